This design comes from an exercise in tuning for small area, a short achievable clock period and few clock cycles per item on the open sky130 flow, not from production work.
Where RTL was checked, it was by simulation tests only, not by an equivalence proof against the original.
The runs stand in the order in which they began. Some may have run side by side, so a run need not build on the results above it, and the first need not be the original design.
Some runs may be left out. An edit can pass the tests and still lose a function that they never use.
Function not checked in runs 1 to 3 and 5: the RTL went through the layout flow alone.
Power is estimated from default activity; no workload was simulated.

==> flow/config.mk <==
export PLATFORM = sky130hd
export DESIGN_NAME = alu_seq
export DESIGN_NICKNAME = alu_seq
export VERILOG_FILES = /design/flow/design.v
export SDC_FILE = /design/flow/constraint.sdc
export NUM_CORES = 4
export LEC_CHECK = 0
export CAP_MARGIN = 20
export CORE_MARGIN = 2
export CORE_UTILIZATION = 40
export SLEW_MARGIN = 20
==> flow/run.sh <==
#!/bin/bash
# synth_recipe.tcl (not shown) runs the flow's synth.tcl, then flattens the netlist and writes it again
# the make line also repeats each setting of config.mk as NAME=value (left out here)
make -C /OpenROAD-flow-scripts/flow DESIGN_CONFIG=/design/flow/config.mk WORK_HOME=/design/flow/orfs CLKGATE_MAP_FILE= SYNTH_SCRIPT=/design/flow/synth_recipe.tcl finish
==> flow/design.v <==
module alu_seq #(
  parameter int WIDTH = 32,
  parameter int CNT_W = $clog2(WIDTH) + 1
) (
  input  logic             clk,
  input  logic             rst_n,
  input  logic             in_valid,
  output logic             in_ready,
  input  logic [WIDTH-1:0] a,
  input  logic [WIDTH-1:0] b,
  input  logic [3:0]       alu_control,
  output logic             out_valid,
  input  logic             out_ready,
  output logic [WIDTH-1:0] result,
  output logic [3:0]       alu_flags,
  output logic             busy
);
  localparam logic [3:0] OP_ADD  = 4'b0000;
  localparam logic [3:0] OP_SUB  = 4'b0001;
  localparam logic [3:0] OP_MUL  = 4'b0010;
  localparam logic [3:0] OP_DIV  = 4'b0011;
  localparam logic [3:0] OP_ASR  = 4'b1011;
  localparam logic [3:0] OP_ROTL = 4'b1100;
  localparam logic [3:0] OP_ROTR = 4'b1101;
  localparam logic [3:0] OP_ADD8 = 4'b1110;
  localparam logic [3:0] OP_MUL8 = 4'b1111;
  function automatic logic [5:0] blen(input logic [31:0] x);
    blen = '0;
    for (int i = 0; i < 32; i++) begin
      if (x[i]) blen = 6'(i + 1);
    end
  endfunction
  function automatic logic [31:0] rotl(input logic [31:0] x, input logic [4:0] k);
    rotl = x;
    if (k[0]) rotl = {rotl[30:0], rotl[31]};
    if (k[1]) rotl = {rotl[29:0], rotl[31:30]};
    if (k[2]) rotl = {rotl[27:0], rotl[31:28]};
    if (k[3]) rotl = {rotl[23:0], rotl[31:24]};
    if (k[4]) rotl = {rotl[15:0], rotl[31:16]};
  endfunction
  localparam bit SIMD = 1'b1;
  logic        v_e;
  logic [3:0]  op_e;
  logic [31:0] ra, rb, rq;
  logic [5:0]  la, lb;
  logic [4:0]  cnt;
  logic        ph;
  logic        ovf;
  logic [31:0] result_q;
  logic [1:0]  cv_q;
  logic        simd_q;
  logic        accept, w_block, e_fin, e_go;
  logic [31:0] e_res;
  logic        e_c, e_v;
  logic        is_mul, is_simd, is_sub;
  logic [31:0] pp [4];
  logic [31:0] s1, c1, s2, c2, s3, c3, c1s, c2s, c3s;
  logic [31:0] topm, keep;
  logic        lost;
  logic        mul_last;
  logic [31:0] ra_sh, rb_sh;
  always_comb begin
    topm = is_simd ? 32'h8080_8080 : 32'h8000_0000;
    keep = is_simd ? 32'hFEFE_FEFE : 32'hFFFF_FFFE;
    lost = 1'b0;
    for (int k = 0; k < 4; k++) begin
      pp[k] = '0;
      for (int j = 0; j < 32; j++) begin
        if (j + k < 32) begin
          if (is_simd && ((j + k) / 8 != j / 8)) begin
            lost = lost | (ra[j] & rb[8 * (j / 8) + k]);
          end else begin
            pp[k][j + k] = ra[j] & (is_simd ? rb[8 * (j / 8) + k] : rb[k]);
          end
        end else begin
          lost = lost | (ra[j] & (is_simd ? rb[24 + k] : rb[k]));
        end
      end
    end
    s1  = rq ^ pp[0] ^ pp[1];
    c1  = (rq & pp[0]) | (rq & pp[1]) | (pp[0] & pp[1]);
    s2  = pp[2] ^ pp[3] ^ s1;
    c2  = (pp[2] & pp[3]) | (pp[2] & s1) | (pp[3] & s1);
    c1s = (c1 << 1) & keep;
    c2s = (c2 << 1) & keep;
    s3  = s2 ^ c1s ^ c2s;
    c3  = (s2 & c1s) | (s2 & c2s) | (c1s & c2s);
    c3s = (c3 << 1) & keep;
    lost = lost | (|((c1 | c2 | c3) & topm));
    if (is_simd) begin
      for (int i = 0; i < 4; i++) begin
        ra_sh[8*i +: 8] = {ra[8*i +: 4], 4'b0};
        rb_sh[8*i +: 8] = {4'b0, rb[8*i+4 +: 4]};
        lost = lost | ((|ra[8*i+4 +: 4]) & (|rb[8*i+4 +: 4]));
      end
    end else begin
      ra_sh = {ra[27:0], 4'b0};
      rb_sh = {4'b0, rb[31:4]};
      lost  = lost | ((|ra[31:28]) & (|rb[31:4]));
    end
    mul_last = (rb_sh == '0);
  end
  logic [31:0] ad_x, ad_y;
  logic        gx;
  logic [35:0] ad_s;
  logic [31:0] sum;
  logic        cout, lane_c;
  always_comb begin
    ad_x = is_mul ? s3 : ra;
    ad_y = is_mul ? c3s : (is_sub ? ~rb : rb);
    gx   = !is_simd;
    ad_s = {1'b0, ad_x[31:24], gx, ad_x[23:16], gx, ad_x[15:8], gx, ad_x[7:0]}
         + {1'b0, ad_y[31:24], 1'b0, ad_y[23:16], 1'b0, ad_y[15:8], 1'b0, ad_y[7:0]}
         + {35'b0, is_sub};
    sum    = {ad_s[34:27], ad_s[25:18], ad_s[16:9], ad_s[7:0]};
    cout   = ad_s[35];
    lane_c = ad_s[35] | (is_simd & (ad_s[8] | ad_s[17] | ad_s[26]));
  end
  logic [6:0]  dsh;       
  logic [4:0]  rot_k;
  logic [31:0] rot_x, rot;
  logic [31:0] fillm;
  logic        sgn;
  logic [31:0] asr_res;
  always_comb begin
    dsh   = {1'b0, la} - {1'b0, lb};
    rot_x = (op_e == OP_DIV) ? rb : ra;
    case (op_e)
      OP_ROTL: rot_k = rb[4:0];
      OP_DIV:  rot_k = dsh[4:0];
      default: rot_k = 5'd0 - rb[4:0];
    endcase
    rot     = rotl(rot_x, rot_k);
    fillm   = ~(32'hFFFF_FFFF >> rb[4:0]);
    sgn     = ra[31];
    asr_res = (|rb[31:5]) ? {32{sgn}} : ((rot & ~fillm) | ({32{sgn}} & fillm));
  end
  always_comb begin
    e_fin = 1'b1;
    e_res = '0;
    e_c   = 1'b0;
    e_v   = 1'b0;
    case (op_e)
      OP_ADD: begin
        e_res = sum;
        e_c   = cout;
        e_v   = (ra[31] == rb[31]) && (sum[31] != ra[31]);
      end
      OP_SUB: begin
        e_res = sum;
        e_c   = !cout;
        e_v   = (ra[31] != rb[31]) && (sum[31] != ra[31]);
      end
      OP_DIV: begin
        if (!ph) begin
          e_fin = (lb == 6'd0) || dsh[6];
          e_res = (lb == 6'd0) ? 32'hFFFF_FFFF : 32'h0;
          e_v   = (lb == 6'd0);
        end else begin
          e_fin = (cnt == 5'd0);
          e_res = {rq[30:0], cout};
        end
      end
      4'b0100: e_res = ra | rb;
      4'b0101: e_res = ra & rb;
      4'b0110: e_res = ~ra;
      4'b0111: e_res = ~(ra | rb);
      4'b1000: e_res = ~(ra & rb);
      4'b1001: e_res = ra ^ rb;
      4'b1010: e_res = ~(ra ^ rb);
      OP_ASR:  e_res = asr_res;
      OP_ROTL: e_res = rot;
      OP_ROTR: e_res = rot;
      OP_ADD8: begin
        if (SIMD) begin
          e_res = sum;
          e_c   = lane_c;
          e_v   = lane_c;
        end
      end
      default: begin    
        if (is_mul) begin
          e_fin = mul_last;
          e_res = sum;
          e_v   = ovf | lost | lane_c;
        end
      end
    endcase
  end
  assign w_block   = out_valid && !out_ready;
  assign e_go      = v_e && e_fin && !w_block;
  assign in_ready  = !v_e || e_go;
  assign accept    = in_valid && in_ready;
  assign busy      = v_e && !out_valid;
  assign result    = result_q;
  assign alu_flags = {simd_q ? (result_q[7] | result_q[15] | result_q[23] | result_q[31])
                              : result_q[31],
                       (result_q == 32'h0), cv_q};
  always_ff @(posedge clk) begin
    if (!rst_n) begin
      v_e       <= 1'b0;
      out_valid <= 1'b0;
    end else begin
      if (accept)    v_e <= 1'b1;
      else if (e_go) v_e <= 1'b0;
      if (e_go)           out_valid <= 1'b1;
      else if (out_ready) out_valid <= 1'b0;
    end
  end
  always_ff @(posedge clk) begin
    if (e_go) begin
      result_q <= e_res;
      cv_q     <= {e_c, e_v};
      simd_q   <= is_simd;
    end
  end
  always_ff @(posedge clk) begin
    if (accept) begin
      op_e    <= alu_control;
      is_mul  <= (alu_control == OP_MUL) || (SIMD && alu_control == OP_MUL8);
      is_simd <= SIMD && ((alu_control == OP_ADD8) || (alu_control == OP_MUL8));
      is_sub  <= (alu_control == OP_SUB) || (alu_control == OP_DIV);
      ra   <= a;
      rb   <= b;
      rq   <= '0;
      la   <= blen(a);
      lb   <= blen(b);
      ph   <= 1'b0;
      ovf  <= 1'b0;
    end else if (v_e && !e_fin) begin
      if (is_mul) begin
        ra  <= ra_sh;
        rb  <= rb_sh;
        rq  <= sum;
        ovf <= ovf | lost | lane_c;
      end else if (!ph) begin
        rb  <= rot;
        cnt <= dsh[4:0];
        ph  <= 1'b1;
      end else begin
        if (cout) ra <= sum;
        rb  <= rb >> 1;
        rq  <= {rq[30:0], cout};
        cnt <= cnt - 5'd1;
      end
    end
  end
endmodule
==> flow/constraint.sdc <==
create_clock -name core_clock -period 9.0 [get_ports {clk}]
set_input_delay 1.8000 -clock core_clock [delete_from_list [all_inputs] [get_ports {clk}]]
set_output_delay 1.8000 -clock core_clock [all_outputs]
set_load 0.01 [all_outputs]
==> results of run 1 <==
==> synthesized netlist by cell type, types with 47 or more instances <==
library cell | count | area, um2
sky130_fd_sc_hd__a21oi_1 | 277 | 1390
sky130_fd_sc_hd__clkbuf_1 | 131 | 492
sky130_fd_sc_hd__edfxtp_1 | 123 | 3690
sky130_fd_sc_hd__fa_1 | 92 | 1840
sky130_fd_sc_hd__ha_1 | 110 | 1380
sky130_fd_sc_hd__inv_1 | 165 | 619
sky130_fd_sc_hd__mux2i_1 | 150 | 1500
sky130_fd_sc_hd__nand2_1 | 288 | 1080
sky130_fd_sc_hd__nand3_1 | 59 | 295
sky130_fd_sc_hd__nor2_1 | 288 | 1080
sky130_fd_sc_hd__nor3_1 | 47 | 235
sky130_fd_sc_hd__o21ai_0 | 216 | 1080
==> where the power goes <==
part,switching [uW],leakage (uW),internal (uW)
Clock,419,0.000290,375
Sequential,224,0.00148,940
Combinational,3100,0.00762,1450
==> final cells by class <==
cell class / count / area [um2]
antenna: 2 / 5.00
inverter: 171 / 644
sequential: 159 / 4420
timing repair buffer: 177 / 1650
fill: 5310 / 28900
clock inverter: 15 / 186
multi-input combinational: 2214 / 15500
clock buffer: 17 / 425
tap: 688 / 861
==> layer usage <==
metal / part of all wire (%) / vias up / wire length (um)
li1: - / 10045 / -
met1: 39 / 11613 / 43600
met4: 7.9 / 8 / 8900
met5: 0.051 / - / 58
met3: 12 / 409 / 13900
met2: 41 / 1873 / 46600
==> cells by family after synthesis <==
kind of cell,Yosys count
compound gates,937
simple gates,828
buf+inv,377
fa+ha+maj,202
mux,178
flops,159
xor+xnor,69
==> worst max-delay path, cell delays in order (launching register included) <==
cell,delay (ns)
sky130_fd_sc_hd__edfxtp_1,0.35
sky130_fd_sc_hd__buf_4,0.29
sky130_fd_sc_hd__nor2_1,0.19
sky130_fd_sc_hd__a21oi_1,0.53
sky130_fd_sc_hd__nor2_1,0.12
sky130_fd_sc_hd__fa_1,0.50
sky130_fd_sc_hd__inv_1,0.05
sky130_fd_sc_hd__fa_1,0.52
sky130_fd_sc_hd__inv_1,0.05
sky130_fd_sc_hd__fa_1,0.35
sky130_fd_sc_hd__nand2_1,0.07
sky130_fd_sc_hd__o21ai_0,0.11
sky130_fd_sc_hd__ha_1,0.44
sky130_fd_sc_hd__and4b_1,0.26
sky130_fd_sc_hd__nand3_1,0.10
sky130_fd_sc_hd__a211oi_1,0.73
sky130_fd_sc_hd__o2111ai_1,0.34
sky130_fd_sc_hd__a2111oi_1,0.87
sky130_fd_sc_hd__o31ai_1,0.41
sky130_fd_sc_hd__and2_1,0.31
sky130_fd_sc_hd__o21ai_4,0.63
sky130_fd_sc_hd__buf_16,0.24
==> through the flow <==
stage | cells | hold slack (ns) | util [%] | setup WS [ns] | total power (uW)
2_1_floorplan | 2750 | 0.464 | - | 0.975 | 3720
3_3_place_gp | 3407 | 0.483 | 43.8 | 1.46 | 5440
3_5_place_dp | 3408 | 0.486 | 43.9 | 1.45 | 5460
4_1_cts | 3440 | 0.505 | 45.0 | 1.43 | 6260
5_1_grt | 3441 | 0.532 | 45.1 | 0.912 | 6730
6_report | 3443 | 0.498 | 45.1 | 1.22 | 6510
==> flip-flops by register name, summed over array words and instances (netlist names) <==
register   flops
out_valid      1
la             6
rq            32
result_q      32
is_mul         1
is_simd        1
simd_q         1
lb             6
ovf            1
v_e            1
cnt            5
is_sub         1
ph             1
rb            32
ra            32
op_e           4
cv_q           2
==> worst paths after layout <==
kind                            slack, ns  startpoint      to
worst max-delay path                 1.22     is_simd  ra[27]
worst max register to register       1.22     is_simd  ra[27]
worst min register to register       0.50         ovf     ovf
worst min-delay path                 0.50         ovf     ovf
==> out/results.md, run 1 <==
| Step | Item | Value |
|:---|:---|:---|
| run status | Status | finished clean |
| global route | Pin count of the biggest net entering global routing | 139 |
| setup path | Depth of the worst register-to-register path | 21 |
| clock network | Number of hold-repair buffers added at the cts stage | 0 |
| cells and area | Most frequent cells in the layout | sky130_fd_sc_hd__nand2_1, sky130_fd_sc_hd__nor2_1, sky130_fd_sc_hd__a21oi_1 |
| sta | Slew margin rel. | 20.0% |
| clock network | Clock buffer count from CTS | 17 |
| setup path | Startpoint type of the worst setup path | flop |
| global route | Via count of the first global-routing pass | 22.1k |
| power and ir drop | Power density relative to cell area | 274 nW/um2 |
| cells and area | Post-route standard cell area excluding fillers | 23700 um2 |
| clock network | Number of post-CTS setup repair buffers | 0 |
| global route | Met2 Usage GRT | 57.2% |
| setup path | CP endpoint kind | flop |
| cells and area | Number of nets in the layout | 3014 |
| cells and area | Most common cell after layout, fill and taps aside | sky130_fd_sc_hd__nand2_1 |
| setup path | CP Max Fanout | 19 |
| setup path | Worst Path Arrival | 8.01 ns |
| sta | Period utilisation layout | 86.5% |
| clock network | Clock latency reported for the late side of the worst-skew pair | 0.53 ns |
| place | Number of port buffers | 110 |
| power and ir drop | Pleak | 0.00939 uW |
| die | Vertical extent of the die | 235 um |
| synth | Number of library cell types mapped by synthesis | 93 |
| synth | Dominant register cell in the synthesized netlist | sky130_fd_sc_hd__edfxtp_1 |
| route | DRC marker count from the first detailed-route iteration | 3763 |
| clock network | Number of clock sinks seen by CTS | 159 |
| global route | Aggregate global-route resource usage | 39.9% |
| synth | Complex-gate fraction of the synthesized area | 28.3% |
| route | Routed WL | 113000 um |
| clock network | H-tree levels | 4 |
| route | First drt pass iteration count | 8 |
| setup path | Critical path required time | 9.23 ns |
| global route | Congestion Overflow GR | 0 |
| synth | Post-synthesis adder-cell area fraction | 15.1% |
| place | HPWL after DPL | 85700 um |
| power and ir drop | Peak supply drop | 0.000176 V |
| flow run | Max Cap Violations | 0 |
| synth | Share of cell area taken by muxes after synthesis | 8.83% |
| synth | Number of warnings reported in the yosys synthesis log | 2 |
| global route | Antenna violations before repair | 9 |
| synth | Number of enable-type register cells in the synthesized netlist | 123 |
| clock network | Maximum count of clock buffers along a single path | 2 |
| setup path | CP Class | reg2reg |
| synth | Total standard cell area after synthesis | 21400 um2 |
| route | Detailed-route DRC error count | 0 |
| synth | Number of instances in the synthesized netlist | 2750 |
| clock network | Clock tree root driver cell | sky130_fd_sc_hd__clkbuf_16 |
| cells and area | Area growth from synthesis to layout | 11.1% |
| sta | Time the final worst path needs with I/O delays and setup | 7.78 ns |
| synth | Syn avg cell area | 7.76 um2 |
| die | CORE AREA | 52700 um2 |
| die | Floorplan die width | 235 um |
| route | Average wire per cell in the routed design | 32.8 um |
| synth | Simple-gate share of the synthesized area | 17.3% |
| global route | Wire length of the first global-routing pass | 160000 um |
| sta | RSZ-0062 raised after global routing | false |
| min path | Path type of the worst min-delay path | reg2reg |
| place | Cell area after placement | 23100 um2 |
| die | Starting utilization of the core area | 40.5% |
| sta | Worst clock skew on the final layout | 0.0264 ns |
| sta | Count of endpoints failing hold in the final timing report | 0 |
| sta | Final setup violating endpoints | 0 |
| global route | Global-route track usage on met1 | 52.5% |
| route | ANT nets after route | 0 |
| min path | Worst hold stages | 1 |
| synth | Share of flip-flops with an asynchronous set or reset | 0% |
| sta | Count of pins over their slew limit | 0 |
| cells and area | Layout cell share with drive strength beyond 1 | 6.83% |
| clock network | CTS tree | done |
| clock network | Clock edge transition at the registers on the reported setup and hold paths | 0.08 ns |
| sta | Slew @ Worst Pin | 1.19 ns |
| synth | Xor/xnor cell area share of the yosys netlist | 2.83% |
| route | Via count | 23.9k |
| route | Number of vias per cell after detailed routing | 6.96 |
| die | Top-level port count | 111 |
| place | Gpl congestion | 1.06 |
| sta | Fmax | 129 MHz |
| global route | Met3 usage | 10.4% |
| global route | Top Usage Layer GRT | met2 |
| synth | Post-synthesis net count | 3024 |
| synth | Dominant combinational cell family by area after synthesis | compound AO/OA/AOI/OAI gates |
| die | Row Count | 84 |
| synth | Sequential fraction of the synthesis area | 20.7% |
| sta | Setup tns final | 0 ns |
| clock network | Count of instances resized after the clock tree is built | 0 |
| die | Die ar. | 55200 um2 |
| synth | Flip-flop and latch count after synthesis | 159 |
==> run 2, diff against run 1 <==
--- a/flow/config.mk
+++ b/flow/config.mk
@@ -5,7 +5,9 @@
 export SDC_FILE = /design/flow/constraint.sdc
 export NUM_CORES = 4
 export LEC_CHECK = 0
+export ABC_CLOCK_PERIOD_IN_PS = 4000
 export CAP_MARGIN = 20
 export CORE_MARGIN = 2
 export CORE_UTILIZATION = 40
+export SETUP_SLACK_MARGIN = 4.5
 export SLEW_MARGIN = 20
==> run 2 against run 1 <==
Still clean. Die area did not move. Sequential share of layout area shrank 2.7 points. Area after synthesis unchanged. Register-to-register slack better by 2.1 ns. Combinational power up 48%. Worst hold slack improved by 0.011 ns. First-iteration DRC count fell by 1.7%. Final area grew 17%. Synthesized cell count unchanged. Non-clock buffer count increased by 203. Global-route usage up 4.5 points. Utilization rose by 7.5 points. Critical endpoint is now result_q[28]. Largest cell class unchanged. Highest routed layer unchanged.
==> out/results.md, run 2 <==
| Step | Item | Value | Change |
|:---|:---|:---|:---|
| run status | Status | finished clean |  |
| sta | Final-layout worst hold slack | 0.509 ns | +0.0106 ns |
| flow run | Max Cap Violations | 0 | unchanged |
| setup path | R2R Path Start | rb[0] |  |
| synth | Sequential fraction of the synthesis area | 20.7% | unchanged |
| power and ir drop | Pleak | 0.0109 uW | +16% |
| sta | Time the final worst path needs with I/O delays and setup | 5.71 ns | -2.07 ns |
| min path | Worst hold stages | 1 | unchanged |
| sta | Period utilisation layout | 63.5% | -23 points |
| route | Average wire per cell in the routed design | 34.8 um | +6.0% |
| synth | Number of enable-type register cells in the synthesized netlist | 123 | unchanged |
| setup path | Setup slack of the most critical reg-to-reg path | 3.29 ns | +2.07 ns |
| route | Number of vias per cell after detailed routing | 6.98 | +0.41% |
| sta | Slew @ Worst Pin | 1.38 ns | +0.187 ns |
| synth | Commonest cells post-synth | sky130_fd_sc_hd__nand2_1, sky130_fd_sc_hd__nor2_1, sky130_fd_sc_hd__a21oi_1 |  |
| place | Place WS | 2.07 ns | +0.623 ns |
| die | Top-level port count | 111 | unchanged |
| synth | Leading cell types by total area after synthesis | sky130_fd_sc_hd__edfxtp_1, sky130_fd_sc_hd__fa_1, sky130_fd_sc_hd__mux2i_1 |  |
| global route | Wire length of the first global-routing pass | 176000 um | +10% |
| synth | Number of instances in the synthesized netlist | 2750 | unchanged |
| place | Cell area after placement | 23300 um2 | +1.0% |
| setup path | Standard cell with the maximum stage delay on the critical path | sky130_fd_sc_hd__fa_1 |  |
| global route | Congestion Overflow GR | 0 | unchanged |
| setup path | Source of the critical timing path | rb[0] |  |
| sta | Worst clock skew on the final layout | 0.0224 ns | -0.00394 ns |
| setup path | Combined buffer and inverter count along the critical path | 4 | unchanged |
| die | Row Count | 84 | unchanged |
| clock network | Clock buffer count from CTS | 17 | unchanged |
| sta | RSZ-0062 raised after global routing | true |  |
| cells and area | Post-route standard cell area excluding fillers | 27700 um2 | +17% |
| setup path | CP top delay family | adder cells |  |
| setup path | Startpoint type of the worst setup path | flop |  |
| clock network | Clock tree root driver cell | sky130_fd_sc_hd__clkbuf_16 |  |
| clock network | CTS tree | done |  |
| place | Number of port buffers | 110 | unchanged |
| cells and area | Area growth from synthesis to layout | 29.7% |  |
| setup path | Critical path required time | 9.23 ns | about the same |
| setup path | CP Max Fanout | 6 | -13 |
| route | ANT nets after route | 0 | unchanged |
| power and ir drop | Peak supply drop | 0.000202 V | +14% |
| synth | Flip-flop and latch count after synthesis | 159 | unchanged |
| global route | Antenna violations before repair | 6 | -3 |
| die | Starting utilization of the core area | 40.5% | unchanged |
| die | Vertical extent of the die | 235 um | unchanged |
| route | Via count | 25.5k | +6.4% |
| synth | Total standard cell area after synthesis | 21400 um2 | unchanged |
| sta | Slew margin rel. | 8.15% | -12 points |
| setup path | Worst Path Arrival | 5.94 ns | -2.07 ns |
| place | Gpl congestion | 1.08 | +1.7% |
| sta | Final setup violating endpoints | 0 | unchanged |
| global route | Pin count of the biggest net entering global routing | 73 | -47% |
| route | First drt pass iteration count | 6 | -2 |
| global route | Aggregate global-route resource usage | 44.4% | +4.5 points |
| cells and area | Layout cell share with drive strength beyond 1 | 21.9% | +15 points |
| cells and area | Number of nets in the layout | 3217 | +6.7% |
| setup path | Depth of the worst register-to-register path | 21 | unchanged |
| sta | Count of endpoints failing hold in the final timing report | 0 | unchanged |
| sta | Worst setup margin | 3.29 ns | +2.07 ns |
| power and ir drop | Power density relative to cell area | 313 nW/um2 | +14% |
| setup path | Reg-to-reg critical path endpoint | result_q[28] |  |
| sta | Count of pins over their slew limit | 0 | unchanged |
| route | DRC marker count from the first detailed-route iteration | 3699 | -1.7% |
| setup path | Cell mode on critical path | sky130_fd_sc_hd__fa_1 |  |
| synth | Number of warnings reported in the yosys synthesis log | 2 | unchanged |
| place | HPWL after DPL | 90800 um | +5.9% |
| synth | Number of library cell types mapped by synthesis | 93 | unchanged |
| synth | Syn avg cell area | 7.76 um2 | unchanged |
| setup path | Peak per-stage delay on the critical path | 0.57 ns | -0.30 ns |
| synth | Post-synthesis net count | 3024 | unchanged |
| clock network | Number of clock sinks seen by CTS | 159 | unchanged |
| clock network | Maximum count of clock buffers along a single path | 2 | unchanged |
| die | Die ar. | 55200 um2 | unchanged |
| clock network | Clock edge transition at the registers on the reported setup and hold paths | 0.08 ns | about the same |
| route | Detailed-route DRC error count | 0 | unchanged |
| sta | Fmax | 175 MHz | +36% |
| min path | Hold Startpoint | ovf |  |
| setup path | CP endpoint kind | flop |  |
| setup path | Critical-path cell list | clkinv_4, nor2_4, a21oi_4, buf_4, nor2_1, fa_1, inv_1, fa_1, fa_1, a21oi_1, ha_1, a21oi_2, nand2b_1, nor3_2, o21a_2, a211o_1, and3_4, a311oi_4, buf_6, nor2_2, o31a_1 |  |
| setup path | Crit path capture | result_q[28] |  |
| global route | Via count of the first global-routing pass | 23.8k | +7.8% |
| synth | Share of the synthesized area in the top cell type | 17.3% | unchanged |
| clock network | Number of hold-repair buffers added at the cts stage | 0 | unchanged |
| setup path | Instance count on the critical path | 21 | unchanged |
| sta | Setup tns final | 0 ns | unchanged |
| power and ir drop | Total power of the final layout | 8650 uW | +33% |
| cells and area | Most frequent cells in the layout | sky130_fd_sc_hd__nand2_1, sky130_fd_sc_hd__nor2_1, sky130_fd_sc_hd__a21oi_1 |  |
| route | Routed WL | 127000 um | +12% |
| setup path | CP Class | reg2reg |  |
| min path | Path type of the worst min-delay path | reg2reg |  |
| cells and area | Most common cell after layout, fill and taps aside | sky130_fd_sc_hd__nand2_1 |  |
| die | Floorplan die width | 235 um | unchanged |
| clock network | H-tree levels | 4 | unchanged |
| synth | Dominant register cell in the synthesized netlist | sky130_fd_sc_hd__edfxtp_1 |  |
| synth | Post-synthesis cell type with the largest combined area | sky130_fd_sc_hd__edfxtp_1 |  |
| die | CORE AREA | 52700 um2 | unchanged |
| clock network | Clock latency reported for the late side of the worst-skew pair | 0.53 ns | about the same |
| synth | Share of flip-flops with an asynchronous set or reset | 0% | unchanged |
## run 2: kinds of logic (layout without fill, tap and decap cells)
| group | count (synthesis) | after routing | share of synthesized area [%] |
|---|---|---|---|
| other cells | 0 | 3 | 0 |
| mux | 178 | 178 | 8.83 |
| simple gates | 828 | 828 | 17.3 |
| buf+inv | 377 | 583 | 6.98 |
| xor+xnor | 69 | 69 | 2.83 |
| compound gates | 937 | 937 | 28.3 |
| fa+ha+maj | 202 | 202 | 15.1 |
| flops | 159 | 159 | 20.7 |
## run 2: per-layer routing
metal	track usage (%)	up-vias	share of wire, %
li1	-	10447	-
met1	55.6	12333	36
met2	64.5	2123	42
met3	13.9	564	13
met4	31.4	4	9.0
met5	0	-	0.018
## run 2: repair_timing
item,CTS,global route
resized for setup,315,145
setup buffers,141,46
cloned,4,0
setup endpoints to repair,190,145
pin swaps,121,85
## run 2: worst register-to-register path: stages (launching register included)
cell and delay (ns):
sky130_fd_sc_hd__edfxtp_1 0.49, sky130_fd_sc_hd__clkinv_4 0.14, sky130_fd_sc_hd__nor2_4 0.07, sky130_fd_sc_hd__a21oi_4 0.22, sky130_fd_sc_hd__buf_4 0.18, sky130_fd_sc_hd__nor2_1 0.05, sky130_fd_sc_hd__fa_1 0.49, sky130_fd_sc_hd__inv_1 0.06
sky130_fd_sc_hd__fa_1 0.57, sky130_fd_sc_hd__fa_1 0.43, sky130_fd_sc_hd__a21oi_1 0.19, sky130_fd_sc_hd__ha_1 0.53, sky130_fd_sc_hd__a21oi_2 0.15, sky130_fd_sc_hd__nand2b_1 0.21, sky130_fd_sc_hd__nor3_2 0.09, sky130_fd_sc_hd__o21a_2 0.24
sky130_fd_sc_hd__a211o_1 0.33, sky130_fd_sc_hd__and3_4 0.21, sky130_fd_sc_hd__a311oi_4 0.20, sky130_fd_sc_hd__buf_6 0.16, sky130_fd_sc_hd__nor2_2 0.04, sky130_fd_sc_hd__o31a_1 0.36
## run 2: layout make-up
type	instances	area [um2]
fill	4917	25000
multi-input combinational	2214	17500
sequential	159	4420
timing repair buffer	380	3600
tap	688	861
inverter	171	664
clock buffer	17	425
clock inverter	15	191
antenna	3	7.51
## run 2: stage by stage
step                std cells  util [%]
detailed placement       3421      44.3
finish                   3647      52.6
CTS                      3598      50.6
floorplan                2750         -
global route             3645      52.6
global placement         3418      44.2
## run 2: how the worst min path moves through the flow
stage	endpoint	slack (ns)
final	ovf	0.51
after global routing	rq[15]	0.53
after CTS	ovf	0.50
after detailed placement	ovf	0.49
after global placement	ovf	0.49
after floorplan	ovf	0.46
## run 2: where the power goes
group,switching (uW),leakage (uW),total (uW),internal [uW]
logic,4020,0.00908,6750,2730
clock network,418,0.000297,794,376
registers,173,0.00148,1110,940
==> run 3, diff against run 2 <==
==> flow/design.v (replaced) <==
module alu_seq #(
  parameter int WIDTH = 32,
  parameter int CNT_W = $clog2(WIDTH) + 1
) (
  input  logic             clk,
  input  logic             rst_n,
  input  logic             in_valid,
  output logic             in_ready,
  input  logic [WIDTH-1:0] a,
  input  logic [WIDTH-1:0] b,
  input  logic [3:0]       alu_control,
  output logic             out_valid,
  input  logic             out_ready,
  output logic [WIDTH-1:0] result,
  output logic [3:0]       alu_flags,
  output logic             busy
);
  localparam logic [3:0] OP_ADD  = 4'b0000;
  localparam logic [3:0] OP_SUB  = 4'b0001;
  localparam logic [3:0] OP_MUL  = 4'b0010;
  localparam logic [3:0] OP_DIV  = 4'b0011;
  localparam logic [3:0] OP_ASR  = 4'b1011;
  localparam logic [3:0] OP_ROTL = 4'b1100;
  localparam logic [3:0] OP_ROTR = 4'b1101;
  localparam logic [3:0] OP_ADD8 = 4'b1110;
  localparam logic [3:0] OP_MUL8 = 4'b1111;
  localparam bit SIMD = 1'b1;
  function automatic logic [4:0] msb_pos(input logic [31:0] x);
    logic [15:0] h16;
    logic [7:0]  h8;
    logic [3:0]  h4;
    logic [1:0]  h2;
    msb_pos[4] = |x[31:16];
    h16        = msb_pos[4] ? x[31:16] : x[15:0];
    msb_pos[3] = |h16[15:8];
    h8         = msb_pos[3] ? h16[15:8] : h16[7:0];
    msb_pos[2] = |h8[7:4];
    h4         = msb_pos[2] ? h8[7:4] : h8[3:0];
    msb_pos[1] = |h4[3:2];
    h2         = msb_pos[1] ? h4[3:2] : h4[1:0];
    msb_pos[0] = h2[1];
  endfunction
  function automatic logic [31:0] rotl(input logic [31:0] x, input logic [4:0] k);
    rotl = x;
    if (k[0]) rotl = {rotl[30:0], rotl[31]};
    if (k[1]) rotl = {rotl[29:0], rotl[31:30]};
    if (k[2]) rotl = {rotl[27:0], rotl[31:28]};
    if (k[3]) rotl = {rotl[23:0], rotl[31:24]};
    if (k[4]) rotl = {rotl[15:0], rotl[31:16]};
  endfunction
  logic        v_e;         
  logic        fin;         
  logic [1:0]  ph;          
  logic [3:0]  op_e;
  logic        is_mul, is_simd, is_sub, is_div;
  logic [31:0] ra, rb, rq, rc;
  logic [4:0]  pa, pb;      
  logic        za, zb;      
  logic [4:0]  cnt;
  logic        ovf;
  logic [31:0] result_q;
  logic [1:0]  cv_q;
  logic        simd_q;
  logic        accept, e_go;
  logic [31:0] e_res;
  logic        e_c, e_v;
  logic [31:0] pp [4];
  logic [31:0] sA, cA, sB, cB, sC, cC, sD, cD, cAs, cBs, cCs, cDs;
  logic [31:0] topm, keep;
  logic        lost;
  logic        mul_more;    
  logic [31:0] ra_sh, rb_sh;
  always_comb begin
    topm = is_simd ? 32'h8080_8080 : 32'h8000_0000;
    keep = is_simd ? 32'hFEFE_FEFE : 32'hFFFF_FFFE;
    lost = 1'b0;
    for (int k = 0; k < 4; k++) begin
      pp[k] = '0;
      for (int j = 0; j < 32; j++) begin
        if (j + k < 32) begin
          if (is_simd && ((j + k) / 8 != j / 8)) begin
            lost = lost | (ra[j] & rb[8 * (j / 8) + k]);
          end else begin
            pp[k][j + k] = ra[j] & (is_simd ? rb[8 * (j / 8) + k] : rb[k]);
          end
        end else begin
          lost = lost | (ra[j] & (is_simd ? rb[24 + k] : rb[k]));
        end
      end
    end
    sA  = rq ^ rc ^ pp[0];
    cA  = (rq & rc) | (rq & pp[0]) | (rc & pp[0]);
    sB  = pp[1] ^ pp[2] ^ pp[3];
    cB  = (pp[1] & pp[2]) | (pp[1] & pp[3]) | (pp[2] & pp[3]);
    cAs = (cA << 1) & keep;
    cBs = (cB << 1) & keep;
    sC  = sA ^ cAs ^ sB;
    cC  = (sA & cAs) | (sA & sB) | (cAs & sB);
    cCs = (cC << 1) & keep;
    sD  = sC ^ cCs ^ cBs;
    cD  = (sC & cCs) | (sC & cBs) | (cCs & cBs);
    cDs = (cD << 1) & keep;
    lost = lost | (|((cA | cB | cC | cD) & topm));
    if (is_simd) begin
      for (int i = 0; i < 4; i++) begin
        ra_sh[8*i +: 8] = {ra[8*i +: 4], 4'b0};
        rb_sh[8*i +: 8] = {4'b0, rb[8*i+4 +: 4]};
        lost = lost | ((|ra[8*i+4 +: 4]) & (|rb[8*i+4 +: 4]));
      end
    end else begin
      ra_sh = {ra[27:0], 4'b0};
      rb_sh = {4'b0, rb[31:4]};
      lost  = lost | ((|ra[31:28]) & (|rb[31:4]));
    end
    mul_more = (rb_sh != '0);
  end
  logic        mul_fin;
  logic [31:0] ad_x, ad_y;
  logic        gx;
  logic [35:0] ad_s;
  logic [31:0] sum;
  logic        cout, lane_c;
  always_comb begin
    mul_fin = is_mul && ph[0];
    ad_x = mul_fin ? rq : ra;
    ad_y = mul_fin ? rc : (is_sub ? ~rb : rb);
    gx   = !is_simd;
    ad_s = {1'b0, ad_x[31:24], gx, ad_x[23:16], gx, ad_x[15:8], gx, ad_x[7:0]}
         + {1'b0, ad_y[31:24], 1'b0, ad_y[23:16], 1'b0, ad_y[15:8], 1'b0, ad_y[7:0]}
         + {35'b0, is_sub};
    sum    = {ad_s[34:27], ad_s[25:18], ad_s[16:9], ad_s[7:0]};
    cout   = ad_s[35];
    lane_c = ad_s[35] | (is_simd & (ad_s[8] | ad_s[17] | ad_s[26]));
  end
  logic [5:0]  dsh;         
  logic        dquick;      
  logic [4:0]  rot_k;
  logic [31:0] rot_x, rot;
  logic [31:0] fillm;
  logic [31:0] sh_res;
  always_comb begin
    dsh    = {1'b0, pa} - {1'b0, pb};
    dquick = zb || za || dsh[5];
    rot_x  = is_div ? rb : ra;
    case (op_e)
      OP_ROTL: rot_k = rb[4:0];
      OP_DIV:  rot_k = {dsh[4:1], 1'b0};
      default: rot_k = 5'd0 - rb[4:0];
    endcase
    rot   = rotl(rot_x, rot_k);
    fillm = ~(32'hFFFF_FFFF >> rb[4:0]);
    if (op_e == OP_ASR)
      sh_res = (|rb[31:5]) ? {32{ra[31]}} : ((rot & ~fillm) | ({32{ra[31]}} & fillm));
    else
      sh_res = rot;
  end
  logic [33:0] dv2;
  logic [34:0] dv3;
  logic        ge1, ge2, ge3;
  logic [1:0]  dq;
  logic [31:0] dv_r;
  always_comb begin
    dv2  = {2'b0, ra} - {1'b0, rb, 1'b0};
    dv3  = {3'b0, ra} - {2'b0, rb, 1'b0} - {3'b0, rb};
    ge1  = cout;
    ge2  = !dv2[33];
    ge3  = !dv3[34];
    dq   = ge3 ? 2'd3 : (ge2 ? 2'd2 : {1'b0, ge1});
    dv_r = ge3 ? dv3[31:0] : (ge2 ? dv2[31:0] : (ge1 ? sum : ra));
  end
  logic [3:0]  lut;
  logic [31:0] lg_res;
  always_comb begin
    case (op_e)
      4'b0100: lut = 4'b1110;    
      4'b0101: lut = 4'b1000;    
      4'b0110: lut = 4'b0011;    
      4'b0111: lut = 4'b0001;    
      4'b1000: lut = 4'b0111;    
      4'b1001: lut = 4'b0110;    
      default: lut = 4'b1001;    
    endcase
    for (int i = 0; i < 32; i++) lg_res[i] = lut[{ra[i], rb[i]}];
  end
  logic use_sum;
  always_comb begin
    use_sum = (op_e == OP_ADD) || (op_e == OP_SUB) || is_mul || (SIMD && op_e == OP_ADD8);
    e_c = 1'b0;
    e_v = 1'b0;
    if (is_div) begin
      if (ph[1]) e_res = zb ? 32'hFFFF_FFFF : 32'h0;
      else       e_res = {rq[29:0], dq};
    end else if (op_e == OP_ASR || op_e == OP_ROTL || op_e == OP_ROTR) begin
      e_res = sh_res;
    end else if (use_sum) begin
      e_res = sum;
    end else begin
      e_res = lg_res;
    end
    case (op_e)
      OP_ADD: begin
        e_c = cout;
        e_v = (ra[31] == rb[31]) && (sum[31] != ra[31]);
      end
      OP_SUB: begin
        e_c = !cout;
        e_v = (ra[31] != rb[31]) && (sum[31] != ra[31]);
      end
      OP_DIV:  e_v = ph[1] && zb;
      OP_ADD8: begin
        e_c = SIMD && lane_c;
        e_v = SIMD && lane_c;
      end
      default: e_v = is_mul && (ovf || lane_c);
    endcase
  end
  assign e_go      = v_e && fin && !(out_valid && !out_ready);
  assign in_ready  = !v_e || e_go;
  assign accept    = in_valid && in_ready;
  assign busy      = v_e && !out_valid;
  assign result    = result_q;
  assign alu_flags = {simd_q ? (result_q[7] | result_q[15] | result_q[23] | result_q[31])
                              : result_q[31],
                       (result_q == 32'h0), cv_q};
  always_ff @(posedge clk) begin
    if (!rst_n) begin
      v_e       <= 1'b0;
      out_valid <= 1'b0;
    end else begin
      if (accept)    v_e <= 1'b1;
      else if (e_go) v_e <= 1'b0;
      if (e_go)           out_valid <= 1'b1;
      else if (out_ready) out_valid <= 1'b0;
    end
  end
  always_ff @(posedge clk) begin
    if (e_go) begin
      result_q <= e_res;
      cv_q     <= {e_c, e_v};
      simd_q   <= is_simd;
    end
  end
  always_ff @(posedge clk) begin
    if (accept) begin
      op_e    <= alu_control;
      is_mul  <= (alu_control == OP_MUL) || (SIMD && alu_control == OP_MUL8);
      is_div  <= (alu_control == OP_DIV);
      is_simd <= SIMD && ((alu_control == OP_ADD8) || (alu_control == OP_MUL8));
      is_sub  <= (alu_control == OP_SUB) || (alu_control == OP_DIV);
      fin     <= !((alu_control == OP_MUL) || (alu_control == OP_DIV)
                   || (SIMD && alu_control == OP_MUL8));
      ra      <= a;
      rb      <= b;
      rq      <= '0;
      rc      <= '0;
      pa      <= msb_pos(a);
      pb      <= msb_pos(b);
      za      <= (a == '0);
      zb      <= (b == '0);
      ph      <= 2'd0;
      ovf     <= 1'b0;
    end else if (v_e && !fin) begin
      if (is_mul) begin
        ra  <= ra_sh;
        rb  <= rb_sh;
        rq  <= sD;
        rc  <= cDs;
        ovf <= ovf | lost;
        if (!mul_more) begin
          ph  <= 2'd1;
          fin <= 1'b1;
        end
      end else if (ph == 2'd0) begin
        if (dquick) begin
          ph  <= 2'd2;
          fin <= 1'b1;
        end else begin
          rb  <= rot;
          cnt <= {1'b0, dsh[4:1]};
          ph  <= 2'd1;
          fin <= (dsh[4:1] == 4'd0);
        end
      end else begin
        ra  <= dv_r;
        rb  <= rb >> 2;
        rq  <= {rq[29:0], dq};
        cnt <= cnt - 5'd1;
        fin <= (cnt == 5'd1);
      end
    end
  end
endmodule
==> run 3 against run 2 <==
Synthesized cell count up 14%. Non-clock buffer count down 75. Clock skew down 0.0057 ns. Utilization down 4.0 points. Combinational power up about 50%. Die area up 17%. Count of clock-buffer cells in the layout unchanged. Critical path depth up 5. Global-route usage down 5.5 points. Power up 42%. Worst hold slack worse by 0.044 ns. Final cell count up 11%. Critical path type unchanged.
==> out/results.md, run 3 <==
| Step | Item | Value | Change |
|:---|:---|:---|:---|
| run status | Status | finished clean |  |
| sta | RSZ-0062 raised after global routing | true |  |
| setup path | R2R Path Start | ra[1] |  |
| route | Routed WL | 128000 um | +0.58% |
| cells and area | Area growth from synthesis to layout | 19.7% |  |
| place | Gpl congestion | 1.03 | -5.1% |
| synth | Number of library cell types mapped by synthesis | 91 | -2.2% |
| die | Row Count | 91 | +8.3% |
| route | First drt pass iteration count | 8 | +2 |
| clock network | H-tree levels | 4 | unchanged |
| synth | Share of the synthesized area in the top cell type | 15.0% | -2.3 points |
| route | Detailed-route DRC error count | 0 | unchanged |
| cells and area | Final antenna diode count | 0 | -3 |
| cells and area | Most frequent cells in the layout | sky130_fd_sc_hd__a21oi_1, sky130_fd_sc_hd__nor2_1, sky130_fd_sc_hd__nand2_1 |  |
| die | Vertical extent of the die | 255 um | +8.3% |
| synth | Dominant register cell in the synthesized netlist | sky130_fd_sc_hd__edfxtp_1 |  |
| cells and area | Layout cell share with drive strength beyond 1 | 15.7% | -6.2 points |
| power and ir drop | Pleak | 0.0122 uW | +12% |
| sta | Setup tns final | 0 ns | unchanged |
| synth | Commonest cells post-synth | sky130_fd_sc_hd__a21oi_1, sky130_fd_sc_hd__nor2_1, sky130_fd_sc_hd__nand2_1 |  |
| place | HPWL after DPL | 93900 um | +3.5% |
| synth | Most common cell in the synthesized netlist | sky130_fd_sc_hd__a21oi_1 |  |
| synth | Sequential fraction of the synthesis area | 20.2% | -0.46 points |
| sta | Time the final worst path needs with I/O delays and setup | 6.12 ns | +0.410 ns |
| power and ir drop | Power density relative to cell area | 409 nW/um2 | +31% |
| min path | Hold Startpoint | rc[30] |  |
| setup path | Peak per-stage delay on the critical path | 0.50 ns | -0.07 ns |
| sta | Period utilisation layout | 68.0% | +4.6 points |
| synth | Number of instances in the synthesized netlist | 3126 | +14% |
| sta | Final setup violating endpoints | 0 | unchanged |
| clock network | Clock buffer count from CTS | 17 | unchanged |
| setup path | CP top delay family | compound AO/OA/AOI/OAI gates |  |
| route | DRC marker count from the first detailed-route iteration | 3816 | +3.2% |
| setup path | CP Class | reg2reg |  |
| global route | Congestion Overflow GR | 0 | unchanged |
| clock network | Number of hold-repair buffers added at the cts stage | 0 | unchanged |
| cells and area | Utilization after layout | 48.6% | -4.0 points |
| die | Die ar. | 64800 um2 | +17% |
| flow run | Max Cap Violations | 0 | unchanged |
| die | CORE AREA | 61800 um2 | +17% |
| sta | Slew margin rel. | 9.81% | +1.7 points |
| clock network | Clock edge transition at the registers on the reported setup and hold paths | 0.09 ns | about the same |
| setup path | Reg-to-reg critical path endpoint | ra[18] |  |
| min path | Worst hold stages | 2 | +1 |
| die | Floorplan die width | 255 um | +8.3% |
| setup path | Combined buffer and inverter count along the critical path | 4 | unchanged |
| sta | Count of pins over their slew limit | 0 | unchanged |
| clock network | Number of clock sinks seen by CTS | 191 | +20% |
| setup path | Setup slack of the most critical reg-to-reg path | 2.88 ns | -0.41 ns |
| global route | Wire length of the first global-routing pass | 179000 um | +1.6% |
| die | Starting utilization of the core area | 40.6% | +0.051 points |
| cells and area | Most common cell after layout, fill and taps aside | sky130_fd_sc_hd__a21oi_1 |  |
| sta | Count of endpoints failing hold in the final timing report | 0 | unchanged |
| synth | Post-synthesis cell type with the largest combined area | sky130_fd_sc_hd__edfxtp_1 |  |
| global route | Pin count of the biggest net entering global routing | 101 | +38% |
| sta | Worst setup margin | 2.88 ns | -0.410 ns |
| setup path | Worst Path Arrival | 6.39 ns | +0.45 ns |
| route | ANT nets after route | 0 | unchanged |
| min path | Hold endpoint | rc[30] |  |
| setup path | Startpoint type of the worst setup path | flop |  |
| clock network | Clock latency reported for the late side of the worst-skew pair | 0.53 ns | about the same |
| sta | Worst clock skew on the final layout | 0.0168 ns | -0.00568 ns |
| clock network | Clock tree root driver cell | sky130_fd_sc_hd__clkbuf_16 |  |
| setup path | Standard cell with the maximum stage delay on the critical path | sky130_fd_sc_hd__edfxtp_1 |  |
| synth | Total standard cell area after synthesis | 25100 um2 | +18% |
| synth | Leading cell types by total area after synthesis | sky130_fd_sc_hd__edfxtp_1, sky130_fd_sc_hd__fa_1, sky130_fd_sc_hd__a21oi_1 |  |
| synth | Syn avg cell area | 8.03 um2 | +3.4% |
| die | Top-level port count | 111 | unchanged |
| setup path | Cell mode on critical path | sky130_fd_sc_hd__ha_4 |  |
| route | Number of vias per cell after detailed routing | 6.54 | -6.3% |
| synth | Flip-flop and latch count after synthesis | 191 | +20% |
| sta | Final-layout worst hold slack | 0.464 ns | -0.0445 ns |
| clock network | Maximum count of clock buffers along a single path | 2 | unchanged |
| synth | Post-synthesis net count | 3437 | +14% |
| sta | Slew @ Worst Pin | 1.34 ns | -0.0403 ns |
| global route | Antenna violations before repair | 5 | -1 |
| setup path | Critical path required time | 9.27 ns | +0.04 ns |
| global route | Aggregate global-route resource usage | 38.8% | -5.5 points |
| global route | Via count of the first global-routing pass | 24.6k | +3.5% |
| route | Average wire per cell in the routed design | 31.4 um | -9.7% |
| setup path | CP Max Fanout | 11 | +5 |
| min path | Path type of the worst min-delay path | reg2reg |  |
| route | Via count | 26.6k | +4.4% |
| place | Number of port buffers | 110 | unchanged |
| cells and area | Number of nets in the layout | 3525 | +9.6% |
| synth | Number of warnings reported in the yosys synthesis log | 2 | unchanged |
| place | Place WS | 1.65 ns | -0.427 ns |
| synth | Share of flip-flops with an asynchronous set or reset | 0% | unchanged |
| setup path | CP endpoint kind | flop |  |
| synth | Number of enable-type register cells in the synthesized netlist | 125 | +1.6% |
| sta | Fmax | 163 MHz | -6.7% |
| setup path | Depth of the worst register-to-register path | 26 | +24% |
| clock network | CTS tree | done |  |
| power and ir drop | Peak supply drop | 0.000217 V | +7.5% |
-- run 3: cell count changes after synthesis, moves of 46 or more --
cell and delta:
sky130_fd_sc_hd__nor2b_1 +80, sky130_fd_sc_hd__xnor2_1 +46, sky130_fd_sc_hd__clkbuf_1 +69, sky130_fd_sc_hd__nand2_1 -59, sky130_fd_sc_hd__a21oi_1 +74, sky130_fd_sc_hd__inv_1 +48
-- run 3: timing repair --
action,in CTS,in global routing
hold endpoints to repair,0,0
gates cloned,5,3
resized for setup,124,146
setup buffers,59,35
endpoints found under the setup margin,120,88
pin swaps,51,64
-- run 3: report_power, final --
group | switching (uW) | leakage, uW | total [uW] | internal (uW)
registers | 192 | 0.00172 | 1340 | 1150
logic | 6210 | 0.0101 | 10100 | 3850
clock network | 488 | 0.000300 | 874 | 386
total | 6890 | 0.0122 | 12300 | 5380
-- run 3: layer usage --
metal,track usage (%),wire [um]
met1,51.4,50600
met2,56.0,52700
met3,10.9,15300
met4,23.6,8840
met5,0.902,94
-- run 3: worst max path at each step --
| stage | from | to | slack [ns] | cells after the start |
|---|---|---|---|---|
| global placement | rb[1] | ra[31] | 1.78 | 25 |
| global route | ra[1] | ra[1] | 2.72 | 25 |
| detailed placement | rb[1] | ra[31] | 1.65 | 25 |
| floorplan | ra[1] | ra[10] | 3.21 | 26 |
| finish | ra[1] | ra[18] | 2.88 | 26 |
| CTS | ra[1] | ra[28] | 2.93 | 25 |
-- run 3: worst register-to-register path: cells and delay by family (launching register included) --
kind	cells	cell delay [ns]
XOR/XNOR	1	0.17
flip-flops	1	0.50
adder cells (fa/ha/maj)	4	1.09
buffers and inverters	4	0.43
AND/OR/NAND/NOR	2	0.27
AO/OA/AOI/OAI	15	3.44
-- run 3: cell families after synthesis --
logic type | count (synthesis) | synth area share (%)
xor gates and xnor gates | 117 | 4.08
AOI/OAI and AO/OA | 960 | 23.9
DFF | 191 | 20.2
buffers and inverters | 459 | 7.21
and+or+nand+nor | 923 | 17.8
muxes | 237 | 11.2
adders and majority gates | 239 | 15.6
-- run 3: layout make-up --
cell class                 count  area [um2]
clock buffer                  17         425
tap                          837        1050
fill                        6058       31800
timing repair buffer         305        2910
sequential                   191        5080
clock inverter                15         199
multi-input combinational   2481       19500
inverter                     218         857
-- run 3: stage by stage --
stage / area [um2] / power (uW) / cells
final: 30000 / 12300 / 4064
after global routing: 30000 / 12800 / 4064
after CTS: 29000 / 11200 / 4026
after detailed placement: 27200 / 9620 / 3930
after global placement: 27200 / 9610 / 3930
after floorplan: 25300 / 6740 / 3126
==> run 4, diff against run 3 <==
--- a/flow/design.v
+++ b/flow/design.v
@@ -144,7 +144,7 @@
     rot_x  = is_div ? rb : ra;
     case (op_e)
       OP_ROTL: rot_k = rb[4:0];
-      OP_DIV:  rot_k = {dsh[4:1], 1'b0};
+      OP_DIV:  rot_k = dsh[4:0];
       default: rot_k = 5'd0 - rb[4:0];
     endcase
     rot   = rotl(rot_x, rot_k);
@@ -153,20 +153,6 @@
       sh_res = (|rb[31:5]) ? {32{ra[31]}} : ((rot & ~fillm) | ({32{ra[31]}} & fillm));
     else
       sh_res = rot;
-  end
-  logic [33:0] dv2;
-  logic [34:0] dv3;
-  logic        ge1, ge2, ge3;
-  logic [1:0]  dq;
-  logic [31:0] dv_r;
-  always_comb begin
-    dv2  = {2'b0, ra} - {1'b0, rb, 1'b0};
-    dv3  = {3'b0, ra} - {2'b0, rb, 1'b0} - {3'b0, rb};
-    ge1  = cout;
-    ge2  = !dv2[33];
-    ge3  = !dv3[34];
-    dq   = ge3 ? 2'd3 : (ge2 ? 2'd2 : {1'b0, ge1});
-    dv_r = ge3 ? dv3[31:0] : (ge2 ? dv2[31:0] : (ge1 ? sum : ra));
   end
   logic [3:0]  lut;
   logic [31:0] lg_res;
@@ -189,7 +175,7 @@
     e_v = 1'b0;
     if (is_div) begin
       if (ph[1]) e_res = zb ? 32'hFFFF_FFFF : 32'h0;
-      else       e_res = {rq[29:0], dq};
+      else       e_res = {rq[30:0], cout};
     end else if (op_e == OP_ASR || op_e == OP_ROTL || op_e == OP_ROTR) begin
       e_res = sh_res;
     end else if (use_sum) begin
@@ -276,14 +262,14 @@
           fin <= 1'b1;
         end else begin
           rb  <= rot;
-          cnt <= {1'b0, dsh[4:1]};
+          cnt <= dsh[4:0];
           ph  <= 2'd1;
-          fin <= (dsh[4:1] == 4'd0);
+          fin <= (dsh[4:0] == 5'd0);
         end
       end else begin
-        ra  <= dv_r;
-        rb  <= rb >> 2;
-        rq  <= {rq[29:0], dq};
+        if (cout) ra <= sum;
+        rb  <= rb >> 1;
+        rq  <= {rq[30:0], cout};
         cnt <= cnt - 5'd1;
         fin <= (cnt == 5'd1);
       end
==> run 4 against run 3 <==
Via count decreased by 15%. Clock power fell by 9.4%. Area after synthesis fell by 14%. Wire length decreased by 18%. First-iteration DRC count is 7.3% lower. Count of clock-buffer cells in the layout increased by 1. Utilization down 2.6 points. Largest cell class unchanged.
==> out/results.md, run 4 <==
| Step | Item | Value | Change |
|:---|:---|:---|:---|
| place | Gpl congestion | 1.05 | +2.2% |
| sta | RSZ-0062 raised after global routing | true |  |
| synth | Number of instances in the synthesized netlist | 2640 | -16% |
| place | HPWL after DPL | 77600 um | -17% |
| power and ir drop | Pleak | 0.00938 uW | -23% |
| clock network | Maximum count of clock buffers along a single path | 2 | unchanged |
| cells and area | Area growth from synthesis to layout | 12.9% |  |
| global route | Via count of the first global-routing pass | 20.9k | -15% |
| cells and area | Most frequent cells in the layout | sky130_fd_sc_hd__a21oi_1, sky130_fd_sc_hd__nand2_1, sky130_fd_sc_hd__nor2_1 |  |
| route | DRC marker count from the first detailed-route iteration | 3537 | -7.3% |
| synth | Number of library cell types mapped by synthesis | 92 | +1.1% |
| cells and area | Layout cell share with drive strength beyond 1 | 10.7% | -4.9 points |
| min path | Hold endpoint | rc[31] |  |
| setup path | R2R Path Start | pa[1] |  |
| run status | Status | finished clean |  |
| setup path | CP Max Fanout | 28 | +17 |
| setup path | Startpoint type of the worst setup path | flop |  |
| synth | Share of the synthesized area in the top cell type | 17.5% | +2.5 points |
| die | Row Count | 84 | -7.7% |
| route | Detailed-route DRC error count | 0 | unchanged |
| global route | Aggregate global-route resource usage | 37.0% | -1.8 points |
| die | Vertical extent of the die | 236 um | -7.3% |
| clock network | Clock latency reported for the late side of the worst-skew pair | 0.53 ns | about the same |
| min path | Hold Startpoint | rc[31] |  |
| clock network | Clock tree root driver cell | sky130_fd_sc_hd__clkbuf_16 |  |
| setup path | Worst Path Arrival | 4.85 ns | -1.54 ns |
| synth | Leading cell types by total area after synthesis | sky130_fd_sc_hd__edfxtp_1, sky130_fd_sc_hd__fa_1, sky130_fd_sc_hd__dfxtp_1 |  |
| sta | Setup tns final | 0 ns | unchanged |
| sta | Fmax | 219 MHz | +34% |
| route | Average wire per cell in the routed design | 31.3 um | -0.35% |
| power and ir drop | Net switching component of the power | 3130 uW | -55% |
| min path | Worst hold stages | 2 | unchanged |
| place | Cell area after placement | 23100 um2 | -15% |
| route | Routed WL | 104000 um | -18% |
| setup path | Depth of the worst register-to-register path | 10 | -62% |
| flow run | Max Cap Violations | 0 | unchanged |
| die | Die ar. | 55600 um2 | -14% |
| setup path | Setup slack of the most critical reg-to-reg path | 4.43 ns | +1.55 ns |
| sta | Period utilisation layout | 50.8% | -17 points |
| synth | Syn avg cell area | 8.15 um2 | +1.4% |
| clock network | Number of clock sinks seen by CTS | 191 | unchanged |
| die | Starting utilization of the core area | 40.7% | +0.079 points |
| cells and area | Most common cell after layout, fill and taps aside | sky130_fd_sc_hd__a21oi_1 |  |
| min path | Path type of the worst min-delay path | reg2reg |  |
| synth | Sequential fraction of the synthesis area | 23.6% | +3.4 points |
| sta | Final setup violating endpoints | 0 | unchanged |
| global route | Antenna violations before repair | 6 | +1 |
| power and ir drop | Power density relative to cell area | 242 nW/um2 | -41% |
| setup path | CP Class | reg2reg |  |
| sta | Time the final worst path needs with I/O delays and setup | 4.57 ns | -1.55 ns |
| die | Floorplan die width | 236 um | -7.3% |
| clock network | Clock buffer count from CTS | 17 | unchanged |
| sta | Count of pins over their slew limit | 0 | unchanged |
| clock network | CTS tree | done |  |
| synth | Post-synthesis net count | 2880 | -16% |
| clock network | H-tree levels | 4 | unchanged |
| die | CORE AREA | 52900 um2 | -14% |
| route | ANT nets after route | 0 | unchanged |
| cells and area | Number of nets in the layout | 2869 | -19% |
| route | Via count | 22.6k | -15% |
| synth | Number of warnings reported in the yosys synthesis log | 2 | unchanged |
| route | Number of vias per cell after detailed routing | 6.78 | +3.6% |
| clock network | Number of hold-repair buffers added at the cts stage | 0 | unchanged |
| sta | Slew margin rel. | 14.9% | +5.1 points |
| sta | Count of endpoints failing hold in the final timing report | 0 | unchanged |
| setup path | Critical path required time | 9.28 ns | about the same |
| setup path | Reg-to-reg critical path endpoint | result_q[28] |  |
| synth | Share of flip-flops with an asynchronous set or reset | 0% | unchanged |
| die | Top-level port count | 111 | unchanged |
| synth | Dominant register cell in the synthesized netlist | sky130_fd_sc_hd__edfxtp_1 |  |
| setup path | CP endpoint kind | flop |  |
| global route | Pin count of the biggest net entering global routing | 88 | -13% |
| synth | Most common cell in the synthesized netlist | sky130_fd_sc_hd__a21oi_1 |  |
| power and ir drop | Peak supply drop | 0.000127 V | -41% |
| clock network | Clock edge transition at the registers on the reported setup and hold paths | 0.08 ns | about the same |
| power and ir drop | Combinational share of power | 63.9% | -18 points |
| cells and area | Post-route standard cell area excluding fillers | 24300 um2 | -19% |
| synth | Post-synthesis cell type with the largest combined area | sky130_fd_sc_hd__edfxtp_1 |  |
| power and ir drop | Switching share of power | 53.3% | -2.8 points |
| sta | Worst clock skew on the final layout | 0.0212 ns | +0.00444 ns |
| power and ir drop | Sequential power share | 22.6% | +12 points |
| place | Number of port buffers | 110 | unchanged |
| synth | Flip-flop and latch count after synthesis | 191 | unchanged |
| synth | Total standard cell area after synthesis | 21500 um2 | -14% |
| power and ir drop | Clock power share | 13.5% | +6.4 points |
| synth | Number of enable-type register cells in the synthesized netlist | 125 | unchanged |
| power and ir drop | Internal power component | 2740 uW | -49% |
| global route | Wire length of the first global-routing pass | 150000 um | -16% |
| route | First drt pass iteration count | 6 | -2 |
| synth | Commonest cells post-synth | sky130_fd_sc_hd__a21oi_1, sky130_fd_sc_hd__nand2_1, sky130_fd_sc_hd__nor2_1 |  |
| global route | Congestion Overflow GR | 0 | unchanged |
| sta | Slew @ Worst Pin | 1.26 ns | -0.0713 ns |
-- run 4: metrics by stage --
stage                     instances  worst slack [ns]  hold slack [ns]  total power, uW  util (%)
final                          3333              4.43            0.463             5880      45.9
after floorplan                2640              4.48            0.436             3400         -
after CTS                      3319              4.42            0.463             5610      45.2
after global routing           3330              4.30            0.474             6120      45.9
after detailed placement       3279              3.42            0.450             4760      43.7
after global placement         3279              3.55            0.446             4760      43.7
-- run 4: power groups by stage --
stage          Combinational (uW)  Clock [uW]  Sequential [uW]
6_report                     3760         792             1330
5_1_grt                      3970         828             1320
4_1_cts                      3500         804             1300
3_5_place_dp                 3440           0             1320
3_3_place_gp                 3440           0             1320
2_1_floorplan                2250           0             1150
-- run 4: worst max-delay path by stage --
stage	slack, ns	cells past startpoint	from	end
3_5_place_dp	3.42	14	is_mul	cv_q[0]
5_1_grt	4.30	17	is_mul	cv_q[0]
2_1_floorplan	4.48	7	out_ready	rb[0]
6_report	4.43	10	pa[1]	result_q[28]
4_1_cts	4.42	16	is_mul	cv_q[0]
3_3_place_gp	3.55	14	is_mul	cv_q[0]
-- run 4: per-layer routing --
metal  global-route usage, %  share of wire (%)  up-vias
met5                   0.779              0.094        -
met4                    20.7                6.9        8
met3                    12.7                 13      396
met2                    53.1                 41     1727
met1                    48.5                 39    10964
li1                        -                  -     9487
-- run 4: repair_timing --
action	in CTS	in global routing
resized for setup	45	61
pin swaps	3	9
setup endpoints to repair	122	72
gates cloned	3	1
setup buffers	5	10
-- run 4: kinds of logic (layout without fill, tap and decap cells) --
family | count (synthesis) | after routing | share of synthesized area [%]
buffers and inverters | 397 | 396 | 7.23
other | 0 | 3 | 0
adder cells (fa/ha/maj) | 168 | 168 | 14.0
AO/OA/AOI/OAI | 774 | 774 | 22.4
flip-flops | 191 | 191 | 23.6
AND/OR/NAND/NOR | 875 | 878 | 19.6
XOR/XNOR | 63 | 63 | 2.57
multiplexers | 172 | 172 | 10.6
-- run 4: area by class of cell --
cell class	instances	area (um2)
Sequential cell	191	5080
Inverter	174	662
Tap cell	688	861
Multi-Input combinational cell	2055	15300
Clock inverter	14	130
Clock buffer	18	429
Fill cell	5204	28600
Antenna cell	3	7.51
Timing Repair Buffer	190	1790
-- run 4: worst max-delay path: stages, from the launching register on --
cell and delay [ns]:
sky130_fd_sc_hd__edfxtp_1 0.43, sky130_fd_sc_hd__ha_1 0.31, sky130_fd_sc_hd__nor2b_1 0.13, sky130_fd_sc_hd__o21a_1 0.19, sky130_fd_sc_hd__o21ai_0 0.76, sky130_fd_sc_hd__nand3_1 0.43, sky130_fd_sc_hd__nand2_2 0.66, sky130_fd_sc_hd__mux2i_1 0.26
sky130_fd_sc_hd__a211oi_1 0.56, sky130_fd_sc_hd__a211oi_2 0.17, sky130_fd_sc_hd__o31ai_1 0.43
Testbench counts for the RTL of run 4, summed over its fixed seeds: cycles 6,727, items 2,400.
==> run 5, diff against run 4 <==
--- a/flow/design.v
+++ b/flow/design.v
@@ -52,7 +52,7 @@
   logic        fin;         
   logic [1:0]  ph;          
   logic [3:0]  op_e;
-  logic        is_mul, is_simd, is_sub, is_div;
+  logic        is_mul, is_simd, is_sub, is_div, is_sh, use_sum;
   logic [31:0] ra, rb, rq, rc;
   logic [4:0]  pa, pb;      
   logic        za, zb;      
@@ -117,6 +117,7 @@
   logic        mul_fin;
   logic [31:0] ad_x, ad_y;
   logic        gx;
+  logic [36:0] ad_w;
   logic [35:0] ad_s;
   logic [31:0] sum;
   logic        cout, lane_c;
@@ -125,9 +126,9 @@
     ad_x = mul_fin ? rq : ra;
     ad_y = mul_fin ? rc : (is_sub ? ~rb : rb);
     gx   = !is_simd;
-    ad_s = {1'b0, ad_x[31:24], gx, ad_x[23:16], gx, ad_x[15:8], gx, ad_x[7:0]}
-         + {1'b0, ad_y[31:24], 1'b0, ad_y[23:16], 1'b0, ad_y[15:8], 1'b0, ad_y[7:0]}
-         + {35'b0, is_sub};
+    ad_w = {1'b0, ad_x[31:24], gx, ad_x[23:16], gx, ad_x[15:8], gx, ad_x[7:0], 1'b1}
+         + {1'b0, ad_y[31:24], 1'b0, ad_y[23:16], 1'b0, ad_y[15:8], 1'b0, ad_y[7:0], is_sub};
+    ad_s = ad_w[36:1];
     sum    = {ad_s[34:27], ad_s[25:18], ad_s[16:9], ad_s[7:0]};
     cout   = ad_s[35];
     lane_c = ad_s[35] | (is_simd & (ad_s[8] | ad_s[17] | ad_s[26]));
@@ -168,21 +169,19 @@
     endcase
     for (int i = 0; i < 32; i++) lg_res[i] = lut[{ra[i], rb[i]}];
   end
-  logic use_sum;
-  always_comb begin
-    use_sum = (op_e == OP_ADD) || (op_e == OP_SUB) || is_mul || (SIMD && op_e == OP_ADD8);
+  logic [31:0] e_oth;
+  always_comb begin
     e_c = 1'b0;
     e_v = 1'b0;
     if (is_div) begin
-      if (ph[1]) e_res = zb ? 32'hFFFF_FFFF : 32'h0;
-      else       e_res = {rq[30:0], cout};
-    end else if (op_e == OP_ASR || op_e == OP_ROTL || op_e == OP_ROTR) begin
-      e_res = sh_res;
-    end else if (use_sum) begin
-      e_res = sum;
+      if (ph[1]) e_oth = zb ? 32'hFFFF_FFFF : 32'h0;
+      else       e_oth = {rq[30:0], cout};
+    end else if (is_sh) begin
+      e_oth = sh_res;
     end else begin
-      e_res = lg_res;
-    end
+      e_oth = lg_res;
+    end
+    e_res = use_sum ? sum : e_oth;
     case (op_e)
       OP_ADD: begin
         e_c = cout;
@@ -233,6 +232,9 @@
       is_div  <= (alu_control == OP_DIV);
       is_simd <= SIMD && ((alu_control == OP_ADD8) || (alu_control == OP_MUL8));
       is_sub  <= (alu_control == OP_SUB) || (alu_control == OP_DIV);
+      is_sh   <= (alu_control == OP_ASR) || (alu_control == OP_ROTL) || (alu_control == OP_ROTR);
+      use_sum <= (alu_control == OP_ADD) || (alu_control == OP_SUB) || (alu_control == OP_MUL)
+                 || (SIMD && ((alu_control == OP_ADD8) || (alu_control == OP_MUL8)));
       fin     <= !((alu_control == OP_MUL) || (alu_control == OP_DIV)
                    || (SIMD && alu_control == OP_MUL8));
       ra      <= a;
==> run 5 against run 4 <==
Sequential share of layout area down 1.6 points. Area after synthesis is 11% higher. Count of clock-buffer cells in the layout is 1 lower. Clock skew is 0.00064 ns higher. Worst hold slack better by 0.0096 ns. Global-route usage increased by 2.3 points. Utilization is 0.82 points lower. Fmax rose by 0.87%. Synthesized cell count rose by 16%. Still clean on timing, DRC and antenna. First-iteration DRC count rose by 17%.
==> out/results.md, run 5 <==
| Step | Item | Value | Change |
|:---|:---|:---|:---|
| place | Cell area after placement | 25400 um2 | +9.9% |
| flow run | Max Cap Violations | 0 | unchanged |
| synth | Dominant register cell in the synthesized netlist | sky130_fd_sc_hd__edfxtp_1 |  |
| synth | Number of enable-type register cells in the synthesized netlist | 127 | +1.6% |
| route | Metal2 WL | 51600 um | +21% |
| global route | Aggregate global-route resource usage | 39.3% | +2.3 points |
| cells and area | Area growth from synthesis to layout | 11.6% |  |
| clock network | H-tree levels | 4 | unchanged |
| global route | Pin count of the biggest net entering global routing | 122 | +39% |
| sta | Final setup violating endpoints | 0 | unchanged |
| setup path | Startpoint type of the worst setup path | flop |  |
| clock network | Clock latency reported for the late side of the worst-skew pair | 0.52 ns | about the same |
| route | Detailed-route DRC error count | 0 | unchanged |
| clock network | Number of hold-repair buffers added at the cts stage | 0 | unchanged |
| power and ir drop | Pleak | 0.00991 uW | +5.7% |
| route | ANT nets after route | 0 | unchanged |
| setup path | Critical path required time | 9.36 ns | +0.08 ns |
| setup path | CP Class | reg2reg |  |
| synth | Share of the synthesized area in the top cell type | 16.0% | -1.5 points |
| die | CORE AREA | 59000 um2 | +12% |
| power and ir drop | Clock power share | 13.4% | about the same |
| die | Die ar. | 61600 um2 | +11% |
| synth | Post-synthesis net count | 3310 | +15% |
| setup path | Peak per-stage delay on the critical path | 0.71 ns | -0.05 ns |
| sta | Fmax | 221 MHz | +0.87% |
| synth | Number of warnings reported in the yosys synthesis log | 2 | unchanged |
| synth | Total standard cell area after synthesis | 23900 um2 | +11% |
| synth | Leading cell types by total area after synthesis | sky130_fd_sc_hd__edfxtp_1, sky130_fd_sc_hd__fa_1, sky130_fd_sc_hd__a21oi_1 |  |
| min path | Path type of the worst min-delay path | reg2reg |  |
| place | HPWL after DPL | 90200 um | +16% |
| power and ir drop | Switching share of power | 53.7% | +0.34 points |
| power and ir drop | Peak supply drop | 0.000180 V | +42% |
| die | Top-level port count | 111 | unchanged |
| synth | Post-synthesis cell type with the largest combined area | sky130_fd_sc_hd__edfxtp_1 |  |
| synth | Most common cell in the synthesized netlist | sky130_fd_sc_hd__a21oi_1 |  |
| route | Highest layer used for signal routing | met5 |  |
| clock network | CTS tree | done |  |
| power and ir drop | Sequential power share | 22.0% | -0.6 points |
| global route | Antenna violations before repair | 6 | unchanged |
| route | Detailed-route wire length on metal 1 | 47000 um | +16% |
| route | Via count | 26.1k | +15% |
| synth | Commonest cells post-synth | sky130_fd_sc_hd__a21oi_1, sky130_fd_sc_hd__o21ai_0, sky130_fd_sc_hd__nand2_1 |  |
| route | Average wire per cell in the routed design | 32.3 um | +3.3% |
| clock network | Clock edge transition at the registers on the reported setup and hold paths | 0.08 ns | about the same |
| setup path | Standard cell with the maximum stage delay on the critical path | sky130_fd_sc_hd__a31oi_1 |  |
| cells and area | Most frequent cells in the layout | sky130_fd_sc_hd__a21oi_1, sky130_fd_sc_hd__o21ai_0, sky130_fd_sc_hd__nand2_1 |  |
| run status | Status | finished clean |  |
| cells and area | Post-route standard cell area excluding fillers | 26600 um2 | +9.6% |
| cells and area | Layout cell share with drive strength beyond 1 | 9.59% | -1.2 points |
| sta | Slew @ Worst Pin | 1.27 ns | +0.00898 ns |
| synth | Number of library cell types mapped by synthesis | 93 | +1.1% |
| place | Number of port buffers | 110 | unchanged |
| route | Wire length on met3 | 14300 um | +2.6% |
| synth | Sequential fraction of the synthesis area | 21.5% | -2.1 points |
| setup path | CP Max Fanout | 37 | +32% |
| sta | Period utilisation layout | 50.4% | -0.44 points |
| route | Routed WL | 123000 um | +18% |
| power and ir drop | Power density relative to cell area | 233 nW/um2 | -3.9% |
| sta | Setup tns final | 0 ns | unchanged |
| power and ir drop | Combinational share of power | 64.7% | +0.8 points |
| sta | RSZ-0062 raised after global routing | true |  |
| cells and area | Number of nets in the layout | 3252 | +13% |
| cells and area | Fillers | 5960 | +15% |
| sta | Count of endpoints failing hold in the final timing report | 0 | unchanged |
| synth | Flip-flop and latch count after synthesis | 193 | +1.0% |
| cells and area | Most common cell after layout, fill and taps aside | sky130_fd_sc_hd__a21oi_1 |  |
| die | Vertical extent of the die | 248 um | +5.2% |
| synth | Share of flip-flops with an asynchronous set or reset | 0% | unchanged |
| sta | Count of pins over their slew limit | 0 | unchanged |
| synth | Syn avg cell area | 7.77 um2 | -4.6% |
| route | DRC marker count from the first detailed-route iteration | 4134 | +17% |
| synth | Number of instances in the synthesized netlist | 3070 | +16% |
| global route | Wire length of the first global-routing pass | 173000 um | +16% |
| sta | Time the final worst path needs with I/O delays and setup | 4.53 ns | -0.0396 ns |
| route | First drt pass iteration count | 10 | +4 |
| sta | Slew margin rel. | 14.0% | -0.90 points |
| clock network | Clock tree root driver cell | sky130_fd_sc_hd__clkbuf_16 |  |
| power and ir drop | Net switching component of the power | 3320 uW | +6.0% |
| setup path | Critical-path cell list | buf_4, and4bb_4, mux2i_1, buf_4, mux2i_1, mux2i_1, a2111oi_1, a311oi_1, a31oi_1, o311ai_1, o21ba_1 |  |
| place | Gpl congestion | 1.07 | +1.4% |
| die | Row Count | 89 | +6.0% |
| die | Starting utilization of the core area | 40.4% | -0.25 points |
| clock network | Clock buffer count from CTS | 17 | unchanged |
| global route | Congestion Overflow GR | 0 | unchanged |
| power and ir drop | Internal power component | 2870 uW | +4.6% |
| cells and area | Non-filler cells, final | 3802 | +14% |
| clock network | Maximum count of clock buffers along a single path | 2 | unchanged |
| global route | Via count of the first global-routing pass | 24.0k | +14% |
| place | Placed Instances | 3738 | +14% |
| setup path | Worst Path Arrival | 4.90 ns | +0.05 ns |
| clock network | Number of clock sinks seen by CTS | 193 | +1.0% |
| die | Floorplan die width | 248 um | +5.2% |
| sta | Worst clock skew on the final layout | 0.0218 ns | +0.000640 ns |
| setup path | Cell mode on critical path | sky130_fd_sc_hd__mux2i_1 |  |
| route | Number of vias per cell after detailed routing | 6.86 | +1.2% |
| setup path | CP endpoint kind | flop |  |
==> run 5: changes by cell type in the layout (fill, tap and decap cells not counted), sizes merged, moves of 21 or more <==
cell / change
nand3: -36
o211ai: +57
a31oi: -21
mux4: -27
buf: +32
o21ai: +104
nand2: +29
mux2i: -21
a221oi: +27
a2111oi: +32
a21oi: +73
and2: +29
==> run 5: per-stage QoR <==
stage          util [%]  setup slack (ns)  hold WS (ns)  total power, uW
6_report           45.1              4.47         0.473             6190
5_1_grt            45.1              4.48         0.483             6440
4_1_cts            44.6              4.50         0.469             5940
3_5_place_dp       43.0              3.29         0.457             5050
3_3_place_gp       43.0              3.40         0.455             5020
2_1_floorplan         -              4.55         0.436             3600
==> run 5: final cells by class <==
class                      count  area, um2  area share (%)
antenna                        4       10.0          0.0376
clock buffer                  17        425            1.60
clock inverter                15        165           0.620
inverter                     187        716            2.69
multi-input combinational   2391      17100            64.3
sequential                   193       5140            19.3
tap                          773        967            3.63
timing repair buffer         222       2090            7.84
==> run 5: what timing repair did <==
| action | in CTS | in global routing |
|---|---|---|
| endpoints found under the setup margin | 108 | 75 |
| pin swaps | 7 | 5 |
| gates cloned | 4 | 2 |
| gates resized for setup | 50 | 34 |
| setup buffers | 8 | 14 |
==> run 5: final timing paths <==
| check | from | end | slack [ns] | cells past startpoint |
|---|---|---|---|---|
| worst max-delay path | op_e[2] | result_q[23] | 4.47 | 11 |
| worst min-delay path | rc[31] | rc[31] | 0.47 | 2 |
| worst max register to register | op_e[2] | result_q[23] | 4.47 | 11 |
| worst min register to register | rc[31] | rc[31] | 0.47 | 2 |
==> run 5: logic make-up after synthesis <==
kind of cell	share of synthesized area, %
xor+xnor	2.53
flops	21.5
compound gates	30.1
buf+inv	8.31
mux	6.11
fa+ha+maj	12.6
simple gates	18.9
==> run 5: critical path, delay by kind of cell, from the launching register on <==
| family | cells | cell delay [ns] |
|---|---|---|
| AOI/OAI and AO/OA | 5 | 1.96 |
| muxes | 3 | 0.85 |
| and+or+nand+nor | 1 | 0.67 |
| buffers and inverters | 2 | 0.50 |
| DFF | 1 | 0.37 |
==> run 5: layer usage <==
metal / vias to the layer above / global-route usage (%)
met5: - / 0
met4: 2 / 26.4
met3: 471 / 9.10
met2: 1835 / 58.2
met1: 12656 / 51.0
li1: 11106 / -
==> run 5: power groups by stage <==
stage	Clock, uW	Sequential [uW]	Combinational [uW]
after floorplan	0	1190	2410
after global placement	0	1350	3670
after detailed placement	0	1350	3690
after CTS	834	1340	3770
after global routing	863	1350	4220
final	828	1360	4000
==> run 6, diff against run 5 <==
==> flow/design.v: back to that of run 4 <==
--- a/flow/config.mk
+++ b/flow/config.mk
@@ -9,5 +9,5 @@
 export CAP_MARGIN = 20
 export CORE_MARGIN = 2
 export CORE_UTILIZATION = 40
-export SETUP_SLACK_MARGIN = 4.5
+export SETUP_SLACK_MARGIN = 5
 export SLEW_MARGIN = 20
==> run 6 against run 5 <==
Still clean. Utilization is 4.1 points higher. Combinational power grew 4%. Setup slack better by 0.32 ns. Final area fell by 2.3%. First-iteration DRC count fell by 11%. Sequential cell count is 2 lower. Die area fell by 9.7%. Global-route usage is 2.0 points lower. Sequential power decreased by 3%. Register-to-register slack gained 0.32 ns. Critical path type unchanged. Highest routed layer unchanged.
==> out/results.md, run 6 <==
| Step | Item | Value | Change |
|:---|:---|:---|:---|
| clock network | Clock tree root driver cell | sky130_fd_sc_hd__clkbuf_16 |  |
| setup path | CP endpoint kind | flop |  |
| die | Row Count | 84 | -5.6% |
| clock network | Maximum count of clock buffers along a single path | 2 | unchanged |
| cells and area | Final antenna diode count | 0 | -4 |
| synth | Flip-flop and latch count after synthesis | 191 | -1.0% |
| synth | Share of the synthesized area in the top cell type | 17.5% | +1.5 points |
| synth | Number of warnings reported in the yosys synthesis log | 2 | unchanged |
| global route | Via count of the first global-routing pass | 21.4k | -11% |
| sta | Period utilisation layout | 46.8% | -3.6 points |
| sta | Count of endpoints failing hold in the final timing report | 0 | unchanged |
| die | Die ar. | 55600 um2 | -9.7% |
| sta | RSZ-0062 raised after global routing | true |  |
| global route | Aggregate global-route resource usage | 37.4% | -2.0 points |
| setup path | Peak per-stage delay on the critical path | 0.46 ns | -0.25 ns |
| synth | Leading cell types by total area after synthesis | sky130_fd_sc_hd__edfxtp_1, sky130_fd_sc_hd__fa_1, sky130_fd_sc_hd__dfxtp_1 |  |
| route | DRC marker count from the first detailed-route iteration | 3693 | -11% |
| die | Starting utilization of the core area | 40.7% | +0.25 points |
| setup path | Cell mode on critical path | sky130_fd_sc_hd__buf_4 |  |
| synth | Commonest cells post-synth | sky130_fd_sc_hd__a21oi_1, sky130_fd_sc_hd__nand2_1, sky130_fd_sc_hd__nor2_1 |  |
| clock network | Clock edge transition at the registers on the reported setup and hold paths | 0.08 ns | about the same |
| synth | Syn avg cell area | 8.15 um2 | +4.8% |
| route | Detailed-route DRC error count | 0 | unchanged |
| place | Cell area after placement | 23100 um2 | -9.0% |
| global route | Pin count of the biggest net entering global routing | 92 | -25% |
| global route | Congestion Overflow GR | 0 | unchanged |
| run status | Status | finished clean |  |
| synth | Number of enable-type register cells in the synthesized netlist | 125 | -1.6% |
| setup path | Critical path required time | 9.27 ns | -0.09 ns |
| cells and area | Register area | 5080 um2 | -1.2% |
| flow run | Max Cap Violations | 0 | unchanged |
| cells and area | Layout cell share with drive strength beyond 1 | 18.0% | +8.5 points |
| sta | Worst setup margin | 4.79 ns | +0.320 ns |
| setup path | Worst Path Arrival | 4.48 ns | -0.42 ns |
| setup path | CP Class | reg2reg |  |
| die | Vertical extent of the die | 236 um | -5.0% |
| clock network | Clock buffer count from CTS | 17 | unchanged |
| setup path | Setup slack of the most critical reg-to-reg path | 4.79 ns | +0.32 ns |
| clock network | Number of clock sinks seen by CTS | 191 | -1.0% |
| cells and area | Fillers | 5073 | -15% |
| sta | Fmax | 237 MHz | +7.6% |
| route | Average wire per cell in the routed design | 31.1 um | -3.8% |
| synth | Post-synthesis cell type with the largest combined area | sky130_fd_sc_hd__edfxtp_1 |  |
| setup path | CP Max Fanout | 12 | -68% |
| route | Via count | 23.2k | -11% |
| synth | Total standard cell area after synthesis | 21500 um2 | -9.9% |
| global route | Wire length of the first global-routing pass | 151000 um | -13% |
| die | Top-level port count | 111 | unchanged |
| sta | Worst clock skew on the final layout | 0.0225 ns | +0.000626 ns |
| min path | Path type of the worst min-delay path | reg2reg |  |
| route | Number of vias per cell after detailed routing | 6.77 | -1.3% |
| synth | Sequential fraction of the synthesis area | 23.6% | +2.1 points |
| min path | Hold Startpoint | rc[31] |  |
| setup path | Depth of the worst register-to-register path | 15 | +4 |
| min path | Hold endpoint | rc[31] |  |
| cells and area | Most common cell after layout, fill and taps aside | sky130_fd_sc_hd__nand2_1 |  |
| sta | Slew @ Worst Pin | 1.24 ns | -0.0308 ns |
| route | ANT nets after route | 0 | unchanged |
| clock network | Clock latency reported for the late side of the worst-skew pair | 0.53 ns | about the same |
| synth | Post-synthesis net count | 2880 | -13% |
| cells and area | Post-route standard cell area excluding fillers | 26000 um2 | -2.3% |
| power and ir drop | Power density relative to cell area | 242 nW/um2 | +4.0% |
| die | CORE AREA | 52900 um2 | -10% |
| setup path | R2R Path Start | is_mul |  |
| synth | Most common cell in the synthesized netlist | sky130_fd_sc_hd__a21oi_1 |  |
| sta | Count of pins over their slew limit | 0 | unchanged |
| global route | Antenna violations before repair | 5 | -1 |
| clock network | Number of hold-repair buffers added at the cts stage | 0 | unchanged |
| place | Number of port buffers | 110 | unchanged |
| place | Place WS | 3.56 ns | +0.268 ns |
| die | Floorplan die width | 236 um | -5.0% |
| place | Placed Instances | 3278 | -12% |
| clock network | H-tree levels | 4 | unchanged |
| sta | Time the final worst path needs with I/O delays and setup | 4.21 ns | -0.320 ns |
| place | Gpl congestion | 1.07 | +0.65% |
| setup path | Critical-path cell list | buf_12, buf_4, nand2_8, mux2_2, ha_2, nand3_1, a311oi_2, o31ai_2, a22oi_2, a221oi_2, buf_4, o211a_1, a311oi_4, o41ai_1, or3_1 |  |
| cells and area | Multi-input gate area | 16200 um2 | -5.7% |
| cells and area | Most frequent cells in the layout | sky130_fd_sc_hd__nand2_1, sky130_fd_sc_hd__a21oi_1, sky130_fd_sc_hd__nor2_1 |  |
| sta | Setup tns final | 0 ns | unchanged |
| synth | Dominant register cell in the synthesized netlist | sky130_fd_sc_hd__edfxtp_1 |  |
| power and ir drop | Peak supply drop | 0.000141 V | -22% |
| setup path | Standard cell with the maximum stage delay on the critical path | sky130_fd_sc_hd__edfxtp_1 |  |
| power and ir drop | Pleak | 0.0100 uW | +1.3% |
| cells and area | Non-filler cells, final | 3426 | -9.9% |
| clock network | CTS tree | done |  |
| synth | Share of flip-flops with an asynchronous set or reset | 0% | unchanged |
| place | HPWL after DPL | 75500 um | -16% |
| cells and area | Area growth from synthesis to layout | 21.0% |  |
| synth | Number of library cell types mapped by synthesis | 92 | -1.1% |
| min path | Worst hold stages | 2 | unchanged |
| sta | Slew margin rel. | 16.8% | +2.8 points |
| sta | Final setup violating endpoints | 0 | unchanged |
| setup path | Reg-to-reg critical path endpoint | cv_q[0] |  |
| setup path | Startpoint type of the worst setup path | flop |  |
| synth | Number of instances in the synthesized netlist | 2640 | -14% |
| route | First drt pass iteration count | 7 | -3 |
| cells and area | Number of nets in the layout | 2965 | -8.8% |
| route | Routed WL | 107000 um | -13% |
run 6: where the power goes:
group / switching, uW / internal (uW) / total (uW)
Clock: 431 / 380 / 811
Sequential: 238 / 1080 / 1320
Combinational: 2630 / 1530 / 4160
run 6: cell type report:
| type | instances | area share (%) |
|---|---|---|
| multi-input cells | 2062 | 62.1 |
| flip-flops and latches | 191 | 19.5 |
| repair buffers | 279 | 10.3 |
| well taps | 688 | 3.31 |
| inverters | 174 | 2.58 |
| clock buffers | 20 | 1.76 |
| clock inverters | 12 | 0.452 |
run 6: timing repair:
| item | in CTS | in global routing |
|---|---|---|
| pin swaps | 23 | 51 |
| gates resized for setup | 151 | 157 |
| endpoints found under the hold margin | 0 | 0 |
| setup buffers | 52 | 48 |
| gates cloned | 13 | 3 |
| setup endpoints to repair | 188 | 105 |
run 6: how the worst max path moves through the flow:
stage	cells past startpoint	start	slack (ns)	end
floorplan	16	is_mul	5.00	cv_q[0]
global placement	15	is_mul	3.64	cv_q[0]
detailed placement	15	is_mul	3.56	cv_q[0]
CTS	16	is_mul	4.79	cv_q[0]
global route	15	is_mul	4.71	cv_q[0]
finish	15	is_mul	4.79	cv_q[0]
run 6: critical path, delay by kind of cell, from the launching register on:
kind	cells	cell delay, ns
compound gates	7	1.58
fa+ha+maj	1	0.40
buf+inv	3	0.53
flops	1	0.46
mux	1	0.36
simple gates	3	0.62
run 6: kinds of logic after synthesis:
logic type               synth area share [%]
AO/OA/AOI/OAI                            22.4
flip-flops                               23.6
XOR/XNOR                                 2.57
buffers and inverters                    7.23
multiplexers                             10.6
adder cells (fa/ha/maj)                  14.0
AND/OR/NAND/NOR                          19.6
run 6: per-layer routing:
| layer | share of wire (%) | vias to the layer above | GRT usage, % |
|---|---|---|---|
| li1 | - | 9677 | - |
| met1 | 37 | 11265 | 48.2 |
| met2 | 42 | 1769 | 54.8 |
| met3 | 14 | 464 | 12.3 |
| met4 | 7.5 | 4 | 21.2 |
| met5 | 0.027 | - | 0 |
run 6: through the flow:
step | utilization, % | power (uW) | hold slack [ns]
2_1_floorplan | - | 3410 | 0.436
3_3_place_gp | 43.7 | 4730 | 0.447
3_5_place_dp | 43.7 | 4750 | 0.457
4_1_cts | 47.1 | 5790 | 0.469
5_1_grt | 49.2 | 6520 | 0.487
6_report | 49.2 | 6290 | 0.470
Testbench counts for the RTL of run 6, summed over its fixed seeds: cycles 6,727, items 2,400.
==> run 7, diff against run 6 <==
--- a/flow/config.mk
+++ b/flow/config.mk
@@ -5,7 +5,7 @@
 export SDC_FILE = /design/flow/constraint.sdc
 export NUM_CORES = 4
 export LEC_CHECK = 0
-export ABC_CLOCK_PERIOD_IN_PS = 4000
+export ABC_AREA = 1
 export CAP_MARGIN = 20
 export CORE_MARGIN = 2
 export CORE_UTILIZATION = 40
==> run 7 against run 6 <==
Still clean on timing, DRC and antenna. Utilization decreased by 2.9 points. Final cell count is 21% higher. Area after synthesis rose by 2.2%. Combinational power fell by 18%. Clock power grew 0.9%. Sequential share of layout area rose by 0.78 points. Wire length grew 0.35%. Sequential power shrank 6%. First-iteration DRC count is 4.1% higher. Largest cell class unchanged.
==> out/results.md, run 7 <==
| Step | Item | Value | Change |
|:---|:---|:---|:---|
| power and ir drop | Peak supply drop | 0.000172 V | +22% |
| die | Vertical extent of the die | 238 um | +1.1% |
| setup path | Setup slack of the most critical reg-to-reg path | 5.01 ns | +0.22 ns |
| place | Place WS | 2.98 ns | -0.579 ns |
| min path | Hold endpoint | ovf |  |
| route | First drt pass iteration count | 6 | -1 |
| place | Gpl congestion | 1.07 | -0.34% |
| synth | Total standard cell area after synthesis | 22000 um2 | +2.2% |
| clock network | Clock edge transition at the registers on the reported setup and hold paths | 0.07 ns | about the same |
| sta | Worst clock skew on the final layout | 0.0265 ns | +0.00405 ns |
| sta | Fmax | 243 MHz | +2.5% |
| synth | Post-synthesis net count | 3657 | +27% |
| synth | Dominant register cell in the synthesized netlist | sky130_fd_sc_hd__edfxtp_1 |  |
| synth | Number of library cell types mapped by synthesis | 52 | -43% |
| die | Die ar. | 56800 um2 | +2.1% |
| route | Via count | 25.0k | +7.9% |
| synth | Share of flip-flops with an asynchronous set or reset | 0% | unchanged |
| clock network | Clock tree root driver cell | sky130_fd_sc_hd__clkbuf_16 |  |
| synth | Syn avg cell area | 6.43 um2 | -21% |
| sta | Time the final worst path needs with I/O delays and setup | 4.11 ns | -0.104 ns |
| route | Detailed-route DRC error count | 0 | unchanged |
| min path | Path type of the worst min-delay path | reg2reg |  |
| sta | Setup tns final | 0 ns | unchanged |
| route | ANT nets after route | 0 | unchanged |
| setup path | Critical path required time | 7.20 ns | -2.07 ns |
| synth | Leading cell types by total area after synthesis | sky130_fd_sc_hd__edfxtp_1, sky130_fd_sc_hd__nand2_1, sky130_fd_sc_hd__fa_1 |  |
| global route | Antenna violations before repair | 5 | unchanged |
| power and ir drop | Power density relative to cell area | 219 nW/um2 | -9.3% |
| power and ir drop | Sequential power share | 22.7% | +1.7 points |
| cells and area | Most common cell after layout, fill and taps aside | sky130_fd_sc_hd__nand2_1 |  |
| synth | Sequential fraction of the synthesis area | 23.1% | -0.50 points |
| setup path | Reg-to-reg critical path endpoint | result_q[19] |  |
| clock network | Number of clock sinks seen by CTS | 191 | unchanged |
| global route | Met2 Usage GRT | 51.7% | -3.1 points |
| cells and area | Area growth from synthesis to layout | 13.8% |  |
| min path | Worst hold stages | 2 | unchanged |
| die | CORE AREA | 54000 um2 | +2.2% |
| run status | Status | finished clean |  |
| setup path | CP Max Fanout | 2 | -10 |
| power and ir drop | Internal power component | 2490 uW | -17% |
| global route | Aggregate global-route resource usage | 36.8% | -0.59 points |
| global route | Pin count of the biggest net entering global routing | 86 | -6.5% |
| cells and area | Most frequent cells in the layout | sky130_fd_sc_hd__nand2_1, sky130_fd_sc_hd__inv_1, sky130_fd_sc_hd__nand3_1 |  |
| synth | Number of instances in the synthesized netlist | 3417 | +29% |
| sta | Count of pins over their slew limit | 0 | unchanged |
| die | Floorplan die width | 238 um | +1.1% |
| global route | Global-route track usage on met1 | 49.3% | +1.0 points |
| flow run | Max Cap Violations | 0 | unchanged |
| sta | Slew @ Worst Pin | 1.04 ns | -0.206 ns |
| synth | Number of enable-type register cells in the synthesized netlist | 125 | unchanged |
| route | DRC marker count from the first detailed-route iteration | 3843 | +4.1% |
| sta | Period utilisation layout | 45.7% | -1.2 points |
| setup path | CP endpoint kind | output port |  |
| setup path | R2R Path Start | is_mul |  |
| clock network | CTS tree | done |  |
| global route | Via count of the first global-routing pass | 22.3k | +4.1% |
| clock network | Clock buffer count from CTS | 17 | unchanged |
| place | HPWL after DPL | 80500 um | +6.7% |
| synth | Flip-flop and latch count after synthesis | 191 | unchanged |
| clock network | Maximum count of clock buffers along a single path | 2 | unchanged |
| die | Row Count | 85 | +1.2% |
| global route | Top Usage Layer GRT | met2 |  |
| route | Routed WL | 107000 um | +0.35% |
| sta | RSZ-0062 raised after global routing | true |  |
| route | Average wire per cell in the routed design | 25.7 um | -17% |
| sta | Worst setup margin | 4.89 ns | +0.104 ns |
| route | Number of vias per cell after detailed routing | 6.03 | -11% |
| cells and area | Layout cell share with drive strength beyond 1 | 6.66% | -11 points |
| place | Number of port buffers | 110 | unchanged |
| cells and area | Number of nets in the layout | 3679 | +24% |
| die | Starting utilization of the core area | 40.7% | about the same |
| synth | Commonest cells post-synth | sky130_fd_sc_hd__nand2_1, sky130_fd_sc_hd__inv_1, sky130_fd_sc_hd__nand3_1 |  |
| synth | Most common cell in the synthesized netlist | sky130_fd_sc_hd__nand2_1 |  |
| clock network | Number of hold-repair buffers added at the cts stage | 0 | unchanged |
| sta | Slew margin rel. | 30.4% | +14 points |
| setup path | Worst Path Arrival | 2.31 ns | -2.17 ns |
| setup path | Depth of the worst register-to-register path | 17 | +2 |
| clock network | Clock latency reported for the late side of the worst-skew pair | 0.53 ns | about the same |
| power and ir drop | Clock power share | 14.9% | +2.0 points |
| power and ir drop | Pleak | 0.0115 uW | +15% |
| global route | Met3 usage | 11.7% | -0.60 points |
| power and ir drop | Combinational share of power | 62.4% | -3.8 points |
| power and ir drop | Net switching component of the power | 2990 uW | -9.4% |
| sta | Count of endpoints failing hold in the final timing report | 0 | unchanged |
| global route | Congestion Overflow GR | 0 | unchanged |
| die | Top-level port count | 111 | unchanged |
| synth | Post-synthesis cell type with the largest combined area | sky130_fd_sc_hd__edfxtp_1 |  |
| synth | Share of the synthesized area in the top cell type | 17.1% | -0.37 points |
| setup path | CP Class | in2out |  |
| global route | Wire length of the first global-routing pass | 152000 um | +0.41% |
| setup path | Startpoint type of the worst setup path | primary input |  |
| clock network | H-tree levels | 4 | unchanged |
| sta | Final setup violating endpoints | 0 | unchanged |
| power and ir drop | Switching share of power | 54.5% | +2.1 points |
| min path | Hold Startpoint | ovf |  |
| synth | Number of warnings reported in the yosys synthesis log | 2 | unchanged |
| cells and area | Fillers | 5688 | +12% |
-- run 7: worst max-delay path: stages --
cell,delay (ns)
sky130_fd_sc_hd__buf_8,0.11
sky130_fd_sc_hd__inv_12,0.04
sky130_fd_sc_hd__a21oi_4,0.06
sky130_fd_sc_hd__nor2_4,0.13
sky130_fd_sc_hd__inv_2,0.05
sky130_fd_sc_hd__buf_6,0.11
-- run 7: through the flow --
stage               std cells  power, uW  utilization, %  hold WS [ns]  area [um2]
floorplan                3417       3210               -         0.436       22000
global placement         4085       4340            43.5         0.455       23500
detailed placement       4085       4340            43.5         0.452       23500
CTS                      4125       5190            45.2         0.464       24400
global route             4148       5760            46.3         0.488       25000
finish                   4152       5480            46.3         0.465       25000
-- run 7: power groups by stage --
stage | registers (uW) | clock network, uW | logic, uW
finish | 1240 | 818 | 3420
global placement | 1250 | 0 | 3090
CTS | 1230 | 821 | 3150
detailed placement | 1250 | 0 | 3090
floorplan | 1150 | 0 | 2060
global route | 1240 | 851 | 3670
-- run 7: timing repair --
item | CTS | global route
resized for setup | 55 | 87
cloned | 4 | 6
setup buffers | 4 | 17
pin swaps | 2 | 16
endpoints found under the setup margin | 248 | 73
-- run 7: worst max-delay path by stage --
stage                     cells past startpoint        to  slack (ns)      start
after global routing                          6  in_ready        4.88  out_ready
after CTS                                     6  in_ready        4.67  out_ready
after global placement                        8     rb[2]        2.99  out_ready
after detailed placement                      8     rb[2]        2.98  out_ready
final                                         6  in_ready        4.89  out_ready
after floorplan                               4  in_ready        4.49  out_ready
-- run 7: cells by family (layout without fill, tap and decap cells) --
logic type	after synthesis	count (layout)	synth area share, %
AO/OA/AOI/OAI	657	660	17.0
XOR/XNOR	47	47	1.87
adder cells (fa/ha/maj)	168	168	13.7
buffers and inverters	668	699	12.0
flip-flops	191	191	23.1
multiplexers	1	1	0.0456
other	0	4	0
AND/OR/NAND/NOR	1685	1686	32.3
-- run 7: layer usage --
layer	part of all wire (%)	wire length, um
met1	39	42100
met2	40	43100
met3	13	14400
met4	6.8	7240
met5	0.029	31
-- run 7: final cells by class --
cell class,count,area (um2),share of cell area (%)
Multi-Input combinational cell,2562,14700,58.9
Sequential cell,191,5070,20.3
Clock buffer,19,433,1.73
Clock inverter,13,149,0.596
Timing Repair Buffer,177,1870,7.47
Tap cell,696,871,3.48
Antenna cell,4,10.0,0.0400
Inverter,490,1880,7.51
==> run 8, diff against run 7 <==
--- a/flow/design.v
+++ b/flow/design.v
@@ -58,10 +58,9 @@
   logic        za, zb;      
   logic [4:0]  cnt;
   logic        ovf;
-  logic [31:0] result_q;
   logic [1:0]  cv_q;
   logic        simd_q;
-  logic        accept, e_go;
+  logic        accept, e_go, slot_free, e_step, first;
   logic [31:0] e_res;
   logic        e_c, e_v;
   logic [31:0] pp [4];
@@ -88,8 +87,8 @@
         end
       end
     end
-    sA  = rq ^ rc ^ pp[0];
-    cA  = (rq & rc) | (rq & pp[0]) | (rc & pp[0]);
+    sA  = (rq & {32{!first}}) ^ rc ^ pp[0];
+    cA  = (rq & {32{!first}} & rc) | (rq & {32{!first}} & pp[0]) | (rc & pp[0]);
     sB  = pp[1] ^ pp[2] ^ pp[3];
     cB  = (pp[1] & pp[2]) | (pp[1] & pp[3]) | (pp[2] & pp[3]);
     cAs = (cA << 1) & keep;
@@ -117,6 +116,7 @@
   logic        mul_fin;
   logic [31:0] ad_x, ad_y;
   logic        gx;
+  logic [36:0] ad_w;
   logic [35:0] ad_s;
   logic [31:0] sum;
   logic        cout, lane_c;
@@ -125,9 +125,9 @@
     ad_x = mul_fin ? rq : ra;
     ad_y = mul_fin ? rc : (is_sub ? ~rb : rb);
     gx   = !is_simd;
-    ad_s = {1'b0, ad_x[31:24], gx, ad_x[23:16], gx, ad_x[15:8], gx, ad_x[7:0]}
-         + {1'b0, ad_y[31:24], 1'b0, ad_y[23:16], 1'b0, ad_y[15:8], 1'b0, ad_y[7:0]}
-         + {35'b0, is_sub};
+    ad_w = {1'b0, ad_x[31:24], gx, ad_x[23:16], gx, ad_x[15:8], gx, ad_x[7:0], 1'b1}
+         + {1'b0, ad_y[31:24], 1'b0, ad_y[23:16], 1'b0, ad_y[15:8], 1'b0, ad_y[7:0], is_sub};
+    ad_s = ad_w[36:1];
     sum    = {ad_s[34:27], ad_s[25:18], ad_s[16:9], ad_s[7:0]};
     cout   = ad_s[35];
     lane_c = ad_s[35] | (is_simd & (ad_s[8] | ad_s[17] | ad_s[26]));
@@ -200,14 +200,14 @@
       default: e_v = is_mul && (ovf || lane_c);
     endcase
   end
-  assign e_go      = v_e && fin && !(out_valid && !out_ready);
+  assign slot_free = !out_valid || out_ready;
+  assign e_go      = v_e && fin && slot_free;
+  assign e_step    = v_e && !fin && slot_free;
   assign in_ready  = !v_e || e_go;
   assign accept    = in_valid && in_ready;
   assign busy      = v_e && !out_valid;
-  assign result    = result_q;
-  assign alu_flags = {simd_q ? (result_q[7] | result_q[15] | result_q[23] | result_q[31])
-                              : result_q[31],
-                       (result_q == 32'h0), cv_q};
+  assign result    = rq;
+  assign alu_flags = {simd_q ? (rq[7] | rq[15] | rq[23] | rq[31]) : rq[31], (rq == 32'h0), cv_q};
   always_ff @(posedge clk) begin
     if (!rst_n) begin
       v_e       <= 1'b0;
@@ -221,12 +221,12 @@
   end
   always_ff @(posedge clk) begin
     if (e_go) begin
-      result_q <= e_res;
       cv_q     <= {e_c, e_v};
       simd_q   <= is_simd;
     end
   end
   always_ff @(posedge clk) begin
+    if (e_go) rq <= e_res;
     if (accept) begin
       op_e    <= alu_control;
       is_mul  <= (alu_control == OP_MUL) || (SIMD && alu_control == OP_MUL8);
@@ -237,15 +237,16 @@
                    || (SIMD && alu_control == OP_MUL8));
       ra      <= a;
       rb      <= b;
-      rq      <= '0;
       rc      <= '0;
+      first   <= 1'b1;
       pa      <= msb_pos(a);
       pb      <= msb_pos(b);
       za      <= (a == '0);
       zb      <= (b == '0);
       ph      <= 2'd0;
       ovf     <= 1'b0;
-    end else if (v_e && !fin) begin
+    end else if (e_step) begin
+      first <= 1'b0;
       if (is_mul) begin
         ra  <= ra_sh;
         rb  <= rb_sh;
@@ -257,6 +258,7 @@
           fin <= 1'b1;
         end
       end else if (ph == 2'd0) begin
+        rq <= '0;
         if (dquick) begin
           ph  <= 2'd2;
           fin <= 1'b1;
==> run 8 against run 7 <==
Fmax fell by 0.49%. Critical path depth did not move. Die area fell by 4.3%. Via count rose by 2.7%. Clock power fell by 6.7%. Sequential cell count fell by 31. Count of clock-buffer cells in the layout fell by 2. Clock skew fell by 0.0091 ns. Area after synthesis fell by 4.4%. Synthesized cell count fell by 2.0%. Final cell count fell by 1.7%. Critical path type unchanged. Largest power group unchanged.
==> out/results.md, run 8 <==
| Step | Item | Value | Change |
|:---|:---|:---|:---|
| setup path | Startpoint type of the worst setup path | primary input |  |
| synth | Number of enable-type register cells in the synthesized netlist | 93 | -26% |
| die | Row Count | 83 | -2.4% |
| clock network | Clock edge transition at the registers on the reported setup and hold paths | 0.08 ns | about the same |
| cells and area | Top flop regs | ra x32, rb x32, rq x32 |  |
| die | Vertical extent of the die | 233 um | -2.2% |
| route | Number of vias per cell after detailed routing | 6.29 | +4.5% |
| power and ir drop | Pleak | 0.0114 uW | -1.4% |
| place | HPWL after DPL | 93500 um | +16% |
| synth | Sequential fraction of the synthesis area | 19.7% | -3.4 points |
| cells and area | Area growth from synthesis to layout | 15.5% |  |
| route | First drt pass iteration count | 6 | unchanged |
| synth | Syn avg cell area | 6.27 um2 | -2.5% |
| route | Detailed-route DRC error count | 0 | unchanged |
| place | Cell area after placement | 22500 um2 | -4.2% |
| synth | Number of instances in the synthesized netlist | 3350 | -2.0% |
| global route | Congestion Overflow GR | 0 | unchanged |
| synth | Dominant register cell in the synthesized netlist | sky130_fd_sc_hd__edfxtp_1 |  |
| power and ir drop | Clock power share | 12.2% | -2.7 points |
| power and ir drop | Sequential power share | 20.3% | -2.4 points |
| cells and area | Most frequent cells in the layout | sky130_fd_sc_hd__nand2_1, sky130_fd_sc_hd__inv_1, sky130_fd_sc_hd__nand3_1 |  |
| synth | Dominant combinational cell family by area after synthesis | simple AND/OR/NAND/NOR gates |  |
| synth | Total standard cell area after synthesis | 21000 um2 | -4.4% |
| place | Gpl congestion | 1.07 | about the same |
| sta | Worst clock skew on the final layout | 0.0174 ns | -0.00914 ns |
| clock network | CTS tree | done |  |
| synth | Number of warnings reported in the yosys synthesis log | 2 | unchanged |
| die | Top-level port count | 111 | unchanged |
| global route | Aggregate global-route resource usage | 43.5% | +6.7 points |
| synth | Most common cell in the synthesized netlist | sky130_fd_sc_hd__nand2_1 |  |
| power and ir drop | Power density relative to cell area | 257 nW/um2 | +17% |
| synth | Number of library cell types mapped by synthesis | 53 | +1.9% |
| clock network | Clock tree root driver cell | sky130_fd_sc_hd__clkbuf_16 |  |
| place | Number of port buffers | 110 | unchanged |
| global route | Pin count of the biggest net entering global routing | 79 | -8.1% |
| cells and area | Multi-input gate area | 14800 um2 | +0.63% |
| power and ir drop | Combinational share of power | 67.5% | +5.1 points |
| setup path | Source of the critical timing path | out_ready |  |
| synth | Share of flip-flops with an asynchronous set or reset | 0% | unchanged |
| cells and area | Number of nets in the layout | 3625 | -1.5% |
| cells and area | Fillers | 5423 | -4.7% |
| synth | Post-synthesis adder-cell area fraction | 14.3% | +0.59 points |
| synth | Commonest cells post-synth | sky130_fd_sc_hd__nand2_1, sky130_fd_sc_hd__inv_1, sky130_fd_sc_hd__nand3_1 |  |
| die | CORE AREA | 51600 um2 | -4.5% |
| clock network | Clock latency reported for the late side of the worst-skew pair | 0.49 ns | -0.04 ns |
| global route | Antenna violations before repair | 7 | +2 |
| synth | Leading cell types by total area after synthesis | sky130_fd_sc_hd__edfxtp_1, sky130_fd_sc_hd__nand2_1, sky130_fd_sc_hd__fa_1 |  |
| die | Die ar. | 54400 um2 | -4.3% |
| clock network | H-tree levels | 4 | unchanged |
| cells and area | Register area | 4140 um2 | -19% |
| sta | Final setup violating endpoints | 0 | unchanged |
| synth | Simple-gate share of the synthesized area | 33.1% | +0.76 points |
| power and ir drop | Net switching component of the power | 3680 uW | +23% |
| min path | Hold Startpoint | ovf |  |
| clock network | Maximum count of clock buffers along a single path | 2 | unchanged |
| route | Routed WL | 120000 um | +13% |
| sta | Time the final worst path needs with I/O delays and setup | 4.13 ns | +0.0202 ns |
| sta | Slew margin rel. | 28.6% | -1.9 points |
| synth | Complex-gate fraction of the synthesized area | 18.4% | +1.4 points |
| setup path | Worst Path Arrival | 2.33 ns | +0.02 ns |
| sta | Slew @ Worst Pin | 1.06 ns | +0.0265 ns |
| setup path | R2R Path Start | rb[3] |  |
| cells and area | Most common cell after layout, fill and taps aside | sky130_fd_sc_hd__nand2_1 |  |
| synth | Xor/xnor cell area share of the yosys netlist | 1.88% | +0.0026 points |
| setup path | CP Class | in2out |  |
| route | Average wire per cell in the routed design | 29.5 um | +15% |
| synth | Flip-flop and latch count after synthesis | 160 | -16% |
| sta | Setup tns final | 0 ns | unchanged |
| synth | Post-synthesis cell type with the largest combined area | sky130_fd_sc_hd__edfxtp_1 |  |
| clock network | Number of clock sinks seen by CTS | 160 | -16% |
| route | Via count | 25.7k | +2.7% |
| run status | Status | finished clean |  |
| power and ir drop | Peak supply drop | 0.000167 V | -3.0% |
| synth | Share of cell area taken by muxes after synthesis | 0% | -0.046 points |
| setup path | CP Max Fanout | 3 | +1 |
| sta | Count of pins over their slew limit | 0 | unchanged |
| die | Floorplan die width | 233 um | -2.2% |
| flow run | Max Cap Violations | 0 | unchanged |
| global route | Via count of the first global-routing pass | 23.4k | +5.0% |
| synth | Share of the synthesized area in the top cell type | 13.3% | -3.8 points |
| clock network | Clock buffer count from CTS | 17 | unchanged |
| sta | Period utilisation layout | 45.9% | +0.22 points |
| min path | Path type of the worst min-delay path | reg2reg |  |
| sta | Fmax | 242 MHz | -0.49% |
| sta | RSZ-0062 raised after global routing | true |  |
| setup path | CP endpoint kind | output port |  |
| sta | Count of endpoints failing hold in the final timing report | 0 | unchanged |
| setup path | Critical path required time | 7.20 ns | about the same |
| route | ANT nets after route | 0 | unchanged |
| die | Starting utilization of the core area | 40.7% | about the same |
| cells and area | Post-route standard cell area excluding fillers | 24300 um2 | -2.9% |
| global route | Wire length of the first global-routing pass | 167000 um | +10% |
| synth | Post-synthesis net count | 3590 | -1.8% |
| route | DRC marker count from the first detailed-route iteration | 3950 | +2.8% |
| power and ir drop | Switching share of power | 59.0% | +4.5 points |
| cells and area | Layout cell share with drive strength beyond 1 | 7.80% | +1.1 points |
| power and ir drop | Internal power component | 2560 uW | +2.5% |
run 8: through the flow:
stage / std cells / total power, uW / hold slack (ns) / setup slack, ns / util (%)
floorplan: 3350 / 3320 / 0.421 / 4.96 / -
global placement: 3996 / 5040 / 0.471 / 2.37 / 43.6
detailed placement: 3997 / 5050 / 0.490 / 2.54 / 43.7
CTS: 4056 / 5920 / 0.510 / 4.87 / 45.9
global route: 4078 / 6480 / 0.549 / 4.82 / 47.0
finish: 4081 / 6240 / 0.518 / 4.87 / 47.0
run 8: timing repair:
action	in CTS	in global routing
hold buffers	0	0
setup buffers	23	16
gates cloned	4	6
pin swaps	7	15
resized for setup	99	82
setup endpoints to repair	207	115
run 8: power by group through the flow:
| stage | Clock (uW) | Combinational [uW] | Sequential [uW] |
|---|---|---|---|
| 2_1_floorplan | 0 | 2240 | 1080 |
| 3_3_place_gp | 0 | 3780 | 1250 |
| 3_5_place_dp | 0 | 3800 | 1250 |
| 4_1_cts | 756 | 3930 | 1230 |
| 5_1_grt | 780 | 4450 | 1250 |
| 6_report | 763 | 4210 | 1270 |
run 8: critical path, cell delays in order:
cell and delay (ns):
sky130_fd_sc_hd__buf_6 0.07, sky130_fd_sc_hd__nor2_4 0.04, sky130_fd_sc_hd__nor3_4 0.21, sky130_fd_sc_hd__inv_6 0.06, sky130_fd_sc_hd__nand2_4 0.06, sky130_fd_sc_hd__buf_6 0.09
run 8: final timing paths:
| kind | endpoint | slack [ns] | depth (start not counted) |
|---|---|---|---|
| setup reg to reg | ovf | 5.05 | 16 |
| setup / recovery | in_ready | 4.87 | 6 |
| hold / removal | ovf | 0.52 | 2 |
| hold reg to reg | ovf | 0.52 | 2 |
run 8: final cells by class:
type	instances	share of cell area, %
Clock buffer	17	1.75
Inverter	507	8.07
Clock inverter	15	0.593
Timing Repair inverter	3	0.0670
Tap cell	680	3.51
Sequential cell	160	17.0
Antenna cell	3	0.0309
Multi-Input combinational cell	2509	61.0
Timing Repair Buffer	187	7.90
run 8: cell families (layout without fill, tap and decap cells):
logic type      after synthesis  in the layout
simple gates               1630           1632
buf+inv                     683            729
compound gates              664            664
fa+ha+maj                   168            168
flops                       160            160
xor+xnor                     45             45
other cells                   0              3
run 8: layer usage:
layer  part of all wire (%)  routed length [um]  track usage (%)
met5                   0.13                 162             1.56
met3                     14               17400             15.2
met2                     40               48200             61.5
met4                    7.1                8520             24.5
met1                     38               46000             57.1
Testbench counts for the RTL of run 8, summed over its fixed seeds: cycles 6,727, items 2,400.
==> run 9, diff against run 8 <==
==> flow/design.v: back to that of run 4 <==
==> flow/flow/run.sh (new file) <==
#!/bin/bash
# Layout flow: the standard layout (standard.sh, which runs the ORFS make targets with
# the standard synthesis), with one change: the buffers that global placement puts on every
# input and output port are sky130_fd_sc_hd__buf_1 instead of the library pick
# (clkdlybuf4s50_1, a larger delay buffer). Timing repair still resizes any of them that
# sit on a critical path. The make output goes to standard.log in the work folder; ORFS's
# per-step logs stay under orfs/logs/.
set -euo pipefail
export BUFFER_PORTS_ARGS="-buffer_cell sky130_fd_sc_hd__buf_1"
bash standard.sh finish > standard.log 2>&1
==> flow/standard.sh (new file) <==
#!/bin/bash
# synth_recipe.tcl (not shown) runs the flow's synth.tcl, then flattens the netlist and writes it again
# the make line also repeats each setting of config.mk as NAME=value (left out here)
make -C /OpenROAD-flow-scripts/flow DESIGN_CONFIG=/design/flow/config.mk WORK_HOME=/design/flow/orfs CLKGATE_MAP_FILE= SYNTH_SCRIPT=/design/flow/synth_recipe.tcl "${@:-finish}"
removed: flow/run.sh
==> run 9 against run 8 <==
Still clean on timing, DRC and antenna. Fmax about the same. Utilization down 1.9 points. Synthesized cell count increased by 2.0%. Wire length shrank 10%. Combinational power is about 20% lower. Register-to-register slack hardly changed. Critical path depth did not move. Die area up 4.5%. Sequential share of layout area is 3.8 points higher. Power is 12% lower. Sequential power is essentially flat.
==> out/results.md, run 9 <==
| Step | Item | Value | Change |
|:---|:---|:---|:---|
| power and ir drop | Power density relative to cell area | 225 nW/um2 | -13% |
| clock network | Clock edge transition at the registers on the reported setup and hold paths | 0.09 ns | about the same |
| sta | Final setup violating endpoints | 0 | unchanged |
| global route | Antenna violations before repair | 5 | -2 |
| setup path | Startpoint type of the worst setup path | primary input |  |
| sta | RSZ-0062 raised after global routing | true |  |
| sta | Worst clock skew on the final layout | 0.0190 ns | +0.00162 ns |
| synth | Dominant register cell in the synthesized netlist | sky130_fd_sc_hd__edfxtp_1 |  |
| clock network | Clock buffer count from CTS | 17 | unchanged |
| setup path | R2R Path Start | ra[0] |  |
| route | Number of vias per cell after detailed routing | 6.02 | -4.3% |
| place | Gpl congestion | 1.05 | -2.0% |
| power and ir drop | Pleak | 0.0112 uW | -1.5% |
| die | Top-level port count | 111 | unchanged |
| route | Via count | 24.9k | -2.9% |
| power and ir drop | Total power of the final layout | 5480 uW | -12% |
| cells and area | Utilization after layout | 45.1% | -1.9 points |
| synth | Leading cell types by total area after synthesis | sky130_fd_sc_hd__edfxtp_1, sky130_fd_sc_hd__nand2_1, sky130_fd_sc_hd__fa_1 |  |
| sta | Count of endpoints failing hold in the final timing report | 0 | unchanged |
| cells and area | Number of nets in the layout | 3670 | +1.2% |
| die | Floorplan die width | 238 um | +2.2% |
| synth | Post-synthesis cell type with the largest combined area | sky130_fd_sc_hd__edfxtp_1 |  |
| setup path | CP endpoint kind | output port |  |
| min path | Hold Startpoint | ovf |  |
| route | Detailed-route DRC error count | 0 | unchanged |
| sta | Fmax | 242 MHz | about the same |
| route | ANT nets after route | 0 | unchanged |
| sta | Count of pins over their slew limit | 0 | unchanged |
| global route | Congestion Overflow GR | 0 | unchanged |
| power and ir drop | Peak supply drop | 0.000169 V | +0.85% |
| synth | Flip-flop and latch count after synthesis | 191 | +19% |
| synth | Share of the synthesized area in the top cell type | 17.1% | +3.8 points |
| sta | Period utilisation layout | 45.9% | about the same |
| cells and area | Most common cell after layout, fill and taps aside | sky130_fd_sc_hd__nand2_1 |  |
| synth | Number of warnings reported in the yosys synthesis log | 2 | unchanged |
| setup path | Worst Path Arrival | 2.33 ns | about the same |
| synth | Number of instances in the synthesized netlist | 3417 | +2.0% |
| die | Starting utilization of the core area | 40.7% | about the same |
| synth | Number of enable-type register cells in the synthesized netlist | 125 | +34% |
| cells and area | Layout cell share with drive strength beyond 1 | 6.59% | -1.2 points |
| synth | Number of library cell types mapped by synthesis | 52 | -1.9% |
| clock network | Clock tree root driver cell | sky130_fd_sc_hd__clkbuf_16 |  |
| flow run | Max Cap Violations | 0 | unchanged |
| global route | Aggregate global-route resource usage | 37.3% | -6.2 points |
| synth | Total standard cell area after synthesis | 22000 um2 | +4.6% |
| synth | Share of flip-flops with an asynchronous set or reset | 0% | unchanged |
| run status | Status | finished clean |  |
| global route | Via count of the first global-routing pass | 22.3k | -5.0% |
| sta | Time the final worst path needs with I/O delays and setup | 4.13 ns | +0.00327 ns |
| synth | Post-synthesis net count | 3657 | +1.9% |
| die | CORE AREA | 54000 um2 | +4.7% |
| place | Place WS | 3.38 ns | +0.839 ns |
| cells and area | Most frequent cells in the layout | sky130_fd_sc_hd__nand2_1, sky130_fd_sc_hd__inv_1, sky130_fd_sc_hd__nand3_1 |  |
| setup path | CP Max Fanout | 2 | -1 |
| sta | Slew margin rel. | 28.1% | -0.48 points |
| sta | Setup tns final | 0 ns | unchanged |
| global route | Pin count of the biggest net entering global routing | 67 | -15% |
| global route | Wire length of the first global-routing pass | 153000 um | -8.2% |
| synth | Commonest cells post-synth | sky130_fd_sc_hd__nand2_1, sky130_fd_sc_hd__inv_1, sky130_fd_sc_hd__nand3_1 |  |
| route | Average wire per cell in the routed design | 26.1 um | -11% |
| setup path | Critical path required time | 7.20 ns | about the same |
| die | Vertical extent of the die | 238 um | +2.2% |
| place | HPWL after DPL | 82700 um | -12% |
| die | Row Count | 85 | +2.4% |
| place | Number of port buffers | 110 | unchanged |
| route | Routed WL | 108000 um | -10% |
| cells and area | Area growth from synthesis to layout | 10.8% |  |
| route | First drt pass iteration count | 7 | +1 |
| synth | Sequential fraction of the synthesis area | 23.1% | +3.4 points |
| sta | Slew @ Worst Pin | 1.07 ns | +0.00870 ns |
| clock network | Number of clock sinks seen by CTS | 191 | +19% |
| synth | Syn avg cell area | 6.43 um2 | +2.5% |
| setup path | Source of the critical timing path | out_ready |  |
| clock network | H-tree levels | 4 | unchanged |
| min path | Path type of the worst min-delay path | reg2reg |  |
| clock network | Maximum count of clock buffers along a single path | 2 | unchanged |
| route | DRC marker count from the first detailed-route iteration | 3932 | -0.46% |
| die | Die ar. | 56800 um2 | +4.5% |
| setup path | Depth of the worst register-to-register path | 21 | +5 |
| min path | Worst hold stages | 2 | unchanged |
| clock network | CTS tree | done |  |
| sta | Worst setup margin | 4.87 ns | -0.00327 ns |
| clock network | Clock latency reported for the late side of the worst-skew pair | 0.51 ns | +0.02 ns |
| synth | Most common cell in the synthesized netlist | sky130_fd_sc_hd__nand2_1 |  |
| setup path | CP Class | in2out |  |
## run 9: changes by cell type after synthesis, moves of 26 or more
cell and change:
sky130_fd_sc_hd__a31oi_1 +30, sky130_fd_sc_hd__a21oi_1 +30, sky130_fd_sc_hd__nand2_1 +209, sky130_fd_sc_hd__o221ai_1 -26, sky130_fd_sc_hd__edfxtp_1 +32, sky130_fd_sc_hd__nand3_1 -61
sky130_fd_sc_hd__nor2_1 -102
## run 9: worst max-delay path, cell delays in order
cell                      delay [ns]
sky130_fd_sc_hd__buf_8          0.09
sky130_fd_sc_hd__inv_12         0.03
sky130_fd_sc_hd__a21oi_4        0.17
sky130_fd_sc_hd__nor2_4         0.06
sky130_fd_sc_hd__inv_2          0.08
sky130_fd_sc_hd__buf_6          0.10
## run 9: layout make-up
class,instances,area (um2)
clock buffer,17,425
fill,5778,29700
multi-input combinational,2561,14800
tap,696,871
inverter,490,1880
timing repair buffer,169,1100
antenna,1,2.50
sequential,191,5070
clock inverter,15,196
## run 9: metal layers
layer / global-route usage, % / share of wire, %
met5: 0 / 0.043
met3: 10.9 / 13
met1: 51.4 / 41
met4: 18.3 / 5.8
met2: 53.2 / 41
## run 9: worst paths after layout
kind	end	slack (ns)
setup / recovery	in_ready	4.87
hold / removal	ovf	0.47
setup reg to reg	result_q[29]	5.06
hold reg to reg	ovf	0.47
## run 9: cells by family (layout without fill, tap and decap cells)
| group | count (synthesis) | count (layout) | synth area share, % |
|---|---|---|---|
| and+or+nand+nor | 1685 | 1686 | 32.3 |
| buffers and inverters | 668 | 691 | 12.0 |
| AOI/OAI and AO/OA | 657 | 659 | 17.0 |
| DFF | 191 | 191 | 23.1 |
| adders and majority gates | 168 | 168 | 13.7 |
| xor gates and xnor gates | 47 | 47 | 1.87 |
| muxes | 1 | 1 | 0.0456 |
| other | 0 | 1 | 0 |
## run 9: repair_timing
action | 4_1_cts | 5_1_grt
gates cloned | 5 | 3
endpoints found under the setup margin | 241 | 109
hold buffers | 0 | 0
setup buffers | 7 | 10
pin swaps | 7 | 13
resized for setup | 71 | 80
## run 9: power by group
group | internal, uW | leakage [uW] | switching [uW]
combinational | 980 | 0.00917 | 2390
clock | 424 | 0.000303 | 424
sequential | 1070 | 0.00172 | 180
total | 2480 | 0.0112 | 3000
## run 9: through the flow
step | area [um2] | hold slack [ns] | instances
after floorplan | 22000 | 0.436 | 3417
after global placement | 22800 | 0.460 | 4082
after detailed placement | 22800 | 0.449 | 4082
after CTS | 23900 | 0.461 | 4126
after global routing | 24300 | 0.516 | 4139
final | 24300 | 0.468 | 4140
Testbench counts for the RTL of run 9, summed over its fixed seeds: cycles 6,727, items 2,400.
==> run 10, diff against run 9 <==
==> flow/design.v: back to that of run 8 <==
--- a/flow/config.mk
+++ b/flow/config.mk
@@ -6,8 +6,9 @@
 export NUM_CORES = 4
 export LEC_CHECK = 0
 export ABC_AREA = 1
-export CAP_MARGIN = 20
+export CAP_MARGIN = 10
 export CORE_MARGIN = 2
 export CORE_UTILIZATION = 40
+export CTS_BUF_LIST = sky130_fd_sc_hd__clkbuf_4 sky130_fd_sc_hd__clkbuf_8
 export SETUP_SLACK_MARGIN = 5
-export SLEW_MARGIN = 20
+export SLEW_MARGIN = 10
==> run 10 against run 9 <==
Still clean on timing, DRC and antenna. Global-route usage increased by 3.0 points. Clock power decreased by 29%. Count of clock-buffer cells in the layout increased by 2. Final cell count decreased by 1.7%.
==> out/results.md, run 10 <==
| Step | Item | Value | Change |
|:---|:---|:---|:---|
| power and ir drop | Clock power share | 10.3% | -5.2 points |
| route | Detailed-route wire length on metal 1 | 42500 um | -3.8% |
| route | Wire length on met3 | 16900 um | +24% |
| die | CORE AREA | 51600 um2 | -4.5% |
| place | Number of port buffers | 110 | unchanged |
| synth | Total standard cell area after synthesis | 21000 um2 | -4.4% |
| synth | Sequential fraction of the synthesis area | 19.7% | -3.4 points |
| synth | Commonest cells post-synth | sky130_fd_sc_hd__nand2_1, sky130_fd_sc_hd__inv_1, sky130_fd_sc_hd__nand3_1 |  |
| die | Die ar. | 54400 um2 | -4.3% |
| setup path | CP Class | in2out |  |
| die | Top-level port count | 111 | unchanged |
| synth | Post-synthesis cell type with the largest combined area | sky130_fd_sc_hd__edfxtp_1 |  |
| die | Floorplan die width | 233 um | -2.2% |
| place | Cell area after placement | 21900 um2 | -4.1% |
| synth | Dominant register cell in the synthesized netlist | sky130_fd_sc_hd__edfxtp_1 |  |
| synth | Share of flip-flops with an asynchronous set or reset | 0% | unchanged |
| global route | Aggregate global-route resource usage | 40.3% | +3.0 points |
| synth | Post-synthesis net count | 3590 | -1.8% |
| route | Via count | 25.3k | +1.4% |
| sta | Count of pins over their slew limit | 0 | unchanged |
| cells and area | Post-route standard cell area excluding fillers | 23100 um2 | -5.3% |
| clock network | Number of clock sinks seen by CTS | 160 | -16% |
| sta | Final setup violating endpoints | 0 | unchanged |
| power and ir drop | Switching share of power | 60.1% | +5.3 points |
| die | Vertical extent of the die | 233 um | -2.2% |
| route | First drt pass iteration count | 10 | +3 |
| sta | RSZ-0062 raised after global routing | true |  |
| power and ir drop | Combinational share of power | 68.3% | +6.7 points |
| route | Average wire per cell in the routed design | 27.5 um | +5.2% |
| clock network | Clock edge transition at the registers on the reported setup and hold paths | 0.08 ns | about the same |
| setup path | Startpoint type of the worst setup path | primary input |  |
| place | HPWL after DPL | 86600 um | +4.7% |
| cells and area | Layout cell share with drive strength beyond 1 | 6.68% | +0.087 points |
| sta | Slew @ Worst Pin | 1.07 ns | -0.00214 ns |
| sta | Worst clock skew on the final layout | 0.0255 ns | +0.00647 ns |
| die | Starting utilization of the core area | 40.7% | about the same |
| clock network | Clock tree root driver cell | sky130_fd_sc_hd__clkbuf_8 |  |
| power and ir drop | Internal power component | 2320 uW | -6.2% |
| sta | Count of endpoints failing hold in the final timing report | 0 | unchanged |
| global route | Wire length of the first global-routing pass | 156000 um | +2.0% |
| power and ir drop | Total power of the final layout | 5820 uW | +6.4% |
| clock network | Maximum count of clock buffers along a single path | 2 | unchanged |
| sta | Period utilisation layout | 46.0% | +0.073 points |
| clock network | H-tree levels | 4 | unchanged |
| cells and area | Utilization after layout | 44.7% | -0.38 points |
| cells and area | Top flop regs | ra x32, rb x32, rq x32 |  |
| cells and area | Most common cell after layout, fill and taps aside | sky130_fd_sc_hd__nand2_1 |  |
| setup path | CP endpoint kind | output port |  |
| synth | Leading cell types by total area after synthesis | sky130_fd_sc_hd__edfxtp_1, sky130_fd_sc_hd__nand2_1, sky130_fd_sc_hd__fa_1 |  |
| global route | Antenna violations before repair | 12 | +7 |
| place | Gpl congestion | 1.12 | +7.2% |
| cells and area | Fillers | 5564 | -3.7% |
| route | Number of vias per cell after detailed routing | 6.21 | +3.1% |
| route | DRC marker count from the first detailed-route iteration | 4401 | +12% |
| cells and area | Area growth from synthesis to layout | 9.78% |  |
| clock network | Clock latency reported for the late side of the worst-skew pair | 0.57 ns | +0.06 ns |
| synth | Share of the synthesized area in the top cell type | 13.3% | -3.8 points |
| global route | Pin count of the biggest net entering global routing | 79 | +18% |
| cells and area | Number of nets in the layout | 3610 | -1.6% |
| global route | Congestion Overflow GR | 0 | unchanged |
| sta | Worst setup margin | 4.86 ns | -0.00659 ns |
| route | Metal2 WL | 44200 um | +0.46% |
| sta | Fmax | 242 MHz | -0.16% |
| die | Row Count | 83 | -2.4% |
| run status | Status | finished clean |  |
| synth | Number of enable-type register cells in the synthesized netlist | 93 | -26% |
| route | Highest layer used for signal routing | met5 |  |
| setup path | Worst Path Arrival | 2.34 ns | about the same |
| place | Place WS | 3.37 ns | -0.00543 ns |
| synth | Number of warnings reported in the yosys synthesis log | 2 | unchanged |
| synth | Syn avg cell area | 6.27 um2 | -2.5% |
| flow run | Max Cap Violations | 0 | unchanged |
| sta | Slew margin rel. | 28.4% | +0.31 points |
| setup path | Critical path required time | 7.20 ns | about the same |
| power and ir drop | Sequential power share | 21.4% | -1.5 points |
| cells and area | Most frequent cells in the layout | sky130_fd_sc_hd__nand2_1, sky130_fd_sc_hd__inv_1, sky130_fd_sc_hd__nand3_1 |  |
| setup path | CP Max Fanout | 3 | +1 |
| power and ir drop | Pleak | 0.0108 uW | -3.3% |
| min path | Path type of the worst min-delay path | reg2reg |  |
| synth | Number of library cell types mapped by synthesis | 53 | +1.9% |
| power and ir drop | Net switching component of the power | 3500 uW | +17% |
| synth | Most common cell in the synthesized netlist | sky130_fd_sc_hd__nand2_1 |  |
| power and ir drop | Power density relative to cell area | 253 nW/um2 | +12% |
| synth | Number of instances in the synthesized netlist | 3350 | -2.0% |
| route | Routed WL | 112000 um | +3.4% |
| synth | Flip-flop and latch count after synthesis | 160 | -16% |
| power and ir drop | Peak supply drop | 0.000129 V | -23% |
| sta | Time the final worst path needs with I/O delays and setup | 4.14 ns | +0.00659 ns |
| sta | Setup tns final | 0 ns | unchanged |
| clock network | Clock buffer count from CTS | 17 | unchanged |
| route | ANT nets after route | 0 | unchanged |
| global route | Via count of the first global-routing pass | 22.8k | +2.3% |
| route | Detailed-route DRC error count | 0 | unchanged |
| clock network | CTS tree | done |  |
-- run 10: final cells by class --
class | count | area, um2 | share of cell area (%)
tap | 680 | 851 | 3.69
clock inverter | 13 | 150 | 0.651
timing repair inverter | 2 | 8.76 | 0.0380
clock buffer | 19 | 249 | 1.08
inverter | 507 | 1950 | 8.47
multi-input combinational | 2508 | 14700 | 63.6
timing repair buffer | 174 | 1040 | 4.49
sequential | 160 | 4130 | 17.9
antenna | 8 | 20.0 | 0.0868
-- run 10: critical path, cell delays in order --
cell                      delay, ns
sky130_fd_sc_hd__buf_6         0.07
sky130_fd_sc_hd__nor2_4        0.04
sky130_fd_sc_hd__nor3_4        0.22
sky130_fd_sc_hd__inv_6         0.05
sky130_fd_sc_hd__nand2_4       0.06
sky130_fd_sc_hd__buf_6         0.10
-- run 10: worst paths after layout --
kind | startpoint | to | slack (ns) | cells past startpoint
max reg2reg | is_mul | rq[19] | 4.99 | 20
max | out_ready | in_ready | 4.86 | 6
min reg2reg | ovf | ovf | 0.51 | 2
min | ovf | ovf | 0.51 | 2
-- run 10: timing repair --
action,4_1_cts,5_1_grt
hold buffers,0,0
setup endpoints to repair,199,140
pin swaps,2,14
gates cloned,2,3
gates resized for setup,51,82
setup buffers,18,10
-- run 10: cells by family (layout without fill, tap and decap cells) --
kind of cell / count (synthesis) / count (layout) / share of synthesized area [%]
buf+inv: 683 / 715 / 12.7
xor+xnor: 45 / 45 / 1.88
compound gates: 664 / 664 / 18.4
other cells: 0 / 8 / 0
flops: 160 / 160 / 19.7
fa+ha+maj: 168 / 168 / 14.3
simple gates: 1630 / 1631 / 33.1
-- run 10: layer usage --
layer / track usage, % / vias up
met3: 17.6 / 447
met4: 22.1 / 8
met2: 56.9 / 1918
li1: - / 11119
met1: 51.2 / 11785
met5: 0 / -
-- run 10: power groups by stage --
stage | combinational, uW | clock [uW] | sequential [uW]
3_5_place_dp | 3600 | 0 | 1230
5_1_grt | 4200 | 619 | 1240
6_report | 3980 | 599 | 1250
2_1_floorplan | 2240 | 0 | 1080
3_3_place_gp | 3600 | 0 | 1230
4_1_cts | 3660 | 598 | 1210
-- run 10: metrics by stage --
step	cells	hold WS, ns
after floorplan	3350	0.421
after global placement	3998	0.485
after detailed placement	3998	0.476
after CTS	4050	0.506
after global routing	4064	0.543
final	4071	0.510
Testbench counts for the RTL of run 10, summed over its fixed seeds: cycles 6,727, items 2,400.
==> run 11, diff against run 10 <==
==> flow/run.sh (new file) <==
#!/bin/bash
# synth_recipe.tcl (not shown) runs the flow's synth.tcl, then flattens the netlist and writes it again
# the make line also repeats each setting of config.mk as NAME=value (left out here)
make -C /OpenROAD-flow-scripts/flow DESIGN_CONFIG=/design/flow/config.mk WORK_HOME=/design/flow/orfs CLKGATE_MAP_FILE= SYNTH_SCRIPT=/design/flow/synth_recipe.tcl finish
removed: flow/flow/run.sh
removed: flow/standard.sh
==> run 11 against run 10 <==
Sequential cell count unchanged. Count of clock-buffer cells in the layout decreased by 2. Wire length increased by 7.3%. Final area increased by 4.3%. Combinational power increased by 5.8%. Synthesized cell count unchanged. Clock power decreased by 3.7%. Area after synthesis unchanged. First-iteration DRC count decreased by 11%. Die area unchanged. Register-to-register slack improved by 0.10 ns. Critical path depth unchanged. Critical path type unchanged.
==> out/results.md, run 11 <==
| Step | Item | Value | Change |
|:---|:---|:---|:---|
| run status | Status | finished clean |  |
| sta | Setup tns final | 0 ns | unchanged |
| die | CORE AREA | 51600 um2 | unchanged |
| synth | Sequential fraction of the synthesis area | 19.7% | unchanged |
| place | Placed Instances | 3996 | -0.050% |
| synth | Flip-flop and latch count after synthesis | 160 | unchanged |
| sta | Time the final worst path needs with I/O delays and setup | 4.13 ns | -0.0123 ns |
| sta | Count of pins over their slew limit | 0 | unchanged |
| power and ir drop | Peak supply drop | 0.000117 V | -9.6% |
| place | HPWL after DPL | 93400 um | +7.9% |
| clock network | Clock buffer count from CTS | 17 | unchanged |
| sta | RSZ-0062 raised after global routing | true |  |
| global route | Pin count of the biggest net entering global routing | 79 | unchanged |
| synth | Number of instances in the synthesized netlist | 3350 | unchanged |
| synth | Most common cell in the synthesized netlist | sky130_fd_sc_hd__nand2_1 |  |
| clock network | Number of hold-repair buffers added at the cts stage | 0 | unchanged |
| route | Detailed-route DRC error count | 0 | unchanged |
| place | Cell area after placement | 22500 um2 | +3.0% |
| setup path | Startpoint type of the worst setup path | primary input |  |
| sta | Final setup violating endpoints | 0 | unchanged |
| cells and area | Layout cell share with drive strength beyond 1 | 7.86% | +1.2 points |
| cells and area | Number of nets in the layout | 3626 | +0.44% |
| cells and area | Register area | 4140 um2 | about the same |
| synth | Dominant register cell in the synthesized netlist | sky130_fd_sc_hd__edfxtp_1 |  |
| die | Vertical extent of the die | 233 um | unchanged |
| cells and area | Top flop regs | ra x32, rb x32, rq x32 |  |
| setup path | CP Class | in2out |  |
| setup path | CP Max Fanout | 3 | unchanged |
| die | Top-level port count | 111 | unchanged |
| place | Gpl congestion | 1.07 | -4.8% |
| route | First drt pass iteration count | 8 | -2 |
| sta | Fmax | 242 MHz | +0.30% |
| min path | Hold Startpoint | ovf |  |
| sta | Worst clock skew on the final layout | 0.0261 ns | +0.000611 ns |
| setup path | CP endpoint kind | output port |  |
| clock network | H-tree levels | 4 | unchanged |
| clock network | Clock edge transition at the registers on the reported setup and hold paths | 0.11 ns | +0.03 ns |
| route | Average wire per cell in the routed design | 29.4 um | +7.0% |
| clock network | Clock tree root driver cell | sky130_fd_sc_hd__clkbuf_8 |  |
| synth | Number of library cell types mapped by synthesis | 53 | unchanged |
| global route | Via count of the first global-routing pass | 23.2k | +2.0% |
| die | Floorplan die width | 233 um | unchanged |
| cells and area | Area growth from synthesis to layout | 14.5% |  |
| sta | Slew @ Worst Pin | 1.09 ns | +0.0231 ns |
| synth | Share of flip-flops with an asynchronous set or reset | 0% | unchanged |
| cells and area | Most frequent cells in the layout | sky130_fd_sc_hd__nand2_1, sky130_fd_sc_hd__inv_1, sky130_fd_sc_hd__nand3_1 |  |
| clock network | Clock latency reported for the late side of the worst-skew pair | 0.57 ns | about the same |
| route | DRC marker count from the first detailed-route iteration | 3908 | -11% |
| sta | Period utilisation layout | 45.9% | -0.14 points |
| global route | Antenna violations before repair | 7 | -5 |
| cells and area | Multi-input gate area | 14800 um2 | +0.84% |
| power and ir drop | Pleak | 0.0113 uW | +4.0% |
| setup path | Setup slack of the most critical reg-to-reg path | 5.09 ns | +0.10 ns |
| global route | Wire length of the first global-routing pass | 166000 um | +6.4% |
| min path | Worst hold stages | 2 | unchanged |
| sta | Slew margin rel. | 26.6% | -1.8 points |
| setup path | Reg-to-reg critical path endpoint | rq[8] |  |
| synth | Syn avg cell area | 6.27 um2 | unchanged |
| clock network | Number of clock sinks seen by CTS | 160 | unchanged |
| setup path | Worst Path Arrival | 2.33 ns | about the same |
| cells and area | Most common cell after layout, fill and taps aside | sky130_fd_sc_hd__nand2_1 |  |
| global route | Aggregate global-route resource usage | 43.4% | +3.1 points |
| power and ir drop | Power density relative to cell area | 252 nW/um2 | -0.23% |
| cells and area | Fillers | 5419 | -2.6% |
| cells and area | Non-filler cells, final | 4082 | +0.27% |
| setup path | R2R Path Start | is_mul |  |
| die | Die ar. | 54400 um2 | unchanged |
| route | Routed WL | 120000 um | +7.3% |
| route | Number of vias per cell after detailed routing | 6.32 | +1.7% |
| synth | Post-synthesis net count | 3590 | unchanged |
| flow run | Max Cap Violations | 0 | unchanged |
| clock network | CTS tree | done |  |
| place | Number of port buffers | 110 | unchanged |
| synth | Number of warnings reported in the yosys synthesis log | 2 | unchanged |
| die | Starting utilization of the core area | 40.7% | unchanged |
| synth | Leading cell types by total area after synthesis | sky130_fd_sc_hd__edfxtp_1, sky130_fd_sc_hd__nand2_1, sky130_fd_sc_hd__fa_1 |  |
| power and ir drop | Total power of the final layout | 6060 uW | +4.0% |
| synth | Post-synthesis cell type with the largest combined area | sky130_fd_sc_hd__edfxtp_1 |  |
| sta | Count of endpoints failing hold in the final timing report | 0 | unchanged |
| setup path | Depth of the worst register-to-register path | 17 | -15% |
| global route | Congestion Overflow GR | 0 | unchanged |
| route | ANT nets after route | 0 | unchanged |
| synth | Commonest cells post-synth | sky130_fd_sc_hd__nand2_1, sky130_fd_sc_hd__inv_1, sky130_fd_sc_hd__nand3_1 |  |
| die | Row Count | 83 | unchanged |
| min path | Path type of the worst min-delay path | reg2reg |  |
| setup path | Critical path required time | 7.20 ns | about the same |
| synth | Number of enable-type register cells in the synthesized netlist | 93 | unchanged |
| min path | Hold endpoint | ovf |  |
| clock network | Maximum count of clock buffers along a single path | 2 | unchanged |
| cells and area | Post-route standard cell area excluding fillers | 24100 um2 | +4.3% |
| route | Via count | 25.8k | +2.0% |
| synth | Total standard cell area after synthesis | 21000 um2 | unchanged |
| synth | Share of the synthesized area in the top cell type | 13.3% | unchanged |
## run 11: cell types whose count changed in the layout (fill, tap and decap cells not counted), sizes merged
cell,before,now
clkbuf,21,22
clkdlybuf4s50,0,107
dlygate4sd2,0,1
clkinvlp,4,10
bufinv,2,0
bufbuf,0,1
nand3,428,427
diode,8,3
buf,172,75
## run 11: power breakdown
| group | internal, uW | total, uW | switching (uW) |
|---|---|---|---|
| clock network | 209 | 577 | 368 |
| registers | 941 | 1270 | 326 |
| logic | 1250 | 4210 | 2970 |
| total | 2400 | 6060 | 3660 |
## run 11: layout make-up
type / count / share of cell area (%)
Sequential cell: 160 / 17.2
Antenna cell: 3 / 0.0312
Tap cell: 680 / 3.54
Inverter: 507 / 8.16
Multi-Input combinational cell: 2507 / 61.5
Clock buffer: 17 / 0.973
Timing Repair inverter: 4 / 0.0884
Timing Repair Buffer: 189 / 7.85
Clock inverter: 15 / 0.687
## run 11: worst max-delay path: stages
cell and delay (ns):
sky130_fd_sc_hd__buf_6 0.07, sky130_fd_sc_hd__nor2_4 0.04, sky130_fd_sc_hd__nor3_4 0.20, sky130_fd_sc_hd__inv_6 0.05
sky130_fd_sc_hd__nand2_4 0.07, sky130_fd_sc_hd__buf_6 0.10
## run 11: layer usage
metal | share of wire [%] | vias to the layer above | track usage (%) | wire, um
met5 | 0.020 | - | 0 | 24
met4 | 7.3 | 4 | 25.5 | 8800
met3 | 15 | 396 | 16.7 | 17600
met2 | 40 | 1919 | 60.7 | 47700
met1 | 38 | 12322 | 56.4 | 46000
li1 | - | 11147 | - | -
## run 11: what timing repair did
item,CTS,global route
hold endpoints to repair,0,0
endpoints found under the setup margin,204,151
pin swaps,7,15
cloned,5,4
gates resized for setup,101,80
setup buffers,26,16
## run 11: cell families after synthesis
family,share of synthesized area (%)
and+or+nand+nor,33.1
DFF,19.7
adders and majority gates,14.3
AOI/OAI and AO/OA,18.4
xor gates and xnor gates,1.88
buffers and inverters,12.7
## run 11: worst max path at each step
stage	start	end	slack, ns	depth (start not counted)
global route	out_ready	in_ready	4.84	6
CTS	out_ready	in_ready	4.88	6
detailed placement	out_ready	ra[13]	2.34	12
finish	out_ready	in_ready	4.87	6
global placement	out_ready	ra[22]	2.37	12
floorplan	out_ready	rb[0]	4.96	10
## run 11: through the flow
| step | utilization, % | hold slack, ns | setup WS [ns] |
|---|---|---|---|
| final | 46.6 | 0.546 | 4.87 |
| after floorplan | - | 0.421 | 4.96 |
| after global routing | 46.6 | 0.556 | 4.84 |
| after CTS | 45.6 | 0.517 | 4.88 |
| after global placement | 43.6 | 0.471 | 2.37 |
| after detailed placement | 43.6 | 0.490 | 2.34 |
==> run 12, diff against run 11 <==
--- a/flow/design.v
+++ b/flow/design.v
@@ -60,7 +60,7 @@
   logic        ovf;
   logic [1:0]  cv_q;
   logic        simd_q;
-  logic        accept, e_go, slot_free, e_step, first;
+  logic        accept, e_go, slot_free, e_step, first, mswap;
   logic [31:0] e_res;
   logic        e_c, e_v;
   logic [31:0] pp [4];
@@ -205,6 +205,7 @@
   assign e_step    = v_e && !fin && slot_free;
   assign in_ready  = !v_e || e_go;
   assign accept    = in_valid && in_ready;
+  assign mswap     = (alu_control == OP_MUL) && (a[31:16] == 16'h0) && (b[31:16] != 16'h0);
   assign busy      = v_e && !out_valid;
   assign result    = rq;
   assign alu_flags = {simd_q ? (rq[7] | rq[15] | rq[23] | rq[31]) : rq[31], (rq == 32'h0), cv_q};
@@ -235,8 +236,8 @@
       is_sub  <= (alu_control == OP_SUB) || (alu_control == OP_DIV);
       fin     <= !((alu_control == OP_MUL) || (alu_control == OP_DIV)
                    || (SIMD && alu_control == OP_MUL8));
-      ra      <= a;
-      rb      <= b;
+      ra      <= mswap ? b : a;
+      rb      <= mswap ? a : b;
       rc      <= '0;
       first   <= 1'b1;
       pa      <= msb_pos(a);
==> flow/flow/run.sh (new file) <==
#!/bin/bash
# Layout flow: the standard layout (standard.sh, which runs the ORFS make targets with
# the standard synthesis), with one change: the buffers that global placement puts on every
# input and output port are sky130_fd_sc_hd__buf_1 instead of the library pick
# (clkdlybuf4s50_1, a larger delay buffer). Timing repair still resizes any of them that
# sit on a critical path. The make output goes to standard.log in the work folder; ORFS's
# per-step logs stay under orfs/logs/.
set -euo pipefail
export BUFFER_PORTS_ARGS="-buffer_cell sky130_fd_sc_hd__buf_1"
bash standard.sh finish > standard.log 2>&1
==> flow/standard.sh (new file) <==
#!/bin/bash
# synth_recipe.tcl (not shown) runs the flow's synth.tcl, then flattens the netlist and writes it again
# the make line also repeats each setting of config.mk as NAME=value (left out here)
make -C /OpenROAD-flow-scripts/flow DESIGN_CONFIG=/design/flow/config.mk WORK_HOME=/design/flow/orfs CLKGATE_MAP_FILE= SYNTH_SCRIPT=/design/flow/synth_recipe.tcl "${@:-finish}"
removed: flow/run.sh
==> run 12 against run 11 <==
Sequential cell count did not move. Power fell by 7.4%. Clock skew rose by 0.0039 ns. Synthesized cell count rose by 2.4%. Final cell count rose by 2.3%. Combinational power fell by about 10%. Sequential power fell by 4%. Via count barely moved. Final area fell by 1.3%. Global-route usage fell by 3.9 points. Largest power group unchanged. Highest routed layer unchanged.
==> out/results.md, run 12 <==
| Step | Item | Value | Change |
|:---|:---|:---|:---|
| cells and area | Most frequent cells in the layout | sky130_fd_sc_hd__nand2_1, sky130_fd_sc_hd__inv_1, sky130_fd_sc_hd__nor2_1 |  |
| sta | Period utilisation layout | 47.3% | +1.5 points |
| global route | Antenna violations before repair | 8 | +1 |
| clock network | Clock buffer count from CTS | 17 | unchanged |
| sta | Count of endpoints failing hold in the final timing report | 0 | unchanged |
| synth | Number of library cell types mapped by synthesis | 57 | +7.5% |
| place | Gpl congestion | 1.08 | +1.3% |
| route | Detailed-route DRC error count | 0 | unchanged |
| sta | Worst clock skew on the final layout | 0.0299 ns | +0.00385 ns |
| synth | Share of flip-flops with an asynchronous set or reset | 0% | unchanged |
| cells and area | Layout cell share with drive strength beyond 1 | 7.81% | -0.046 points |
| sta | Final setup violating endpoints | 0 | unchanged |
| synth | Post-synthesis net count | 3670 | +2.2% |
| setup path | Critical path required time | 7.20 ns | about the same |
| global route | Met2 Usage GRT | 57.9% | -2.8 points |
| min path | Hold endpoint | ovf |  |
| synth | Leading cell types by total area after synthesis | sky130_fd_sc_hd__nand2_1, sky130_fd_sc_hd__edfxtp_1, sky130_fd_sc_hd__fa_1 |  |
| global route | Wire length of the first global-routing pass | 160000 um | -4.1% |
| setup path | Setup slack of the most critical reg-to-reg path | 4.97 ns | -0.12 ns |
| route | Via count | 25.8k | +0.012% |
| setup path | Depth of the worst register-to-register path | 17 | unchanged |
| sta | Final-layout worst hold slack | 0.504 ns | -0.0418 ns |
| sta | Slew @ Worst Pin | 1.33 ns | +0.239 ns |
| setup path | Standard cell with the maximum stage delay on the critical path | sky130_fd_sc_hd__bufinv_16 |  |
| die | Starting utilization of the core area | 40.6% | -0.14 points |
| route | First drt pass iteration count | 10 | +2 |
| die | Top-level port count | 111 | unchanged |
| synth | Number of instances in the synthesized netlist | 3430 | +2.4% |
| clock network | Maximum count of clock buffers along a single path | 2 | unchanged |
| synth | Number of warnings reported in the yosys synthesis log | 2 | unchanged |
| place | Number of port buffers | 110 | unchanged |
| global route | Aggregate global-route resource usage | 39.6% | -3.9 points |
| clock network | Clock tree root driver cell | sky130_fd_sc_hd__clkbuf_8 |  |
| synth | Post-synthesis cell type with the largest combined area | sky130_fd_sc_hd__nand2_1 |  |
| power and ir drop | Power density relative to cell area | 236 nW/um2 | -6.2% |
| cells and area | Area growth from synthesis to layout | 10.9% |  |
| die | Row Count | 84 | +1.2% |
| setup path | CP Class | in2out |  |
| setup path | Worst Path Arrival | 2.46 ns | +0.13 ns |
| setup path | Peak per-stage delay on the critical path | 0.21 ns | about the same |
| synth | Commonest cells post-synth | sky130_fd_sc_hd__nand2_1, sky130_fd_sc_hd__inv_1, sky130_fd_sc_hd__nor2_1 |  |
| synth | Most common cell in the synthesized netlist | sky130_fd_sc_hd__nand2_1 |  |
| route | DRC marker count from the first detailed-route iteration | 3812 | -2.5% |
| clock network | Number of hold-repair buffers added at the cts stage | 0 | unchanged |
| synth | Sequential fraction of the synthesis area | 19.3% | -0.36 points |
| setup path | Reg-to-reg critical path endpoint | ovf |  |
| setup path | CP Max Fanout | 2 | -1 |
| sta | RSZ-0062 raised after global routing | true |  |
| die | Floorplan die width | 235 um | +0.91% |
| clock network | CTS tree | done |  |
| setup path | CP top delay family | buffers and inverters |  |
| die | Vertical extent of the die | 235 um | +0.91% |
| setup path | Cell mode on critical path | sky130_fd_sc_hd__buf_6 |  |
| route | Number of vias per cell after detailed routing | 6.18 | -2.2% |
| power and ir drop | Pleak | 0.0111 uW | -1.7% |
| synth | Dominant register cell in the synthesized netlist | sky130_fd_sc_hd__edfxtp_1 |  |
| cells and area | Fillers | 5775 | +6.6% |
| global route | Pin count of the biggest net entering global routing | 78 | -1.3% |
| synth | Flip-flop and latch count after synthesis | 160 | unchanged |
| clock network | H-tree levels | 4 | unchanged |
| global route | Met3 usage | 12.7% | -4.0 points |
| setup path | CP endpoint kind | output port |  |
| run status | Status | finished clean |  |
| setup path | Critical-path cell list | buf_6, nor2_4, nor3_4, bufinv_16, nand2_8, buf_6 |  |
| cells and area | Number of nets in the layout | 3710 | +2.3% |
| clock network | Number of clock sinks seen by CTS | 160 | unchanged |
| global route | Top Usage Layer GRT | met2 |  |
| global route | Global-route track usage on met1 | 51.6% | -4.8 points |
| min path | Hold Startpoint | ovf |  |
| synth | Syn avg cell area | 6.24 um2 | -0.51% |
| power and ir drop | Peak supply drop | 0.000124 V | +5.6% |
| setup path | Combined buffer and inverter count along the critical path | 3 | unchanged |
| cells and area | Post-route standard cell area excluding fillers | 23700 um2 | -1.3% |
| setup path | R2R Path Start | is_simd |  |
| route | Average wire per cell in the routed design | 27.0 um | -8.4% |
| sta | Count of pins over their slew limit | 0 | unchanged |
| clock network | Clock edge transition at the registers on the reported setup and hold paths | 0.09 ns | -0.02 ns |
| global route | Via count of the first global-routing pass | 22.9k | -1.3% |
| synth | Total standard cell area after synthesis | 21400 um2 | +1.9% |
| min path | Worst hold stages | 2 | unchanged |
| sta | Slew margin rel. | 11.1% | -15 points |
| place | HPWL after DPL | 86700 um | -7.2% |
| synth | Number of enable-type register cells in the synthesized netlist | 93 | unchanged |
| clock network | Clock latency reported for the late side of the worst-skew pair | 0.62 ns | +0.05 ns |
| min path | Path type of the worst min-delay path | reg2reg |  |
| flow run | Max Cap Violations | 0 | unchanged |
| cells and area | Most common cell after layout, fill and taps aside | sky130_fd_sc_hd__nand2_1 |  |
| sta | Setup tns final | 0 ns | unchanged |
| cells and area | Top flop regs | ra x32, rb x32, rq x32 |  |
| route | ANT nets after route | 0 | unchanged |
| global route | Congestion Overflow GR | 0 | unchanged |
| route | Routed WL | 113000 um | -6.3% |
| sta | Time the final worst path needs with I/O delays and setup | 4.26 ns | +0.132 ns |
| place | Cell area after placement | 22300 um2 | -1.2% |
| setup path | Startpoint type of the worst setup path | primary input |  |
| sta | Fmax | 235 MHz | -3.1% |
| die | Die ar. | 55400 um2 | +1.8% |
| die | CORE AREA | 52800 um2 | +2.2% |
| synth | Share of the synthesized area in the top cell type | 13.1% | -0.19 points |
run 12: cell types whose count changed in the layout (fill, tap and decap cells not counted), moves of 28 or more:
cell	before	now
sky130_fd_sc_hd__clkdlybuf4s50_1	107	0
sky130_fd_sc_hd__buf_1	0	106
sky130_fd_sc_hd__a21oi_1	168	224
sky130_fd_sc_hd__nand3_1	416	374
sky130_fd_sc_hd__o211ai_1	55	86
sky130_fd_sc_hd__nor2_1	350	380
sky130_fd_sc_hd__nand2_1	713	741
run 12: logic make-up (layout without fill, tap and decap cells):
kind of cell | Yosys count | count (layout) | synth area share (%)
AOI/OAI and AO/OA | 750 | 750 | 20.1
other | 0 | 5 | 0
buffers and inverters | 679 | 730 | 12.4
and+or+nand+nor | 1622 | 1624 | 32.0
DFF | 160 | 160 | 19.3
xor gates and xnor gates | 49 | 49 | 2.01
muxes | 2 | 2 | 0.0935
adders and majority gates | 168 | 168 | 14.0
run 12: per-layer routing:
| metal | part of all wire, % | vias to the layer above |
|---|---|---|
| li1 | - | 11388 |
| met1 | 38 | 12091 |
| met2 | 41 | 1915 |
| met3 | 14 | 389 |
| met4 | 6.6 | 8 |
| met5 | 0.052 | - |
run 12: worst max path at each step:
stage	slack, ns	endpoint	depth (start not counted)	start
global placement	2.99	ra[10]	13	out_ready
floorplan	4.87	rb[0]	10	out_ready
finish	4.74	in_ready	6	out_ready
CTS	4.78	in_ready	6	out_ready
global route	4.71	in_ready	6	out_ready
detailed placement	2.94	ra[10]	13	out_ready
run 12: per-stage QoR:
| step | utilization (%) | setup slack, ns | power, uW | instances |
|---|---|---|---|---|
| 6_report | 45.0 | 4.74 | 5610 | 4176 |
| 3_5_place_dp | 42.2 | 2.94 | 4690 | 4084 |
| 4_1_cts | 44.0 | 4.78 | 5370 | 4148 |
| 2_1_floorplan | - | 4.87 | 3360 | 3430 |
| 5_1_grt | 45.0 | 4.71 | 5880 | 4172 |
| 3_3_place_gp | 42.2 | 2.99 | 4700 | 4084 |
run 12: worst register-to-register path, stage by stage, from the launching register on:
cell,delay (ns)
sky130_fd_sc_hd__edfxtp_1,0.42
sky130_fd_sc_hd__buf_12,0.17
sky130_fd_sc_hd__buf_4,0.21
sky130_fd_sc_hd__a21oi_1,0.15
sky130_fd_sc_hd__buf_4,0.20
sky130_fd_sc_hd__nor2_2,0.05
sky130_fd_sc_hd__fa_1,0.47
sky130_fd_sc_hd__fa_1,0.49
sky130_fd_sc_hd__inv_1,0.08
sky130_fd_sc_hd__fa_1,0.15
sky130_fd_sc_hd__inv_1,0.07
sky130_fd_sc_hd__nor4_4,0.42
sky130_fd_sc_hd__o2111ai_2,0.27
sky130_fd_sc_hd__nor3_2,0.21
sky130_fd_sc_hd__a21o_1,0.28
sky130_fd_sc_hd__nand3_2,0.12
sky130_fd_sc_hd__a21oi_2,0.13
sky130_fd_sc_hd__nor2_1,0.04
run 12: final cells by class:
cell class,instances,area [um2],area share (%)
Timing Repair Buffer,200,1290,5.45
Timing Repair inverter,4,31.3,0.132
Multi-Input combinational cell,2593,15100,63.5
Sequential cell,160,4130,17.4
Clock inverter,11,106,0.448
Clock buffer,21,270,1.14
Tap cell,688,861,3.63
Antenna cell,5,12.5,0.0527
Inverter,494,1950,8.23
run 12: power by group:
part	internal, uW	switching, uW
Sequential	942	280
Clock	238	355
Combinational	1120	2670
run 12: repair_timing:
action | in CTS | in global routing
gates cloned | 6 | 2
endpoints found under the setup margin | 200 | 141
pin swaps | 10 | 19
gates resized for setup | 80 | 63
setup buffers | 26 | 21
hold endpoints to repair | 0 | 0
Testbench counts for the RTL of run 12, summed over its fixed seeds: cycles 6,496, items 2,400.
==> run 13, diff against run 12 <==
--- a/flow/design.v
+++ b/flow/design.v
@@ -60,7 +60,7 @@
   logic        ovf;
   logic [1:0]  cv_q;
   logic        simd_q;
-  logic        accept, e_go, slot_free, e_step, first, mswap;
+  logic        accept, e_go, slot_free, e_step, first;
   logic [31:0] e_res;
   logic        e_c, e_v;
   logic [31:0] pp [4];
@@ -180,6 +180,8 @@
       e_res = sh_res;
     end else if (use_sum) begin
       e_res = sum;
+    end else if (!SIMD && (op_e == OP_ADD8 || op_e == OP_MUL8)) begin
+      e_res = 32'h0;    
     end else begin
       e_res = lg_res;
     end
@@ -205,7 +207,6 @@
   assign e_step    = v_e && !fin && slot_free;
   assign in_ready  = !v_e || e_go;
   assign accept    = in_valid && in_ready;
-  assign mswap     = (alu_control == OP_MUL) && (a[31:16] == 16'h0) && (b[31:16] != 16'h0);
   assign busy      = v_e && !out_valid;
   assign result    = rq;
   assign alu_flags = {simd_q ? (rq[7] | rq[15] | rq[23] | rq[31]) : rq[31], (rq == 32'h0), cv_q};
@@ -236,8 +237,8 @@
       is_sub  <= (alu_control == OP_SUB) || (alu_control == OP_DIV);
       fin     <= !((alu_control == OP_MUL) || (alu_control == OP_DIV)
                    || (SIMD && alu_control == OP_MUL8));
-      ra      <= mswap ? b : a;
-      rb      <= mswap ? a : b;
+      ra      <= a;
+      rb      <= b;
       rc      <= '0;
       first   <= 1'b1;
       pa      <= msb_pos(a);
==> run 13 against run 12 <==
Still clean on timing, DRC and antenna. Area after synthesis shrank 1.8%. Fmax grew 2.9%. Critical path depth stayed put. Count of clock-buffer cells in the layout down 2. Final cell count fell by 2.5%. Utilization down 0.30 points. First-iteration DRC count is 15% higher. Die area decreased by 1.8%. Final area decreased by 2.8%. Worst hold slack improved by 0.0058 ns. Critical path type unchanged. Critical endpoint unchanged. Largest cell class unchanged. Largest power group unchanged.
==> out/results.md, run 13 <==
| Step | Item | Value | Change |
|:---|:---|:---|:---|
| sta | Fmax | 242 MHz | +2.9% |
| synth | Most common cell in the synthesized netlist | sky130_fd_sc_hd__nand2_1 |  |
| clock network | H-tree levels | 4 | unchanged |
| power and ir drop | Pleak | 0.0108 uW | -2.1% |
| clock network | Clock buffer count from CTS | 17 | unchanged |
| global route | Via count of the first global-routing pass | 22.8k | -0.58% |
| synth | Share of the synthesized area in the top cell type | 13.3% | +0.19 points |
| synth | Post-synthesis cell type with the largest combined area | sky130_fd_sc_hd__edfxtp_1 |  |
| setup path | Worst Path Arrival | 2.34 ns | -0.12 ns |
| die | Floorplan die width | 233 um | -0.90% |
| setup path | Combined buffer and inverter count along the critical path | 3 | unchanged |
| route | DRC marker count from the first detailed-route iteration | 4401 | +15% |
| place | Place WS | 3.37 ns | +0.436 ns |
| sta | Slew margin rel. | 28.4% | +17 points |
| cells and area | Utilization after layout | 44.7% | -0.30 points |
| clock network | Clock tree root driver cell | sky130_fd_sc_hd__clkbuf_8 |  |
| route | First drt pass iteration count | 10 | unchanged |
| die | Top-level port count | 111 | unchanged |
| synth | Sequential fraction of the synthesis area | 19.7% | +0.36 points |
| sta | Worst setup margin | 4.86 ns | +0.120 ns |
| sta | Count of endpoints failing hold in the final timing report | 0 | unchanged |
| place | HPWL after DPL | 86600 um | -0.13% |
| global route | Aggregate global-route resource usage | 40.3% | +0.74 points |
| synth | Number of warnings reported in the yosys synthesis log | 2 | unchanged |
| cells and area | Fillers | 5564 | -3.7% |
| route | Routed WL | 112000 um | -0.56% |
| clock network | Number of hold-repair buffers added at the cts stage | 0 | unchanged |
| global route | Pin count of the biggest net entering global routing | 79 | +1.3% |
| sta | Period utilisation layout | 46.0% | -1.3 points |
| clock network | Clock edge transition at the registers on the reported setup and hold paths | 0.08 ns | about the same |
| clock network | CTS tree | done |  |
| min path | Path type of the worst min-delay path | reg2reg |  |
| route | Via count | 25.3k | -2.0% |
| die | CORE AREA | 51600 um2 | -2.2% |
| synth | Leading cell types by total area after synthesis | sky130_fd_sc_hd__edfxtp_1, sky130_fd_sc_hd__nand2_1, sky130_fd_sc_hd__fa_1 |  |
| power and ir drop | Peak supply drop | 0.000129 V | +4.7% |
| sta | Final-layout worst hold slack | 0.510 ns | +0.00581 ns |
| sta | Setup tns final | 0 ns | unchanged |
| place | Number of port buffers | 110 | unchanged |
| setup path | Standard cell with the maximum stage delay on the critical path | sky130_fd_sc_hd__nor3_4 |  |
| setup path | CP Class | in2out |  |
| die | Starting utilization of the core area | 40.7% | +0.14 points |
| clock network | Clock latency reported for the late side of the worst-skew pair | 0.57 ns | -0.05 ns |
| global route | Global-route track usage on met1 | 51.2% | -0.42 points |
| clock network | Maximum count of clock buffers along a single path | 2 | unchanged |
| setup path | Critical-path cell list | buf_6, nor2_4, nor3_4, inv_6, nand2_4, buf_6 |  |
| cells and area | Layout cell share with drive strength beyond 1 | 6.68% | -1.1 points |
| flow run | Max Cap Violations | 0 | unchanged |
| sta | Final setup violating endpoints | 0 | unchanged |
| setup path | CP endpoint kind | output port |  |
| synth | Flip-flop and latch count after synthesis | 160 | unchanged |
| route | ANT nets after route | 0 | unchanged |
| setup path | Peak per-stage delay on the critical path | 0.22 ns | about the same |
| cells and area | Most frequent cells in the layout | sky130_fd_sc_hd__nand2_1, sky130_fd_sc_hd__inv_1, sky130_fd_sc_hd__nand3_1 |  |
| synth | Share of flip-flops with an asynchronous set or reset | 0% | unchanged |
| synth | Dominant register cell in the synthesized netlist | sky130_fd_sc_hd__edfxtp_1 |  |
| power and ir drop | Power density relative to cell area | 253 nW/um2 | +6.9% |
| setup path | Startpoint type of the worst setup path | primary input |  |
| setup path | Cell mode on critical path | sky130_fd_sc_hd__buf_6 |  |
| global route | Antenna violations before repair | 12 | +4 |
| cells and area | Multi-input gate area | 14700 um2 | -2.7% |
| synth | Total standard cell area after synthesis | 21000 um2 | -1.8% |
| global route | Top Usage Layer GRT | met2 |  |
| route | Number of vias per cell after detailed routing | 6.21 | +0.53% |
| cells and area | Top flop regs | ra x32, rb x32, rq x32 |  |
| setup path | CP top delay family | simple AND/OR/NAND/NOR gates |  |
| setup path | Critical path required time | 7.20 ns | about the same |
| global route | Met2 Usage GRT | 56.9% | -0.96 points |
| global route | Wire length of the first global-routing pass | 156000 um | -2.1% |
| run status | Status | finished clean |  |
| synth | Number of instances in the synthesized netlist | 3350 | -2.3% |
| die | Row Count | 83 | -1.2% |
| cells and area | Area growth from synthesis to layout | 9.78% |  |
| synth | Syn avg cell area | 6.27 um2 | +0.51% |
| global route | Met3 usage | 17.6% | +4.9 points |
| clock network | Number of clock sinks seen by CTS | 160 | unchanged |
| place | Gpl congestion | 1.12 | +3.6% |
| sta | Worst clock skew on the final layout | 0.0255 ns | -0.00446 ns |
| cells and area | Number of nets in the layout | 3610 | -2.7% |
| die | Vertical extent of the die | 233 um | -0.90% |
| synth | Commonest cells post-synth | sky130_fd_sc_hd__nand2_1, sky130_fd_sc_hd__inv_1, sky130_fd_sc_hd__nand3_1 |  |
| synth | Number of library cell types mapped by synthesis | 53 | -7.0% |
| sta | Count of pins over their slew limit | 0 | unchanged |
| synth | Post-synthesis net count | 3590 | -2.2% |
| power and ir drop | Total power of the final layout | 5820 uW | +3.8% |
| sta | Time the final worst path needs with I/O delays and setup | 4.14 ns | -0.120 ns |
| route | Detailed-route DRC error count | 0 | unchanged |
| sta | Slew @ Worst Pin | 1.07 ns | -0.262 ns |
| global route | Congestion Overflow GR | 0 | unchanged |
| die | Die ar. | 54400 um2 | -1.8% |
| sta | RSZ-0062 raised after global routing | true |  |
| cells and area | Register area | 4130 um2 | unchanged |
| setup path | CP Max Fanout | 3 | +1 |
| synth | Number of enable-type register cells in the synthesized netlist | 93 | unchanged |
| cells and area | Most common cell after layout, fill and taps aside | sky130_fd_sc_hd__nand2_1 |  |
| route | Average wire per cell in the routed design | 27.5 um | +2.0% |
run 13: cell count changes after synthesis, sizes merged, moves of 6 or more:
cell    change
a21oi      -63
nand3      +47
o211ai     -31
nor2       -27
nand2      -24
o221ai     +23
inv        +15
nand4      +10
o21ai       -9
o22ai       -7
xor2        -7
a221oi      +6
a31oi       -6
run 13: path summary, 6_finish.rpt:
| kind | from | end | slack [ns] | depth (start not counted) |
|---|---|---|---|---|
| min reg2reg | ovf | ovf | 0.51 | 2 |
| max | out_ready | in_ready | 4.86 | 6 |
| max reg2reg | is_mul | rq[19] | 4.99 | 20 |
| min | ovf | ovf | 0.51 | 2 |
run 13: layout make-up:
class / count / area share (%)
repair inverters: 2 / 0.0380
multi-input cells: 2508 / 63.6
inverters: 507 / 8.47
clock buffers: 19 / 1.08
repair buffers: 174 / 4.49
well taps: 680 / 3.69
flip-flops and latches: 160 / 17.9
diodes: 8 / 0.0868
clock inverters: 13 / 0.651
run 13: worst min-delay path, stage by stage, from the launching register on:
cell                      delay (ns)
sky130_fd_sc_hd__dfxtp_1        0.35
sky130_fd_sc_hd__a21oi_1        0.05
sky130_fd_sc_hd__nor2_1         0.08
run 13: logic make-up (layout without fill, tap and decap cells):
kind of cell             after synthesis  count (layout)  synth area share, %
adder cells (fa/ha/maj)              168             168                 14.3
flip-flops                           160             160                 19.7
buffers and inverters                683             715                 12.7
XOR/XNOR                              45              45                 1.88
AO/OA/AOI/OAI                        664             664                 18.4
other                                  0               8                    0
AND/OR/NAND/NOR                     1630            1631                 33.1
run 13: layer usage:
metal	vias up	wire [um]	share of wire (%)
met4	8	8260	7.4
met2	1918	44200	39
li1	11119	-	-
met5	-	52	0.046
met1	11785	42500	38
met3	447	16900	15
run 13: per-stage QoR:
step / instances / instance area (um2)
6_report: 4071 / 23100
5_1_grt: 4064 / 23000
4_1_cts: 4050 / 22600
3_5_place_dp: 3998 / 21900
3_3_place_gp: 3998 / 21900
2_1_floorplan: 3350 / 21100
run 13: report_power, final:
part           switching (uW)  leakage, uW  total, uW  internal (uW)
Clock                     341     0.000206        599            258
Sequential                307      0.00142       1250            941
Combinational            2850      0.00919       3980           1120
Total                    3500       0.0108       5820           2320
run 13: what timing repair did:
action	in CTS	in global routing
setup endpoints to repair	199	140
resized for setup	51	82
cloned	2	3
pin swaps	2	14
setup buffers	18	10
Testbench counts for the RTL of run 13, summed over its fixed seeds: cycles 6,727, items 2,400.

[separate check: timing with driven ports]
The flow's constraints put no driver on any port. The routed layouts listed below were extracted and timed again, unchanged, in two steps. Step 1 (the two cells are an assumption about what drives the block):
set clk [get_ports {clk}]
set_driving_cell -lib_cell sky130_fd_sc_hd__clkbuf_16 $clk
set_driving_cell -lib_cell sky130_fd_sc_hd__buf_2 [delete_from_list [all_inputs] $clk]
Step 2 times the ports against the registers' clock, not the clock port: input delays grow and output delays shrink by t, the midpoint of the rising clock arrivals with the driver on. Three values: no drivers, after step 1, after step 2; two values: the first two.
run | shift t [ns] | slack for setup (ns) | worst setup path after step 2
run 1 | 0.577 | 1.219 / 1.219 / 1.219 | register to register
run 2 | 0.585 | 3.289 / 3.289 / 3.289 | register to register
run 3 | 0.585 | 2.880 / 2.880 / 2.880 | register to register
run 4 | 0.579 | 4.427 / 4.427 / 4.133 | input to register
run 5 | 0.573 | 4.467 / 4.467 / 4.076 | input to register
run 6 | 0.581 | 4.787 / 4.787 / 4.445 | input to register
run 7 | 0.577 | 4.891 / 4.843 / 4.508 | input to register
run 8 | 0.552 | 4.870 / 4.831 / 4.561 | input to register
run 9 | 0.567 | 4.867 / 4.815 / 4.583 | input to register
run 10 | 0.615 | 4.861 / 4.822 / 4.425 | input to register
run 11 | 0.628 | 4.873 / 4.833 / 4.493 | input to register
run 12 | 0.659 | 4.741 / 4.702 / 4.348 | input to register
run 13 | 0.615 | 4.861 / 4.822 / 4.425 | input to register
After both steps every run listed still meets setup and hold.
